Background: an optimization exercise with open tools, aiming at small area and a short achievable clock period. Do not read the settings as production practice.
The RTL was checked by simulation tests, not by an equivalence proof against the original design.
The runs stand in the order in which they began. Some may have run side by side, so a run need not build on the results above it, and the first need not be the original design.
The series may have gaps, and a smaller design here may also do less where the tests do not look.
No activity file was given, so power comes from the tool's default toggle rates.

<file path="flow/config.mk">
export PLATFORM = sky130hd
export DESIGN_NAME = linx_uart_tx_fifo
export DESIGN_NICKNAME = linx_uart_tx_fifo
export VERILOG_FILES = /design/flow/design.v
export SDC_FILE = /design/flow/constraint.sdc
export NUM_CORES = 4
export LEC_CHECK = 0
export CAP_MARGIN = 20
export CORE_MARGIN = 2
export CORE_UTILIZATION = 40
export SLEW_MARGIN = 20
</file>
<file path="flow/design.v">
package linx_uart_pkg;
  localparam int UART_BYTE_W = 8;
  localparam int LINX_UART_FIFO_DEPTH = 256;
  localparam int STS_EMPTY_BIT = 0;
  localparam int STS_FULL_BIT = 1;
  localparam int STS_OVERFLOW_BIT = 2;
  localparam int STS_COUNT_LSB = 8;
  localparam int STS_COUNT_W = $clog2(LINX_UART_FIFO_DEPTH) + 1;
endpackage
module linx_byte_ram
#(
  parameter int DEPTH = linx_uart_pkg::LINX_UART_FIFO_DEPTH,
  parameter int AW = $clog2(DEPTH)
) (
  input  logic                   clk,
  input  logic                   i_we,
  input  logic [AW-1:0]          i_waddr,
  input  logic [linx_uart_pkg::UART_BYTE_W-1:0] i_wdata,
  input  logic [AW-1:0]          i_raddr,
  output logic [linx_uart_pkg::UART_BYTE_W-1:0] o_rdata
);
  logic [linx_uart_pkg::UART_BYTE_W-1:0] r_mem [DEPTH];
  always_ff @(posedge clk)
    if (i_we) r_mem[i_waddr] <= i_wdata;
  assign o_rdata = r_mem[i_raddr];
endmodule
module linx_uart_tx_fifo
#(
  parameter int DEPTH = linx_uart_pkg::LINX_UART_FIFO_DEPTH,
  parameter int OVF_W = 16,
  localparam int AW = $clog2(DEPTH)
) (
  input  logic                   clk,
  input  logic                   rst,
  input  logic                   flush,
  input  logic                   in_valid,
  input  logic [linx_uart_pkg::UART_BYTE_W-1:0] in_byte,
  input  logic                   pop,
  output logic                   out_valid,
  output logic [linx_uart_pkg::UART_BYTE_W-1:0] out_byte,
  output logic [AW:0]            count,
  output logic                   empty,
  output logic                   full,
  output logic                   overflow,
  output logic [OVF_W-1:0]       overflow_cnt,
  output logic [31:0]            byte_total
);
  logic [AW-1:0]          r_wr_ptr, r_rd_ptr;
  logic [AW:0]            r_count;
  logic                   r_overflow;
  logic [OVF_W-1:0]       r_ovf_cnt;
  logic [31:0]            r_byte_total;
  logic                   w_empty, w_full, w_pop, w_push, w_drop;
  logic [linx_uart_pkg::UART_BYTE_W-1:0] w_head;
  assign w_empty = r_count == '0;
  assign w_full  = r_count == (AW+1)'(DEPTH);
  assign w_pop   = pop & ~w_empty;
  assign w_push  = in_valid & (~w_full | w_pop);
  assign w_drop  = in_valid & ~w_push;
  linx_byte_ram #(.DEPTH(DEPTH), .AW(AW)) u_ram (
    .clk     (clk),
    .i_we    (w_push & ~flush & ~rst),
    .i_waddr (r_wr_ptr),
    .i_wdata (in_byte),
    .i_raddr (r_rd_ptr),
    .o_rdata (w_head)
  );
  always_ff @(posedge clk) begin
    if (rst) begin
      r_wr_ptr     <= '0;
      r_rd_ptr     <= '0;
      r_count      <= '0;
      r_overflow   <= 1'b0;
      r_ovf_cnt    <= '0;
      r_byte_total <= '0;
    end else if (flush) begin
      r_wr_ptr   <= '0;
      r_rd_ptr   <= '0;
      r_count    <= '0;
      r_overflow <= 1'b0;
      r_ovf_cnt  <= '0;
    end else begin
      r_wr_ptr     <= r_wr_ptr + AW'(w_push);
      r_rd_ptr     <= r_rd_ptr + AW'(w_pop);
      r_count      <= r_count + (AW+1)'(w_push) - (AW+1)'(w_pop);
      r_byte_total <= r_byte_total + 32'(w_push);
      if (w_drop) begin
        r_overflow <= 1'b1;
        r_ovf_cnt  <= &r_ovf_cnt ? r_ovf_cnt : r_ovf_cnt + 1'b1;
      end
    end
  end
  assign empty        = w_empty;
  assign full         = w_full;
  assign out_valid    = ~w_empty;
  assign out_byte     = w_empty ? '0 : w_head;
  assign count        = r_count;
  assign overflow     = r_overflow;
  assign overflow_cnt = r_ovf_cnt;
  assign byte_total   = r_byte_total;
endmodule
</file>
<file path="flow/run.sh">
#!/bin/bash
# synth_recipe.tcl (not shown) runs the flow's synth.tcl, then flattens the netlist and writes it again
# the make line also repeats each setting of config.mk as NAME=value (left out here)
make -C /OpenROAD-flow-scripts/flow DESIGN_CONFIG=/design/flow/config.mk WORK_HOME=/design/flow/orfs CLKGATE_MAP_FILE= SYNTH_SCRIPT=/design/flow/synth_recipe.tcl finish
</file>
<file path="flow/constraint.sdc">
create_clock -name core_clock -period 5.5 [get_ports {clk}]
set_input_delay 1.1000 -clock core_clock [delete_from_list [all_inputs] [get_ports {clk}]]
set_output_delay 1.1000 -clock core_clock [all_outputs]
set_load 0.01 [all_outputs]
</file>
==> results of run 1 <==
-- path summary, 6_finish.rpt --
check,startpoint,end,slack (ns),cells past startpoint
worst max-delay path,r_rd_ptr[0]$_SDFF_PP0_,out_byte[0],0.04,11
worst min-delay path,r_overflow$_SDFFE_PP0P_,r_overflow$_SDFFE_PP0P_,0.50,2
worst max register to register,r_count[6]$_SDFF_PP0_,r_count[8]$_SDFF_PP0_,1.66,19
worst min register to register,r_overflow$_SDFFE_PP0P_,r_overflow$_SDFFE_PP0P_,0.50,2
-- layout make-up --
type | count | area [µm²]
clock buffer | 272 | 5490
inverter | 24 | 97.6
timing repair buffer | 340 | 3720
antenna | 3 | 7.51
sequential | 2122 | 63000
tap | 2704 | 3380
clock inverter | 108 | 1250
fill | 17000 | 111000
multi-input combinational | 1688 | 18900
-- power breakdown --
part           internal, mW  switching [mW]
logic                  1.76            2.01
clock network          7.79            6.18
registers              17.7          0.0340
total                  27.3            8.23
-- what timing repair did --
| item | in CTS | in global routing |
|---|---|---|
| gates cloned | 14 | 0 |
| setup buffers | 19 | 2 |
| gates resized for setup | 82 | 16 |
| setup endpoints to repair | 8 | 7 |
| pin swaps | 11 | 5 |
-- kinds of logic after synthesis --
kind of cell    after synthesis  share of synthesized area
flops                      2122                      0.759
mux                         677                      0.154
simple gates                608                     0.0316
compound gates              326                     0.0278
buf+inv                     256                     0.0182
xor+xnor                     57                    0.00602
fa+ha+maj                    20                    0.00311
-- sequential cells by signal, indices dropped and copies added (netlist names) --
name / flops
r_count: 9
r_ovf_cnt: 16
r_rd_ptr: 8
u_ram.r_mem: 2048
r_byte_total: 32
r_wr_ptr: 8
r_overflow: 1
-- layer usage --
layer	vias to the layer above	wire (µm)
met5	-	28
met3	330	17800
met1	22600	92300
li1	17400	-
met4	4	6980
met2	1822	104000
-- worst max-delay path, delay by kind of cell, from the launching register on --
family | cells | cell delay, ns
AND/OR/NAND/NOR | 1 | 0.26
multiplexers | 2 | 0.76
AO/OA/AOI/OAI | 4 | 0.89
flip-flops | 1 | 0.42
buffers and inverters | 4 | 1.15
-- cell usage in the layout (no fill, tap or decap), types with 10 or more instances in the layout --
cell type / Yosys / routed
clkinv_1: 2 / 44
buf_12: 5 / 19
clkbuf_8: 0 / 19
clkdlybuf4s50_1: 0 / 71
ha_1: 19 / 19
o21ai_0: 33 / 31
a22oi_1: 43 / 38
edfxtp_1: 2048 / 2048
clkinv_16: 0 / 14
o221ai_1: 21 / 17
clkinv_2: 0 / 28
and2_1: 13 / 11
clkbuf_1: 102 / 56
xnor2_1: 21 / 21
nor2b_1: 19 / 15
and3_1: 10 / 10
bufbuf_16: 0 / 14
nor2_1: 361 / 358
o22ai_1: 39 / 38
nand2_1: 107 / 105
xor2_1: 36 / 36
mux2i_1: 198 / 188
mux4_2: 464 / 464
bufinv_16: 0 / 15
nand3_1: 26 / 20
a211oi_1: 22 / 20
a21oi_1: 57 / 54
nand2b_1: 10 / 10
buf_16: 0 / 16
nand4_1: 19 / 19
mux4_1: 10 / 10
inv_1: 21 / 21
dfxtp_1: 74 / 69
clkbuf_16: 0 / 205
a221oi_1: 32 / 31
buf_4: 16 / 202
==> results by group, run 1 <==
Global route
  • Met1 usage: 0.296
  • GRT Resource Usage Total: 0.208
  • GR peak layer: met2
  • Vias in the first global route: 41,600
  • Pin count of the biggest net entering global routing: 169
  • Grt ovf: 0
  • Met2 usage: 0.322
  • First-pass GRT wire length: 313 mm
  • Antenna violations before repair: 5
  • Met3 Track Usage GR: 0.0413

Timing
  • Hold WS: 0.500 ns
  • Hold Violations, Final: 0
  • Worst Tran Pin Value: 1.13 ns
  • Final worst-path setup slack: 0.0388 ns
  • Slew Viols, Final: 0
  • RSZ-0062 raised after global routing: yes
  • Final clock period utilization by the worst path: 0.993
  • Post-layout minimum cycle time: 5.46 ns
  • F_max: 183 MHz
  • Slew margin rel.: 0.247
  • Clock Skew: 0.0729 ns
  • Final setup violation count: 0
  • Setup Total Neg Slack: 0 ns

Placement
  • Final HPWL DP: 132 mm
  • Port Buffer Count: 81
  • Setup WS pre-CTS: 0.0883 ns
  • Placed cells: 6,843
  • DP Area: 0.0879 mm²
  • GP Congestion: 0.857

Synth
  • Post-synth ARST share: 0
  • Syn Nets: 4,099
  • Syn Area/Cell: 20.4 µm²
  • Dominant synthesized flop cell: edfxtp_1
  • Area share of the leading cell type in the synthesized netlist: 0.742
  • Syn Inst Count: 4,066
  • Post-synth top area cell: edfxtp_1
  • Most common cell in the netlist: edfxtp_1
  • EDFF count, synth: 2,048
  • Seq/Total Area, Yosys: 0.759
  • #FFs+latches synth: 2,122
  • Post-Synthesis Cell Area: 0.0829 mm²
  • Synth top area cells: edfxtp_1 (74%), mux4_2 (13%), mux2i_1 (2.4%)
  • Netlist cell types: 75
  • Commonest cells post-synth: edfxtp_1 (2,048), mux4_2 (464), nor2_1 (361)
  • YS warnings: 2

Die
  • Initial Util: 0.401
  • Row cnt: 167
  • Die Span Y: 459 µm
  • Die Wd: 459 µm
  • Die area: 0.211 mm²
  • IO Count: 82
  • Core area: 0.207 mm²

Power and ir drop
  • P_leak: 29.5 nW
  • PD cells: 371 mW/mm²
  • VDD IR max: 0.329 mV
  • Total Power: 35.5 mW

Clock tree
  • H-tree Lvls: 4
  • Clk Latency, worst-skew pair: 0.89 ns
  • Post-CTS Hold Buffers: 0
  • Reg clk slew, reported paths: 0.06 ns
  • Clock sink count: 2,122
  • Total CTS buffers: 205
  • CTS tree: built
  • CTS max path bufs: 3
  • Clock root cell: clkbuf_16

Drt
  • Total wire length: 221 mm
  • DRC errors left: 0
  • ANT nets after route: 0
  • Initial DRC count: 4,830
  • Vias per inst: 5.81
  • Vias: 42,200
  • DR WL/cell: 30.4 µm
  • DR pass1 iterations: 6

Status
  • Status: timing/DRC/antenna clean

Setup path
  • Critical path type: register to primary output
  • Startpoint types: register
  • Setup crit end kind: primary output
  • CP required: 4.40 ns
  • Critical path fanouts, max: 10
  • CP cell instances: buf_12 > buf_16 > buf_4 > mux4_2 > mux2i_1 > o22a_1 > o2111ai_1 > a21oi_1 > or4_1 > o31ai_4 > clkdlybuf4s50_1
  • CP arrival: 4.36 ns
  • Slowest cell delay on critical path: 0.55 ns
  • Slowest CP cell: mux4_2

Cells and area
  • Fin area: 0.0958 mm²
  • Layout Utilization: 0.464
  • Final cell count without fillers: 7,261
  • Final net count: 4,414
  • Layout area overhead: 15.5%
  • Share of cells above drive strength 1: 0.240

Flow run
  • Number of max-cap violations: 0

Hold path
  • Hold crit path type: register to register
==> run 2: changes to the inputs <==
--- a/flow/design.v
+++ b/flow/design.v
@@ -47,4 +47,6 @@
 );
-  logic [AW-1:0]          r_wr_ptr, r_rd_ptr;
+  localparam int BW = linx_uart_pkg::UART_BYTE_W;
+  logic [AW-1:0]          r_wr_ptr, r_rdn;
   logic [AW:0]            r_count;
+  logic                   r_empty, r_one, r_two;
   logic                   r_overflow;
@@ -52,17 +54,21 @@
   logic [31:0]            r_byte_total;
-  logic                   w_empty, w_full, w_pop, w_push, w_drop;
-  logic [linx_uart_pkg::UART_BYTE_W-1:0] w_head;
-  assign w_empty = r_count == '0;
-  assign w_full  = r_count == (AW+1)'(DEPTH);
-  assign w_pop   = pop & ~w_empty;
-  assign w_push  = in_valid & (~w_full | w_pop);
-  assign w_drop  = in_valid & ~w_push;
+  logic [BW-1:0]          r_head;
+  logic                   r_stg_vld;
+  logic [BW-1:0]          r_stg_byte;
+  logic                   w_pop, w_push, w_drop;
+  logic [BW-1:0]          w_ram, w_next;
+  logic [AW:0]            w_count;
+  assign w_pop  = pop & ~r_empty;
+  assign w_push = in_valid & (~r_count[AW] | pop);
+  assign w_drop = in_valid & r_count[AW] & ~pop;
   linx_byte_ram #(.DEPTH(DEPTH), .AW(AW)) u_ram (
     .clk     (clk),
-    .i_we    (w_push & ~flush & ~rst),
+    .i_we    (r_stg_vld),
     .i_waddr (r_wr_ptr),
-    .i_wdata (in_byte),
-    .i_raddr (r_rd_ptr),
-    .o_rdata (w_head)
+    .i_wdata (r_stg_byte),
+    .i_raddr (r_rdn),
+    .o_rdata (w_ram)
   );
+  assign w_next  = (r_stg_vld & r_two) ? r_stg_byte : w_ram;
+  assign w_count = r_count + (AW+1)'(w_push) - (AW+1)'(w_pop);
   always_ff @(posedge clk) begin
@@ -70,4 +76,9 @@
       r_wr_ptr     <= '0;
-      r_rd_ptr     <= '0;
+      r_rdn        <= AW'(1);
       r_count      <= '0;
+      r_empty      <= 1'b1;
+      r_one        <= 1'b0;
+      r_two        <= 1'b0;
+      r_head       <= '0;
+      r_stg_vld    <= 1'b0;
       r_overflow   <= 1'b0;
@@ -77,4 +88,9 @@
       r_wr_ptr   <= '0;
-      r_rd_ptr   <= '0;
+      r_rdn      <= AW'(1);
       r_count    <= '0;
+      r_empty    <= 1'b1;
+      r_one      <= 1'b0;
+      r_two      <= 1'b0;
+      r_head     <= '0;
+      r_stg_vld  <= 1'b0;
       r_overflow <= 1'b0;
@@ -82,6 +98,12 @@
     end else begin
-      r_wr_ptr     <= r_wr_ptr + AW'(w_push);
-      r_rd_ptr     <= r_rd_ptr + AW'(w_pop);
-      r_count      <= r_count + (AW+1)'(w_push) - (AW+1)'(w_pop);
+      r_wr_ptr     <= r_wr_ptr + AW'(r_stg_vld);
+      r_rdn        <= r_rdn + AW'(w_pop);
+      r_count      <= w_count;
+      r_empty      <= w_count == '0;
+      r_one        <= w_count == (AW+1)'(1);
+      r_two        <= w_count == (AW+1)'(2);
+      r_stg_vld    <= w_push;
       r_byte_total <= r_byte_total + 32'(w_push);
+      if (w_pop) r_head <= r_one ? (in_valid ? in_byte : '0) : w_next;
+      else if (r_empty & in_valid) r_head <= in_byte;
       if (w_drop) begin
@@ -91,7 +113,8 @@
     end
+    if (w_push) r_stg_byte <= in_byte;
   end
-  assign empty        = w_empty;
-  assign full         = w_full;
-  assign out_valid    = ~w_empty;
-  assign out_byte     = w_empty ? '0 : w_head;
+  assign empty        = r_empty;
+  assign full         = r_count[AW];
+  assign out_valid    = ~r_empty;
+  assign out_byte     = r_head;
   assign count        = r_count;
==> results by group, run 2 <==
Status
  • Status: timing/DRC/antenna clean

Die
  • IO Count: 82 (unchanged)
  • Initial Util: 0.402 (about the same)
  • Row cnt: 168 (+0.60%)
  • Die Span Y: 462 µm (+0.58%)
  • Die area: 0.213 mm² (+1.2%)
  • Core area: 0.209 mm² (+1.1%)
  • Die Wd: 462 µm (+0.58%)

Global route
  • GRT Resource Usage Total: 0.201 (-0.00650)
  • Antenna violations before repair: 7 (+2)
  • Pin count of the biggest net entering global routing: 226 (+34%)
  • Grt ovf: 0 (unchanged)
  • Vias in the first global route: 41,800 (+0.45%)
  • First-pass GRT wire length: 309 mm (-1.4%)

Setup path
  • Setup crit end kind: register
  • CP required: 6.29 ns (+1.89 ns)
  • Critical path fanouts, max: 30 (+20)
  • CP arrival: 4.94 ns (+0.58 ns)
  • Critical path type: register to register
  • Startpoint types: register

Drt
  • Wire length on met3: 17.1 mm (-4.0%)
  • DR WL/cell: 29.7 µm (-2.4%)
  • Initial DRC count: 4,891 (+1.3%)
  • M1 WL: 90.3 mm (-2.2%)
  • DRC errors left: 0 (unchanged)
  • Vias: 41,700 (-1.3%)
  • DR pass1 iterations: 6 (unchanged)
  • ANT nets after route: 0 (unchanged)
  • Vias per inst: 5.74 (-1.3%)
  • Total wire length: 215 mm (-2.4%)
  • Max Used Layer: met5
  • Met2 WL: 101 mm (-2.1%)

Synth
  • Post-Synthesis Cell Area: 0.0839 mm² (+1.2%)
  • YS warnings: 2 (unchanged)
  • Dominant synthesized flop cell: edfxtp_1
  • Commonest cells post-synth: edfxtp_1 (2,056), mux4_2 (501), nor2_1 (360)
  • Syn Area/Cell: 20.5 µm² (+0.58%)
  • Most common cell in the netlist: edfxtp_1
  • #FFs+latches synth: 2,142 (+0.94%)
  • Syn Inst Count: 4,090 (+0.59%)
  • Post-synth top area cell: edfxtp_1
  • Syn Nets: 4,120 (+0.51%)
  • Post-synth ARST share: 0 (unchanged)
  • Area share of the leading cell type in the synthesized netlist: 0.736 (-0.00572)
  • Seq/Total Area, Yosys: 0.756 (-0.00306)
  • Netlist cell types: 70 (-6.7%)
  • EDFF count, synth: 2,056 (+0.39%)
  • Synth top area cells: edfxtp_1 (74%), mux4_2 (13%), dfxtp_1 (2.1%)

Cells and area
  • Share of cells above drive strength 1: 0.216 (-0.0242)
  • Highest-count cells in the layout ignoring fill and taps: edfxtp_1 (2,056), mux4_2 (501), nor2_1 (354)
  • Max reg flops: 2,048 (unchanged)
  • Biggest regs: u_ram.r_mem: 2048 flops, r_byte_total: 32 flops, r_ovf_cnt: 16 flops
  • Fillers: 17,600 (+4.0%)
  • Final cell count without fillers: 7,263 (+0.028%)
  • Final net count: 4,316 (-2.2%)
  • Fin area: 0.0949 mm² (-0.93%)
  • Commonest non-fill, non-tap cell in the layout: edfxtp_1
  • Layout area overhead: 13.1%
  • Largest register by flop count: u_ram.r_mem
  • Layout Utilization: 0.454 (-0.00932)

Timing
  • Final clock period utilization by the worst path: 0.754 (-0.239)
  • Setup Total Neg Slack: 0 ns (unchanged)
  • Worst Tran Pin Value: 1.22 ns (+0.0928 ns)
  • Slew margin rel.: 0.164 (-0.0829)
  • Hold Violations, Final: 0 (unchanged)
  • RSZ-0062 raised after global routing: no
  • Clock Skew: 0.0577 ns (-0.0153 ns)
  • F_max: 241 MHz (+32%)
  • Final setup violation count: 0 (unchanged)
  • Slew Viols, Final: 0 (unchanged)
  • Post-layout minimum cycle time: 4.15 ns (-1.31 ns)

Clock tree
  • CTS max path bufs: 3 (unchanged)
  • Total CTS buffers: 215 (+4.9%)
  • Clock root cell: clkbuf_16
  • Reg clk slew, reported paths: 0.06 ns (about the same)
  • CTS tree: built
  • Clock sink count: 2,142 (+0.94%)
  • Post-CTS Hold Buffers: 0 (unchanged)
  • H-tree Lvls: 4 (unchanged)
  • CTS resizes: 0 (-100%)
  • Clk Latency, worst-skew pair: 0.86 ns (-0.03 ns)
  • # Post-CTS Setup Buffers: 0 (-19)

Placement
  • Port Buffer Count: 81 (unchanged)
  • Placed cells: 6,872 (+0.42%)
  • DP Area: 0.0882 mm² (+0.34%)
  • Final HPWL DP: 132 mm (about the same)
  • GP Congestion: 0.859 (+0.27%)

Flow run
  • Number of max-cap violations: 0 (unchanged)

Hold path
  • Hold crit path type: register to register

Power and ir drop
  • P_leak: 29.7 nW (+0.57%)
  • PD cells: 352 mW/mm² (-5.2%)
  • VDD IR max: 0.262 mV (-20%)
  • Total Power: 33.4 mW (-6.0%)
run 2: cell types whose count changed in the layout (fill, tap and decap cells not counted), moves of 11 or more:
cell / change
a31oi_1: +11
bufbuf_16: -14
mux4_2: +37
a221oi_1: -16
buf_16: -16
nand3_1: +40
a21oi_1: +14
clkinv_16: -11
clkbuf_8: -14
o22ai_1: -26
mux4_1: +13
clkbuf_16: +11
mux2i_1: -31
buf_4: -94
run 2: final cells by class:
cell class	count	area, µm²	share of cell area
Multi-Input combinational cell	1692	19000	0.201
Sequential cell	2142	63500	0.669
Tap cell	2805	3510	0.0370
Clock inverter	115	1030	0.0109
Clock buffer	273	5670	0.0597
Timing Repair Buffer	213	2100	0.0221
Antenna cell	1	2.50	0.0000264
Inverter	22	83.8	0.000883
run 2: worst paths after layout:
path                                               from                       to  slack, ns  depth (start not counted)
worst max register to register      r_rdn[3]$_SDFF_PP0_   r_head[7]$_SDFFE_PP0P_       1.35                          8
worst max-delay path                r_rdn[3]$_SDFF_PP0_   r_head[7]$_SDFFE_PP0P_       1.35                          8
worst min register to register  r_overflow$_SDFFE_PP0P_  r_overflow$_SDFFE_PP0P_       0.49                          2
worst min-delay path            r_overflow$_SDFFE_PP0P_  r_overflow$_SDFFE_PP0P_       0.49                          2
run 2: critical path, stage by stage, from the launching register on:
cell and delay, ns:
dfxtp_4 0.73, buf_4 0.56, or3b_2 0.72, o221ai_1 0.23, a21oi_1 0.06, o21ai_0 0.25
a31oi_1 0.23, a2111oi_0 0.99, or3_1 0.21
run 2: report_power, final:
| group | leakage [nW] | internal, mW | switching (mW) |
|---|---|---|---|
| Sequential | 19.2 | 18.0 | 0.0440 |
| Clock | 3.24 | 7.82 | 6.22 |
| Combinational | 7.25 | 0.435 | 0.831 |
run 2: per-stage QoR:
stage,hold slack [ns],worst slack [ns]
final,0.488,1.35
after global routing,0.526,1.39
after CTS,0.484,1.46
after detailed placement,0.468,1.10
after global placement,0.457,1.14
after floorplan,0.505,1.11
run 2: logic make-up after synthesis:
logic type	count (synthesis)	share of synthesized area
XOR/XNOR	57	0.00595
flip-flops	2142	0.756
buffers and inverters	256	0.0171
AND/OR/NAND/NOR	654	0.0345
multiplexers	693	0.162
adder cells (fa/ha/maj)	17	0.00262
AO/OA/AOI/OAI	271	0.0214
run 2: routing by layer:
metal	track usage	up-vias
li1	-	17200
met4	0.0638	2
met5	0	-
met2	0.313	1729
met1	0.284	22300
met3	0.0437	357
==> run 3: changes to the inputs <==
--- a/flow/design.v
+++ b/flow/design.v
@@ -72,3 +72,9 @@
   assign w_next  = (r_stg_vld & r_two) ? r_stg_byte : w_ram;
-  assign w_count = r_count + (AW+1)'(w_push) - (AW+1)'(w_pop);
+  always_comb begin
+    case ({w_push, w_pop})
+      2'b10:   w_count = r_count + 1'b1;
+      2'b01:   w_count = r_count - 1'b1;
+      default: w_count = r_count;
+    endcase
+  end
   always_ff @(posedge clk) begin
@@ -101,7 +107,17 @@
       r_count      <= w_count;
-      r_empty      <= w_count == '0;
-      r_one        <= w_count == (AW+1)'(1);
-      r_two        <= w_count == (AW+1)'(2);
+      case ({w_push, w_pop})
+        2'b10: begin
+          r_empty <= 1'b0;
+          r_one   <= r_empty;
+          r_two   <= r_one;
+        end
+        2'b01: begin
+          r_empty <= r_one;
+          r_one   <= r_two;
+          r_two   <= r_count == (AW+1)'(3);
+        end
+        default: ;
+      endcase
       r_stg_vld    <= w_push;
-      r_byte_total <= r_byte_total + 32'(w_push);
+      if (w_push) r_byte_total <= r_byte_total + 1'b1;
       if (w_pop) r_head <= r_one ? (in_valid ? in_byte : '0) : w_next;
@@ -110,3 +126,3 @@
         r_overflow <= 1'b1;
-        r_ovf_cnt  <= &r_ovf_cnt ? r_ovf_cnt : r_ovf_cnt + 1'b1;
+        if (~&r_ovf_cnt) r_ovf_cnt <= r_ovf_cnt + 1'b1;
       end
--- a/flow/config.mk
+++ b/flow/config.mk
@@ -10,2 +10,3 @@
 export CORE_UTILIZATION = 40
+export SETUP_SLACK_MARGIN = 3
 export SLEW_MARGIN = 20
==> results by group, run 3 <==
Status
  • Status: timing/DRC/antenna clean

Die
  • Initial Util: 0.402 (+0.000961)
  • Die Wd: 463 µm (+0.32%)
  • Die area: 0.215 mm² (+0.64%)
  • Core area: 0.210 mm² (+0.40%)
  • Die Span Y: 463 µm (+0.32%)
  • Row cnt: 168 (unchanged)
  • IO Count: 82 (unchanged)

Synth
  • Syn Area/Cell: 19.6 µm² (-4.5%)
  • YS warnings: 2 (unchanged)
  • Syn Inst Count: 4,312 (+5.4%)
  • Commonest cells post-synth: edfxtp_1 (2,056), mux4_2 (455), nor2_1 (368)
  • EDFF count, synth: 2,056 (unchanged)
  • Netlist cell types: 75 (+7.1%)
  • Seq/Total Area, Yosys: 0.752 (-0.00483)
  • Post-Synthesis Cell Area: 0.0844 mm² (+0.64%)
  • Area share of the leading cell type in the synthesized netlist: 0.731 (-0.00470)
  • Syn Nets: 4,335 (+5.2%)
  • Post-synth ARST share: 0 (unchanged)
  • #FFs+latches synth: 2,142 (unchanged)
  • Post-synth top area cell: edfxtp_1
  • Dominant synthesized flop cell: edfxtp_1
  • Synth top area cells: edfxtp_1 (73%), mux4_2 (12%), mux2i_1 (2.3%)
  • Most common cell in the netlist: edfxtp_1

Clock tree
  • CTS tree: built
  • CTS max path bufs: 3 (unchanged)
  • Clock root cell: clkbuf_16
  • Reg clk slew, reported paths: 0.07 ns (about the same)
  • Clk Latency, worst-skew pair: 0.88 ns (+0.02 ns)
  • Total CTS buffers: 209 (-2.8%)
  • H-tree Lvls: 4 (unchanged)
  • Post-CTS Hold Buffers: 0 (unchanged)
  • Clock sink count: 2,142 (unchanged)

Timing
  • Final worst-path setup slack: 2.34 ns (+0.986 ns)
  • F_max: 316 MHz (+31%)
  • Final setup violation count: 0 (unchanged)
  • Post-layout minimum cycle time: 3.16 ns (-0.986 ns)
  • Hold Violations, Final: 0 (unchanged)
  • Clock Skew: 0.0670 ns (+0.00938 ns)
  • Final clock period utilization by the worst path: 0.575 (-0.179)
  • Worst Tran Pin Value: 1.19 ns (-0.0289 ns)
  • Slew Viols, Final: 0 (unchanged)
  • RSZ-0062 raised after global routing: yes
  • Slew margin rel.: 0.204 (+0.0403)
  • Setup Total Neg Slack: 0 ns (unchanged)

Cells and area
  • Fin area: 0.101 mm² (+6.2%)
  • Largest register by flop count: u_ram.r_mem
  • Biggest regs: u_ram.r_mem: 2048 flops, r_byte_total: 32 flops, r_ovf_cnt: 16 flops
  • Max reg flops: 2,048 (unchanged)
  • Highest-count cells in the layout ignoring fill and taps: edfxtp_1 (2,056), mux4_2 (456), buf_4 (254)
  • Commonest non-fill, non-tap cell in the layout: edfxtp_1
  • Layout area overhead: 19.4%
  • Share of cells above drive strength 1: 0.346 (+0.130)
  • Final net count: 4,733 (+9.7%)

Hold path
  • Hold crit path type: register to register
  • Hold path depth: 2 (unchanged)
  • HP Start: r_byte_total[31]$_SDFFE_PP0P_

Setup path
  • CP arrival: 3.95 ns (-0.99 ns)
  • Critical path type: register to register
  • CP required: 6.29 ns (about the same)
  • Critical path fanouts, max: 11 (-63%)
  • R2R Path Start: r_rdn[0]$_SDFF_PP1_
  • Setup crit end kind: register
  • Cells on worst reg2reg path: 12 (+4)
  • CP startpoint: r_rdn[0]$_SDFF_PP1_
  • Startpoint types: register

Drt
  • Vias: 45,500 (+9.3%)
  • ANT nets after route: 0 (unchanged)
  • DR WL/cell: 31.3 µm (+5.7%)
  • Vias per inst: 5.92 (+3.1%)
  • Total wire length: 241 mm (+12%)
  • DR pass1 iterations: 5 (-1)
  • Initial DRC count: 5,869 (+20%)
  • DRC errors left: 0 (unchanged)

Placement
  • Setup WS pre-CTS: 1.31 ns (+0.215 ns)
  • GP Congestion: 0.901 (+4.8%)
  • DP Area: 0.0887 mm² (+0.63%)
  • Port Buffer Count: 81 (unchanged)
  • Final HPWL DP: 141 mm (+6.8%)

Global route
  • Pin count of the biggest net entering global routing: 218 (-3.5%)
  • Vias in the first global route: 44,100 (+5.6%)
  • First-pass GRT wire length: 337 mm (+9.1%)
  • Antenna violations before repair: 3 (-4)
  • GRT Resource Usage Total: 0.219 (+0.0174)
  • Grt ovf: 0 (unchanged)

Power and ir drop
  • VDD IR max: 0.374 mV (+43%)
  • P_leak: 32.2 nW (+8.6%)
  • PD cells: 328 mW/mm² (-6.8%)

Flow run
  • Number of max-cap violations: 0 (unchanged)
## run 3: cell types whose count changed after synthesis, moves of 11 or more
cell | before | now
a22oi_1 | 47 | 61
mux4_2 | 501 | 455
clkbuf_1 | 105 | 116
mux2i_1 | 157 | 191
o21ai_0 | 41 | 63
buf_6 | 22 | 37
nand2_1 | 103 | 148
nor3_1 | 13 | 26
a221oi_1 | 15 | 35
mux4_1 | 23 | 9
a21oi_1 | 68 | 87
a22o_1 | 2 | 14
## run 3: critical path, cell delays in order, from the launching register on
cell     delay, ns
dfxtp_4       0.38
buf_12        0.16
buf_16        0.16
buf_12        0.14
buf_16        0.14
buf_4         0.14
mux4_2        0.32
mux2i_1       0.11
o21ai_0       0.52
o21ai_1       0.18
o21ai_1       0.34
nand4_1       0.29
nand3_1       0.16
## run 3: per-layer routing
metal	vias up	track usage	wire [µm]
li1	18500	-	-
met1	24200	0.309	98400
met2	2390	0.336	111000
met3	427	0.0435	22000
met4	0	0.0815	9380
met5	-	0	0
## run 3: report_power, final
group	switching (mW)	internal, mW	leakage (nW)
sequential	0.0201	17.9	19.2
clock	6.32	8.07	3.33
combinational	0.520	0.250	9.66
total	6.86	26.2	32.2
## run 3: timing repair
action | in CTS | in global routing
endpoints found under the hold margin | 0 | 0
gates cloned | 11 | 6
resized for setup | 984 | 154
endpoints found under the setup margin | 2117 | 713
pin swaps | 31 | 44
setup buffers | 145 | 61
## run 3: through the flow
step	total power, mW	cells	hold WS [ns]	util
floorplan	18.7	4312	0.462	-
global placement	18.9	7081	0.473	0.423
detailed placement	18.9	7081	0.482	0.423
CTS	33.2	7627	0.482	0.474
global route	33.8	7695	0.517	0.480
finish	33.0	7697	0.484	0.480
## run 3: logic make-up after synthesis
logic type | after synthesis | synth area share
xor+xnor | 57 | 0.00591
simple gates | 755 | 0.0398
compound gates | 403 | 0.0326
fa+ha+maj | 10 | 0.00148
buf+inv | 272 | 0.0194
mux | 673 | 0.149
flops | 2142 | 0.752
## run 3: final timing paths
path                                                 endpoint  slack [ns]
worst max-delay path                   r_head[4]$_SDFFE_PP0P_        2.34
worst min-delay path            r_byte_total[31]$_SDFFE_PP0P_        0.48
worst max register to register         r_head[4]$_SDFFE_PP0P_        2.34
worst min register to register  r_byte_total[31]$_SDFFE_PP0P_        0.48
## run 3: area by class of cell
class / count / area [µm²]
flip-flops and latches: 2142 / 63700
well taps: 2805 / 3510
clock buffers: 255 / 5440
fillers: 17300 / 109000
diodes: 3 / 7.51
clock inverters: 135 / 1410
multi-input cells: 1898 / 21800
repair buffers: 445 / 4900
inverters: 14 / 57.6
==> run 4: changes to the inputs <==
--- a/flow/config.mk
+++ b/flow/config.mk
@@ -10,3 +10,3 @@
 export CORE_UTILIZATION = 40
-export SETUP_SLACK_MARGIN = 3
+export SETUP_SLACK_MARGIN = 2
 export SLEW_MARGIN = 20
==> results by group, run 4 <==
Synth
  • Netlist cell types: 75 (unchanged)
  • Syn Inst Count: 4,312 (unchanged)
  • Post-synthesis adder-cell area fraction: 0.00148 (unchanged)
  • Dominant synthesized flop cell: edfxtp_1
  • YS warnings: 2 (unchanged)
  • Compound-cell area share of the yosys netlist: 0.0326 (unchanged)
  • Syn Nets: 4,335 (unchanged)
  • Xor/xnor share of the synthesized area: 0.00591 (unchanged)
  • Synth top area cells: edfxtp_1 (73%), mux4_2 (12%), mux2i_1 (2.3%)
  • Most common cell in the netlist: edfxtp_1
  • Post-Synthesis Cell Area: 0.0844 mm² (unchanged)
  • Post-synth top area cell: edfxtp_1
  • Commonest cells post-synth: edfxtp_1 (2,056), mux4_2 (455), nor2_1 (368)
  • Largest family of logic cells by synthesized area: multiplexers
  • Simple-gate portion of the synthesized area: 0.0398 (unchanged)
  • Syn Area/Cell: 19.6 µm² (unchanged)
  • Post-synth ARST share: 0 (unchanged)
  • Seq/Total Area, Yosys: 0.752 (unchanged)
  • EDFF count, synth: 2,056 (unchanged)
  • Post-synthesis mux area share: 0.149 (unchanged)
  • Area share of the leading cell type in the synthesized netlist: 0.731 (unchanged)
  • #FFs+latches synth: 2,142 (unchanged)

Drt
  • Initial DRC count: 5,461 (-7.0%)
  • DR pass1 iterations: 6 (+1)
  • Vias: 44,100 (-3.1%)
  • Total wire length: 235 mm (-2.5%)
  • Vias per inst: 5.90 (-0.28%)
  • DRC errors left: 0 (unchanged)
  • DR WL/cell: 31.4 µm (+0.29%)
  • ANT nets after route: 0 (unchanged)

Timing
  • Post-layout minimum cycle time: 3.72 ns (+0.562 ns)
  • Clock Skew: 0.0410 ns (-0.0261 ns)
  • Setup Total Neg Slack: 0 ns (unchanged)
  • Slew margin rel.: 0.200 (-0.00401)
  • Hold Violations, Final: 0 (unchanged)
  • RSZ-0062 raised after global routing: yes
  • Worst Tran Pin Value: 1.20 ns (+0.00602 ns)
  • Final setup violation count: 0 (unchanged)
  • Slew Viols, Final: 0 (unchanged)
  • Final clock period utilization by the worst path: 0.677 (+0.102)
  • F_max: 269 MHz (-15%)
  • Hold WS: 0.493 ns (+0.00972 ns)

Placement
  • Port Buffer Count: 81 (unchanged)
  • DP Area: 0.0886 mm² (-0.19%)
  • Final HPWL DP: 141 mm (about the same)
  • GP Congestion: 0.870 (-3.4%)

Cells and area
  • Layout area overhead: 13.3%
  • Highest-count cells in the layout ignoring fill and taps: edfxtp_1 (2,056), mux4_2 (455), nor2_1 (352)
  • Biggest regs: u_ram.r_mem: 2048 flops, r_byte_total: 32 flops, r_ovf_cnt: 16 flops
  • Max reg flops: 2,048 (unchanged)
  • Largest register by flop count: u_ram.r_mem
  • Fin area: 0.0957 mm² (-5.0%)
  • Commonest non-fill, non-tap cell in the layout: edfxtp_1
  • Final net count: 4,518 (-4.5%)
  • Fillers: 17,800 (+2.7%)
  • Share of cells above drive strength 1: 0.205 (-0.141)

Setup path
  • Critical path fanouts, max: 21 (+10)
  • Setup crit end kind: register
  • Critical path type: register to register
  • R2R Path Start: r_rdn[4]$_SDFF_PP0_
  • Cells on worst reg2reg path: 7 (-5)
  • CP required: 6.26 ns (-0.03 ns)
  • CP startpoint: r_rdn[4]$_SDFF_PP0_
  • CP arrival: 4.48 ns (+0.53 ns)
  • Startpoint types: register

Die
  • Die area: 0.215 mm² (unchanged)
  • Core area: 0.210 mm² (unchanged)
  • Die Span Y: 463 µm (unchanged)
  • Initial Util: 0.402 (unchanged)
  • Die Wd: 463 µm (unchanged)
  • IO Count: 82 (unchanged)
  • Row cnt: 168 (unchanged)

Clock tree
  • H-tree Lvls: 4 (unchanged)
  • Clock root cell: clkbuf_16
  • Total CTS buffers: 207 (-0.96%)
  • Clock sink count: 2,142 (unchanged)
  • Reg clk slew, reported paths: 0.06 ns (about the same)
  • CTS tree: built
  • Clk Latency, worst-skew pair: 0.88 ns (about the same)
  • CTS max path bufs: 3 (unchanged)

Hold path
  • Hold path depth: 2 (unchanged)
  • Hold crit path type: register to register
  • HP Start: r_byte_total[31]$_SDFFE_PP0P_

Status
  • Status: timing/DRC/antenna clean

Power and ir drop
  • VDD IR max: 0.352 mV (-5.7%)
  • PD cells: 342 mW/mm² (+4.2%)
  • P_leak: 30.3 nW (-6.1%)

Global route
  • Pin count of the biggest net entering global routing: 213 (-2.3%)
  • First-pass GRT wire length: 331 mm (-1.7%)
  • Vias in the first global route: 43,200 (-2.1%)
  • Grt ovf: 0 (unchanged)
  • GRT Resource Usage Total: 0.215 (-0.00361)
  • Antenna violations before repair: 4 (+1)

Flow run
  • Number of max-cap violations: 0 (unchanged)
==> run 4: final cells by class <==
cell class / instances / area, µm² / share of cell area
multi-input combinational: 1898 / 19500 / 0.204
clock buffer: 250 / 5380 / 0.0563
inverter: 14 / 57.6 / 0.000601
tap: 2805 / 3510 / 0.0367
clock inverter: 137 / 1290 / 0.0135
timing repair buffer: 232 / 2460 / 0.0257
sequential: 2142 / 63500 / 0.663
antenna: 1 / 2.50 / 0.0000262
==> run 4: path summary, 6_finish.rpt <==
kind                                    to  slack, ns
max                 r_head[7]$_SDFFE_PP0P_       1.78
min          r_byte_total[31]$_SDFFE_PP0P_       0.49
max reg2reg         r_head[7]$_SDFFE_PP0P_       1.78
min reg2reg  r_byte_total[31]$_SDFFE_PP0P_       0.49
==> run 4: logic make-up (layout without fill, tap and decap cells) <==
| logic type | count (synthesis) | in the layout |
|---|---|---|
| flops | 2142 | 2142 |
| simple gates | 755 | 755 |
| mux | 673 | 673 |
| compound gates | 403 | 403 |
| buf+inv | 272 | 633 |
| xor+xnor | 57 | 57 |
| fa+ha+maj | 10 | 10 |
| other cells | 0 | 1 |
==> run 4: layer usage <==
metal / GRT usage / vias to the layer above / part of all wire
li1: - / 18000 / -
met3: 0.0476 / 414 / 0.092
met4: 0.0845 / 2 / 0.041
met1: 0.299 / 23500 / 0.40
met5: 0 / - / 0.000055
met2: 0.331 / 2233 / 0.46
==> run 4: where the power goes <==
| part | switching [mW] | internal (mW) | total, mW |
|---|---|---|---|
| combinational | 0.491 | 0.194 | 0.685 |
| clock | 6.22 | 7.89 | 14.1 |
| sequential | 0.0186 | 17.9 | 17.9 |
==> run 4: timing repair <==
item,in CTS,in global routing
gates resized for setup,9,21
hold buffers,0,0
setup endpoints to repair,80,205
setup buffers,16,5
gates cloned,0,1
hold endpoints to repair,0,0
pin swaps,1,1
==> run 4: stage by stage <==
stage          cells  setup WS [ns]  utilization  power (mW)
6_report        7479           1.78        0.456        32.7
5_1_grt         7478           1.90        0.456        33.5
4_1_cts         7472           1.88        0.455        32.9
3_5_place_dp    7069           1.39        0.422        18.9
3_3_place_gp    7066           1.23        0.422        18.9
2_1_floorplan   4312           1.39            -        18.7
==> run 4: worst max-delay path, cell delays in order, from the launching register on <==
cell and delay (ns):
dfxtp_2 0.49, inv_1 0.95, nand2_1 0.62, a221oi_1 0.51, o21ai_0 0.21, o21ai_0 0.18
o21ai_0 0.30, a211o_1 0.33
==> run 5: changes to the inputs <==
--- a/flow/config.mk
+++ b/flow/config.mk
@@ -10,3 +10,5 @@
 export CORE_UTILIZATION = 40
-export SETUP_SLACK_MARGIN = 2
+export CTS_CLUSTER_DIAMETER = 120
+export CTS_CLUSTER_SIZE = 24
+export SETUP_SLACK_MARGIN = 3
 export SLEW_MARGIN = 20
==> results by group, run 5 <==
Cells and area
  • Layout area overhead: 14.1%
  • Largest register by flop count: u_ram.r_mem
  • Register area: 0.0636 mm² (+0.27%)
  • Multi-input logic area: 0.0220 mm² (+12%)
  • Fillers: 17,700 (-0.56%)
  • Layout Utilization: 0.459 (+0.00308)
  • Final net count: 4,590 (+1.6%)
  • Commonest non-fill, non-tap cell in the layout: edfxtp_1
  • Share of cells above drive strength 1: 0.320 (+0.115)
  • Highest-count cells in the layout ignoring fill and taps: edfxtp_1 (2,056), mux4_2 (455), buf_4 (229)
  • Max reg flops: 2,048 (unchanged)
  • Biggest regs: u_ram.r_mem: 2048 flops, r_byte_total: 32 flops, r_ovf_cnt: 16 flops

Synth
  • Synth top area cells: edfxtp_1 (73%), mux4_2 (12%), mux2i_1 (2.3%)
  • #FFs+latches synth: 2,142 (unchanged)
  • Syn Area/Cell: 19.6 µm² (unchanged)
  • Area share of the leading cell type in the synthesized netlist: 0.731 (unchanged)
  • Post-synth ARST share: 0 (unchanged)
  • Post-Synthesis Cell Area: 0.0844 mm² (unchanged)
  • EDFF count, synth: 2,056 (unchanged)
  • Post-synth top area cell: edfxtp_1
  • Most common cell in the netlist: edfxtp_1
  • Syn Nets: 4,335 (unchanged)
  • Netlist cell types: 75 (unchanged)
  • Dominant synthesized flop cell: edfxtp_1
  • Syn Inst Count: 4,312 (unchanged)
  • Seq/Total Area, Yosys: 0.752 (unchanged)
  • YS warnings: 2 (unchanged)
  • Commonest cells post-synth: edfxtp_1 (2,056), mux4_2 (455), nor2_1 (368)

Power and ir drop
  • Sequential power share: 0.661 (+0.113)
  • Int Pwr: 21.5 mW (-17%)
  • Psw: 5.55 mW (-17%)
  • Switching share of power: 0.206 (-0.000250)
  • VDD IR max: 0.252 mV (-29%)
  • PD cells: 280 mW/mm² (-18%)
  • Combinational fraction of design power: 0.028 (+0.007)
  • Clock share of power: 0.311 (-0.121)
  • P_leak: 29.9 nW (-1.0%)
  • Total Power: 27.0 mW (-17%)

Setup path
  • CP delay by family, top: compound AO/OA/AOI/OAI gates
  • Slowest CP cell: dfxtp_4
  • CP cell instances: buf_4 > inv_2 > buf_4 > nor2_2 > o211ai_1 > nand4_1 > a221oi_1 > o31a_1 > o32ai_1
  • Critical path fanouts, max: 23 (+9.5%)
  • Setup crit end kind: register
  • Startpoint types: register
  • Critical path type: register to register
  • Slowest cell delay on critical path: 0.64 ns (-0.31 ns)
  • CP bufs+invs: 3 (+2)
  • CP arrival: 3.91 ns (-0.57 ns)
  • CP most frequent cell: buf_4
  • CP required: 6.18 ns (-0.08 ns)

Clock tree
  • Clock sink count: 2,142 (unchanged)
  • CTS max path bufs: 3 (unchanged)
  • Reg clk slew, reported paths: 0.11 ns (+0.05 ns)
  • CTS tree: built
  • H-tree Lvls: 3 (-1)
  • Clk Latency, worst-skew pair: 0.80 ns (-0.08 ns)
  • Total CTS buffers: 99 (-52%)
  • Clock root cell: clkbuf_16

Global route
  • Met1 usage: 0.310 (+0.0117)
  • GRT Resource Usage Total: 0.218 (+0.00256)
  • Met3 Track Usage GR: 0.0389 (-0.00868)
  • Grt ovf: 0 (unchanged)
  • Antenna violations before repair: 8 (+4)
  • Vias in the first global route: 43,300 (+0.34%)
  • Met2 usage: 0.336 (+0.00494)
  • GR peak layer: met2
  • First-pass GRT wire length: 335 mm (+1.2%)
  • Pin count of the biggest net entering global routing: 218 (+2.3%)

Timing
  • Final setup violation count: 0 (unchanged)
  • Slew Viols, Final: 0 (unchanged)
  • Setup Total Neg Slack: 0 ns (unchanged)
  • F_max: 310 MHz (+15%)
  • Slew margin rel.: 0.233 (+0.0324)
  • Worst Tran Pin Value: 1.15 ns (-0.0486 ns)
  • Post-layout minimum cycle time: 3.23 ns (-0.497 ns)
  • Clock Skew: 0.0449 ns (+0.00395 ns)
  • RSZ-0062 raised after global routing: yes
  • Final clock period utilization by the worst path: 0.587 (-0.0903)
  • Hold Violations, Final: 0 (unchanged)

Placement
  • GP Congestion: 0.901 (+3.5%)
  • Port Buffer Count: 81 (unchanged)
  • Final HPWL DP: 141 mm (about the same)

Drt
  • Vias per inst: 5.99 (+1.5%)
  • DR WL/cell: 32.0 µm (+2.0%)
  • ANT nets after route: 0 (unchanged)
  • DRC errors left: 0 (unchanged)
  • Vias: 44,400 (+0.70%)
  • DR pass1 iterations: 6 (unchanged)
  • Initial DRC count: 5,816 (+6.5%)
  • Total wire length: 238 mm (+1.2%)

Hold path
  • Hold crit path type: register to register

Die
  • Core area: 0.210 mm² (unchanged)
  • Row cnt: 168 (unchanged)
  • Die Span Y: 463 µm (unchanged)
  • Die area: 0.215 mm² (unchanged)
  • Initial Util: 0.402 (unchanged)
  • IO Count: 82 (unchanged)
  • Die Wd: 463 µm (unchanged)

Flow run
  • Number of max-cap violations: 0 (unchanged)

Status
  • Status: timing/DRC/antenna clean
## run 5: cell counts after synthesis
No cell type changed its count.
## run 5: repair_timing
item	in CTS	in global routing
hold buffers	0	0
pin swaps	33	35
setup buffers	160	17
resized for setup	939	140
endpoints found under the setup margin	2132	1115
endpoints found under the hold margin	0	0
cloned	13	0
## run 5: kinds of logic after synthesis
group           synth area share
compound gates            0.0326
xor+xnor                 0.00591
fa+ha+maj                0.00148
buf+inv                   0.0194
flops                      0.752
mux                        0.149
simple gates              0.0398
## run 5: power groups by stage
stage / sequential (mW) / combinational (mW) / clock [mW]
final: 17.9 / 0.757 / 8.39
after global routing: 17.9 / 0.797 / 9.04
after global placement: 18.2 / 0.655 / 0
after floorplan: 18.4 / 0.270 / 0
after detailed placement: 18.2 / 0.676 / 0
after CTS: 17.9 / 0.748 / 8.54
## run 5: worst min-delay path: stages (launching register included)
cell and delay, ns:
dfxtp_2 0.33, o21ai_0 0.06, a21oi_1 0.06
## run 5: stage by stage
| stage | setup slack (ns) | hold slack, ns | instance area [µm²] | instances |
|---|---|---|---|---|
| after floorplan | 1.39 | 0.462 | 84600 | 4312 |
| after global placement | 1.26 | 0.473 | 88700 | 7081 |
| after detailed placement | 1.31 | 0.482 | 88700 | 7081 |
| after CTS | 2.46 | 0.487 | 95600 | 7403 |
| after global routing | 2.38 | 0.538 | 96300 | 7421 |
| final | 2.27 | 0.487 | 96300 | 7422 |
## run 5: cell type report
type                            instances  share of cell area
Timing Repair Buffer                  412              0.0460
Clock buffer                          142              0.0274
Clock inverter                          7            0.000987
Inverter                               14            0.000623
Multi-Input combinational cell       1898               0.228
Sequential cell                      2142               0.661
Tap cell                             2805              0.0364
Antenna cell                            2           0.0000520
## run 5: routing by layer
| metal | wire length, µm | share of wire |
|---|---|---|
| met5 | 22 | 0.000093 |
| met4 | 8800 | 0.037 |
| met3 | 21300 | 0.090 |
| met2 | 110000 | 0.46 |
| met1 | 97400 | 0.41 |
## run 5: path summary, 6_finish.rpt
kind	start	end	slack [ns]	cells past startpoint
max	r_rdn[5]$_SDFF_PP0_	r_head[0]$_SDFFE_PP0P_	2.27	9
min	r_byte_total[31]$_SDFFE_PP0P_	r_byte_total[31]$_SDFFE_PP0P_	0.49	2
max reg2reg	r_rdn[5]$_SDFF_PP0_	r_head[0]$_SDFFE_PP0P_	2.27	9
min reg2reg	r_byte_total[31]$_SDFFE_PP0P_	r_byte_total[31]$_SDFFE_PP0P_	0.49	2
==> run 6: changes to the inputs <==
--- a/flow/design.v
+++ b/flow/design.v
@@ -12,3 +12,4 @@
   parameter int DEPTH = linx_uart_pkg::LINX_UART_FIFO_DEPTH,
-  parameter int AW = $clog2(DEPTH)
+  parameter int NC = 16,
+  localparam int NR = DEPTH / NC
 ) (
@@ -16,11 +17,28 @@
   input  logic                   i_we,
-  input  logic [AW-1:0]          i_waddr,
+  input  logic [NR-1:0]          i_wrow,
+  input  logic [NC-1:0]          i_wcol,
   input  logic [linx_uart_pkg::UART_BYTE_W-1:0] i_wdata,
-  input  logic [AW-1:0]          i_raddr,
+  input  logic [NR-1:0]          i_rrow,
+  input  logic [NC-1:0]          i_rcol,
   output logic [linx_uart_pkg::UART_BYTE_W-1:0] o_rdata
 );
-  logic [linx_uart_pkg::UART_BYTE_W-1:0] r_mem [DEPTH];
-  always_ff @(posedge clk)
-    if (i_we) r_mem[i_waddr] <= i_wdata;
-  assign o_rdata = r_mem[i_raddr];
+  localparam int BW = linx_uart_pkg::UART_BYTE_W;
+  logic [DEPTH*BW-1:0] r_mem;
+  logic [BW-1:0] w_grp [NR];
+  logic [NR-1:0] w_wrow;
+  assign w_wrow = {NR{i_we}} & i_wrow;
+  for (genvar e = 0; e < DEPTH; e++) begin : g_ent
+    always_ff @(posedge clk)
+      if (w_wrow[e / NC] & i_wcol[e % NC]) r_mem[e*BW +: BW] <= i_wdata;
+  end
+  always_comb begin
+    for (int r = 0; r < NR; r++) begin
+      w_grp[r] = '0;
+      for (int c = 0; c < NC; c++)
+        w_grp[r] = w_grp[r] | ({BW{i_rcol[c]}} & r_mem[(r*NC+c)*BW +: BW]);
+    end
+    o_rdata = '0;
+    for (int r = 0; r < NR; r++)
+      o_rdata = o_rdata | ({BW{i_rrow[r]}} & w_grp[r]);
+  end
 endmodule
@@ -48,3 +66,6 @@
   localparam int BW = linx_uart_pkg::UART_BYTE_W;
-  logic [AW-1:0]          r_wr_ptr, r_rdn;
+  logic [DEPTH/16-1:0]    r_wrow;
+  logic [15:0]            r_wcol;
+  logic [DEPTH/16-1:0]    r_rrow;
+  logic [15:0]            r_rcol;
   logic [AW:0]            r_count;
@@ -63,8 +84,10 @@
   assign w_drop = in_valid & r_count[AW] & ~pop;
-  linx_byte_ram #(.DEPTH(DEPTH), .AW(AW)) u_ram (
+  linx_byte_ram #(.DEPTH(DEPTH), .NC(16)) u_ram (
     .clk     (clk),
     .i_we    (r_stg_vld),
-    .i_waddr (r_wr_ptr),
+    .i_wrow  (r_wrow),
+    .i_wcol  (r_wcol),
     .i_wdata (r_stg_byte),
-    .i_raddr (r_rdn),
+    .i_rrow  (r_rrow),
+    .i_rcol  (r_rcol),
     .o_rdata (w_ram)
@@ -81,4 +104,6 @@
     if (rst) begin
-      r_wr_ptr     <= '0;
-      r_rdn        <= AW'(1);
+      r_wrow       <= (DEPTH/16)'(1);
+      r_wcol       <= 16'd1;
+      r_rrow       <= (DEPTH/16)'(1);
+      r_rcol       <= 16'd2;
       r_count      <= '0;
@@ -93,4 +118,6 @@
     end else if (flush) begin
-      r_wr_ptr   <= '0;
-      r_rdn      <= AW'(1);
+      r_wrow     <= (DEPTH/16)'(1);
+      r_wcol     <= 16'd1;
+      r_rrow     <= (DEPTH/16)'(1);
+      r_rcol     <= 16'd2;
       r_count    <= '0;
@@ -104,4 +131,10 @@
     end else begin
-      r_wr_ptr     <= r_wr_ptr + AW'(r_stg_vld);
-      r_rdn        <= r_rdn + AW'(w_pop);
+      if (r_stg_vld) begin
+        r_wcol <= {r_wcol[14:0], r_wcol[15]};
+        if (r_wcol[15]) r_wrow <= {r_wrow[DEPTH/16-2:0], r_wrow[DEPTH/16-1]};
+      end
+      if (w_pop) begin
+        r_rcol <= {r_rcol[14:0], r_rcol[15]};
+        if (r_rcol[15]) r_rrow <= {r_rrow[DEPTH/16-2:0], r_rrow[DEPTH/16-1]};
+      end
       r_count      <= w_count;
==> results by group, run 6 <==
Clock tree
  • Total CTS buffers: 101 (+2.0%)
  • H-tree Lvls: 3 (unchanged)
  • Post-CTS Hold Buffers: 0 (unchanged)
  • CTS tree: built
  • Clk Latency, worst-skew pair: 0.79 ns (about the same)
  • Reg clk slew, reported paths: 0.10 ns (about the same)
  • Clock root cell: clkbuf_16
  • Clock sink count: 2,190 (+2.2%)
  • CTS max path bufs: 3 (unchanged)

Timing
  • F_max: 337 MHz (+8.8%)
  • Clock Skew: 0.0511 ns (+0.00615 ns)
  • Slew margin rel.: 0.214 (-0.0185)
  • Final setup violation count: 0 (unchanged)
  • Setup Total Neg Slack: 0 ns (unchanged)
  • RSZ-0062 raised after global routing: yes
  • Slew Viols, Final: 0 (unchanged)
  • Post-layout minimum cycle time: 2.96 ns (-0.262 ns)
  • Final worst-path setup slack: 2.54 ns (+0.262 ns)
  • Worst Tran Pin Value: 1.18 ns (+0.0278 ns)
  • Hold Violations, Final: 0 (unchanged)
  • Final clock period utilization by the worst path: 0.539 (-0.0476)

Die
  • IO Count: 82 (unchanged)
  • Die Wd: 452 µm (-2.4%)
  • Row cnt: 164 (-2.4%)
  • Initial Util: 0.403 (about the same)
  • Core area: 0.200 mm² (-4.8%)
  • Die Span Y: 452 µm (-2.4%)
  • Die area: 0.205 mm² (-4.8%)

Setup path
  • Startpoint types: register
  • Setup crit end kind: register
  • Critical path fanouts, max: 7 (-70%)
  • Critical path type: register to register
  • CP required: 6.20 ns (+0.02 ns)
  • CP arrival: 3.66 ns (-0.25 ns)

Power and ir drop
  • Combinational fraction of design power: 0.018 (-0.010)
  • Int Pwr: 21.8 mW (+1.6%)
  • Clock share of power: 0.317 (+0.006)
  • VDD IR max: 0.231 mV (-8.1%)
  • Psw: 5.57 mW (+0.32%)
  • Total Power: 27.4 mW (+1.3%)
  • Sequential power share: 0.665 (+0.004)
  • Switching share of power: 0.204 (-0.00205)
  • PD cells: 303 mW/mm² (+8.2%)
  • P_leak: 28.6 nW (-4.5%)

Synth
  • Post-synth top area cell: edfxtp_1
  • Syn Area/Cell: 17.9 µm² (-8.8%)
  • Commonest cells post-synth: edfxtp_1 (2,056), a221oi_1 (507), a22o_1 (507)
  • Seq/Total Area, Yosys: 0.801 (+0.0499)
  • YS warnings: 3 (+1)
  • Most common cell in the netlist: edfxtp_1
  • #FFs+latches synth: 2,190 (+2.2%)
  • Synth top area cells: edfxtp_1 (77%), a221oi_1 (5.5%), a22o_1 (5.5%)
  • Post-synth ARST share: 0 (unchanged)
  • Syn Inst Count: 4,499 (+4.3%)
  • EDFF count, synth: 2,056 (unchanged)
  • Netlist cell types: 45 (-40%)
  • Syn Nets: 4,523 (+4.3%)
  • Dominant synthesized flop cell: edfxtp_1
  • Post-Synthesis Cell Area: 0.0804 mm² (-4.8%)
  • Area share of the leading cell type in the synthesized netlist: 0.768 (+0.0369)

Global route
  • Grt ovf: 0 (unchanged)
  • First-pass GRT wire length: 360 mm (+7.6%)
  • Antenna violations before repair: 18 (+10)
  • Pin count of the biggest net entering global routing: 206 (-5.5%)
  • Vias in the first global route: 45,100 (+4.1%)
  • GRT Resource Usage Total: 0.248 (+0.0302)

Placement
  • GP Congestion: 0.859 (-4.6%)
  • Final HPWL DP: 137 mm (-2.9%)
  • Setup WS pre-CTS: 1.66 ns (+0.353 ns)
  • Port Buffer Count: 81 (unchanged)

Hold path
  • Hold crit path type: register to register

Drt
  • Total wire length: 260 mm (+9.4%)
  • DRC errors left: 0 (unchanged)
  • ANT nets after route: 0 (unchanged)
  • DR pass1 iterations: 5 (-1)
  • Initial DRC count: 7,634 (+31%)
  • Vias: 47,900 (+7.8%)
  • DR WL/cell: 35.5 µm (+11%)
  • Vias per inst: 6.54 (+9.3%)

Status
  • Status: timing/DRC/antenna clean

Cells and area
  • Commonest non-fill, non-tap cell in the layout: edfxtp_1
  • Biggest regs: u_ram.r_mem: 2048 flops, r_byte_total: 32 flops
  • Layout area overhead: 12.3%
  • Final net count: 4,624 (+0.74%)
  • Largest register by flop count: u_ram.r_mem
  • Share of cells above drive strength 1: 0.143 (-0.177)
  • Max reg flops: 2,048 (unchanged)
  • Layout Utilization: 0.452 (-0.00727)
  • Highest-count cells in the layout ignoring fill and taps: edfxtp_1 (2,056), a22o_1 (501), a221oi_1 (406)

Flow run
  • Number of max-cap violations: 0 (unchanged)
-- run 6: logic make-up after synthesis --
| family | count (synthesis) | synth area share |
|---|---|---|
| XOR/XNOR | 47 | 0.00512 |
| buffers and inverters | 356 | 0.0176 |
| adder cells (fa/ha/maj) | 11 | 0.00181 |
| AND/OR/NAND/NOR | 676 | 0.0464 |
| AO/OA/AOI/OAI | 1199 | 0.125 |
| flip-flops | 2190 | 0.801 |
| multiplexers | 20 | 0.00249 |
-- run 6: layout make-up --
cell class	count	area, µm²
inverters	26	115
clock buffers	149	2770
repair buffers	327	3730
flip-flops and latches	2190	64700
clock inverters	5	66.3
diodes	18	45.0
well taps	2656	3320
multi-input cells	1954	15500
fillers	17000	109000
-- run 6: worst max-delay path, cell delays in order (launching register included) --
cell	delay, ns
dfxtp_4	0.47
buf_12	0.20
a22o_1	0.24
a221oi_4	0.32
nand4_1	0.37
a222oi_1	0.55
nand4_1	0.41
o21a_1	0.28
-- run 6: metal layers --
layer,share of wire,track usage
met1,0.38,0.343
met3,0.11,0.0453
met2,0.47,0.393
met4,0.040,0.0867
met5,0.00028,0
-- run 6: worst paths after layout --
path	end	cells after the start	slack [ns]	start
worst max-delay path	r_head[4]$_SDFFE_PP0P_	7	2.54	r_rcol[7]$_SDFFE_PP0P_
worst min-delay path	r_overflow$_SDFFE_PP0P_	2	0.48	r_overflow$_SDFFE_PP0P_
worst max register to register	r_head[4]$_SDFFE_PP0P_	7	2.54	r_rcol[7]$_SDFFE_PP0P_
worst min register to register	r_overflow$_SDFFE_PP0P_	2	0.48	r_overflow$_SDFFE_PP0P_
-- run 6: through the flow --
step	std cells	instance area, µm²	hold WS (ns)
global route	7308	90200	0.510
detailed placement	6995	84300	0.489
global placement	6995	84300	0.479
floorplan	4499	80500	0.475
finish	7325	90200	0.480
CTS	7304	89900	0.492
-- run 6: timing repair --
action	CTS	global route
setup buffers	140	2
pin swaps	69	46
hold endpoints to repair	0	0
resized for setup	522	66
setup endpoints to repair	1453	80
gates cloned	15	0
-- run 6: power groups by stage --
stage	clock [mW]	sequential (mW)	combinational, mW
after floorplan	0	18.8	0.108
after global placement	0	18.6	0.436
after detailed placement	0	18.6	0.450
after CTS	8.68	18.2	0.487
after global routing	9.21	18.2	0.524
final	8.66	18.2	0.500
==> run 7: changes to the inputs <==
--- a/flow/design.v
+++ b/flow/design.v
@@ -20,3 +20,3 @@
   input  logic [linx_uart_pkg::UART_BYTE_W-1:0] i_wdata,
-  input  logic [NR-1:0]          i_rrow,
+  input  logic [$clog2(NR)-1:0]  i_rrow,
   input  logic [NC-1:0]          i_rcol,
@@ -39,5 +39,3 @@
     end
-    o_rdata = '0;
-    for (int r = 0; r < NR; r++)
-      o_rdata = o_rdata | ({BW{i_rrow[r]}} & w_grp[r]);
+    o_rdata = w_grp[i_rrow];
   end
@@ -68,3 +66,3 @@
   logic [15:0]            r_wcol;
-  logic [DEPTH/16-1:0]    r_rrow;
+  logic [AW-5:0]          r_rrow;
   logic [15:0]            r_rcol;
@@ -106,3 +104,3 @@
       r_wcol       <= 16'd1;
-      r_rrow       <= (DEPTH/16)'(1);
+      r_rrow       <= '0;
       r_rcol       <= 16'd2;
@@ -120,3 +118,3 @@
       r_wcol     <= 16'd1;
-      r_rrow     <= (DEPTH/16)'(1);
+      r_rrow     <= '0;
       r_rcol     <= 16'd2;
@@ -137,3 +135,3 @@
         r_rcol <= {r_rcol[14:0], r_rcol[15]};
-        if (r_rcol[15]) r_rrow <= {r_rrow[DEPTH/16-2:0], r_rrow[DEPTH/16-1]};
+        if (r_rcol[15]) r_rrow <= r_rrow + 1'b1;
       end
==> results by group, run 7 <==
Drt
  • DR pass1 iterations: 6 (+1)
  • DR WL/cell: 34.9 µm (-1.7%)
  • DRC errors left: 0 (unchanged)
  • ANT nets after route: 0 (unchanged)
  • Vias: 48,000 (+0.094%)
  • Total wire length: 262 mm (+0.53%)
  • Vias per inst: 6.40 (-2.1%)
  • Initial DRC count: 7,425 (-2.7%)

Setup path
  • Critical path type: register to register
  • Startpoint types: register
  • Cells on worst reg2reg path: 6 (-1)
  • Register-to-register setup slack: 2.92 ns (+0.39 ns)
  • CP arrival: 3.27 ns (-0.39 ns)
  • Setup crit end kind: register
  • CP required: 6.20 ns (about the same)
  • Critical path fanouts, max: 6 (-1)

Die
  • IO Count: 82 (unchanged)
  • Die area: 0.205 mm² (about the same)
  • Core area: 0.200 mm² (+0.10%)
  • Initial Util: 0.402 (about the same)
  • Die Span Y: 452 µm (about the same)
  • Die Wd: 452 µm (about the same)
  • Row cnt: 164 (unchanged)

Synth
  • Area share of the leading cell type in the synthesized netlist: 0.768 (about the same)
  • EDFF count, synth: 2,056 (unchanged)
  • Seq/Total Area, Yosys: 0.798 (-0.00347)
  • Netlist cell types: 60 (+33%)
  • Synth top area cells: edfxtp_1 (77%), a22oi_1 (5.0%), dfxtp_1 (3.0%)
  • Post-synth top area cell: edfxtp_1
  • #FFs+latches synth: 2,178 (-0.55%)
  • Syn Nets: 4,694 (+3.8%)
  • YS warnings: 3 (unchanged)
  • Post-synth ARST share: 0 (unchanged)
  • Dominant synthesized flop cell: edfxtp_1
  • Commonest cells post-synth: edfxtp_1 (2,056), a22oi_1 (536), and3_1 (285)
  • Post-Synthesis Cell Area: 0.0804 mm² (about the same)
  • Syn Area/Cell: 17.2 µm² (-3.5%)
  • Most common cell in the netlist: edfxtp_1
  • Syn Inst Count: 4,666 (+3.7%)

Global route
  • Antenna violations before repair: 16 (-2)
  • Grt ovf: 0 (unchanged)
  • GRT Resource Usage Total: 0.247 (-0.000530)
  • Vias in the first global route: 45,100 (+0.16%)
  • Pin count of the biggest net entering global routing: 258 (+25%)
  • First-pass GRT wire length: 359 mm (-0.29%)

Timing
  • Setup Total Neg Slack: 0 ns (unchanged)
  • RSZ-0062 raised after global routing: yes
  • F_max: 388 MHz (+15%)
  • Hold Violations, Final: 0 (unchanged)
  • Worst Tran Pin Value: 1.21 ns (+0.0264 ns)
  • Clock Skew: 0.0566 ns (+0.00552 ns)
  • Post-layout minimum cycle time: 2.58 ns (-0.388 ns)
  • Slew margin rel.: 0.197 (-0.0176)
  • Final setup violation count: 0 (unchanged)
  • Slew Viols, Final: 0 (unchanged)
  • Final clock period utilization by the worst path: 0.468 (-0.0705)

Cells and area
  • Share of cells above drive strength 1: 0.127 (-0.0163)
  • Max reg flops: 2,048 (unchanged)
  • Commonest non-fill, non-tap cell in the layout: edfxtp_1
  • Layout Utilization: 0.450 (-0.00199)
  • Layout area overhead: 11.8%
  • Largest register by flop count: u_ram.r_mem
  • Highest-count cells in the layout ignoring fill and taps: edfxtp_1 (2,056), a22oi_1 (536), and3_1 (277)
  • Biggest regs: u_ram.r_mem: 2048 flops, r_byte_total: 32 flops
  • Final net count: 4,762 (+3.0%)

Clock tree
  • CTS max path bufs: 3 (unchanged)
  • Clock sink count: 2,178 (-0.55%)
  • Clock root cell: clkbuf_16
  • H-tree Lvls: 3 (unchanged)
  • CTS tree: built
  • Reg clk slew, reported paths: 0.11 ns (about the same)
  • Total CTS buffers: 101 (unchanged)
  • Post-CTS Hold Buffers: 0 (unchanged)
  • Clk Latency, worst-skew pair: 0.81 ns (+0.02 ns)

Status
  • Status: timing/DRC/antenna clean

Power and ir drop
  • Combinational fraction of design power: 0.018 (about the same)
  • Psw: 5.63 mW (+1.1%)
  • Int Pwr: 21.8 mW (about the same)
  • Clock share of power: 0.321 (+0.004)
  • P_leak: 28.1 nW (-1.8%)
  • Sequential power share: 0.661 (-0.004)
  • VDD IR max: 0.367 mV (+59%)
  • Switching share of power: 0.205 (+0.00179)
  • Total Power: 27.4 mW (+0.21%)
  • PD cells: 305 mW/mm² (+0.55%)

Placement
  • Port Buffer Count: 81 (unchanged)
  • GP Congestion: 0.865 (+0.73%)
  • Final HPWL DP: 136 mm (-0.57%)

Hold path
  • Hold path depth: 2 (unchanged)
  • Hold crit path type: register to register

Flow run
  • Number of max-cap violations: 0 (unchanged)
-- run 7: changes by cell type after synthesis, sizes merged, moves of 17 or more --
cell,delta
and3,+38
a22o,-263
and4,+27
nor3,+60
o22ai,+40
nor4,+23
a221oi,-263
a31oi,+48
o21ai,-17
nand2,+98
nand4,-78
a22oi,+470
-- run 7: final timing paths --
| path | startpoint | end |
|---|---|---|
| hold / removal | r_overflow$_SDFFE_PP0P_ | r_overflow$_SDFFE_PP0P_ |
| setup reg to reg | r_rcol[7]$_SDFFE_PP0P_ | r_head[7]$_SDFFE_PP0P_ |
| setup / recovery | r_rcol[7]$_SDFFE_PP0P_ | r_head[7]$_SDFFE_PP0P_ |
| hold reg to reg | r_overflow$_SDFFE_PP0P_ | r_overflow$_SDFFE_PP0P_ |
-- run 7: area by class of cell --
cell class	instances	area (µm²)
Inverter	32	145
Sequential cell	2178	64500
Multi-Input combinational cell	2144	15700
Fill cell	17200	110000
Clock inverter	9	133
Antenna cell	12	30.0
Clock buffer	183	2880
Tap cell	2656	3320
Timing Repair Buffer	277	3300
-- run 7: what timing repair did --
item,CTS,global route
setup buffers,99,15
gates cloned,6,2
setup endpoints to repair,1278,137
gates resized for setup,460,42
pin swaps,7,10
-- run 7: cells by family (layout without fill, tap and decap cells) --
kind of cell,count (synthesis),in the layout,share of synthesized area
compound gates,1204,1204,0.117
xor+xnor,48,48,0.00523
fa+ha+maj,15,15,0.00243
buf+inv,345,501,0.0169
flops,2178,2178,0.798
mux,23,23,0.00286
other cells,0,12,0
simple gates,853,854,0.0572
-- run 7: power groups by stage --
stage | Clock, mW | Combinational [mW] | Sequential [mW]
6_report | 8.81 | 0.494 | 18.1
5_1_grt | 9.37 | 0.520 | 18.1
4_1_cts | 8.83 | 0.473 | 18.1
3_5_place_dp | 0 | 0.441 | 18.5
3_3_place_gp | 0 | 0.426 | 18.5
2_1_floorplan | 0 | 0.104 | 18.7
-- run 7: per-layer routing --
layer  GRT usage  routed length, µm  share of wire
met1       0.340             101000           0.39
met2       0.385             120000           0.46
met3      0.0509              28600           0.11
met4      0.0997              11300          0.043
met5           0                 25       0.000096
-- run 7: critical path, cell delays in order (launching register included) --
cell and delay (ns):
dfxtp_4 0.47, buf_12 0.19, a22o_1 0.20, a221oi_1 0.53
a31oi_1 0.44, nor4_2 0.53, a31oi_1 0.13
-- run 7: per-stage QoR --
stage	std cells	hold slack, ns	cell area (µm²)	setup slack [ns]
floorplan	4666	0.481	80600	1.40
global placement	7162	0.473	84400	1.53
detailed placement	7162	0.484	84400	1.52
CTS	7459	0.483	89500	2.97
global route	7480	0.496	89900	2.88
finish	7491	0.475	89900	2.92
==> run 8: changes to the inputs <==
--- a/flow/config.mk
+++ b/flow/config.mk
@@ -12,3 +12,4 @@
 export CTS_CLUSTER_SIZE = 24
-export SETUP_SLACK_MARGIN = 3
+export SETUP_SLACK_MARGIN = 3.3
 export SLEW_MARGIN = 20
+export TNS_END_PERCENT = 10
==> results by group, run 8 <==
Status
  • Status: finished with violations
  • SO Viols: antenna violations

Synth
  • Syn Nets: 4,694 (unchanged)
  • Area share of the leading cell type in the synthesized netlist: 0.768 (unchanged)
  • Dominant synthesized flop cell: edfxtp_1
  • Syn Area/Cell: 17.2 µm² (unchanged)
  • YS warnings: 3 (unchanged)
  • EDFF count, synth: 2,056 (unchanged)
  • #FFs+latches synth: 2,178 (unchanged)
  • Netlist cell types: 60 (unchanged)
  • Post-synth top area cell: edfxtp_1
  • Seq/Total Area, Yosys: 0.798 (unchanged)
  • Most common cell in the netlist: edfxtp_1
  • Syn Inst Count: 4,666 (unchanged)
  • Commonest cells post-synth: edfxtp_1 (2,056), a22oi_1 (536), and3_1 (285)
  • Post-synth ARST share: 0 (unchanged)
  • Synth top area cells: edfxtp_1 (77%), a22oi_1 (5.0%), dfxtp_1 (3.0%)
  • Post-Synthesis Cell Area: 0.0804 mm² (unchanged)

Global route
  • First-pass GRT wire length: 368 mm (+2.4%)
  • Pin count of the biggest net entering global routing: 257 (-0.39%)
  • Antenna violations before repair: 14 (-2)
  • GRT Resource Usage Total: 0.255 (+0.00781)
  • Grt ovf: 0 (unchanged)
  • Vias in the first global route: 45,900 (+1.6%)

Clock tree
  • Post-CTS Hold Buffers: 0 (unchanged)
  • CTS tree: built
  • H-tree Lvls: 3 (unchanged)
  • Reg clk slew, reported paths: 0.11 ns (about the same)
  • Clock root cell: clkbuf_16
  • Clock sink count: 2,178 (unchanged)
  • Total CTS buffers: 101 (unchanged)
  • CTS max path bufs: 3 (unchanged)
  • Clk Latency, worst-skew pair: 0.80 ns (about the same)

Setup path
  • Startpoint types: register
  • Critical path fanouts, max: 17 (+11)
  • Setup crit end kind: register
  • Critical path type: register to register
  • CP required: 5.90 ns (-0.30 ns)
  • Register-to-register setup slack: 3.03 ns (+0.11 ns)
  • CP arrival: 2.86 ns (-0.41 ns)

Placement
  • Port Buffer Count: 81 (unchanged)
  • Final HPWL DP: 136 mm (-0.48%)
  • GP Congestion: 0.879 (+1.5%)

Timing
  • Clock Skew: 0.0577 ns (+0.00110 ns)
  • Worst Tran Pin Value: 1.32 ns (+0.119 ns)
  • Hold WS: 0.502 ns (+0.0278 ns)
  • Final clock period utilization by the worst path: 0.448 (-0.0201)
  • Hold Violations, Final: 0 (unchanged)
  • RSZ-0062 raised after global routing: yes
  • Setup Total Neg Slack: 0 ns (unchanged)
  • Slew Viols, Final: 0 (unchanged)
  • F_max: 405 MHz (+4.5%)
  • Slew margin rel.: 0.117 (-0.0795)
  • Final setup violation count: 0 (unchanged)
  • Post-layout minimum cycle time: 2.47 ns (-0.111 ns)

Drt
  • Total wire length: 279 mm (+6.5%)
  • DRC errors left: 0 (unchanged)
  • DR pass1 iterations: 6 (unchanged)
  • Vias: 49,600 (+3.3%)
  • ANT nets after route: 2 (+2)
  • Vias per inst: 6.50 (+1.6%)
  • Initial DRC count: 8,551 (+15%)
  • DR WL/cell: 36.6 µm (+4.7%)

Die
  • Row cnt: 164 (unchanged)
  • Initial Util: 0.402 (unchanged)
  • Die area: 0.205 mm² (unchanged)
  • Die Wd: 452 µm (unchanged)
  • Core area: 0.200 mm² (unchanged)
  • IO Count: 82 (unchanged)
  • Die Span Y: 452 µm (unchanged)

Cells and area
  • Fillers: 16,700 (-2.8%)
  • Highest-count cells in the layout ignoring fill and taps: edfxtp_1 (2,056), a22oi_1 (505), and3_1 (272)
  • Max reg flops: 2,048 (unchanged)
  • Commonest non-fill, non-tap cell in the layout: edfxtp_1
  • Largest register by flop count: u_ram.r_mem
  • Share of cells above drive strength 1: 0.185 (+0.0583)
  • Biggest regs: u_ram.r_mem: 2048 flops, r_byte_total: 32 flops
  • Final net count: 4,880 (+2.5%)
  • Layout area overhead: 16.2%

Power and ir drop
  • PD cells: 294 mW/mm² (-3.5%)
  • VDD IR max: 0.232 mV (-37%)
  • P_leak: 29.6 nW (+5.2%)

Flow run
  • Number of max-cap violations: 0 (unchanged)

Hold path
  • Hold crit path type: register to register
==> run 8: cell counts after synthesis <==
No cell type changed its count.
==> run 8: metrics by stage <==
stage | cells | setup WS [ns] | utilization | cell area [µm²] | power [mW]
3_5_place_dp | 7171 | 1.40 | 0.422 | 84400 | 19.0
4_1_cts | 7525 | 3.00 | 0.457 | 91300 | 27.5
3_3_place_gp | 7170 | 1.42 | 0.422 | 84400 | 18.9
5_1_grt | 7598 | 3.03 | 0.467 | 93400 | 28.1
2_1_floorplan | 4666 | 1.40 | - | 80400 | 18.8
6_report | 7622 | 3.03 | 0.468 | 93500 | 27.5
==> run 8: routing by layer <==
layer | up-vias | track usage | part of all wire
li1 | 19700 | - | -
met1 | 25900 | 0.353 | 0.37
met2 | 3412 | 0.390 | 0.45
met3 | 537 | 0.0529 | 0.12
met4 | 8 | 0.112 | 0.049
met5 | - | 0 | 0.00016
==> run 8: cell type report <==
type / count / area, µm² / area share
Antenna cell: 26 / 65.1 / 0.000696
Clock buffer: 184 / 2900 / 0.0311
Clock inverter: 7 / 119 / 0.00127
Inverter: 32 / 125 / 0.00134
Multi-Input combinational cell: 2145 / 17200 / 0.184
Sequential cell: 2178 / 64500 / 0.690
Tap cell: 2656 / 3320 / 0.0356
Timing Repair Buffer: 394 / 5290 / 0.0566
==> run 8: path summary, 6_finish.rpt <==
| check | depth (start not counted) | endpoint | start |
|---|---|---|---|
| worst max-delay path | 2 | u_ram.r_mem[509]$_DFFE_PP_ | r_wrow[3]$_SDFFE_PP0P_ |
| worst min-delay path | 2 | r_overflow$_SDFFE_PP0P_ | r_overflow$_SDFFE_PP0P_ |
| worst max register to register | 2 | u_ram.r_mem[509]$_DFFE_PP_ | r_wrow[3]$_SDFFE_PP0P_ |
| worst min register to register | 2 | r_overflow$_SDFFE_PP0P_ | r_overflow$_SDFFE_PP0P_ |
==> run 8: cells by family (layout without fill, tap and decap cells) <==
group                    count (synthesis)  count (layout)  synth area share
XOR/XNOR                                48              48           0.00523
adder cells (fa/ha/maj)                 15              15           0.00243
AO/OA/AOI/OAI                         1204            1204             0.117
other                                    0              26                 0
buffers and inverters                  345             617            0.0169
AND/OR/NAND/NOR                        853             855            0.0572
flip-flops                            2178            2178             0.798
multiplexers                            23              23           0.00286
==> run 8: power by group <==
group | leakage (nW) | total, mW | switching (mW) | internal, mW
sequential | 19.5 | 18.1 | 0.0290 | 18.1
clock | 1.43 | 8.88 | 5.24 | 3.64
combinational | 8.60 | 0.523 | 0.417 | 0.106
total | 29.6 | 27.5 | 5.68 | 21.8
==> run 8: what timing repair did <==
action | in CTS | in global routing
cloned | 21 | 17
setup buffers | 142 | 52
setup endpoints to repair | 840 | 1395
resized for setup | 761 | 223
pin swaps | 56 | 108
==> run 8: critical path, stage by stage, from the launching register on <==
cell and delay [ns]:
dfxtp_1 0.80, nand2_1 0.58, inv_1 0.66
==> run 9: changes to the inputs <==
--- a/flow/config.mk
+++ b/flow/config.mk
@@ -7,3 +7,3 @@
 export LEC_CHECK = 0
-export CAP_MARGIN = 20
+export CAP_MARGIN = 50
 export CORE_MARGIN = 2
@@ -12,4 +12,4 @@
 export CTS_CLUSTER_SIZE = 24
-export SETUP_SLACK_MARGIN = 3.3
-export SLEW_MARGIN = 20
+export SETUP_SLACK_MARGIN = 3
+export SLEW_MARGIN = 70
 export TNS_END_PERCENT = 10
==> results by group, run 9 <==
Timing
  • Final worst-path setup slack: 2.94 ns (-0.0986 ns)
  • Clock Skew: 0.0598 ns (+0.00205 ns)
  • Final clock period utilization by the worst path: 0.466 (+0.0179)
  • F_max: 390 MHz (-3.8%)
  • Hold Violations, Final: 0 (unchanged)
  • Slew Viols, Final: 0 (unchanged)
  • Post-layout minimum cycle time: 2.56 ns (+0.0986 ns)
  • Slew margin rel.: 0.675 (+0.558)
  • Final setup violation count: 0 (unchanged)
  • Worst Tran Pin Value: 0.487 ns (-0.837 ns)
  • RSZ-0062 raised after global routing: yes
  • Setup Total Neg Slack: 0 ns (unchanged)

Power and ir drop
  • VDD IR max: 0.275 mV (+19%)
  • PD cells: 298 mW/mm² (+1.1%)
  • P_leak: 28.9 nW (-2.3%)

Cells and area
  • Commonest non-fill, non-tap cell in the layout: edfxtp_1
  • Final net count: 4,833 (-0.96%)
  • Layout Utilization: 0.462 (-0.00615)
  • Fillers: 16,900 (+1.1%)
  • Layout area overhead: 14.7%
  • Highest-count cells in the layout ignoring fill and taps: edfxtp_1 (2,056), a22oi_1 (531), a22o_1 (244)
  • Max reg flops: 2,048 (unchanged)
  • Biggest regs: u_ram.r_mem: 2048 flops, r_byte_total: 32 flops
  • Fin area: 0.0922 mm² (-1.3%)
  • Largest register by flop count: u_ram.r_mem
  • Share of cells above drive strength 1: 0.190 (+0.00447)
  • Final cell count without fillers: 7,558 (-0.84%)

Synth
  • Syn Area/Cell: 17.2 µm² (unchanged)
  • EDFF count, synth: 2,056 (unchanged)
  • Syn Inst Count: 4,666 (unchanged)
  • Dominant synthesized flop cell: edfxtp_1
  • YS warnings: 3 (unchanged)
  • Post-Synthesis Cell Area: 0.0804 mm² (unchanged)
  • Post-synth ARST share: 0 (unchanged)
  • Commonest cells post-synth: edfxtp_1 (2,056), a22oi_1 (536), and3_1 (285)
  • Area share of the leading cell type in the synthesized netlist: 0.768 (unchanged)
  • Netlist cell types: 60 (unchanged)
  • Seq/Total Area, Yosys: 0.798 (unchanged)
  • Syn Nets: 4,694 (unchanged)
  • #FFs+latches synth: 2,178 (unchanged)
  • Post-synth top area cell: edfxtp_1
  • Most common cell in the netlist: edfxtp_1
  • Synth top area cells: edfxtp_1 (77%), a22oi_1 (5.0%), dfxtp_1 (3.0%)

Placement
  • DP Area: 0.0880 mm² (+4.3%)
  • Port Buffer Count: 81 (unchanged)
  • Placed cells: 7,316 (+2.0%)
  • GP Congestion: 0.879 (unchanged)
  • Final HPWL DP: 153 mm (+13%)
  • Setup WS pre-CTS: 1.67 ns (+0.262 ns)

Clock tree
  • Clock root cell: clkbuf_16
  • Clk Latency, worst-skew pair: 0.80 ns (about the same)
  • Total CTS buffers: 101 (unchanged)
  • H-tree Lvls: 3 (unchanged)
  • CTS tree: built
  • Clock sink count: 2,178 (unchanged)
  • Post-CTS Hold Buffers: 0 (unchanged)
  • Reg clk slew, reported paths: 0.10 ns (about the same)
  • CTS max path bufs: 3 (unchanged)

Setup path
  • Startpoint types: register
  • R2R Path Start: r_rcol[14]$_SDFFE_PP0P_
  • Slowest cell delay on critical path: 0.47 ns (-0.33 ns)
  • Critical path fanouts, max: 26 (+9)
  • Slowest CP cell: nor4_1
  • Setup crit end kind: register
  • CP startpoint: r_rcol[14]$_SDFFE_PP0P_
  • CP required: 6.17 ns (+0.27 ns)
  • CP cell instances: buf_16 > buf_16 > a22o_1 > a221oi_1 > and3_1 > a31oi_2 > nor4_1 > a31oi_1
  • Register-to-register setup slack: 2.94 ns (-0.10 ns)
  • Cells on worst reg2reg path: 8 (+6)
  • CP arrival: 3.24 ns (+0.38 ns)
  • Critical path type: register to register
  • RR Endpoint: r_head[4]$_SDFFE_PP0P_
  • CP most frequent cell: buf_16

Die
  • Die area: 0.205 mm² (unchanged)
  • Die Wd: 452 µm (unchanged)
  • IO Count: 82 (unchanged)
  • Row cnt: 164 (unchanged)
  • Initial Util: 0.402 (unchanged)
  • Die Span Y: 452 µm (unchanged)
  • Core area: 0.200 mm² (unchanged)

Global route
  • Vias in the first global route: 45,000 (-1.8%)
  • Antenna violations before repair: 18 (+4)
  • Grt ovf: 0 (unchanged)
  • Pin count of the biggest net entering global routing: 73 (-72%)
  • First-pass GRT wire length: 345 mm (-6.2%)
  • GRT Resource Usage Total: 0.234 (-0.0211)

Drt
  • DR pass1 iterations: 6 (unchanged)
  • Vias: 47,700 (-3.7%)
  • DR WL/cell: 32.8 µm (-10%)
  • DRC errors left: 0 (unchanged)
  • Vias per inst: 6.31 (-2.9%)
  • Total wire length: 248 mm (-11%)
  • ANT nets after route: 0 (-2)
  • Initial DRC count: 7,316 (-14%)

Hold path
  • Hold crit path type: register to register
  • WHS Endpoint: r_overflow$_SDFFE_PP0P_
  • Hold path depth: 2 (unchanged)
  • HP Start: r_overflow$_SDFFE_PP0P_

Flow run
  • Number of max-cap violations: 0 (unchanged)

Status
  • Status: timing/DRC/antenna clean
## run 9: area by class of cell
| type | instances | area, µm² | area share |
|---|---|---|---|
| sequential | 2178 | 64500 | 0.699 |
| multi-input combinational | 2143 | 16400 | 0.178 |
| timing repair buffer | 349 | 4910 | 0.0533 |
| tap | 2656 | 3320 | 0.0360 |
| clock buffer | 180 | 2850 | 0.0308 |
| clock inverter | 10 | 160 | 0.00174 |
| inverter | 32 | 120 | 0.00130 |
| antenna | 10 | 25.0 | 0.000271 |
## run 9: what timing repair did
action / in CTS / in global routing
setup buffers: 7 / 13
gates resized for setup: 225 / 130
pin swaps: 8 / 24
cloned: 0 / 3
endpoints found under the setup margin: 84 / 76
## run 9: how the worst max path moves through the flow
| stage | to | cells after the start | slack (ns) |
|---|---|---|---|
| 6_report | r_head[4]$_SDFFE_PP0P_ | 8 | 2.94 |
| 3_3_place_gp | r_count[8]$_SDFFE_PP0P_ | 12 | 1.42 |
| 3_5_place_dp | r_count[8]$_SDFFE_PP0P_ | 12 | 1.67 |
| 2_1_floorplan | r_head[3]$_SDFFE_PP0P_ | 3 | 1.40 |
| 4_1_cts | overflow_cnt[0] | 1 | 2.91 |
| 5_1_grt | byte_total[5] | 1 | 2.93 |
## run 9: critical path: cells and delay by family (launching register included)
kind                   cells  cell delay (ns)
AND/OR/NAND/NOR            2             0.80
AO/OA/AOI/OAI              4             0.78
flip-flops                 1             0.43
buffers and inverters      2             0.41
## run 9: per-stage QoR
stage	hold slack [ns]	power, mW
4_1_cts	0.507	27.5
3_3_place_gp	0.473	18.9
6_report	0.500	27.5
5_1_grt	0.523	28.1
3_5_place_dp	0.484	19.0
2_1_floorplan	0.481	18.8
## run 9: cells by family (layout without fill, tap and decap cells)
logic type	count (synthesis)	after routing	share of synthesized area
AO/OA/AOI/OAI	1204	1204	0.117
XOR/XNOR	48	48	0.00523
adder cells (fa/ha/maj)	15	15	0.00243
buffers and inverters	345	571	0.0169
flip-flops	2178	2178	0.798
multiplexers	23	23	0.00286
other	0	10	0
AND/OR/NAND/NOR	853	853	0.0572
## run 9: report_power, final
group	internal, mW	switching [mW]
Sequential	18.1	0.0231
Clock	3.62	5.18
Combinational	0.147	0.415
## run 9: routing by layer
metal / track usage / up-vias / part of all wire
met1: 0.330 / 25000 / 0.39
li1: - / 19600 / -
met3: 0.0400 / 387 / 0.10
met4: 0.0881 / 6 / 0.039
met5: 0 / - / 0.00016
met2: 0.364 / 2820 / 0.46
==> run 10: changes to the inputs <==
--- a/flow/config.mk
+++ b/flow/config.mk
@@ -7,3 +7,3 @@
 export LEC_CHECK = 0
-export CAP_MARGIN = 50
+export CAP_MARGIN = 20
 export CORE_MARGIN = 2
@@ -12,4 +12,5 @@
 export CTS_CLUSTER_SIZE = 24
+export PLACE_DENSITY = 0.72
 export SETUP_SLACK_MARGIN = 3
-export SLEW_MARGIN = 70
+export SLEW_MARGIN = 20
 export TNS_END_PERCENT = 10
==> results by group, run 10 <==
Die
  • Die Wd: 452 µm (unchanged)
  • Die area: 0.205 mm² (unchanged)
  • Die Span Y: 452 µm (unchanged)
  • Core area: 0.200 mm² (unchanged)
  • Row cnt: 164 (unchanged)
  • Initial Util: 0.402 (unchanged)
  • IO Count: 82 (unchanged)

Cells and area
  • Multi-input logic area: 0.0154 mm² (-6.2%)
  • Final cell count without fillers: 7,433 (-1.7%)
  • Biggest regs: u_ram.r_mem: 2048 flops, r_byte_total: 32 flops
  • Max reg flops: 2,048 (unchanged)
  • Share of cells above drive strength 1: 0.0935 (-0.0962)
  • Layout area overhead: 10.6%
  • Highest-count cells in the layout ignoring fill and taps: edfxtp_1 (2,056), a22oi_1 (536), and3_1 (284)
  • Commonest non-fill, non-tap cell in the layout: edfxtp_1
  • Largest register by flop count: u_ram.r_mem
  • Fillers: 16,900 (-0.089%)
  • Final net count: 4,710 (-2.5%)
  • Register area: 0.0644 mm² (-0.16%)

Hold path
  • Hold path depth: 2 (unchanged)
  • Hold crit path type: register to register

Timing
  • RSZ-0062 raised after global routing: yes
  • Hold Violations, Final: 0 (unchanged)
  • Final setup violation count: 0 (unchanged)
  • Slew margin rel.: 0.261 (-0.415)
  • Slew Viols, Final: 0 (unchanged)
  • F_max: 381 MHz (-2.2%)
  • Worst Tran Pin Value: 1.11 ns (+0.622 ns)
  • Setup Total Neg Slack: 0 ns (unchanged)
  • Clock Skew: 0.0518 ns (-0.00794 ns)
  • Final clock period utilization by the worst path: 0.477 (+0.0105)
  • Post-layout minimum cycle time: 2.62 ns (+0.0580 ns)

Synth
  • Post-Synthesis Cell Area: 0.0804 mm² (unchanged)
  • Synth top area cells: edfxtp_1 (77%), a22oi_1 (5.0%), dfxtp_1 (3.0%)
  • #FFs+latches synth: 2,178 (unchanged)
  • Largest family of logic cells by synthesized area: compound AO/OA/AOI/OAI gates
  • Area share of the leading cell type in the synthesized netlist: 0.768 (unchanged)
  • EDFF count, synth: 2,056 (unchanged)
  • Syn Nets: 4,694 (unchanged)
  • Commonest cells post-synth: edfxtp_1 (2,056), a22oi_1 (536), and3_1 (285)
  • Syn Inst Count: 4,666 (unchanged)
  • Simple-gate portion of the synthesized area: 0.0572 (unchanged)
  • YS warnings: 3 (unchanged)
  • Dominant synthesized flop cell: edfxtp_1
  • Post-synth ARST share: 0 (unchanged)
  • Syn Area/Cell: 17.2 µm² (unchanged)
  • Post-synth top area cell: edfxtp_1
  • Netlist cell types: 60 (unchanged)
  • Post-synthesis mux area share: 0.00286 (unchanged)
  • Compound-cell area share of the yosys netlist: 0.117 (unchanged)
  • Post-synthesis adder-cell area fraction: 0.00243 (unchanged)
  • Most common cell in the netlist: edfxtp_1
  • Seq/Total Area, Yosys: 0.798 (unchanged)
  • Xor/xnor share of the synthesized area: 0.00523 (unchanged)

Clock tree
  • Clk Latency, worst-skew pair: 0.81 ns (about the same)
  • Total CTS buffers: 101 (unchanged)
  • Clock sink count: 2,178 (unchanged)
  • CTS tree: built
  • Reg clk slew, reported paths: 0.10 ns (about the same)
  • H-tree Lvls: 3 (unchanged)
  • CTS max path bufs: 3 (unchanged)
  • Clock root cell: clkbuf_16

Drt
  • Initial DRC count: 8,565 (+17%)
  • DR pass1 iterations: 8 (+2)
  • DRC errors left: 0 (unchanged)
  • DR WL/cell: 32.7 µm (-0.43%)
  • Vias: 48,200 (+1.1%)
  • Vias per inst: 6.49 (+2.8%)
  • ANT nets after route: 0 (unchanged)
  • Total wire length: 243 mm (-2.1%)

Setup path
  • R2R Path Start: r_rcol[7]$_SDFFE_PP0P_
  • Setup crit end: r_head[0]$_SDFFE_PP0P_
  • Slowest cell delay on critical path: 0.49 ns (+0.02 ns)
  • Register-to-register setup slack: 2.88 ns (-0.06 ns)
  • CP arrival: 3.31 ns (+0.07 ns)
  • CP startpoint: r_rcol[7]$_SDFFE_PP0P_
  • Slowest CP cell: dfxtp_4
  • Startpoint types: register
  • Critical path fanouts, max: 42 (+62%)
  • WP depth: 7 (-1)
  • Setup crit end kind: register
  • Cells on worst reg2reg path: 7 (-1)
  • CP bufs+invs: 1 (-1)
  • CP cell instances: buf_16 > a22o_1 > a221oi_1 > and4_1 > o22ai_1 > nor4_2 > a31oi_1
  • CP required: 6.19 ns (+0.02 ns)
  • CP delay by family, top: compound AO/OA/AOI/OAI gates
  • RR Endpoint: r_head[0]$_SDFFE_PP0P_
  • Critical path type: register to register

Status
  • Status: timing/DRC/antenna clean

Global route
  • Antenna violations before repair: 10 (-8)
  • Vias in the first global route: 45,200 (+0.28%)
  • Pin count of the biggest net entering global routing: 259 (+250%)
  • GRT Resource Usage Total: 0.227 (-0.00732)
  • First-pass GRT wire length: 336 mm (-2.8%)
  • Grt ovf: 0 (unchanged)

Power and ir drop
  • PD cells: 307 mW/mm² (+3.1%)
  • P_leak: 27.9 nW (-3.4%)
  • VDD IR max: 0.260 mV (-5.4%)

Placement
  • Placed cells: 7,173 (-2.0%)
  • Port Buffer Count: 81 (unchanged)
  • Final HPWL DP: 131 mm (-15%)
  • GP Congestion: 0.899 (+2.3%)

Flow run
  • Number of max-cap violations: 0 (unchanged)
==> run 10: changes by cell type in the layout (fill, tap and decap cells not counted), moves of 23 or more <==
cell	previous run	this run
buf_2	32	4
dfxtp_1	10	46
buf_16	62	13
buf_8	29	1
and3_2	241	2
buf_4	49	74
and3_1	44	284
dfxtp_4	58	35
==> run 10: worst register-to-register path: stages (launching register included) <==
cell and delay, ns:
dfxtp_4 0.49, buf_16 0.25, a22o_1 0.43, a221oi_1 0.35, and4_1 0.30, o22ai_1 0.25
nor4_2 0.35, a31oi_1 0.11
==> run 10: how the worst min path moves through the flow <==
stage / slack, ns / to / start
2_1_floorplan: 0.48 / r_two$_SDFFE_PP0P_ / r_two$_SDFFE_PP0P_
3_3_place_gp: 0.48 / r_byte_total[31]$_SDFFE_PP0P_ / r_byte_total[31]$_SDFFE_PP0P_
3_5_place_dp: 0.50 / r_overflow$_SDFFE_PP0P_ / r_overflow$_SDFFE_PP0P_
4_1_cts: 0.51 / r_byte_total[31]$_SDFFE_PP0P_ / r_byte_total[31]$_SDFFE_PP0P_
5_1_grt: 0.53 / r_ovf_cnt[9]$_SDFFE_PP0P_ / r_ovf_cnt[9]$_SDFFE_PP0P_
6_report: 0.50 / r_overflow$_SDFFE_PP0P_ / r_overflow$_SDFFE_PP0P_
==> run 10: layer usage <==
layer,vias to the layer above,track usage,share of wire
met4,6,0.106,0.047
met5,-,0,0.00019
met2,3787,0.351,0.46
met1,24600,0.302,0.36
met3,552,0.0548,0.14
li1,19300,-,-
==> run 10: layout make-up <==
class                           instances  area share
Sequential cell                      2178       0.724
Clock inverter                         11     0.00205
Multi-Input combinational cell       2144       0.173
Antenna cell                            7    0.000197
Inverter                               32     0.00135
Tap cell                             2656      0.0374
Clock buffer                          180      0.0318
Timing Repair Buffer                  225      0.0308
==> run 10: cells by family after synthesis <==
family,count (synthesis)
AO/OA/AOI/OAI,1204
buffers and inverters,345
XOR/XNOR,48
AND/OR/NAND/NOR,853
multiplexers,23
adder cells (fa/ha/maj),15
flip-flops,2178
==> run 10: stage by stage <==
step / cell area [µm²] / power (mW) / util / worst slack [ns] / hold WS [ns]
floorplan: 80400 / 18.8 / - / 1.40 / 0.481
global placement: 84300 / 18.9 / 0.422 / 1.30 / 0.476
detailed placement: 84400 / 18.9 / 0.422 / 1.28 / 0.496
CTS: 88200 / 27.2 / 0.441 / 2.91 / 0.511
global route: 88900 / 27.8 / 0.445 / 2.89 / 0.529
finish: 88900 / 27.3 / 0.445 / 2.88 / 0.502
==> run 10: timing repair <==
action	CTS	global route
hold buffers	0	0
resized for setup	240	58
gates cloned	3	2
pin swaps	4	12
setup endpoints to repair	89	250
setup buffers	22	33
==> run 10: power breakdown <==
group	total, mW	internal [mW]	leakage (nW)	switching (mW)
Combinational	0.471	0.0816	6.98	0.389
Sequential	18.1	18.1	19.5	0.0220
Clock	8.71	3.57	1.41	5.14
Total	27.3	21.7	27.9	5.55
==> run 11: changes to the inputs <==
--- a/flow/config.mk
+++ b/flow/config.mk
@@ -12,4 +12,3 @@
 export CTS_CLUSTER_SIZE = 24
-export PLACE_DENSITY = 0.72
-export SETUP_SLACK_MARGIN = 3
+export SETUP_SLACK_MARGIN = 3.2
 export SLEW_MARGIN = 20
==> results by group, run 11 <==
Setup path
  • CP arrival: 2.88 ns (-0.43 ns)
  • Setup crit end kind: register
  • Critical path fanouts, max: 17 (-60%)
  • Startpoint types: register
  • Critical path type: register to register
  • Cells on worst reg2reg path: 2 (-5)
  • CP required: 5.90 ns (-0.29 ns)

Power and ir drop
  • Switching share of power: 0.206 (+0.00272)
  • Int Pwr: 21.8 mW (+0.32%)
  • Sequential power share: 0.659 (-0.005)
  • Psw: 5.66 mW (+2.0%)
  • PD cells: 298 mW/mm² (-2.8%)
  • Combinational fraction of design power: 0.018 (about the same)
  • VDD IR max: 0.233 mV (-11%)
  • P_leak: 29.0 nW (+4.0%)
  • Clock share of power: 0.323 (+0.004)

Cells and area
  • Layout Utilization: 0.461 (+0.0160)
  • Max reg flops: 2,048 (unchanged)
  • Layout area overhead: 14.5%
  • Commonest non-fill, non-tap cell in the layout: edfxtp_1
  • Fin area: 0.0921 mm² (+3.6%)
  • Highest-count cells in the layout ignoring fill and taps: edfxtp_1 (2,056), a22oi_1 (516), and3_1 (277)
  • Fillers: 17,000 (+0.21%)
  • Biggest regs: u_ram.r_mem: 2048 flops, r_byte_total: 32 flops
  • Final net count: 4,834 (+2.6%)
  • Share of cells above drive strength 1: 0.163 (+0.0698)
  • Final cell count without fillers: 7,568 (+1.8%)
  • Largest register by flop count: u_ram.r_mem

Placement
  • GP Congestion: 0.879 (-2.2%)
  • Final HPWL DP: 136 mm (+3.9%)
  • Port Buffer Count: 81 (unchanged)
  • DP Area: 0.0844 mm² (about the same)
  • Placed cells: 7,171 (-0.028%)

Synth
  • Simple-gate portion of the synthesized area: 0.0572 (unchanged)
  • Netlist cell types: 60 (unchanged)
  • Area share of the leading cell type in the synthesized netlist: 0.768 (unchanged)
  • Xor/xnor share of the synthesized area: 0.00523 (unchanged)
  • YS warnings: 3 (unchanged)
  • Syn Inst Count: 4,666 (unchanged)
  • Synth top area cells: edfxtp_1 (77%), a22oi_1 (5.0%), dfxtp_1 (3.0%)
  • #FFs+latches synth: 2,178 (unchanged)
  • Largest family of logic cells by synthesized area: compound AO/OA/AOI/OAI gates
  • Post-synth top area cell: edfxtp_1
  • Compound-cell area share of the yosys netlist: 0.117 (unchanged)
  • Most common cell in the netlist: edfxtp_1
  • EDFF count, synth: 2,056 (unchanged)
  • Syn Area/Cell: 17.2 µm² (unchanged)
  • Post-synthesis mux area share: 0.00286 (unchanged)
  • Syn Nets: 4,694 (unchanged)
  • Post-Synthesis Cell Area: 0.0804 mm² (unchanged)
  • Dominant synthesized flop cell: edfxtp_1
  • Post-synth ARST share: 0 (unchanged)
  • Commonest cells post-synth: edfxtp_1 (2,056), a22oi_1 (536), and3_1 (285)
  • Post-synthesis adder-cell area fraction: 0.00243 (unchanged)
  • Seq/Total Area, Yosys: 0.798 (unchanged)

Clock tree
  • Clock root cell: clkbuf_16
  • H-tree Lvls: 3 (unchanged)
  • Total CTS buffers: 101 (unchanged)
  • Clk Latency, worst-skew pair: 0.80 ns (about the same)
  • CTS max path bufs: 3 (unchanged)
  • Clock sink count: 2,178 (unchanged)
  • CTS tree: built
  • Reg clk slew, reported paths: 0.11 ns (about the same)

Die
  • Die area: 0.205 mm² (unchanged)
  • Die Wd: 452 µm (unchanged)
  • IO Count: 82 (unchanged)
  • Row cnt: 164 (unchanged)
  • Core area: 0.200 mm² (unchanged)
  • Die Span Y: 452 µm (unchanged)
  • Initial Util: 0.402 (unchanged)

Timing
  • Slew Viols, Final: 0 (unchanged)
  • Final setup violation count: 0 (unchanged)
  • Clock Skew: 0.0652 ns (+0.0134 ns)
  • Hold Violations, Final: 0 (unchanged)
  • Worst Tran Pin Value: 1.25 ns (+0.139 ns)
  • RSZ-0062 raised after global routing: yes
  • Post-layout minimum cycle time: 2.48 ns (-0.143 ns)
  • Slew margin rel.: 0.168 (-0.0924)
  • F_max: 403 MHz (+5.8%)
  • Hold WS: 0.512 ns (+0.00936 ns)
  • Final clock period utilization by the worst path: 0.451 (-0.0261)
  • Setup Total Neg Slack: 0 ns (unchanged)

Drt
  • Vias: 49,100 (+1.8%)
  • DRC errors left: 0 (unchanged)
  • Initial DRC count: 8,339 (-2.6%)
  • Total wire length: 270 mm (+11%)
  • DR WL/cell: 35.7 µm (+9.1%)
  • DR pass1 iterations: 6 (-2)
  • Vias per inst: 6.49 (about the same)
  • ANT nets after route: 0 (unchanged)

Global route
  • GRT Resource Usage Total: 0.250 (+0.0231)
  • Pin count of the biggest net entering global routing: 257 (-0.77%)
  • Antenna violations before repair: 11 (+1)
  • Grt ovf: 0 (unchanged)
  • Vias in the first global route: 45,300 (+0.31%)
  • First-pass GRT wire length: 362 mm (+7.8%)

Flow run
  • Number of max-cap violations: 0 (unchanged)

Hold path
  • Hold path depth: 2 (unchanged)
  • Hold crit path type: register to register

Status
  • Status: timing/DRC/antenna clean
==> run 11: worst paths after layout <==
path | from | slack, ns | to
worst min-delay path | r_overflow$_SDFFE_PP0P_ | 0.51 | r_overflow$_SDFFE_PP0P_
worst max register to register | r_wrow[3]$_SDFFE_PP0P_ | 3.02 | u_ram.r_mem[509]$_DFFE_PP_
worst min register to register | r_overflow$_SDFFE_PP0P_ | 0.51 | r_overflow$_SDFFE_PP0P_
worst max-delay path | r_wrow[3]$_SDFFE_PP0P_ | 3.02 | u_ram.r_mem[509]$_DFFE_PP_
==> run 11: stage by stage <==
step / power, mW / setup slack [ns]
finish: 27.5 / 3.02
global route: 28.0 / 3.00
CTS: 27.5 / 2.98
detailed placement: 19.0 / 1.40
global placement: 18.9 / 1.42
floorplan: 18.8 / 1.40
==> run 11: power groups by stage <==
stage,clock network [mW],logic [mW],registers [mW]
after floorplan,0,0.0996,18.7
after global placement,0,0.437,18.5
after detailed placement,0,0.452,18.5
after CTS,8.88,0.474,18.1
after global routing,9.40,0.527,18.1
final,8.87,0.505,18.1
==> run 11: repair_timing <==
action	CTS	global route
resized for setup	497	305
gates cloned	13	11
endpoints found under the setup margin	185	658
pin swaps	26	74
endpoints found under the hold margin	0	0
hold buffers	0	0
setup buffers	92	70
==> run 11: cell type report <==
| class | count | area (µm²) | share of cell area |
|---|---|---|---|
| sequential | 2178 | 64500 | 0.700 |
| multi-input combinational | 2144 | 16600 | 0.180 |
| timing repair buffer | 349 | 4560 | 0.0495 |
| tap | 2656 | 3320 | 0.0361 |
| clock buffer | 184 | 2900 | 0.0315 |
| inverter | 32 | 120 | 0.00130 |
| clock inverter | 7 | 119 | 0.00129 |
| antenna | 18 | 45.0 | 0.000489 |
==> run 11: worst max-delay path, stage by stage, from the launching register on <==
cell and delay [ns]:
dfxtp_1 0.81, nand2_1 0.60, inv_1 0.64
==> run 11: layer usage <==
| metal | GRT usage | share of wire |
|---|---|---|
| met4 | 0.102 | 0.046 |
| met3 | 0.0462 | 0.12 |
| met1 | 0.350 | 0.38 |
| met2 | 0.385 | 0.45 |
| met5 | 0 | 0.00010 |
==> run 11: logic make-up (layout without fill, tap and decap cells) <==
family | count (synthesis) | after routing
other cells | 0 | 18
flops | 2178 | 2178
simple gates | 853 | 854
mux | 23 | 23
xor+xnor | 48 | 48
buf+inv | 345 | 572
fa+ha+maj | 15 | 15
compound gates | 1204 | 1204
==> run 12: changes to the inputs <==
--- a/flow/config.mk
+++ b/flow/config.mk
@@ -12,3 +12,4 @@
 export CTS_CLUSTER_SIZE = 24
-export SETUP_SLACK_MARGIN = 3.2
+export PLACE_DENSITY = 0.75
+export SETUP_SLACK_MARGIN = 3.3
 export SLEW_MARGIN = 20
==> results by group, run 12 <==
Setup path
  • CP required: 6.22 ns (+0.32 ns)
  • Critical path fanouts, max: 8 (-9)
  • Startpoint types: register
  • Critical path type: register to register
  • CP arrival: 3.20 ns (+0.32 ns)
  • Setup crit end kind: register

Die
  • Initial Util: 0.402 (unchanged)
  • Die Span Y: 452 µm (unchanged)
  • Row cnt: 164 (unchanged)
  • IO Count: 82 (unchanged)
  • Die area: 0.205 mm² (unchanged)
  • Core area: 0.200 mm² (unchanged)
  • Die Wd: 452 µm (unchanged)

Timing
  • Slew margin rel.: 0.211 (+0.0427)
  • Hold Violations, Final: 0 (unchanged)
  • Clock Skew: 0.0804 ns (+0.0153 ns)
  • RSZ-0062 raised after global routing: yes
  • Post-layout minimum cycle time: 2.48 ns (-0.00103 ns)
  • F_max: 403 MHz (about the same)
  • Worst Tran Pin Value: 1.18 ns (-0.0641 ns)
  • Final clock period utilization by the worst path: 0.451 (about the same)
  • Final setup violation count: 0 (unchanged)
  • Final worst-path setup slack: 3.02 ns (+0.00103 ns)
  • Setup Total Neg Slack: 0 ns (unchanged)
  • Slew Viols, Final: 0 (unchanged)

Synth
  • #FFs+latches synth: 2,178 (unchanged)
  • Dominant synthesized flop cell: edfxtp_1
  • Post-synth top area cell: edfxtp_1
  • Syn Nets: 4,694 (unchanged)
  • Netlist cell types: 60 (unchanged)
  • Syn Area/Cell: 17.2 µm² (unchanged)
  • EDFF count, synth: 2,056 (unchanged)
  • Post-Synthesis Cell Area: 0.0804 mm² (unchanged)
  • YS warnings: 3 (unchanged)
  • Commonest cells post-synth: edfxtp_1 (2,056), a22oi_1 (536), and3_1 (285)
  • Synth top area cells: edfxtp_1 (77%), a22oi_1 (5.0%), dfxtp_1 (3.0%)
  • Syn Inst Count: 4,666 (unchanged)
  • Most common cell in the netlist: edfxtp_1
  • Seq/Total Area, Yosys: 0.798 (unchanged)
  • Post-synth ARST share: 0 (unchanged)
  • Area share of the leading cell type in the synthesized netlist: 0.768 (unchanged)

Drt
  • Vias per inst: 6.66 (+2.7%)
  • Vias: 50,600 (+3.1%)
  • DRC errors left: 0 (unchanged)
  • DR pass1 iterations: 8 (+2)
  • DR WL/cell: 34.7 µm (-2.8%)
  • ANT nets after route: 0 (unchanged)
  • Initial DRC count: 9,696 (+16%)
  • Total wire length: 263 mm (-2.4%)

Hold path
  • Hold crit path type: register to register

Power and ir drop
  • Psw: 5.60 mW (-1.1%)
  • VDD IR max: 0.276 mV (+18%)
  • Combinational fraction of design power: 0.019 (about the same)
  • Int Pwr: 21.8 mW (about the same)
  • Sequential power share: 0.661 (+0.002)
  • PD cells: 296 mW/mm² (-0.71%)
  • Clock share of power: 0.320 (-0.003)
  • Total Power: 27.4 mW (-0.26%)
  • P_leak: 29.2 nW (+0.62%)
  • Switching share of power: 0.204 (-0.00175)

Global route
  • First-pass GRT wire length: 361 mm (-0.37%)
  • GRT Resource Usage Total: 0.246 (-0.00346)
  • Pin count of the biggest net entering global routing: 257 (unchanged)
  • Vias in the first global route: 47,400 (+4.7%)
  • Antenna violations before repair: 21 (+10)
  • Grt ovf: 0 (unchanged)

Clock tree
  • Clock root cell: clkbuf_16
  • H-tree Lvls: 3 (unchanged)
  • Post-CTS Hold Buffers: 0 (unchanged)
  • Total CTS buffers: 101 (unchanged)
  • CTS tree: built
  • CTS max path bufs: 3 (unchanged)
  • Clk Latency, worst-skew pair: 0.80 ns (about the same)
  • Clock sink count: 2,178 (unchanged)
  • Reg clk slew, reported paths: 0.10 ns (about the same)

Placement
  • DP Area: 0.0843 mm² (-0.12%)
  • Port Buffer Count: 81 (unchanged)
  • GP Congestion: 0.947 (+7.8%)
  • Setup WS pre-CTS: 1.33 ns (-0.0720 ns)
  • Final HPWL DP: 130 mm (-4.5%)

Cells and area
  • Biggest regs: u_ram.r_mem: 2048 flops, r_byte_total: 32 flops
  • Layout area overhead: 15.1%
  • Fin area: 0.0925 mm² (+0.45%)
  • Highest-count cells in the layout ignoring fill and taps: edfxtp_1 (2,056), a22oi_1 (522), and3_1 (265)
  • Largest register by flop count: u_ram.r_mem
  • Max reg flops: 2,048 (unchanged)
  • Commonest non-fill, non-tap cell in the layout: edfxtp_1
  • Final net count: 4,847 (+0.27%)
  • Share of cells above drive strength 1: 0.171 (+0.00809)

Status
  • Status: timing/DRC/antenna clean

Flow run
  • Number of max-cap violations: 0 (unchanged)
## run 12: routing by layer
layer	wire length [µm]	vias to the layer above	global-route usage
met5	103	-	0.00233
met4	18200	14	0.146
met3	42400	871	0.0821
met2	118000	4856	0.371
met1	85100	25300	0.309
li1	-	19600	-
## run 12: power groups by stage
stage / clock, mW / sequential (mW) / combinational (mW)
floorplan: 0 / 18.7 / 0.0996
global placement: 0 / 18.5 / 0.412
detailed placement: 0 / 18.5 / 0.434
CTS: 8.69 / 18.1 / 0.479
global route: 9.24 / 18.1 / 0.530
finish: 8.78 / 18.1 / 0.516
## run 12: cell type report
type	instances	area [µm²]
Antenna cell	32	80.1
Clock buffer	182	2870
Clock inverter	10	170
Fill cell	16200	107000
Inverter	32	126
Multi-Input combinational cell	2145	16800
Sequential cell	2178	64400
Tap cell	2656	3320
Timing Repair Buffer	361	4760
## run 12: cell families (layout without fill, tap and decap cells)
logic type / after synthesis / count (layout) / share of synthesized area
AND/OR/NAND/NOR: 853 / 855 / 0.0572
buffers and inverters: 345 / 585 / 0.0169
AO/OA/AOI/OAI: 1204 / 1204 / 0.117
XOR/XNOR: 48 / 48 / 0.00523
flip-flops: 2178 / 2178 / 0.798
multiplexers: 23 / 23 / 0.00286
other: 0 / 32 / 0
adder cells (fa/ha/maj): 15 / 15 / 0.00243
## run 12: what timing repair did
item / CTS / global route
endpoints found under the setup margin: 2211 / 1046
pin swaps: 71 / 51
gates resized for setup: 804 / 96
gates cloned: 21 / 6
setup buffers: 157 / 14
## run 12: path summary, 6_finish.rpt
| path | startpoint | to | slack (ns) | cells after the start |
|---|---|---|---|---|
| max | r_rrow[1]$_SDFFE_PP0P_ | r_head[6]$_SDFFE_PP0P_ | 3.02 | 5 |
| min | r_overflow$_SDFFE_PP0P_ | r_overflow$_SDFFE_PP0P_ | 0.50 | 2 |
| max reg2reg | r_rrow[1]$_SDFFE_PP0P_ | r_head[6]$_SDFFE_PP0P_ | 3.02 | 5 |
| min reg2reg | r_overflow$_SDFFE_PP0P_ | r_overflow$_SDFFE_PP0P_ | 0.50 | 2 |
## run 12: stage by stage
step / util / hold WS (ns) / std cells
floorplan: - / 0.481 / 4666
global placement: 0.422 / 0.472 / 7172
detailed placement: 0.422 / 0.479 / 7172
CTS: 0.458 / 0.496 / 7542
global route: 0.463 / 0.546 / 7564
finish: 0.463 / 0.496 / 7596
## run 12: critical path, cell delays in order (launching register included)
cell	delay (ns)
dfxtp_1	0.43
ha_1	0.46
nand3_2	0.45
a31oi_1	0.80
nor4_2	0.11
a31oi_1	0.18
==> run 13: changes to the inputs <==
--- a/flow/design.v
+++ b/flow/design.v
@@ -18,3 +18,3 @@
   input  logic [NR-1:0]          i_wrow,
-  input  logic [NC-1:0]          i_wcol,
+  input  logic [NC-1:0]          i_wcol_n,
   input  logic [linx_uart_pkg::UART_BYTE_W-1:0] i_wdata,
@@ -27,7 +27,7 @@
   logic [BW-1:0] w_grp [NR];
-  logic [NR-1:0] w_wrow;
-  assign w_wrow = {NR{i_we}} & i_wrow;
+  logic [NR-1:0] w_wrow_n;
+  assign w_wrow_n = ~({NR{i_we}} & i_wrow);
   for (genvar e = 0; e < DEPTH; e++) begin : g_ent
     always_ff @(posedge clk)
-      if (w_wrow[e / NC] & i_wcol[e % NC]) r_mem[e*BW +: BW] <= i_wdata;
+      if (~(w_wrow_n[e / NC] | i_wcol_n[e % NC])) r_mem[e*BW +: BW] <= i_wdata;
   end
@@ -65,3 +65,3 @@
   logic [DEPTH/16-1:0]    r_wrow;
-  logic [15:0]            r_wcol;
+  logic [15:0]            r_wcol_n;
   logic [AW-5:0]          r_rrow;
@@ -86,3 +86,3 @@
     .i_wrow  (r_wrow),
-    .i_wcol  (r_wcol),
+    .i_wcol_n(r_wcol_n),
     .i_wdata (r_stg_byte),
@@ -103,3 +103,3 @@
       r_wrow       <= (DEPTH/16)'(1);
-      r_wcol       <= 16'd1;
+      r_wcol_n     <= ~16'd1;
       r_rrow       <= '0;
@@ -117,3 +117,3 @@
       r_wrow     <= (DEPTH/16)'(1);
-      r_wcol     <= 16'd1;
+      r_wcol_n   <= ~16'd1;
       r_rrow     <= '0;
@@ -130,4 +130,4 @@
       if (r_stg_vld) begin
-        r_wcol <= {r_wcol[14:0], r_wcol[15]};
-        if (r_wcol[15]) r_wrow <= {r_wrow[DEPTH/16-2:0], r_wrow[DEPTH/16-1]};
+        r_wcol_n <= {r_wcol_n[14:0], r_wcol_n[15]};
+        if (~r_wcol_n[15]) r_wrow <= {r_wrow[DEPTH/16-2:0], r_wrow[DEPTH/16-1]};
       end
--- a/flow/config.mk
+++ b/flow/config.mk
@@ -12,4 +12,4 @@
 export CTS_CLUSTER_SIZE = 24
-export PLACE_DENSITY = 0.75
-export SETUP_SLACK_MARGIN = 3.3
+export PLACE_DENSITY = 0.72
+export SETUP_SLACK_MARGIN = 3.2
 export SLEW_MARGIN = 20
==> results by group, run 13 <==
Cells and area
  • Largest register by flop count: u_ram.r_mem
  • Final net count: 4,851 (+0.083%)
  • Register area: 0.0643 mm² (-0.20%)
  • Fillers: 16,100 (-0.32%)
  • Multi-input logic area: 0.0175 mm² (+4.2%)
  • Layout area overhead: 16.7%
  • Max reg flops: 2,048 (unchanged)
  • Commonest non-fill, non-tap cell in the layout: edfxtp_1
  • Biggest regs: u_ram.r_mem: 2048 flops, r_byte_total: 32 flops
  • Highest-count cells in the layout ignoring fill and taps: edfxtp_1 (2,056), a22oi_1 (404), a22o_1 (313)
  • Fin area: 0.0935 mm² (+1.0%)
  • Share of cells above drive strength 1: 0.178 (+0.00711)

Synth
  • Synth top area cells: edfxtp_1 (77%), a22oi_1 (3.8%), a22o_1 (3.4%)
  • Post-Synthesis Cell Area: 0.0801 mm² (-0.41%)
  • Syn Nets: 4,620 (-1.6%)
  • Most common cell in the netlist: edfxtp_1
  • Commonest cells post-synth: edfxtp_1 (2,056), a22oi_1 (408), a22o_1 (313)
  • YS warnings: 3 (unchanged)
  • Netlist cell types: 49 (-18%)
  • Syn Area/Cell: 17.4 µm² (+1.2%)
  • Syn Inst Count: 4,592 (-1.6%)
  • Dominant synthesized flop cell: edfxtp_1
  • Post-synth ARST share: 0 (unchanged)
  • Seq/Total Area, Yosys: 0.801 (+0.00329)
  • Area share of the leading cell type in the synthesized netlist: 0.771 (+0.00317)
  • Post-synth top area cell: edfxtp_1
  • EDFF count, synth: 2,056 (unchanged)
  • #FFs+latches synth: 2,178 (unchanged)

Placement
  • GP Congestion: 0.906 (-4.3%)
  • Setup WS pre-CTS: 1.11 ns (-0.223 ns)
  • DP Area: 0.0845 mm² (+0.25%)
  • Port Buffer Count: 81 (unchanged)
  • Final HPWL DP: 134 mm (+3.7%)

Global route
  • Grt ovf: 0 (unchanged)
  • First-pass GRT wire length: 350 mm (-2.9%)
  • Antenna violations before repair: 21 (unchanged)
  • Pin count of the biggest net entering global routing: 258 (+0.39%)
  • GRT Resource Usage Total: 0.239 (-0.00724)
  • Vias in the first global route: 46,300 (-2.4%)

Clock tree
  • Clock sink count: 2,178 (unchanged)
  • Total CTS buffers: 101 (unchanged)
  • Reg clk slew, reported paths: 0.11 ns (about the same)
  • H-tree Lvls: 3 (unchanged)
  • CTS tree: built
  • CTS max path bufs: 3 (unchanged)
  • Clock root cell: clkbuf_16
  • Clk Latency, worst-skew pair: 0.79 ns (about the same)
  • Post-CTS Hold Buffers: 0 (unchanged)

Power and ir drop
  • Switching share of power: 0.201 (-0.00339)
  • Sequential power share: 0.666 (+0.005)
  • Clock share of power: 0.317 (-0.003)
  • VDD IR max: 0.270 mV (-2.2%)
  • Combinational fraction of design power: 0.017 (-0.002)
  • Psw: 5.47 mW (-2.4%)
  • PD cells: 291 mW/mm² (-1.7%)
  • P_leak: 28.7 nW (-1.8%)
  • Int Pwr: 21.7 mW (-0.31%)
  • Total Power: 27.2 mW (-0.73%)

Drt
  • Vias per inst: 6.53 (-2.0%)
  • DRC errors left: 0 (unchanged)
  • Initial DRC count: 9,429 (-2.8%)
  • ANT nets after route: 0 (unchanged)
  • Total wire length: 259 mm (-1.7%)
  • DR pass1 iterations: 9 (+1)
  • DR WL/cell: 34.0 µm (-1.9%)
  • Vias: 49,700 (-1.8%)

Setup path
  • Slowest cell delay on critical path: 0.51 ns (-0.29 ns)
  • CP most frequent cell: buf_12
  • CP bufs+invs: 3 (+3)
  • Startpoint types: register
  • CP arrival: 3.69 ns (+0.49 ns)
  • CP required: 6.17 ns (-0.05 ns)
  • Critical path type: register to register
  • Critical path fanouts, max: 17 (+9)
  • Setup crit end kind: register
  • CP delay by family, top: simple AND/OR/NAND/NOR gates
  • Slowest CP cell: nor4_4
  • CP cell instances: buf_12 > buf_4 > buf_12 > a22oi_1 > and3_4 > a31oi_4 > nor4_4 > nand4_1 > a22o_1

Die
  • Initial Util: 0.402 (-0.000828)
  • Die Span Y: 451 µm (-0.20%)
  • IO Count: 82 (unchanged)
  • Core area: 0.199 mm² (-0.21%)
  • Row cnt: 164 (unchanged)
  • Die Wd: 451 µm (-0.20%)
  • Die area: 0.204 mm² (-0.41%)

Timing
  • Final clock period utilization by the worst path: 0.551 (+0.0999)
  • Setup Total Neg Slack: 0 ns (unchanged)
  • F_max: 330 MHz (-18%)
  • Slew margin rel.: 0.162 (-0.0489)
  • Slew Viols, Final: 0 (unchanged)
  • Post-layout minimum cycle time: 3.03 ns (+0.549 ns)
  • Final setup violation count: 0 (unchanged)
  • Clock Skew: 0.0434 ns (-0.0370 ns)
  • Worst Tran Pin Value: 1.25 ns (+0.0706 ns)
  • Final worst-path setup slack: 2.47 ns (-0.549 ns)
  • RSZ-0062 raised after global routing: yes
  • Hold Violations, Final: 0 (unchanged)

Status
  • Status: timing/DRC/antenna clean

Flow run
  • Number of max-cap violations: 0 (unchanged)

Hold path
  • Hold crit path type: register to register
run 13: cell count changes after synthesis, sizes merged, moves of 31 or more:
cell | before | now
a31oi | 48 | 89
and4 | 34 | 3
and3 | 286 | 92
nor3 | 67 | 15
nor2 | 92 | 134
a221oi | 244 | 308
nand2 | 216 | 110
and2 | 2 | 242
a22o | 244 | 313
nand3 | 31 | 75
a22oi | 536 | 408
run 13: per-layer routing:
layer | GRT usage | wire (µm)
met1 | 0.305 | 87700
met3 | 0.0807 | 39600
met5 | 0 | 73
met4 | 0.127 | 15100
met2 | 0.362 | 117000
run 13: worst reg2reg max path, cell delays in order (launching register included):
cell and delay, ns:
dfxtp_4 0.44, buf_12 0.18, buf_4 0.17, buf_12 0.17, a22oi_1 0.29, and3_4 0.25, a31oi_4 0.23, nor4_4 0.52
nand4_1 0.37, a22o_1 0.31
run 13: path summary, 6_finish.rpt:
kind | slack [ns] | depth (start not counted) | end | from
setup / recovery | 2.47 | 9 | r_head[7]$_SDFFE_PP0P_ | r_rcol[15]$_SDFFE_PP0P_
hold / removal | 0.50 | 2 | r_count[5]$_SDFFE_PP0P_ | r_count[5]$_SDFFE_PP0P_
setup reg to reg | 2.47 | 9 | r_head[7]$_SDFFE_PP0P_ | r_rcol[15]$_SDFFE_PP0P_
hold reg to reg | 0.50 | 2 | r_count[5]$_SDFFE_PP0P_ | r_count[5]$_SDFFE_PP0P_
run 13: final cells by class:
type                    instances  area share
clock inverters                 9     0.00147
inverters                      28     0.00115
well taps                    2656      0.0356
multi-input cells            2098       0.187
clock buffers                 174      0.0300
repair buffers                416      0.0553
flip-flops and latches       2178       0.688
diodes                         53     0.00142
run 13: cells by family after synthesis:
kind of cell / share of synthesized area
muxes: 0.00100
AOI/OAI and AO/OA: 0.122
adders and majority gates: 0.00244
DFF: 0.801
buffers and inverters: 0.0150
and+or+nand+nor: 0.0532
xor gates and xnor gates: 0.00558
run 13: per-stage QoR:
stage / util / instances / hold slack, ns
5_1_grt: 0.468 / 7563 / 0.530
3_3_place_gp: 0.424 / 7154 / 0.488
6_report: 0.469 / 7612 / 0.503
2_1_floorplan: - / 4592 / 0.454
3_5_place_dp: 0.424 / 7154 / 0.496
4_1_cts: 0.459 / 7493 / 0.502
run 13: what timing repair did:
| item | 4_1_cts | 5_1_grt |
|---|---|---|
| gates cloned | 12 | 9 |
| resized for setup | 497 | 228 |
| setup endpoints to repair | 2233 | 1912 |
| setup buffers | 144 | 56 |
| pin swaps | 128 | 60 |
run 13: power groups by stage:
stage / Combinational, mW / Clock [mW] / Sequential [mW]
5_1_grt: 0.492 / 9.08 / 18.1
3_5_place_dp: 0.415 / 0 / 18.5
3_3_place_gp: 0.398 / 0 / 18.5
4_1_cts: 0.445 / 8.55 / 18.1
6_report: 0.472 / 8.61 / 18.1
2_1_floorplan: 0.0841 / 0 / 18.7
==> run 14: changes to the inputs <==
--- a/flow/design.v
+++ b/flow/design.v
@@ -18,3 +18,3 @@
   input  logic [NR-1:0]          i_wrow,
-  input  logic [NC-1:0]          i_wcol_n,
+  input  logic [NC-1:0]          i_wcol,
   input  logic [linx_uart_pkg::UART_BYTE_W-1:0] i_wdata,
@@ -27,7 +27,7 @@
   logic [BW-1:0] w_grp [NR];
-  logic [NR-1:0] w_wrow_n;
-  assign w_wrow_n = ~({NR{i_we}} & i_wrow);
+  logic [NR-1:0] w_wrow;
+  assign w_wrow = {NR{i_we}} & i_wrow;
   for (genvar e = 0; e < DEPTH; e++) begin : g_ent
     always_ff @(posedge clk)
-      if (~(w_wrow_n[e / NC] | i_wcol_n[e % NC])) r_mem[e*BW +: BW] <= i_wdata;
+      if (w_wrow[e / NC] & i_wcol[e % NC]) r_mem[e*BW +: BW] <= i_wdata;
   end
@@ -65,3 +65,3 @@
   logic [DEPTH/16-1:0]    r_wrow;
-  logic [15:0]            r_wcol_n;
+  logic [15:0]            r_wcol;
   logic [AW-5:0]          r_rrow;
@@ -86,3 +86,3 @@
     .i_wrow  (r_wrow),
-    .i_wcol_n(r_wcol_n),
+    .i_wcol  (r_wcol),
     .i_wdata (r_stg_byte),
@@ -103,3 +103,3 @@
       r_wrow       <= (DEPTH/16)'(1);
-      r_wcol_n     <= ~16'd1;
+      r_wcol       <= 16'd1;
       r_rrow       <= '0;
@@ -117,3 +117,3 @@
       r_wrow     <= (DEPTH/16)'(1);
-      r_wcol_n   <= ~16'd1;
+      r_wcol     <= 16'd1;
       r_rrow     <= '0;
@@ -130,4 +130,4 @@
       if (r_stg_vld) begin
-        r_wcol_n <= {r_wcol_n[14:0], r_wcol_n[15]};
-        if (~r_wcol_n[15]) r_wrow <= {r_wrow[DEPTH/16-2:0], r_wrow[DEPTH/16-1]};
+        r_wcol <= {r_wcol[14:0], r_wcol[15]};
+        if (r_wcol[15]) r_wrow <= {r_wrow[DEPTH/16-2:0], r_wrow[DEPTH/16-1]};
       end
--- a/flow/config.mk
+++ b/flow/config.mk
@@ -12,3 +12,3 @@
 export CTS_CLUSTER_SIZE = 24
-export PLACE_DENSITY = 0.72
+export PLACE_DENSITY = 0.68
 export SETUP_SLACK_MARGIN = 3.2
==> results by group, run 14 <==
Synth
  • Post-Synthesis Cell Area: 0.0804 mm² (+0.41%)
  • YS warnings: 3 (unchanged)
  • Commonest cells post-synth: edfxtp_1 (2,056), a22oi_1 (536), and3_1 (285)
  • Syn Area/Cell: 17.2 µm² (-1.2%)
  • Dominant synthesized flop cell: edfxtp_1
  • Post-synthesis adder-cell area fraction: 0.00243 (-0.0000100)
  • Synth top area cells: edfxtp_1 (77%), a22oi_1 (5.0%), dfxtp_1 (3.0%)
  • Seq/Total Area, Yosys: 0.798 (-0.00329)
  • Syn Nets: 4,694 (+1.6%)
  • Post-synth top area cell: edfxtp_1
  • EDFF count, synth: 2,056 (unchanged)
  • Largest family of logic cells by synthesized area: compound AO/OA/AOI/OAI gates
  • Simple-gate portion of the synthesized area: 0.0572 (+0.00408)
  • #FFs+latches synth: 2,178 (unchanged)
  • Post-synthesis mux area share: 0.00286 (+0.00186)
  • Syn Inst Count: 4,666 (+1.6%)
  • Compound-cell area share of the yosys netlist: 0.117 (-0.00412)
  • Most common cell in the netlist: edfxtp_1
  • Post-synth ARST share: 0 (unchanged)
  • Area share of the leading cell type in the synthesized netlist: 0.768 (-0.00317)
  • Xor/xnor share of the synthesized area: 0.00523 (-0.000350)
  • Netlist cell types: 60 (+22%)

Drt
  • ANT nets after route: 0 (unchanged)
  • DR pass1 iterations: 8 (-1)
  • Total wire length: 261 mm (+0.94%)
  • Vias: 49,700 (+0.0080%)
  • DR WL/cell: 34.5 µm (+1.5%)
  • DRC errors left: 0 (unchanged)
  • Initial DRC count: 9,410 (-0.20%)
  • Vias per inst: 6.57 (+0.59%)

Global route
  • Vias in the first global route: 46,200 (-0.18%)
  • Antenna violations before repair: 17 (-19%)
  • GRT Resource Usage Total: 0.244 (+0.00491)
  • First-pass GRT wire length: 357 mm (+2.0%)
  • Grt ovf: 0 (unchanged)
  • Pin count of the biggest net entering global routing: 259 (+0.39%)

Timing
  • F_max: 408 MHz (+24%)
  • Worst Tran Pin Value: 1.13 ns (-0.125 ns)
  • Slew margin rel.: 0.247 (+0.0852)
  • RSZ-0062 raised after global routing: yes
  • Clock Skew: 0.110 ns (+0.0666 ns)
  • Post-layout minimum cycle time: 2.45 ns (-0.578 ns)
  • Hold Violations, Final: 0 (unchanged)
  • Hold WS: 0.483 ns (-0.0206 ns)
  • Final setup violation count: 0 (unchanged)
  • Slew Viols, Final: 0 (unchanged)
  • Final clock period utilization by the worst path: 0.445 (-0.105)
  • Setup Total Neg Slack: 0 ns (unchanged)

Cells and area
  • Layout Utilization: 0.459 (-0.00984)
  • Largest register by flop count: u_ram.r_mem
  • Layout area overhead: 14.0%
  • Share of cells above drive strength 1: 0.157 (-0.0215)
  • Max reg flops: 2,048 (unchanged)
  • Biggest regs: u_ram.r_mem: 2048 flops, r_byte_total: 32 flops
  • Multi-input logic area: 0.0165 mm² (-5.7%)
  • Register area: 0.0645 mm² (+0.22%)
  • Highest-count cells in the layout ignoring fill and taps: edfxtp_1 (2,056), a22oi_1 (511), and3_1 (278)
  • Final cell count without fillers: 7,568 (-0.58%)
  • Fillers: 16,600 (+3.0%)
  • Final net count: 4,824 (-0.56%)
  • Commonest non-fill, non-tap cell in the layout: edfxtp_1

Clock tree
  • CTS max path bufs: 3 (unchanged)
  • Total CTS buffers: 101 (unchanged)
  • Clk Latency, worst-skew pair: 0.80 ns (about the same)
  • H-tree Lvls: 3 (unchanged)
  • Clock sink count: 2,178 (unchanged)
  • Clock root cell: clkbuf_16
  • CTS tree: built
  • Reg clk slew, reported paths: 0.10 ns (about the same)

Setup path
  • CP arrival: 1.35 ns (-2.34 ns)
  • CP bufs+invs: 1 (-2)
  • Startpoint types: register
  • Critical path fanouts, max: 2 (-15)
  • CP required: 4.40 ns (-1.77 ns)
  • RR Endpoint: u_ram.r_mem[1034]$_DFFE_PP_
  • Critical path type: register to primary output
  • Slowest cell delay on critical path: 0.43 ns (-0.08 ns)
  • CP cell instances: buf_6
  • Register-to-register setup slack: 3.09 ns (+0.62 ns)
  • Cells on worst reg2reg path: 2 (-7)
  • CP delay by family, top: flip-flops
  • R2R Path Start: r_wcol[1]$_SDFFE_PP0P_
  • Setup crit end: out_byte[1]
  • Setup crit end kind: primary output
  • CP startpoint: r_head[1]$_SDFFE_PP0P_
  • Slowest CP cell: dfxtp_4
  • WP depth: 1 (-8)

Die
  • Die Span Y: 452 µm (+0.20%)
  • Core area: 0.200 mm² (+0.21%)
  • Die area: 0.205 mm² (+0.41%)
  • IO Count: 82 (unchanged)
  • Row cnt: 164 (unchanged)
  • Initial Util: 0.402 (+0.000828)
  • Die Wd: 452 µm (+0.20%)

Power and ir drop
  • Sequential power share: 0.660 (-0.006)
  • VDD IR max: 0.342 mV (+27%)
  • Combinational fraction of design power: 0.019 (+0.002)
  • Int Pwr: 21.8 mW (+0.28%)
  • PD cells: 299 mW/mm² (+2.7%)
  • Psw: 5.62 mW (+2.7%)
  • Switching share of power: 0.205 (+0.00388)
  • Clock share of power: 0.321 (+0.004)
  • P_leak: 28.9 nW (+0.68%)

Placement
  • Port Buffer Count: 81 (unchanged)
  • GP Congestion: 0.895 (-1.2%)
  • Placed cells: 7,180 (+0.36%)
  • Final HPWL DP: 132 mm (-2.0%)

Status
  • Status: timing/DRC/antenna clean

Flow run
  • Number of max-cap violations: 0 (unchanged)

Hold path
  • Hold crit path type: register to register
## run 14: cell count changes after synthesis, moves of 52 or more
cell / change
and3_1: +193
and2_1: -241
a22o_1: -69
nor3_1: +52
a22oi_1: +128
a221oi_1: -64
nand2_1: +105
## run 14: stage by stage
stage	setup WS (ns)	total power [mW]	area, µm²
after global placement	1.49	18.9	84300
after floorplan	1.40	18.8	80400
after global routing	3.02	27.9	91600
after CTS	3.03	27.3	90100
final	3.05	27.4	91700
after detailed placement	1.46	19.0	84300
## run 14: area by class of cell
cell class,instances,area share
Timing Repair Buffer,339,0.0458
Clock inverter,10,0.00173
Sequential cell,2178,0.703
Tap cell,2656,0.0362
Multi-Input combinational cell,2144,0.180
Antenna cell,27,0.000737
Inverter,32,0.00135
Clock buffer,182,0.0313
## run 14: timing repair
item,CTS,global route
endpoints found under the setup margin,167,704
resized for setup,515,229
setup buffers,107,37
hold buffers,0,0
pin swaps,32,73
hold endpoints to repair,0,0
gates cloned,16,6
## run 14: per-layer routing
metal,routed length [µm],vias up,GRT usage
met5,39,-,0
met4,12400,6,0.115
met3,36800,622,0.0650
met2,120000,4055,0.374
met1,91900,25500,0.324
li1,-,19600,-
## run 14: worst min path at each step
stage               slack (ns)  cells after the start                     startpoint                       endpoint
finish                    0.48                      2  r_byte_total[31]$_SDFFE_PP0P_  r_byte_total[31]$_SDFFE_PP0P_
detailed placement        0.48                      2  r_byte_total[31]$_SDFFE_PP0P_  r_byte_total[31]$_SDFFE_PP0P_
global route              0.50                      2  r_byte_total[31]$_SDFFE_PP0P_  r_byte_total[31]$_SDFFE_PP0P_
CTS                       0.48                      2  r_byte_total[31]$_SDFFE_PP0P_  r_byte_total[31]$_SDFFE_PP0P_
floorplan                 0.48                      2             r_two$_SDFFE_PP0P_             r_two$_SDFFE_PP0P_
global placement          0.48                      2  r_byte_total[31]$_SDFFE_PP0P_  r_byte_total[31]$_SDFFE_PP0P_
## run 14: kinds of logic after synthesis
group	count (synthesis)
compound gates	1204
xor+xnor	48
fa+ha+maj	15
buf+inv	345
flops	2178
mux	23
simple gates	853
## run 14: power groups by stage
stage	logic (mW)	clock network, mW	registers (mW)
6_report	0.519	8.79	18.1
5_1_grt	0.537	9.31	18.1
4_1_cts	0.476	8.75	18.1
3_5_place_dp	0.449	0	18.5
3_3_place_gp	0.428	0	18.5
2_1_floorplan	0.0996	0	18.7
==> run 15: changes to the inputs <==
--- a/flow/config.mk
+++ b/flow/config.mk
@@ -12,3 +12,3 @@
 export CTS_CLUSTER_SIZE = 24
-export PLACE_DENSITY = 0.68
+export PLACE_DENSITY = 0.64
 export SETUP_SLACK_MARGIN = 3.2
==> results by group, run 15 <==
Status
  • Status: timing/DRC/antenna clean

Clock tree
  • CTS max path bufs: 3 (unchanged)
  • Clk Latency, worst-skew pair: 0.82 ns (+0.02 ns)
  • Reg clk slew, reported paths: 0.10 ns (about the same)
  • Post-CTS Hold Buffers: 0 (unchanged)
  • Clock sink count: 2,178 (unchanged)
  • CTS tree: built
  • H-tree Lvls: 3 (unchanged)
  • Clock root cell: clkbuf_16
  • Total CTS buffers: 101 (unchanged)

Cells and area
  • Max reg flops: 2,048 (unchanged)
  • Biggest regs: u_ram.r_mem: 2048 flops, r_byte_total: 32 flops
  • Final net count: 4,803 (-0.44%)
  • Layout area overhead: 12.9%
  • Largest register by flop count: u_ram.r_mem
  • Highest-count cells in the layout ignoring fill and taps: edfxtp_1 (2,056), a22oi_1 (532), and3_1 (278)
  • Share of cells above drive strength 1: 0.143 (-0.0139)
  • Commonest non-fill, non-tap cell in the layout: edfxtp_1

Power and ir drop
  • PD cells: 301 mW/mm² (+0.85%)
  • VDD IR max: 0.294 mV (-14%)
  • P_leak: 28.5 nW (-1.2%)
  • Total Power: 27.4 mW (about the same)

Timing
  • F_max: 400 MHz (-2.0%)
  • Worst Tran Pin Value: 1.17 ns (+0.0449 ns)
  • Setup Total Neg Slack: 0 ns (unchanged)
  • Post-layout minimum cycle time: 2.50 ns (+0.0493 ns)
  • Slew margin rel.: 0.217 (-0.0300)
  • Final setup violation count: 0 (unchanged)
  • Final clock period utilization by the worst path: 0.454 (+0.00897)
  • Clock Skew: 0.0821 ns (-0.0279 ns)
  • RSZ-0062 raised after global routing: yes
  • Hold Violations, Final: 0 (unchanged)
  • Slew Viols, Final: 0 (unchanged)

Die
  • Initial Util: 0.402 (unchanged)
  • Row cnt: 164 (unchanged)
  • Die area: 0.205 mm² (unchanged)
  • Core area: 0.200 mm² (unchanged)
  • Die Span Y: 452 µm (unchanged)
  • IO Count: 82 (unchanged)
  • Die Wd: 452 µm (unchanged)

Placement
  • Final HPWL DP: 132 mm (about the same)
  • Port Buffer Count: 81 (unchanged)
  • GP Congestion: 0.910 (+1.7%)

Flow run
  • Number of max-cap violations: 0 (unchanged)

Synth
  • Syn Inst Count: 4,666 (unchanged)
  • Synth top area cells: edfxtp_1 (77%), a22oi_1 (5.0%), dfxtp_1 (3.0%)
  • Netlist cell types: 60 (unchanged)
  • Seq/Total Area, Yosys: 0.798 (unchanged)
  • Post-Synthesis Cell Area: 0.0804 mm² (unchanged)
  • Area share of the leading cell type in the synthesized netlist: 0.768 (unchanged)
  • Most common cell in the netlist: edfxtp_1
  • Dominant synthesized flop cell: edfxtp_1
  • Commonest cells post-synth: edfxtp_1 (2,056), a22oi_1 (536), and3_1 (285)
  • Post-synth ARST share: 0 (unchanged)
  • EDFF count, synth: 2,056 (unchanged)
  • Syn Nets: 4,694 (unchanged)
  • Post-synth top area cell: edfxtp_1
  • #FFs+latches synth: 2,178 (unchanged)
  • YS warnings: 3 (unchanged)
  • Syn Area/Cell: 17.2 µm² (unchanged)

Drt
  • Initial DRC count: 8,049 (-14%)
  • Vias: 49,100 (-1.1%)
  • Vias per inst: 6.53 (-0.61%)
  • ANT nets after route: 0 (unchanged)
  • DR pass1 iterations: 8 (unchanged)
  • Total wire length: 260 mm (-0.63%)
  • DR WL/cell: 34.5 µm (about the same)
  • DRC errors left: 0 (unchanged)

Global route
  • Vias in the first global route: 45,700 (-1.1%)
  • Grt ovf: 0 (unchanged)
  • First-pass GRT wire length: 360 mm (+0.68%)
  • Pin count of the biggest net entering global routing: 257 (-0.77%)
  • Antenna violations before repair: 14 (-3)
  • GRT Resource Usage Total: 0.245 (+0.00138)

Setup path
  • Startpoint types: register
  • Critical path type: register to register
  • CP required: 6.19 ns (+1.79 ns)
  • Setup crit end kind: register
  • CP arrival: 3.19 ns (+1.84 ns)
  • Critical path fanouts, max: 10 (+8)

Hold path
  • Hold crit path type: register to register
-- run 15: worst paths after layout --
kind	from	endpoint	slack (ns)	cells past startpoint
worst max-delay path	r_rcol[7]$_SDFFE_PP0P_	r_head[1]$_SDFFE_PP0P_	3.00	9
worst min-delay path	r_overflow$_SDFFE_PP0P_	r_overflow$_SDFFE_PP0P_	0.49	2
worst max register to register	r_rcol[7]$_SDFFE_PP0P_	r_head[1]$_SDFFE_PP0P_	3.00	9
worst min register to register	r_overflow$_SDFFE_PP0P_	r_overflow$_SDFFE_PP0P_	0.49	2
-- run 15: area by class of cell --
class | instances | area (µm²)
Inverter | 32 | 120
Clock inverter | 9 | 156
Fill cell | 16900 | 109000
Timing Repair Buffer | 317 | 3850
Clock buffer | 177 | 2840
Tap cell | 2656 | 3320
Sequential cell | 2178 | 64500
Multi-Input combinational cell | 2145 | 16000
Antenna cell | 13 | 32.5
-- run 15: timing repair --
| action | CTS | global route |
|---|---|---|
| cloned | 8 | 4 |
| setup buffers | 107 | 36 |
| endpoints found under the setup margin | 107 | 410 |
| gates resized for setup | 486 | 159 |
| pin swaps | 15 | 29 |
-- run 15: layer usage --
metal,routed length [µm],track usage,vias to the layer above
met3,32500,0.0494,559
met1,96600,0.341,25400
met2,118000,0.377,3649
met5,51,0,-
met4,12800,0.104,6
li1,-,-,19500
-- run 15: kinds of logic (layout without fill, tap and decap cells) --
family | count (synthesis) | count (layout) | share of synthesized area
other | 0 | 13 | 0
muxes | 23 | 23 | 0.00286
and+or+nand+nor | 853 | 855 | 0.0572
DFF | 2178 | 2178 | 0.798
adders and majority gates | 15 | 15 | 0.00243
buffers and inverters | 345 | 535 | 0.0169
AOI/OAI and AO/OA | 1204 | 1204 | 0.117
xor gates and xnor gates | 48 | 48 | 0.00523
-- run 15: power breakdown --
part / switching, mW / internal [mW] / total [mW]
Clock: 5.18 / 3.59 / 8.77
Sequential: 0.0237 / 18.1 / 18.1
Combinational: 0.411 / 0.100 / 0.511
Total: 5.62 / 21.8 / 27.4
-- run 15: through the flow --
stage / hold slack (ns) / cells / setup slack [ns] / instance area (µm²) / utilization
after floorplan: 0.481 / 4666 / 1.40 / 80400 / -
after global placement: 0.475 / 7168 / 1.44 / 84200 / 0.421
after detailed placement: 0.491 / 7168 / 1.45 / 84200 / 0.421
after CTS: 0.493 / 7469 / 2.99 / 89700 / 0.449
after global routing: 0.529 / 7514 / 2.91 / 90800 / 0.454
final: 0.490 / 7527 / 3.00 / 90800 / 0.454
-- run 15: critical path, cell delays in order (launching register included) --
cell and delay (ns):
dfxtp_4 0.47, buf_6 0.17, buf_16 0.16, buf_8 0.17, a22o_1 0.21, a221oi_1 0.35, and4_1 0.26, o22ai_1 0.16
nor4_2 0.29, a31oi_1 0.13

static timing again, ports no longer ideal:
The flow's constraints put no driver on any port. The routed layouts listed below were extracted and timed again, unchanged, in two steps. Step 1, drivers: a clkbuf_16 drives clk and a buf_2 each remaining input, both assumed. Step 2 also shifts input and output timing later by t, the mid clock arrival at the registers, as if the neighbouring blocks saw the same clock. a / b / c = no drivers / after step 1 / after step 2; a / b = the first two.
| run | shift t [ns] | slack for setup (ns) | worst setup path after step 2 | worst register clock-pin slew, ns | worst data-port slew with drivers (ns) |
|---|---|---|---|---|---|
| run 1 | 0.925 | 0.039 / -0.043 / 0.882 | register to output | 0.07 / 0.07 | 0.04 |
| run 2 | 0.925 | 1.353 / 1.353 / 1.058 | input to register | 0.07 / 0.07 | 0.04 |
| run 3 | 0.928 | 2.338 / 2.338 / 1.845 | input to register | 0.07 / 0.07 | 0.09 |
| run 4 | 0.950 | 1.777 / 1.777 / 1.210 | input to register | 0.07 / 0.07 | 0.05 |
| run 5 | 0.877 | 2.273 / 2.273 / 1.861 | input to register | 0.11 / 0.11 | 0.09 |
| run 6 | 0.845 | 2.535 / 2.535 / 2.255 | input to register | 0.10 / 0.10 | 0.07 |
| run 7 | 0.877 | 2.923 / 2.919 / 2.210 | input to register | 0.11 / 0.11 | 0.05 |
| run 8 | 0.861 | 3.034 / 2.948 / 2.428 | input to register | 0.11 / 0.11 | 0.07 |
| run 9 | 0.856 | 2.935 / 2.893 / 2.292 | input to register | 0.10 / 0.10 | 0.06 |
| run 10 | 0.873 | 2.877 / 2.835 / 2.262 | input to register | 0.10 / 0.10 | 0.05 |
| run 11 | 0.859 | 3.021 / 2.945 / 2.391 | input to register | 0.11 / 0.11 | 0.06 |
| run 12 | 0.846 | 3.022 / 2.941 / 2.358 | input to register | 0.11 / 0.11 | 0.05 |
| run 13 | 0.851 | 2.472 / 2.472 / 1.959 | input to register | 0.11 / 0.11 | 0.09 |
| run 14 | 0.835 | 3.050 / 2.963 / 2.350 | input to register | 0.10 / 0.10 | 0.04 |
| run 15 | 0.861 | 3.001 / 2.954 / 2.328 | input to register | 0.11 / 0.11 | 0.04 |
The setup slack of run 7, which loses most, moves by -0.004 ns with the drivers and by -0.713 ns with both steps.
